Background: an optimization exercise with open tools, aiming at small area. Do not read the settings as production practice. RTL that was checked went through simulation tests only; none was proved equivalent to the original. Runs are listed by start time; runs that overlapped did not see each other's results, and the first one shown may already differ from the original design. Not every run is shown, and edits may drop behaviour that the tests do not exercise. For runs 5 to 7, 11 to 14, 16, 21 and 22, only the layout was checked, not whether the RTL still works.

===== flow/design.v =====
package svpwm_pkg;
    typedef logic signed [16-1:0] sample_t;
    typedef logic [16-1:0] duty_t;
endpackage
`timescale 1ns/1ps
module space_vector_modulator
(
    input  logic    clk,
    input  logic    reset,
    input  svpwm_pkg::sample_t alpha,
    input  svpwm_pkg::sample_t beta,
    input  logic    in_valid,
    output logic    in_ready,
    output svpwm_pkg::duty_t   duty_u,
    output svpwm_pkg::duty_t   duty_v,
    output svpwm_pkg::duty_t   duty_w,
    output logic    duty_valid
);
    localparam int W    = 16;
    localparam int FRAC = 10;
    localparam logic signed [11:0] SQRT3 = 12'sd1774;
    localparam svpwm_pkg::sample_t PERIOD_S   = svpwm_pkg::sample_t'(3000);
    localparam svpwm_pkg::sample_t DUTY_MIN_S = svpwm_pkg::sample_t'(20);
    localparam svpwm_pkg::sample_t DUTY_MAX_S = svpwm_pkg::sample_t'(2980);
    localparam svpwm_pkg::duty_t   DUTY_LO    = svpwm_pkg::duty_t'(20);
    localparam svpwm_pkg::duty_t   DUTY_HI    = svpwm_pkg::duty_t'(2980);
    logic       accept;
    logic       ready_init;
    logic       captured;
    logic [4:0] busy;
    svpwm_pkg::sample_t a_r, b_r;
    logic signed [W+11:0] a_prod;
    svpwm_pkg::sample_t s1_a_sqrt3, s1_abs_b;
    logic    s1_inv;
    svpwm_pkg::sample_t abs_a;
    svpwm_pkg::sample_t s2_t1, s2_t2;
    logic    s2_small, s2_same, s2_inv;
    svpwm_pkg::sample_t zero_half;
    svpwm_pkg::sample_t base_u, base_v, base_w;
    svpwm_pkg::sample_t s3_u, s3_v, s3_w;
    logic    s3_inv;
    svpwm_pkg::sample_t s4_u, s4_v, s4_w;
    svpwm_pkg::sample_t s5_u, s5_v, s5_w;
    function automatic svpwm_pkg::sample_t clamp_duty(input svpwm_pkg::sample_t x);
        if (x < DUTY_MIN_S) begin
            clamp_duty = DUTY_MIN_S;
        end else if (x > DUTY_MAX_S) begin
            clamp_duty = DUTY_MAX_S;
        end else begin
            clamp_duty = x;
        end
    endfunction
    assign accept = in_valid && in_ready;
    assign a_prod = a_r * SQRT3;
    assign abs_a  = s1_a_sqrt3[W-1] ? -s1_a_sqrt3 : s1_a_sqrt3;
    assign zero_half = (PERIOD_S - s2_t1 - s2_t2) >>> 1;
    always_comb begin
        if (s2_small) begin
            if (s2_same) begin
                base_u = s2_t1 + s2_t2;
                base_v = s2_t1;
                base_w = '0;
            end else begin
                base_u = '0;
                base_v = s2_t1 + s2_t2;
                base_w = s2_t2;
            end
        end else begin
            base_u = s2_inv ? s2_t2 : s2_t1;
            base_v = s2_t1 + s2_t2;
            base_w = '0;
        end
    end
    always_ff @(posedge clk) begin
        if (accept) begin
            a_r <= alpha;
            b_r <= beta;
        end
        s1_a_sqrt3 <= a_prod[FRAC +: W];
        s1_abs_b   <= b_r[W-1] ? -b_r : b_r;
        s1_inv     <= b_r[W-1];
        s2_small   <= s1_abs_b < abs_a;
        s2_same    <= s1_a_sqrt3[W-1] == s1_inv;
        s2_inv     <= s1_inv;
        if (s1_abs_b < abs_a) begin
            s2_t1 <= s1_abs_b;
            s2_t2 <= (abs_a - s1_abs_b) >>> 1;
        end else begin
            s2_t1 <= (s1_abs_b + s1_a_sqrt3) >>> 1;
            s2_t2 <= (s1_abs_b - s1_a_sqrt3) >>> 1;
        end
        s3_u   <= base_u + zero_half;
        s3_v   <= base_v + zero_half;
        s3_w   <= base_w + zero_half;
        s3_inv <= s2_inv;
        s4_u <= s3_inv ? PERIOD_S - s3_u : s3_u;
        s4_v <= s3_inv ? PERIOD_S - s3_v : s3_v;
        s4_w <= s3_inv ? PERIOD_S - s3_w : s3_w;
        s5_u <= clamp_duty(s4_u);
        s5_v <= clamp_duty(s4_v);
        s5_w <= clamp_duty(s4_w);
        if (busy[4]) begin
            duty_u <= svpwm_pkg::duty_t'(s5_u);
            duty_v <= svpwm_pkg::duty_t'(s5_v);
            duty_w <= svpwm_pkg::duty_t'(s5_w);
        end
    end
    always_ff @(posedge clk or posedge reset) begin
        if (reset) begin
            in_ready   <= 1'b0;
            ready_init <= 1'b1;
            captured   <= 1'b0;
            busy       <= '0;
            duty_valid <= 1'b0;
        end else begin
            ready_init <= 1'b0;
            captured   <= accept;
            busy       <= {busy[3:0], captured};
            duty_valid <= busy[4];
            if (ready_init || busy[4]) begin
                in_ready <= 1'b1;
            end
            if (accept) begin
                in_ready <= 1'b0;
            end
        end
    end
endmodule
`timescale 1ns/1ps
module pwm_carrier
(
    input  logic  clk,
    input  logic  reset,
    output svpwm_pkg::duty_t carrier_count,
    output logic  period_start
);
    localparam svpwm_pkg::duty_t PEAK = svpwm_pkg::duty_t'(3000);
    logic count_up;
    always_ff @(posedge clk or posedge reset) begin
        if (reset) begin
            carrier_count <= '0;
            count_up      <= 1'b1;
        end else if (count_up) begin
            carrier_count <= carrier_count + 1'b1;
            if (carrier_count == PEAK - 1'b1) begin
                count_up <= 1'b0;
            end
        end else begin
            carrier_count <= carrier_count - 1'b1;
            if (carrier_count == svpwm_pkg::duty_t'(1)) begin
                count_up <= 1'b1;
            end
        end
    end
    assign period_start = (carrier_count == '0);
endmodule
`timescale 1ns/1ps
module pwm_phase_leg
(
    input  logic  clk,
    input  logic  reset,
    input  svpwm_pkg::duty_t duty,
    input  logic  duty_load,
    input  svpwm_pkg::duty_t carrier_count,
    input  logic  period_start,
    output logic  gate_hi,
    output logic  gate_lo
);
    localparam int DT_W = $clog2(10 + 1);
    svpwm_pkg::duty_t           pending_duty;
    svpwm_pkg::duty_t           active_duty;
    logic            raw;
    logic            raw_q;
    logic [DT_W-1:0] dead_cnt;
    always_ff @(posedge clk or posedge reset) begin
        if (reset) begin
            pending_duty <= '0;
            active_duty  <= '0;
        end else begin
            if (duty_load) begin
                pending_duty <= duty;
            end
            if (period_start) begin
                active_duty <= pending_duty;
            end
        end
    end
    assign raw = carrier_count < active_duty;
    always_ff @(posedge clk or posedge reset) begin
        if (reset) begin
            raw_q    <= 1'b0;
            dead_cnt <= DT_W'(10);
            gate_hi  <= 1'b0;
            gate_lo  <= 1'b0;
        end else begin
            raw_q <= raw;
            if (raw != raw_q) begin
                gate_hi  <= 1'b0;
                gate_lo  <= 1'b0;
                dead_cnt <= DT_W'(10);
            end else if (dead_cnt == DT_W'(1)) begin
                dead_cnt <= '0;
                gate_hi  <= raw_q;
                gate_lo  <= !raw_q;
            end else if (dead_cnt != '0) begin
                dead_cnt <= dead_cnt - 1'b1;
            end
        end
    end
endmodule
`timescale 1ns/1ps
module svpwm_top
(
    input  logic       clk,
    input  logic       reset,
    input  svpwm_pkg::sample_t    alpha,
    input  svpwm_pkg::sample_t    beta,
    input  logic       in_valid,
    output logic       in_ready,
    output svpwm_pkg::duty_t      duty_u,
    output svpwm_pkg::duty_t      duty_v,
    output svpwm_pkg::duty_t      duty_w,
    output logic       duty_valid,
    output logic [2:0] gate_hi,
    output logic [2:0] gate_lo
);
    svpwm_pkg::duty_t carrier_count;
    logic  period_start;
    space_vector_modulator u_modulator (
        .clk        (clk),
        .reset      (reset),
        .alpha      (alpha),
        .beta       (beta),
        .in_valid   (in_valid),
        .in_ready   (in_ready),
        .duty_u     (duty_u),
        .duty_v     (duty_v),
        .duty_w     (duty_w),
        .duty_valid (duty_valid)
    );
    pwm_carrier u_carrier (
        .clk           (clk),
        .reset         (reset),
        .carrier_count (carrier_count),
        .period_start  (period_start)
    );
    pwm_phase_leg u_leg_u (
        .clk           (clk),
        .reset         (reset),
        .duty          (duty_u),
        .duty_load     (duty_valid),
        .carrier_count (carrier_count),
        .period_start  (period_start),
        .gate_hi       (gate_hi[0]),
        .gate_lo       (gate_lo[0])
    );
    pwm_phase_leg u_leg_v (
        .clk           (clk),
        .reset         (reset),
        .duty          (duty_v),
        .duty_load     (duty_valid),
        .carrier_count (carrier_count),
        .period_start  (period_start),
        .gate_hi       (gate_hi[1]),
        .gate_lo       (gate_lo[1])
    );
    pwm_phase_leg u_leg_w (
        .clk           (clk),
        .reset         (reset),
        .duty          (duty_w),
        .duty_load     (duty_valid),
        .carrier_count (carrier_count),
        .period_start  (period_start),
        .gate_hi       (gate_hi[2]),
        .gate_lo       (gate_lo[2])
    );
endmodule

===== flow/run.sh =====
#!/bin/bash
# synth_recipe.tcl (not shown) runs the flow's synth.tcl, then flattens the netlist and writes it again
# the make line also repeats each setting of config.mk as NAME=value (left out here)
make -C /OpenROAD-flow-scripts/flow DESIGN_CONFIG=/design/flow/config.mk WORK_HOME=/design/flow/orfs CLKGATE_MAP_FILE= SYNTH_SCRIPT=/design/flow/synth_recipe.tcl finish

===== flow/config.mk =====
export PLATFORM = sky130hd
export DESIGN_NAME = svpwm_top
export DESIGN_NICKNAME = svpwm_top
export VERILOG_FILES = /design/flow/design.v
export SDC_FILE = /design/flow/constraint.sdc
export NUM_CORES = 4
export LEC_CHECK = 0
export CAP_MARGIN = 20
export CORE_MARGIN = 2
export CORE_UTILIZATION = 40
export SLEW_MARGIN = 20

===== flow/constraint.sdc =====
create_clock -name core_clock -period 10.0 [get_ports {clk}]
set_input_delay 2.0000 -clock core_clock [delete_from_list [all_inputs] [get_ports {clk}]]
set_output_delay 2.0000 -clock core_clock [all_outputs]
set_load 0.01 [all_outputs]

==> summary.txt, run 1 <==
Worst hold path
  – Hold depth: 0
  – Worst Hold Launch: u_modulator.captured
  – HP Class: flop to flop

Yosys
  – Syn_area_per_cell: a little over 10 µm²
  – Mapped Cells: between 2000 and 3000
  – Synthesized area: between 0.02 and 0.03 mm²
  – Top-area cell type share of the netlist area: 0.164
  – Synth cell types: 66
  – Largest cells by area after synthesis: dfxtp_1, ha_1, dfrtp_1
  – Post-synth top area cell: dfxtp_1
  – EDFF count, synth: 80
  – Synth Register Bits: roughly 440
  – Sequential area share after synthesis: 0.395
  – Top FF cell, synth: dfxtp_1
  – YS warnings: 3
  – Synth async-reset ratio: 0.329

Die
  – DIE HEIGHT: about 260 µm
  – Io pins: 91
  – Die ar.: about 0.067 mm²
  – Initial core utilization: 0.404
  – Die X: approximately 260 µm
  – Core ar.: 0.0642 mm²
  – Rows: just over 90

Critical path
  – Crit path max-delay family: adder cells
  – Worst Path Buf+Inv: 4
  – Critical path startpoint: u_modulator.a_r[3]
  – Crit Path Category: flop to flop
  – Worst Setup End Kind: flop
  – Max FO, Critical Path: 6
  – Worst path cell trace: ha_1, inv_1, fa_1, fa_1, inv_1, fa_1, inv_1, fa_1, inv_1, ha_1, o2111ai_1, a21oi_1, o41a_1, a221oi_1, o21ai_0, a221o_1, nor4_1, nor3_1, xnor2_1
  – CP max-delay cell: a221oi_1
  – Worst Setup Start Kind: flop
  – WP depth: 19
  – Critical Path AT: around 6.3 ns
  – Reg-to-reg startpoint: u_modulator.a_r[3]
  – Cells on worst reg2reg path: 19
  – Worst EP required: around 10 ns
  – Max stage delay on crit path: 0.55 ns

Placement
  – Gpl congestion: between 0.8 and 0.9
  – HPWL Detailed: 42200 µm
  – Count of input and output buffers: 90
  – Instance area at placement: about 0.028 mm²

GRT
  – Tot GR Track Use: 0.164
  – First-pass GRT wire length: about 90000 µm
  – Pin count of the biggest net entering global routing: 94
  – Vias in the first global route: 18200
  – Antenna violations before repair: 0
  – Gr ovfl total: 0

STA
  – Slew @ Worst Pin: 1.01 ns
  – Period minus WS final: between 5 and 6 ns
  – Clk_skew: around 0.025 ns
  – Hold Fails Final Rpt: 0
  – Slew Viols, Final: 0
  – Final setup fails: 0
  – Fmax: 173 MHz
  – Tcrit/Tclk final: 0.580
  – Relative slew slack: 0.323
  – Setup TNS: 0 ns
  – RSZ-0062 raised after global routing: false
  – Fin Hold WS: 0.349 ns

Flow run
  – Maxcap violations: 0

Status
  – Outcome: timing/DRC/antenna clean

Clock tree
  – Worst-Skew Late Latency: approximately 0.60 ns
  – Root Driver: clkbuf_16
  – CTS tree: done
  – Bufs on Longest Clock Path: 3
  – CTS H-Tree Depth: 2
  – Clock transition at path regs: 0.06 ns
  – TritonCTS buffer count: 48
  – Post-CTS sizing: 0
  – Clock Sinks: approximately 440
  – Post-CTS setup buffers: 0
  – Post-CTS Hold Buffers: 0

Detailed routing
  – Routed wl met3: 1700 µm
  – Metal2 WL: roughly 27000 µm
  – Metal-1 WL: 22800 µm
  – Post-DRT Antenna Nets: 0
  – DR top layer: met4
  – Iteration-0 DRC count of the detailed router: between 900 and 1000
  – Via density: ~5
  – Drt first pass iters: 5
  – DR vias: ~17000
  – WL/cell: roughly 15 µm
  – # DRC: 0
  – Final wirelength: 53300 µm

Finish
  – Cell area after layout: 0.0294 mm²
  – Ratio of cells with drive above 1 in the final layout: 0.0786
  – Util after Layout: 0.457
  – Multi-input logic area: approximately 0.014 mm²
  – Seq. cell area: around 0.010 mm²
  – Layout fillers: about 6000
  – Area Overhead vs Synth: 13.4%
  – Diode count: 0
  – Final #Nets: around 3000
==> worst register-to-register path: cells and delay by family (launching register included) <==
family,cells,cell delay [ns]
fa+ha+maj,6,2.55
compound gates,6,1.93
flops,1,0.52
simple gates,2,0.34
buf+inv,4,0.19
xor+xnor,1,0.14
==> synth_stat cells, types with 19 or more instances <==
| cell type | n |
|---|---|
| nor2_1 | 164 |
| nand2b_1 | 20 |
| and2_1 | 36 |
| nor2b_1 | 26 |
| ha_1 | 284 |
| clkbuf_1 | 39 |
| a21oi_1 | 103 |
| o21ai_0 | 119 |
| dfrtp_1 | 135 |
| nand3_1 | 37 |
| fa_1 | 92 |
| nand2_1 | 132 |
| mux2_2 | 86 |
| xor2_1 | 50 |
| xnor2_1 | 169 |
| edfxtp_1 | 80 |
| or3_1 | 19 |
| mux2_4 | 20 |
| dfxtp_1 | 212 |
| o21a_1 | 26 |
| inv_1 | 335 |
| a21o_1 | 45 |
| nor3_1 | 51 |
| mux2i_1 | 21 |
==> worst paths after layout <==
check / endpoint / slack (ns)
max: u_modulator.s1_a_sqrt3[15] / 4.20
min: u_modulator.busy[0] / 0.35
max reg2reg: u_modulator.s1_a_sqrt3[15] / 4.20
min reg2reg: u_modulator.busy[0] / 0.35
max in group asynchronous: u_modulator.duty_valid / 6.82
min in group asynchronous: u_leg_u.pending_duty[13] / 1.97
==> cell usage in the layout, fill, tap and decap left out, drive strengths merged, types with 50 or more instances in the layout <==
master / n
mux2: 106
a21oi: 103
dfxtp: 212
clkdlybuf4s50: 90
ha: 284
fa: 92
o21ai: 119
edfxtp: 80
inv: 337
nor2: 164
dfrtp: 135
xnor2: 169
clkbuf: 73
nand2: 132
xor2: 50
nor3: 51
==> cell families (layout without fill, tap and decap cells) <==
kind of cell    count (synthesis)  count (layout)  share of synthesized area
xor+xnor                      219             219                     0.0740
simple gates                  548             548                      0.102
other cells                     1              13                   0.000145
flops                         435             435                      0.395
buf+inv                       390             521                     0.0586
mux                           127             127                     0.0571
compound gates                434             434                      0.105
fa+ha+maj                     376             376                      0.208
==> metrics by stage <==
stage,setup slack (ns),instances
final,4.20,3528
after global routing,3.79,3528
after CTS,4.14,3528
after detailed placement,4.17,3438
after global placement,4.40,3438
after floorplan,4.18,2542
==> metal layers <==
layer,track usage,vias up
met4,0.0698,0
met5,0,-
li1,-,8753
met3,0.0213,105
met2,0.300,268
met1,0.192,8301
==> flip-flops by register name, indices dropped and copies added, names as in the netlist, 16 cells and up <==
signal / flops
u_leg_v.pending_duty: 16
u_modulator.a_r: 16
u_modulator.s1_abs_b: 16
u_leg_u.active_duty: 16
u_leg_w.pending_duty: 16
u_modulator.s3_v: 16
u_leg_w.active_duty: 16
u_modulator.s4_w: 16
u_modulator.s3_u: 16
u_modulator.s5_u: 16
u_leg_u.pending_duty: 16
u_modulator.s4_u: 16
u_modulator.duty_v: 16
u_modulator.s5_w: 16
u_modulator.s1_a_sqrt3: 16
u_modulator.b_r: 16
u_modulator.s3_w: 16
u_modulator.duty_w: 16
u_modulator.s2_t1: 16
u_carrier.carrier_count: 16
u_leg_v.active_duty: 16
u_modulator.duty_u: 16
u_modulator.s4_v: 16
u_modulator.s5_v: 16
==> area by class of cell <==
cell class,count,area share
inverters,335,0.0430
clock inverters,17,0.00937
clock buffers,73,0.0468
repair buffers,96,0.0322
multi-input cells,1717,0.484
flip-flops and latches,435,0.348
well taps,855,0.0364
Power of run 1 is left out: the tool's default activity adds up to more than one toggle a clock period on the data nets, which glitch-free logic cannot reach.
==> run 2, diff against run 1 <==
==> flow/design.v (replaced) <==
package svpwm_pkg;
    typedef logic signed [16-1:0] sample_t;
    typedef logic [16-1:0] duty_t;
endpackage
`timescale 1ns/1ps
module space_vector_modulator
(
    input  logic        clk,
    input  logic        reset,
    input  svpwm_pkg::sample_t alpha,
    input  svpwm_pkg::sample_t beta,
    input  logic        in_valid,
    output logic        in_ready,
    output logic [11:0] duty_u,
    output logic [11:0] duty_v,
    output logic [11:0] duty_w,
    output logic        duty_valid,
    output logic        duty_write
);
    localparam svpwm_pkg::sample_t PERIOD_S = svpwm_pkg::sample_t'(3000);
    logic [2:0] st;
    svpwm_pkg::sample_t a_r, b_r;
    svpwm_pkg::sample_t s1_a;
    svpwm_pkg::sample_t s2_t1, s2_t2;
    logic s2_small, s2_same;
    svpwm_pkg::sample_t s3_d, s3_t;
    logic [1:0] s3_sec;
    logic signed [27:0] a_prod;
    svpwm_pkg::sample_t abs_a, abs_b, dif, pp, qq;
    logic inv, is_small;
    svpwm_pkg::sample_t zz, ww, xo, yo;
    logic [11:0] cz, cx, cy;
    function automatic logic [15:0] radd(input logic [15:0] a, input logic [15:0] b, input logic cin);
        logic c;
        c = cin;
        for (int i = 0; i < 16; i++) begin
            radd[i] = a[i] ^ b[i] ^ c;
            c = (a[i] & b[i]) | (c & (a[i] ^ b[i]));
        end
    endfunction
    function automatic logic [15:0] rsub(input logic [15:0] a, input logic [15:0] b);
        rsub = radd(a, ~b, 1'b1);
    endfunction
    function automatic logic [15:0] rneg(input logic [15:0] a, input logic en);
        rneg = radd(a ^ {16{en}}, 16'd0, en);
    endfunction
    function automatic logic [11:0] clamp_duty(input svpwm_pkg::sample_t x);
        if (x < svpwm_pkg::sample_t'(20)) begin
            clamp_duty = 12'(20);
        end else if (x > svpwm_pkg::sample_t'(2980)) begin
            clamp_duty = 12'(2980);
        end else begin
            clamp_duty = x[11:0];
        end
    endfunction
    assign in_ready   = (st == 3'd0);
    assign duty_write = (st == 3'd6);
    assign inv        = b_r[15];
    logic [27:0] m1, m2;
    always_comb begin
        logic c;
        logic [27:0] x, y, z, r;
        x = {{12{a_r[15]}}, a_r} << 11;
        y = {{12{a_r[15]}}, a_r} << 8;
        z = {{12{a_r[15]}}, a_r} << 4;
        r = {{12{a_r[15]}}, a_r} << 1;
        c = 1'b1;
        for (int i = 0; i < 28; i++) begin
            m1[i] = x[i] ^ ~y[i] ^ c;
            c = (x[i] & ~y[i]) | (c & (x[i] ^ ~y[i]));
        end
        c = 1'b1;
        for (int i = 0; i < 28; i++) begin
            m2[i] = m1[i] ^ ~z[i] ^ c;
            c = (m1[i] & ~z[i]) | (c & (m1[i] ^ ~z[i]));
        end
        c = 1'b1;
        for (int i = 0; i < 28; i++) begin
            a_prod[i] = m2[i] ^ ~r[i] ^ c;
            c = (m2[i] & ~r[i]) | (c & (m2[i] ^ ~r[i]));
        end
    end
    assign abs_a = rneg(s1_a, s1_a[15]);
    assign abs_b = rneg(b_r, inv);
    assign dif   = rsub(abs_a, abs_b);
    assign pp    = radd(abs_b, s1_a, 1'b0);
    assign qq    = rsub(abs_b, s1_a);
    assign is_small = (abs_b[15] != abs_a[15]) ? abs_b[15] : dif[15] == 1'b0 && dif != 16'd0;
    assign zz = s3_d >>> 1;
    assign ww = inv ? rsub(PERIOD_S, zz) : zz;
    assign xo = inv ? radd(zz, 16'd0, s3_d[0]) : radd(PERIOD_S, ~zz, !s3_d[0]);
    assign yo = radd(ww, s3_t ^ {16{inv}}, inv);
    assign cz = clamp_duty(ww);
    assign cx = clamp_duty(xo);
    assign cy = clamp_duty(yo);
    always_ff @(posedge clk) begin
        if (in_ready) begin
            a_r <= alpha;
            b_r <= beta;
        end
        s1_a <= a_prod[25:10];
        s2_small <= is_small;
        s2_same  <= s1_a[15] == inv;
        if (is_small) begin
            s2_t1 <= abs_b;
            s2_t2 <= dif >>> 1;
        end else begin
            s2_t1 <= pp >>> 1;
            s2_t2 <= qq >>> 1;
        end
        s3_d <= rsub(rsub(PERIOD_S, s2_t1), s2_t2);
        if (s2_small) begin
            s3_t   <= s2_same ? s2_t1 : s2_t2;
            s3_sec <= s2_same ? 2'd1 : 2'd2;
        end else begin
            s3_t   <= inv ? s2_t2 : s2_t1;
            s3_sec <= 2'd0;
        end
        if (duty_write) begin
            case (s3_sec)
                2'd0: begin duty_u <= cy; duty_v <= cx; duty_w <= cz; end
                2'd1: begin duty_u <= cx; duty_v <= cy; duty_w <= cz; end
                default: begin duty_u <= cz; duty_v <= cx; duty_w <= cy; end
            endcase
        end
    end
    always_ff @(posedge clk or posedge reset) begin
        if (reset) begin
            st         <= 3'd7;
            duty_valid <= 1'b0;
        end else begin
            duty_valid <= duty_write;
            if (st == 3'd0) begin
                st <= (in_valid) ? 3'd1 : 3'd0;
            end else if (st == 3'd6) begin
                st <= 3'd0;
            end else if (st == 3'd7) begin
                st <= 3'd0;
            end else begin
                st <= st + 3'd1;
            end
        end
    end
endmodule
`timescale 1ns/1ps
module pwm_carrier
(
    input  logic        clk,
    input  logic        reset,
    output logic [11:0] carrier_count,
    output logic        period_start,
    output logic        period_next
);
    logic count_up;
    always_ff @(posedge clk or posedge reset) begin
        if (reset) begin
            carrier_count <= '0;
            count_up      <= 1'b1;
        end else if (count_up) begin
            carrier_count <= carrier_count + 1'b1;
            if (carrier_count == 12'(3000 - 1)) begin
                count_up <= 1'b0;
            end
        end else begin
            carrier_count <= carrier_count - 1'b1;
            if (carrier_count == 12'd1) begin
                count_up <= 1'b1;
            end
        end
    end
    assign period_start = (carrier_count == '0);
    assign period_next  = !count_up && (carrier_count == 12'd1);
endmodule
`timescale 1ns/1ps
module pwm_phase_leg
(
    input  logic        clk,
    input  logic        reset,
    input  logic [11:0] duty,
    input  logic        duty_load,
    input  logic        active_valid,
    input  logic [11:0] carrier_count,
    output logic        gate_hi,
    output logic        gate_lo
);
    logic [11:0] active_duty;
    logic        raw;
    logic        raw_q;
    logic [3:0]  dead_cnt;
    always_ff @(posedge clk) begin
        if (duty_load) begin
            active_duty <= duty;
        end
    end
    assign raw = active_valid && (carrier_count < active_duty);
    always_ff @(posedge clk or posedge reset) begin
        if (reset) begin
            raw_q    <= 1'b0;
            dead_cnt <= 4'(10);
        end else begin
            raw_q <= raw;
            if (raw != raw_q) begin
                dead_cnt <= 4'(10);
            end else if (dead_cnt != '0) begin
                dead_cnt <= dead_cnt - 1'b1;
            end
        end
    end
    assign gate_hi = (dead_cnt == '0) && raw_q;
    assign gate_lo = (dead_cnt == '0) && !raw_q;
endmodule
`timescale 1ns/1ps
module svpwm_top
(
    input  logic       clk,
    input  logic       reset,
    input  svpwm_pkg::sample_t    alpha,
    input  svpwm_pkg::sample_t    beta,
    input  logic       in_valid,
    output logic       in_ready,
    output svpwm_pkg::duty_t      duty_u,
    output svpwm_pkg::duty_t      duty_v,
    output svpwm_pkg::duty_t      duty_w,
    output logic       duty_valid,
    output logic [2:0] gate_hi,
    output logic [2:0] gate_lo
);
    logic [11:0] carrier_count;
    logic        period_start;
    logic        period_next;
    logic [11:0] du, dv, dw;
    logic        duty_write;
    logic        pending_valid;
    logic        active_valid;
    logic        active_load;
    space_vector_modulator u_modulator (
        .clk        (clk),
        .reset      (reset),
        .alpha      (alpha),
        .beta       (beta),
        .in_valid   (in_valid),
        .in_ready   (in_ready),
        .duty_u     (du),
        .duty_v     (dv),
        .duty_w     (dw),
        .duty_valid (duty_valid),
        .duty_write (duty_write)
    );
    assign duty_u = {4'b0, du};
    assign duty_v = {4'b0, dv};
    assign duty_w = {4'b0, dw};
    pwm_carrier u_carrier (
        .clk           (clk),
        .reset         (reset),
        .carrier_count (carrier_count),
        .period_start  (period_start),
        .period_next   (period_next)
    );
    always_ff @(posedge clk or posedge reset) begin
        if (reset) begin
            pending_valid <= 1'b0;
            active_valid  <= 1'b0;
        end else begin
            if (duty_valid) begin
                pending_valid <= 1'b1;
            end
            if (period_start) begin
                active_valid <= pending_valid;
            end
        end
    end
    assign active_load = (period_start && !duty_valid) || (period_next && duty_write);
    pwm_phase_leg u_leg_u (
        .clk           (clk),
        .reset         (reset),
        .duty          (du),
        .duty_load     (active_load),
        .active_valid  (active_valid),
        .carrier_count (carrier_count),
        .gate_hi       (gate_hi[0]),
        .gate_lo       (gate_lo[0])
    );
    pwm_phase_leg u_leg_v (
        .clk           (clk),
        .reset         (reset),
        .duty          (dv),
        .duty_load     (active_load),
        .active_valid  (active_valid),
        .carrier_count (carrier_count),
        .gate_hi       (gate_hi[1]),
        .gate_lo       (gate_lo[1])
    );
    pwm_phase_leg u_leg_w (
        .clk           (clk),
        .reset         (reset),
        .duty          (dw),
        .duty_load     (active_load),
        .active_valid  (active_valid),
        .carrier_count (carrier_count),
        .gate_hi       (gate_hi[2]),
        .gate_lo       (gate_lo[2])
    );
endmodule
==> run 2 against run 1 <==
- area after synthesis down 43%
- die area decreased by 42%
- clock-buffer cell count shrank 40
- design area decreased by 43%
- wire length decreased by 42%
- critical path type unchanged
- highest routed layer unchanged
==> summary.txt, run 2 <==
Yosys
  – Synth Register Bits: approximately 220
  – Largest cells by area after synthesis: edfxtp_1, fa_1, ha_1
  – Top-area cell type share of the netlist area: 0.210
  – Synth top cells by count: inv_1, ha_1, fa_1, edfxtp_1, dfxtp_1
  – YS warnings: 4
  – Sequential area share after synthesis: 0.380
  – Post-synth top area cell: edfxtp_1
  – EDFF count, synth: 104
  – Top FF cell, synth: edfxtp_1
  – Synth cell types: between 80 and 90
  – Synthesized area: between 0.01 and 0.015 mm²
  – Mapped Cells: between 1000 and 1500
  – Syn_area_per_cell: ~11 µm²
  – Synth async-reset ratio: 0.154
  – Count leader, synth: inv_1

Detailed routing
  – Iteration-0 DRC count of the detailed router: between 400 and 500
  – DR vias: around 9700
  – Final wirelength: ~31000 µm
  – WL/cell: between 15 and 20 µm
  – Post-DRT Antenna Nets: 0
  – Drt first pass iters: 6
  – # DRC: 0
  – Via density: roughly 5

Critical path
  – Reg-to-reg startpoint: u_modulator.b_r[15]
  – Critical path startpoint: u_modulator.b_r[15]
  – CP max-delay cell: a21oi_4
  – Worst Setup End Kind: flop
  – Crit Path Category: flop to flop
  – Cells on worst reg2reg path: 26
  – Crit path max-delay family: adder cells
  – Most frequent CP cell: fa_1
  – R2r setup slk: 0.90 ns
  – Worst EP required: about 10 ns
  – Worst Setup Start Kind: flop
  – Max stage delay on crit path: approximately 0.58 ns
  – Max FO, Critical Path: 32
  – Worst setup path endpoint: u_modulator.s2_t1[3]
  – Reg2reg end: u_modulator.s2_t1[3]
  – Worst Path Buf+Inv: 3
  – Critical Path AT: 9.56 ns
  – WP depth: 26

Die
  – Io pins: ~90
  – Initial core utilization: 0.406
  – Rows: 70
  – Core ar.: roughly 0.037 mm²
  – Die X: 197 µm
  – Die ar.: 0.0387 mm²
  – DIE HEIGHT: a little under 200 µm

GRT
  – Antenna violations before repair: 0
  – Pin count of the biggest net entering global routing: roughly 70
  – First-pass GRT wire length: a little over 50000 µm
  – Vias in the first global route: about 10000
  – Gr ovfl total: 0
  – Tot GR Track Use: 0.163

STA
  – RSZ-0062 raised after global routing: false
  – Slew @ Worst Pin: slightly above 1 ns
  – Clk_skew: 0.0176 ns
  – Relative slew slack: 0.316
  – Tcrit/Tclk final: 0.910
  – Fmax: 110 MHz
  – Slew Viols, Final: 0
  – Hold Fails Final Rpt: 0
  – Final setup fails: 0
  – Period minus WS final: approximately 9.1 ns
  – Setup TNS: 0 ns
  – Worst setup margin: 0.897 ns

Clock tree
  – Post-CTS setup buffers: 0
  – Clock Sinks: 221
  – Clock transition at path regs: approximately 0.060 ns
  – CTS tree: done
  – Post-CTS sizing: 0
  – CTS H-Tree Depth: 1
  – Root Driver: clkbuf_16
  – Bufs on Longest Clock Path: 3
  – TritonCTS buffer count: 24
  – Post-CTS Hold Buffers: 0
  – Worst-Skew Late Latency: between 0.5 and 0.6 ns

Placement
  – Setup WS pre-CTS: between 0.9 and 1 ns
  – HPWL Detailed: about 25000 µm
  – Gpl congestion: a little under 0.9
  – Count of input and output buffers: around 80

Worst hold path
  – HP Class: flop to flop
  – Hold depth: 1

Flow run
  – Maxcap violations: 0

Finish
  – Layout fillers: ~3400
  – Most common cell after layout, fill and taps aside: inv_1
  – Ratio of cells with drive above 1 in the final layout: 0.0626
  – Diode count: 0
  – Area Overhead vs Synth: 13.4%
  – Final #Nets: around 1700
  – Most frequent cells in the layout: inv_1, ha_1, fa_1, edfxtp_1, dfxtp_1

Status
  – Outcome: timing/DRC/antenna clean
==> run 2: changes by cell type in the layout (fill, tap and decap cells not counted), sizes merged, moves of 109 or more <==
cell | before | now
ha | 284 | 144
xnor2 | 169 | 33
inv | 337 | 228
dfrtp | 135 | 24
dfxtp | 212 | 83
nor2 | 164 | 53
==> run 2: per-layer routing <==
layer,vias up,track usage,routed length [µm]
met5,-,0,0
met3,58,0.0238,1220
li1,4747,-,-
met1,4690,0.196,12800
met4,0,0.0454,769
met2,202,0.303,16000
==> run 2: kinds of logic (layout without fill, tap and decap cells) <==
group	after synthesis	in the layout	share of synthesized area
AO/OA/AOI/OAI	215	215	0.0969
XOR/XNOR	76	76	0.0453
adder cells (fa/ha/maj)	260	260	0.278
buffers and inverters	277	357	0.0771
flip-flops	221	221	0.380
multiplexers	31	31	0.0221
other	1	12	0.000252
AND/OR/NAND/NOR	281	281	0.101
==> run 2: worst min-delay path by stage <==
stage,startpoint,endpoint,slack [ns]
5_1_grt,u_modulator.s2_same,u_modulator.s3_sec[1],0.43
6_report,u_modulator.s2_same,u_modulator.s3_sec[1],0.40
3_5_place_dp,u_modulator.s2_same,u_modulator.s3_sec[1],0.41
3_3_place_gp,u_modulator.s2_same,u_modulator.s3_sec[1],0.40
2_1_floorplan,u_modulator.s2_same,u_modulator.s3_sec[1],0.38
4_1_cts,u_modulator.s2_same,u_modulator.s3_sec[1],0.41
==> run 2: layout make-up <==
class	count	area [µm²]	share of cell area
tap	468	586	0.0348
inverter	228	856	0.0508
clock buffer	33	706	0.0419
multi-input combinational	875	8130	0.483
clock inverter	9	71.3	0.00423
sequential	221	5650	0.335
timing repair buffer	87	848	0.0504
==> run 2: stage by stage <==
stage	utilization	cell area, µm²	hold WS (ns)	std cells
floorplan	-	14900	0.383	1373
global placement	0.439	16100	0.401	1879
detailed placement	0.439	16100	0.408	1879
CTS	0.460	16800	0.409	1921
global route	0.460	16800	0.425	1921
finish	0.460	16800	0.402	1921
Power of run 2 is left out for the same reason.
==> run 3, diff against run 2 <==
--- a/flow/config.mk
+++ b/flow/config.mk
@@ -9,3 +9,5 @@
 export CORE_MARGIN = 2
-export CORE_UTILIZATION = 40
+export CORE_UTILIZATION = 60
+export CTS_BUF_LIST = sky130_fd_sc_hd__clkbuf_2 sky130_fd_sc_hd__clkbuf_4
+export CTS_CLUSTER_SIZE = 20
 export SLEW_MARGIN = 20
==> run 3 against run 2 <==
- clock-buffer cell count is 57 higher
- critical path depth fell by 1
- critical path type unchanged
- clock skew rose by 0.0080 ns
- core utilization up 22 points
- design area decreased by 1.2%
- non-clock buffer count unchanged
- area after synthesis is the same
- maximum frequency is 0.78% higher
- worst setup slack better by 0.070 ns
- die area down 33%
- sequential share of layout area grew 0.41 points
- critical endpoint is now u_modulator.s2_t2[0]
- still clean
- global-route usage rose by 7.8 points
==> summary.txt, run 3 <==
Yosys
  – Synth async-reset ratio: 0.154
  – Synth top cells by count: inv_1, ha_1, fa_1, edfxtp_1, dfxtp_1
  – Count leader, synth: inv_1
  – Synthesized area: between 0.01 and 0.015 mm²
  – Mux cell area share after synthesis: 0.0221
  – Sequential area share after synthesis: 0.380
  – Mapped Cells: about 1400
  – Simple-Gate Fraction of Synth Area: 0.101
  – XOR/XNOR Fraction of Synth Area: 0.0453
  – Top-area cell type share of the netlist area: 0.210
  – Compound-Gate Fraction of Synth Area: 0.0969
  – Syn_area_per_cell: 10.9 µm²
  – YS warnings: 4
  – Synth cell types: 84
  – Synth Register Bits: between 200 and 250
  – EDFF count, synth: between 100 and 150
  – Top FF cell, synth: edfxtp_1
  – Post-synth top area cell: edfxtp_1
  – Adder-cell share of the synthesized area: 0.278
  – Largest cells by area after synthesis: edfxtp_1, fa_1, ha_1
  – Largest family of logic cells by synthesized area: adder cells

Die
  – DIE HEIGHT: about 160 µm
  – Rows: 57
  – Io pins: 91
  – Core ar.: ~0.024 mm²
  – Die ar.: approximately 0.026 mm²
  – Initial core utilization: 0.611
  – Die X: 161 µm

GRT
  – Antenna violations before repair: 1
  – Pin count of the biggest net entering global routing: approximately 70
  – First-pass GRT wire length: roughly 50000 µm
  – Vias in the first global route: about 10000
  – Gr ovfl total: 0
  – Tot GR Track Use: 0.242

Critical path
  – Reg-to-reg startpoint: u_modulator.b_r[15]
  – Worst EP required: roughly 11 ns
  – Worst Setup End Kind: flop
  – Crit Path Category: flop to flop
  – Crit path max-delay family: adder cells
  – R2r setup slk: slightly below 1 ns
  – Reg2reg end: u_modulator.s2_t2[0]
  – Cells on worst reg2reg path: 25
  – Worst Setup Start Kind: flop
  – Max stage delay on crit path: between 0.5 and 0.6 ns
  – Worst Path Buf+Inv: 3
  – Critical Path AT: 9.55 ns
  – Most frequent CP cell: fa_1
  – CP max-delay cell: a21oi_4
  – Max FO, Critical Path: 33

STA
  – Setup TNS: 0 ns
  – Hold Fails Final Rpt: 0
  – Clk_skew: around 0.026 ns
  – Slew Viols, Final: 0
  – Tcrit/Tclk final: 0.903
  – RSZ-0062 raised after global routing: false
  – Period minus WS final: 9.03 ns
  – Final setup fails: 0
  – Slew @ Worst Pin: 1.02 ns
  – Relative slew slack: 0.319
  – Fmax: ~110 MHz

Detailed routing
  – Via density: about 5.4
  – Drt first pass iters: 5
  – Final wirelength: 29700 µm
  – Post-DRT Antenna Nets: 0
  – WL/cell: 16.1 µm
  – Iteration-0 DRC count of the detailed router: between 500 and 600
  – DR vias: slightly below 10000
  – # DRC: 0

Finish
  – Most common cell after layout, fill and taps aside: inv_1
  – Final #Nets: ~1800
  – Most frequent cells in the layout: inv_1, ha_1, fa_1, edfxtp_1, clkbuf_4
  – Ratio of cells with drive above 1 in the final layout: 0.0987
  – Area Overhead vs Synth: 12.0%
  – Cell area after layout: ~0.017 mm²

Clock tree
  – Clock transition at path regs: roughly 0.080 ns
  – Bufs on Longest Clock Path: 3
  – Post-CTS Hold Buffers: 0
  – Worst-Skew Late Latency: 0.66 ns
  – CTS H-Tree Depth: 2
  – Clock Sinks: ~220
  – Post-CTS sizing: 0
  – Post-CTS setup buffers: 0
  – Root Driver: clkbuf_4
  – TritonCTS buffer count: between 50 and 60
  – CTS tree: done

Worst hold path
  – HP Class: flop to flop
  – Min-Delay Endpoint: u_modulator.s3_sec[1]
  – Hold depth: 1
  – Worst Hold Launch: u_modulator.s2_same

Flow run
  – Maxcap violations: 0

Status
  – Outcome: timing/DRC/antenna clean

Placement
  – HPWL Detailed: 23300 µm
  – Instance area at placement: around 0.016 mm²
  – Gpl congestion: between 0.9 and 1
  – Count of input and output buffers: a little under 80
-- run 3: changes by cell type in the layout (fill, tap and decap cells not counted), sizes merged --
cell / delta
clkinvlp: -2
diode: +1
clkinv: +12
bufinv: -1
clkbuf: +57
inv: +1
-- run 3: metrics by stage --
step	util	hold WS, ns	setup slack, ns	std cells
after floorplan	-	0.383	0.998	1373
after global placement	0.653	0.393	1.13	1735
after detailed placement	0.653	0.394	1.01	1735
after CTS	0.684	0.433	0.969	1844
after global routing	0.684	0.446	0.425	1845
final	0.684	0.423	0.968	1845
-- run 3: how the worst max path moves through the flow --
stage | slack (ns) | endpoint | cells past startpoint | startpoint
finish | 0.97 | u_modulator.s2_t2[0] | 25 | u_modulator.b_r[15]
floorplan | 1.0 | u_modulator.s2_t1[15] | 28 | u_modulator.b_r[15]
detailed placement | 1.01 | u_modulator.s2_t2[0] | 25 | u_modulator.b_r[15]
global route | 0.42 | u_modulator.s2_t1[1] | 26 | u_modulator.b_r[15]
global placement | 1.13 | u_modulator.s2_t1[1] | 26 | u_modulator.b_r[15]
CTS | 0.97 | u_modulator.s2_t2[0] | 25 | u_modulator.b_r[15]
-- run 3: cell type report --
cell class,instances,area [µm²]
well taps,324,405
clock inverters,19,76.3
multi-input cells,875,8130
clock buffers,90,676
diodes,1,2.50
repair buffers,87,848
flip-flops and latches,221,5650
fillers,1909,7680
inverters,228,856
-- run 3: worst reg2reg max path, stage by stage, from the launching register on --
cell and delay [ns]:
edfxtp_1 0.35, buf_4 0.21, ha_1 0.33, xor2_1 0.28
inv_1 0.08, ha_1 0.20, fa_1 0.38, fa_1 0.40
fa_1 0.39, fa_1 0.40, fa_1 0.40, fa_1 0.39
fa_1 0.40, fa_1 0.40, fa_1 0.40, fa_1 0.39
fa_1 0.39, fa_1 0.40, fa_1 0.39, fa_1 0.53
nand4_1 0.09, o41ai_1 0.46, nand2_1 0.18, a21oi_4 0.59
buf_4 0.35, o21ai_0 0.12
-- run 3: kinds of logic (layout without fill, tap and decap cells) --
group                    Yosys count  after routing
AND/OR/NAND/NOR                  281            281
multiplexers                      31             31
flip-flops                       221            221
buffers and inverters            277            424
AO/OA/AOI/OAI                    215            215
other                              1             13
XOR/XNOR                          76             76
adder cells (fa/ha/maj)          260            260
-- run 3: metal layers --
layer  vias up  track usage  part of all wire
met1      4738        0.299              0.42
met3        91       0.0357             0.034
met4         0        0.126             0.052
met2       234        0.413              0.49
li1       4874            -                 -
met5         -            0                 0
Power of run 3 is left out for the same reason.
==> run 4, diff against run 3 <==
--- a/flow/config.mk
+++ b/flow/config.mk
@@ -9,5 +9,4 @@
 export CORE_MARGIN = 2
-export CORE_UTILIZATION = 60
-export CTS_BUF_LIST = sky130_fd_sc_hd__clkbuf_2 sky130_fd_sc_hd__clkbuf_4
-export CTS_CLUSTER_SIZE = 20
+export CORE_UTILIZATION = 70
+export CTS_BUF_LIST = sky130_fd_sc_hd__clkbuf_4
 export SLEW_MARGIN = 20
==> run 4 against run 3 <==
- global-route usage up 4.7 points
- first-iteration DRC count shrank 8.7%
- critical path depth increased by 1
- design area fell by 0.62%
- worst setup slack improved by 0.054 ns
- area after synthesis is the same
- flip-flop and latch count unchanged
- critical path type unchanged
==> summary.txt, run 4 <==
Placement
  – HPWL Detailed: roughly 24000 µm
  – Count of input and output buffers: 78
  – Placed Cells: ~1700
  – Gpl congestion: approximately 0.99
  – Setup WS pre-CTS: around 1.1 ns

Clock tree
  – Clock transition at path regs: 0.06 ns
  – Post-CTS sizing: 0
  – Post-CTS Hold Buffers: 0
  – CTS tree: done
  – CTS H-Tree Depth: 2
  – TritonCTS buffer count: 57
  – Bufs on Longest Clock Path: 3
  – Worst-Skew Late Latency: ~0.69 ns
  – Root Driver: clkbuf_4
  – Post-CTS setup buffers: 0
  – Clock Sinks: 221

Detailed routing
  – Post-DRT Antenna Nets: 0
  – WL/cell: ~17 µm
  – Via density: ~5.7
  – Final wirelength: between 30000 and 40000 µm
  – # DRC: 0
  – DR vias: ~10000
  – Drt first pass iters: 5
  – Iteration-0 DRC count of the detailed router: ~530

GRT
  – Grt met2 use: 0.518
  – Tot GR Track Use: 0.288
  – Pin count of the biggest net entering global routing: between 70 and 80
  – First-pass GRT wire length: around 50000 µm
  – Antenna violations before repair: 1
  – Met1 Use GR: 0.326
  – GRT busiest layer: met2
  – Gr ovfl total: 0
  – Met3 Use GR: 0.0436
  – Vias in the first global route: between 10000 and 15000

Die
  – Io pins: between 90 and 100
  – Initial core utilization: 0.709
  – Core ar.: ~0.021 mm²
  – Die X: between 100 and 150 µm
  – Die ar.: 0.0224 mm²
  – DIE HEIGHT: 150 µm
  – Rows: 53

STA
  – Fmax: 111 MHz
  – Slew Viols, Final: 0
  – Final setup fails: 0
  – Tcrit/Tclk final: 0.898
  – Fin Hold WS: between 0.4 and 0.5 ns
  – Period minus WS final: roughly 9 ns
  – Setup TNS: 0 ns
  – Worst setup margin: between 1 and 1.5 ns
  – Hold Fails Final Rpt: 0
  – Slew @ Worst Pin: 0.979 ns
  – RSZ-0062 raised after global routing: false
  – Relative slew slack: 0.343
  – Clk_skew: around 0.038 ns

Finish
  – Final #Nets: ~1800
  – Most frequent cells in the layout: inv_1, ha_1, fa_1, edfxtp_1
  – Final Non-Filler Cells: 1788
  – Area Overhead vs Synth: 11.3%
  – Most common cell after layout, fill and taps aside: inv_1
  – Ratio of cells with drive above 1 in the final layout: 0.0959

Yosys
  – Syn_area_per_cell: 10.9 µm²
  – Top FF cell, synth: edfxtp_1
  – Count leader, synth: inv_1
  – Sequential area share after synthesis: 0.380
  – Synth async-reset ratio: 0.154
  – Synth top cells by count: inv_1, ha_1, fa_1, edfxtp_1, dfxtp_1
  – Synth Register Bits: between 200 and 250
  – Synthesized area: ~0.015 mm²
  – Top-area cell type share of the netlist area: 0.210
  – Largest cells by area after synthesis: edfxtp_1, fa_1, ha_1
  – Synth cell types: 84
  – YS warnings: 4
  – Mapped Cells: 1362
  – EDFF count, synth: ~100
  – Post-synth top area cell: edfxtp_1

Worst hold path
  – Hold depth: 1
  – HP Class: flop to flop
  – Worst Hold Launch: u_modulator.s2_same

Critical path
  – Worst EP required: 10.53 ns
  – Critical path startpoint: u_modulator.b_r[15]
  – Worst Setup Start Kind: flop
  – Crit Path Category: flop to flop
  – Reg-to-reg startpoint: u_modulator.b_r[15]
  – Cells on worst reg2reg path: 26
  – Max FO, Critical Path: 60
  – Critical Path AT: approximately 9.5 ns
  – Worst Setup End Kind: flop

Status
  – Outcome: timing/DRC/antenna clean

Flow run
  – Maxcap violations: 0
[run 4: cell type report]
class / instances / area [µm²]
Multi-Input combinational cell: 875 / 8140
Sequential cell: 221 / 5650
Fill cell: 1386 / 4420
Inverter: 228 / 856
Timing Repair Buffer: 87 / 848
Clock buffer: 83 / 623
Tap cell: 275 / 344
Clock inverter: 18 / 78.8
Antenna cell: 1 / 2.50
[run 4: metal layers]
| layer | vias to the layer above | share of wire | routed length (µm) |
|---|---|---|---|
| li1 | 4859 | - | - |
| met1 | 4834 | 0.38 | 11700 |
| met2 | 333 | 0.52 | 16200 |
| met3 | 106 | 0.047 | 1470 |
| met4 | 0 | 0.054 | 1670 |
| met5 | - | 0 | 0 |
[run 4: cell families after synthesis]
group | synth area share
and+or+nand+nor | 0.101
buffers and inverters | 0.0771
adders and majority gates | 0.278
DFF | 0.380
AOI/OAI and AO/OA | 0.0969
xor gates and xnor gates | 0.0453
muxes | 0.0221
other | 0.000252
[run 4: critical path, stage by stage (launching register included)]
cell and delay (ns):
edfxtp_1 0.35, buf_4 0.21, ha_1 0.33, xor2_1 0.27
inv_1 0.08, ha_1 0.20, fa_1 0.38, fa_1 0.40
fa_1 0.40, fa_1 0.40, fa_1 0.41, fa_1 0.39
fa_1 0.40, fa_1 0.41, fa_1 0.40, fa_1 0.40
fa_1 0.41, fa_1 0.40, fa_1 0.40, fa_1 0.51
nand4_1 0.09, o41ai_1 0.51, nand2_1 0.20, a21oi_4 0.17
buf_4 0.44, nand2_1 0.13, xnor2_1 0.15
[run 4: stage by stage]
stage | area, µm² | util
global route | 16500 | 0.789
finish | 16500 | 0.789
detailed placement | 15800 | 0.755
global placement | 15800 | 0.755
floorplan | 14900 | -
CTS | 16500 | 0.789
[run 4: final timing paths]
kind / to / slack (ns)
max in group asynchronous: u_leg_u.dead_cnt[1] / 7.89
worst max register to register: u_modulator.s2_t1[15] / 1.02
min in group asynchronous: u_carrier.carrier_count[7] / 1.74
worst min register to register: u_modulator.s3_sec[1] / 0.42
worst min-delay path: u_modulator.s3_sec[1] / 0.42
worst max-delay path: u_modulator.s2_t1[15] / 1.02
Power of run 4 is left out for the same reason.
==> run 5, diff against run 4 <==
--- a/flow/design.v
+++ b/flow/design.v
@@ -27,3 +27,3 @@
     logic [1:0] s3_sec;
-    logic signed [27:0] a_prod;
+    svpwm_pkg::sample_t a_scaled;
     svpwm_pkg::sample_t abs_a, abs_b, dif, pp, qq;
@@ -58,26 +58,21 @@
     assign inv        = b_r[15];
-    logic [27:0] m1, m2;
+    logic [24:0] a9, a137;
     always_comb begin
         logic c;
-        logic [27:0] x, y, z, r;
-        x = {{12{a_r[15]}}, a_r} << 11;
-        y = {{12{a_r[15]}}, a_r} << 8;
-        z = {{12{a_r[15]}}, a_r} << 4;
-        r = {{12{a_r[15]}}, a_r} << 1;
-        c = 1'b1;
-        for (int i = 0; i < 28; i++) begin
-            m1[i] = x[i] ^ ~y[i] ^ c;
-            c = (x[i] & ~y[i]) | (c & (x[i] ^ ~y[i]));
-        end
-        c = 1'b1;
-        for (int i = 0; i < 28; i++) begin
-            m2[i] = m1[i] ^ ~z[i] ^ c;
-            c = (m1[i] & ~z[i]) | (c & (m1[i] ^ ~z[i]));
-        end
-        c = 1'b1;
-        for (int i = 0; i < 28; i++) begin
-            a_prod[i] = m2[i] ^ ~r[i] ^ c;
-            c = (m2[i] & ~r[i]) | (c & (m2[i] ^ ~r[i]));
+        logic [24:0] x, y;
+        x = {{9{a_r[15]}}, a_r};
+        y = {{6{a_r[15]}}, a_r, 3'b0};
+        c = 1'b0;
+        for (int i = 0; i < 25; i++) begin
+            a9[i] = x[i] ^ y[i] ^ c;
+            c = (x[i] & y[i]) | (c & (x[i] ^ y[i]));
+        end
+        y = {{2{a_r[15]}}, a_r, 7'b0};
+        c = 1'b0;
+        for (int i = 0; i < 25; i++) begin
+            a137[i] = a9[i] ^ y[i] ^ c;
+            c = (a9[i] & y[i]) | (c & (a9[i] ^ y[i]));
         end
     end
+    assign a_scaled = radd({a_r[14:0], 1'b0}, ~a137[24:9], a_r[8:0] == 9'd0);
     assign abs_a = rneg(s1_a, s1_a[15]);
@@ -100,3 +95,3 @@
         end
-        s1_a <= a_prod[25:10];
+        s1_a <= a_scaled;
         s2_small <= is_small;
@@ -154,2 +149,11 @@
     logic count_up;
+    logic [11:0] count_next;
+    always_comb begin
+        logic t;
+        t = 1'b1;
+        for (int i = 0; i < 12; i++) begin
+            count_next[i] = carrier_count[i] ^ t;
+            t = t && (carrier_count[i] == count_up);
+        end
+    end
     always_ff @(posedge clk or posedge reset) begin
@@ -159,3 +163,3 @@
         end else if (count_up) begin
-            carrier_count <= carrier_count + 1'b1;
+            carrier_count <= count_next;
             if (carrier_count == 12'(3000 - 1)) begin
@@ -164,3 +168,3 @@
         end else begin
-            carrier_count <= carrier_count - 1'b1;
+            carrier_count <= count_next;
             if (carrier_count == 12'd1) begin
@@ -194,3 +198,10 @@
     end
-    assign raw = active_valid && (carrier_count < active_duty);
+    logic below;
+    always_comb begin
+        below = 1'b0;
+        for (int i = 0; i < 12; i++) begin
+            below = active_duty[i] ? (!carrier_count[i] || below) : (!carrier_count[i] && below);
+        end
+    end
+    assign raw = active_valid && below;
     always_ff @(posedge clk or posedge reset) begin
--- a/flow/config.mk
+++ b/flow/config.mk
@@ -7,6 +7,6 @@
 export LEC_CHECK = 0
+export ABC_AREA = 1
 export CAP_MARGIN = 20
 export CORE_MARGIN = 2
-export CORE_UTILIZATION = 70
-export CTS_BUF_LIST = sky130_fd_sc_hd__clkbuf_4
+export CORE_UTILIZATION = 40
 export SLEW_MARGIN = 20
==> run 5 against run 4 <==
- first-iteration DRC count shrank 17%
- flip-flop and latch count stayed put
- core utilization down 33 points
- critical path type unchanged
- via count decreased by 11%
- synthesized cell count is 3.1% higher
- highest routed layer unchanged
- still clean
- cell count grew 8.8%
==> summary.txt, run 5 <==
Clock tree
  – CTS tree: done
  – Bufs on Longest Clock Path: 3
  – Root Driver: clkbuf_16
  – CTS H-Tree Depth: 1
  – Post-CTS setup buffers: 0
  – TritonCTS buffer count: 25
  – Post-CTS Hold Buffers: 0
  – Post-CTS sizing: 0
  – Worst-Skew Late Latency: roughly 0.51 ns
  – Clock Sinks: between 200 and 250
  – Clock transition at path regs: around 0.06 ns

Detailed routing
  – Via density: roughly 4.6
  – # DRC: 0
  – Final wirelength: about 26000 µm
  – WL/cell: around 13 µm
  – DR vias: about 9000
  – Post-DRT Antenna Nets: 0
  – Drt first pass iters: 8
  – Iteration-0 DRC count of the detailed router: 438

STA
  – Final setup fails: 0
  – Fin Hold WS: ~0.46 ns
  – Clk_skew: around 0.010 ns
  – Tcrit/Tclk final: 0.896
  – Worst setup margin: roughly 1.0 ns
  – Slew @ Worst Pin: just over 0.8 ns
  – Setup TNS: 0 ns
  – Slew Viols, Final: 0
  – Period minus WS final: approximately 9.0 ns
  – Fmax: roughly 110 MHz
  – Hold Fails Final Rpt: 0
  – RSZ-0062 raised after global routing: false
  – Relative slew slack: 0.450

Yosys
  – Mapped Cells: ~1400
  – Synth top cells by count: inv_1, nand2_1, fa_1, ha_1, edfxtp_1
  – Sequential area share after synthesis: 0.408
  – Synthesized area: around 0.014 mm²
  – Largest cells by area after synthesis: edfxtp_1, fa_1, dfxtp_1
  – Synth Register Bits: 221
  – Count leader, synth: inv_1
  – Top FF cell, synth: edfxtp_1
  – Synth async-reset ratio: 0.154
  – YS warnings: 4
  – Post-synth top area cell: edfxtp_1
  – Syn_area_per_cell: about 9.9 µm²
  – Synth cell types: 47
  – Top-area cell type share of the netlist area: 0.226
  – EDFF count, synth: 104

Finish
  – Cell area after layout: 0.0157 mm²
  – Area Overhead vs Synth: 13.5%
  – Diode count: 0
  – Most common cell after layout, fill and taps aside: inv_1
  – Layout fillers: between 3000 and 4000
  – Most frequent cells in the layout: inv_1, nand2_1, fa_1, ha_1, edfxtp_1
  – Ratio of cells with drive above 1 in the final layout: 0.0477
  – Final #Nets: 1723

Critical path
  – Critical path startpoint: u_modulator.a_r[4]
  – Max stage delay on crit path: around 0.52 ns
  – Reg2reg end: u_modulator.s1_a[14]
  – Worst Setup Start Kind: flop
  – Max FO, Critical Path: 5
  – Worst EP required: approximately 10 ns
  – Cells on worst reg2reg path: 29
  – Most frequent CP cell: fa_1
  – Reg-to-reg startpoint: u_modulator.a_r[4]
  – R2r setup slk: about 1.0 ns
  – Crit Path Category: flop to flop
  – Critical Path AT: between 9 and 10 ns
  – Worst setup path endpoint: u_modulator.s1_a[14]
  – CP max-delay cell: edfxtp_1
  – Worst Setup End Kind: flop

Flow run
  – Maxcap violations: 0

Placement
  – Count of input and output buffers: roughly 80
  – HPWL Detailed: between 20000 and 25000 µm
  – Instance area at placement: about 0.015 mm²
  – Gpl congestion: 0.862
  – Setup WS pre-CTS: roughly 1.1 ns

Status
  – Outcome: timing/DRC/antenna clean

GRT
  – Tot GR Track Use: 0.150
  – Pin count of the biggest net entering global routing: 72
  – First-pass GRT wire length: about 44000 µm
  – Antenna violations before repair: 0
  – Vias in the first global route: 9433
  – Gr ovfl total: 0

Die
  – Io pins: 91
  – Die X: around 190 µm
  – Initial core utilization: 0.404
  – Die ar.: around 0.036 mm²
  – Rows: just under 70
  – DIE HEIGHT: 190 µm
  – Core ar.: ~0.034 mm²

Worst hold path
  – HP Class: flop to flop
run 5: metrics by stage:
step | utilization | instances
floorplan | - | 1415
global placement | 0.437 | 1902
detailed placement | 0.437 | 1902
CTS | 0.458 | 1945
global route | 0.458 | 1945
finish | 0.458 | 1945
run 5: layer usage:
metal / vias up / global-route usage / share of wire
met5: - / 0 / 0
met4: 0 / 0.0564 / 0.034
met3: 47 / 0.0199 / 0.044
met2: 203 / 0.274 / 0.50
met1: 4182 / 0.179 / 0.42
li1: 4596 / - / -
run 5: final cells by class:
class                      count  area [µm²]  area share
sequential                   221        5650       0.360
multi-input combinational    873        6910       0.440
clock inverter                 7        33.8     0.00215
tap                          455         569      0.0362
clock buffer                  36         697      0.0444
timing repair buffer          88         856      0.0545
inverter                     265         995      0.0633
run 5: logic make-up after synthesis:
kind of cell / Yosys count / share of synthesized area
DFF: 221 / 0.408
and+or+nand+nor: 415 / 0.129
AOI/OAI and AO/OA: 152 / 0.0626
adders and majority gates: 214 / 0.252
muxes: 2 / 0.00163
buffers and inverters: 321 / 0.0967
xor gates and xnor gates: 78 / 0.0499
other: 1 / 0.000271
run 5: critical path: cells and delay by family, from the launching register on:
kind,cells,cell delay [ns]
fa+ha+maj,20,7.71
compound gates,3,0.30
flops,1,0.52
buf+inv,6,0.37
run 5: worst min-delay path by stage:
| stage | startpoint | to | cells past startpoint |
|---|---|---|---|
| after floorplan | u_modulator.s2_same | u_modulator.s3_sec[1] | 1 |
| after global placement | u_modulator.s2_same | u_modulator.s3_sec[1] | 1 |
| after detailed placement | u_modulator.s2_same | u_modulator.s3_sec[1] | 1 |
| after CTS | u_modulator.s2_same | u_modulator.s3_sec[1] | 1 |
| after global routing | u_modulator.s2_small | u_modulator.s3_sec[0] | 2 |
| final | u_modulator.s2_small | u_modulator.s3_sec[0] | 2 |
Power of run 5 is left out for the same reason.
==> run 6, diff against run 5 <==
--- a/flow/config.mk
+++ b/flow/config.mk
@@ -11,2 +11,4 @@
 export CORE_UTILIZATION = 40
+export CTS_CLUSTER_DIAMETER = 120
+export CTS_CLUSTER_SIZE = 24
 export SLEW_MARGIN = 20
==> run 6 against run 5 <==
- critical path depth stayed put
- clock skew is 0.0082 ns higher
- core utilization is 1.1 points lower
- register-to-register slack better by 0.04 ns
- highest routed layer unchanged
- synthesized cell count stayed put
- sequential share of layout area is 0.85 points higher
- first-iteration DRC count is 4.6% lower
- design area is 2.3% lower
- global-route usage is 0.18 points lower
- worst hold slack better by 0.0054 ns
- worst setup slack better by 0.036 ns
==> summary.txt, run 6 <==
Clock tree
  – Worst-Skew Late Latency: around 0.48 ns
  – Root Driver: clkbuf_16
  – Clock transition at path regs: around 0.10 ns
  – Clock Sinks: between 200 and 250
  – TritonCTS buffer count: 13
  – Post-CTS sizing: 0
  – Bufs on Longest Clock Path: 3
  – Post-CTS Hold Buffers: 0
  – CTS H-Tree Depth: 1
  – Post-CTS setup buffers: 0
  – CTS tree: done

Die
  – Die ar.: between 0.03 and 0.04 mm²
  – Initial core utilization: 0.404
  – Die X: ~190 µm
  – DIE HEIGHT: 190 µm
  – Rows: 68
  – Io pins: between 90 and 100
  – Core ar.: 0.0343 mm²

STA
  – Fmax: between 100 and 150 MHz
  – RSZ-0062 raised after global routing: false
  – Slew @ Worst Pin: between 0.8 and 0.9 ns
  – Clk_skew: roughly 0.019 ns
  – Hold Fails Final Rpt: 0
  – Slew Viols, Final: 0
  – Period minus WS final: 8.93 ns
  – Tcrit/Tclk final: 0.893
  – Final setup fails: 0
  – Relative slew slack: 0.448
  – Setup TNS: 0 ns
  – Fin Hold WS: about 0.46 ns

Yosys
  – Top-area cell type share of the netlist area: 0.226
  – Synth top cells by count: inv_1, nand2_1, fa_1, ha_1, edfxtp_1
  – Synthesized area: between 0.01 and 0.015 mm²
  – Synth cell types: 47
  – Sequential area share after synthesis: 0.408
  – Count leader, synth: inv_1
  – EDFF count, synth: between 100 and 150
  – Mapped Cells: around 1400
  – Synth async-reset ratio: 0.154
  – YS warnings: 4
  – Top FF cell, synth: edfxtp_1
  – Synth Register Bits: 221
  – Post-synth top area cell: edfxtp_1
  – Syn_area_per_cell: 9.86 µm²
  – Largest cells by area after synthesis: edfxtp_1, fa_1, dfxtp_1

Finish
  – Area Overhead vs Synth: 10.9%
  – Diode count: 0
  – Ratio of cells with drive above 1 in the final layout: 0.0375
  – Most common cell after layout, fill and taps aside: inv_1
  – Final #Nets: around 1700
  – Most frequent cells in the layout: inv_1, nand2_1, fa_1, ha_1, edfxtp_1

Critical path
  – Cells on worst reg2reg path: 29
  – Max FO, Critical Path: 5
  – Crit Path Category: flop to flop
  – Reg2reg end: u_modulator.s1_a[14]
  – Worst Setup Start Kind: flop
  – Max stage delay on crit path: about 0.53 ns
  – R2r setup slk: roughly 1.1 ns
  – Crit path max-delay family: adder cells
  – Most frequent CP cell: fa_1
  – Worst Setup End Kind: flop
  – Worst Path Buf+Inv: 6
  – Reg-to-reg startpoint: u_modulator.a_r[4]
  – CP max-delay cell: edfxtp_1
  – Worst EP required: 10.43 ns
  – Critical Path AT: roughly 9.4 ns

Placement
  – Gpl congestion: 0.862
  – HPWL Detailed: roughly 21000 µm
  – Count of input and output buffers: slightly below 80

Worst hold path
  – Min-Delay Endpoint: u_modulator.s3_sec[0]
  – HP Class: flop to flop
  – Hold depth: 2
  – Worst Hold Launch: u_modulator.s2_small

GRT
  – Pin count of the biggest net entering global routing: around 70
  – Met3 Use GR: 0.0179
  – First-pass GRT wire length: about 44000 µm
  – Grt met2 use: 0.272
  – Gr ovfl total: 0
  – GRT busiest layer: met2
  – Antenna violations before repair: 0
  – Vias in the first global route: 9298
  – Tot GR Track Use: 0.148
  – Met1 Use GR: 0.178

Detailed routing
  – Iteration-0 DRC count of the detailed router: ~420
  – Via density: about 4.7
  – Drt first pass iters: 7
  – WL/cell: approximately 13 µm
  – Final wirelength: approximately 25000 µm
  – # DRC: 0
  – Post-DRT Antenna Nets: 0
  – DR vias: 8959

Status
  – Outcome: timing/DRC/antenna clean

Flow run
  – Maxcap violations: 0
## run 6: how the worst max path moves through the flow
stage                        from              endpoint  slack [ns]  cells past startpoint
2_1_floorplan  u_modulator.a_r[4]  u_modulator.s1_a[14]        1.41                     29
3_3_place_gp   u_modulator.a_r[4]  u_modulator.s1_a[14]        1.22                     29
3_5_place_dp   u_modulator.a_r[4]  u_modulator.s1_a[14]        1.07                     31
6_report       u_modulator.a_r[4]  u_modulator.s1_a[14]        1.07                     29
4_1_cts        u_modulator.a_r[4]  u_modulator.s1_a[14]        1.05                     31
5_1_grt        u_modulator.a_r[4]  u_modulator.s1_a[14]        0.69                     31
## run 6: final cells by class
cell class / count / area (µm²)
clock buffer: 18 / 344
clock inverter: 3 / 25.0
fill: 3311 / 18900
inverter: 265 / 995
multi-input combinational: 873 / 6910
sequential: 221 / 5650
tap: 455 / 569
timing repair buffer: 88 / 856
## run 6: kinds of logic (layout without fill, tap and decap cells)
group / after synthesis / count (layout) / share of synthesized area
and+or+nand+nor: 415 / 415 / 0.129
buffers and inverters: 321 / 374 / 0.0967
DFF: 221 / 221 / 0.408
adders and majority gates: 214 / 214 / 0.252
AOI/OAI and AO/OA: 152 / 152 / 0.0626
xor gates and xnor gates: 78 / 78 / 0.0499
muxes: 2 / 2 / 0.00163
other: 1 / 12 / 0.000271
## run 6: through the flow
stage | setup WS, ns | std cells | utilization | area, µm²
after global routing | 0.687 | 1923 | 0.448 | 15300
after detailed placement | 1.07 | 1902 | 0.437 | 15000
after CTS | 1.05 | 1923 | 0.448 | 15300
after floorplan | 1.41 | 1415 | - | 13900
final | 1.07 | 1923 | 0.448 | 15300
after global placement | 1.22 | 1902 | 0.437 | 15000
## run 6: worst reg2reg max path, delay by kind of cell (launching register included)
family | cells | cell delay (ns)
adders and majority gates | 20 | 7.70
buffers and inverters | 6 | 0.36
DFF | 1 | 0.53
AOI/OAI and AO/OA | 3 | 0.30
## run 6: per-layer routing
| metal | vias to the layer above | part of all wire |
|---|---|---|
| met5 | - | 0 |
| li1 | 4558 | - |
| met4 | 0 | 0.031 |
| met3 | 38 | 0.036 |
| met2 | 180 | 0.50 |
| met1 | 4183 | 0.43 |
Power of run 6 is left out for the same reason.
==> run 7, diff against run 6 <==
--- a/flow/config.mk
+++ b/flow/config.mk
@@ -8,7 +8,7 @@
 export ABC_AREA = 1
-export CAP_MARGIN = 20
+export CAP_MARGIN = 0
 export CORE_MARGIN = 2
 export CORE_UTILIZATION = 40
-export CTS_CLUSTER_DIAMETER = 120
-export CTS_CLUSTER_SIZE = 24
-export SLEW_MARGIN = 20
+export CTS_CLUSTER_DIAMETER = 150
+export CTS_CLUSTER_SIZE = 30
+export SLEW_MARGIN = 0
==> run 7 against run 6 <==
- cell count fell by 0.21%
- first-iteration DRC count rose by 5.3%
- critical endpoint unchanged
- worst setup slack got worse by 0.063 ns
- wire length rose by 0.25%
- core utilization fell by 0.16 points
- still clean on timing, DRC and antenna
==> summary.txt, run 7 <==
Status
  – Outcome: timing/DRC/antenna clean

Clock tree
  – CTS tree: done
  – Worst-Skew Late Latency: about 0.48 ns
  – Root Driver: clkbuf_16
  – Post-CTS setup buffers: 0
  – Clock transition at path regs: about 0.12 ns
  – Bufs on Longest Clock Path: 3
  – Post-CTS Hold Buffers: 0
  – TritonCTS buffer count: 11
  – CTS H-Tree Depth: 1
  – Post-CTS sizing: 0
  – Clock Sinks: approximately 220

GRT
  – Pin count of the biggest net entering global routing: between 70 and 80
  – First-pass GRT wire length: ~44000 µm
  – Gr ovfl total: 0
  – Antenna violations before repair: 0
  – Tot GR Track Use: 0.148
  – Vias in the first global route: between 9000 and 10000

Yosys
  – Post-synth top area cell: edfxtp_1
  – Synth Register Bits: 221
  – Mapped Cells: about 1400
  – Synth top cells by count: inv_1, nand2_1, fa_1, ha_1, edfxtp_1
  – Synthesized area: 0.0138 mm²
  – Synth async-reset ratio: 0.154
  – Top-area cell type share of the netlist area: 0.226
  – Count leader, synth: inv_1
  – Largest cells by area after synthesis: edfxtp_1, fa_1, dfxtp_1
  – Sequential area share after synthesis: 0.408
  – YS warnings: 4
  – Synth cell types: 47
  – Syn_area_per_cell: just under 10 µm²
  – EDFF count, synth: around 100
  – Top FF cell, synth: edfxtp_1

Critical path
  – Critical Path AT: approximately 9.4 ns
  – Worst Setup End Kind: flop
  – Max FO, Critical Path: 5
  – Max stage delay on crit path: roughly 0.54 ns
  – Most frequent CP cell: fa_1
  – CP max-delay cell: edfxtp_1
  – Worst Setup Start Kind: flop
  – Worst EP required: between 10 and 15 ns
  – Crit Path Category: flop to flop

Die
  – Io pins: between 90 and 100
  – Rows: a little under 70
  – DIE HEIGHT: around 190 µm
  – Die ar.: between 0.03 and 0.04 mm²
  – Core ar.: roughly 0.034 mm²
  – Die X: about 190 µm
  – Initial core utilization: 0.404

STA
  – Slew Viols, Final: 0
  – Final setup fails: 0
  – Clk_skew: around 0.024 ns
  – Slew @ Worst Pin: roughly 0.83 ns
  – Relative slew slack: 0.446
  – Worst setup margin: between 1 and 1.5 ns
  – Period minus WS final: about 9 ns
  – Hold Fails Final Rpt: 0
  – RSZ-0062 raised after global routing: false
  – Tcrit/Tclk final: 0.899
  – Fmax: between 100 and 150 MHz
  – Setup TNS: 0 ns

Finish
  – Most common cell after layout, fill and taps aside: inv_1
  – Most frequent cells in the layout: inv_1, nand2_1, fa_1, ha_1, edfxtp_1
  – Ratio of cells with drive above 1 in the final layout: 0.0355
  – Final #Nets: roughly 1700
  – Diode count: 0
  – Final Non-Filler Cells: 1919
  – Area Overhead vs Synth: 10.5%

Placement
  – HPWL Detailed: roughly 21000 µm
  – Placed Cells: around 1900
  – Setup WS pre-CTS: 1.07 ns
  – Gpl congestion: 0.862
  – Count of input and output buffers: 78

Detailed routing
  – Final wirelength: between 20000 and 30000 µm
  – Post-DRT Antenna Nets: 0
  – # DRC: 0
  – Iteration-0 DRC count of the detailed router: between 400 and 500
  – Via density: ~4.6
  – DR vias: a little under 9000
  – Drt first pass iters: 5
  – WL/cell: 13.3 µm

Flow run
  – Maxcap violations: 0

Worst hold path
  – HP Class: flop to flop
[run 7: cell types whose count changed in the layout (fill, tap and decap cells not counted), sizes merged]
cell | before | now
clkinv | 5 | 4
clkbuf | 18 | 15
[run 7: cell families (layout without fill, tap and decap cells)]
group,Yosys count,in the layout,synth area share
AND/OR/NAND/NOR,415,415,0.129
buffers and inverters,321,370,0.0967
flip-flops,221,221,0.408
adder cells (fa/ha/maj),214,214,0.252
AO/OA/AOI/OAI,152,152,0.0626
XOR/XNOR,78,78,0.0499
multiplexers,2,2,0.00163
other,1,12,0.000271
[run 7: layer usage]
| metal | routed length, µm | track usage | vias to the layer above |
|---|---|---|---|
| met2 | 12800 | 0.273 | 145 |
| li1 | - | - | 4551 |
| met3 | 850 | 0.0175 | 33 |
| met1 | 11100 | 0.180 | 4163 |
| met4 | 679 | 0.0459 | 0 |
| met5 | 0 | 0 | - |
[run 7: final cells by class]
class / count / area [µm²]
inverter: 265 / 995
timing repair buffer: 88 / 856
fill: 3302 / 19000
sequential: 221 / 5650
clock inverter: 2 / 25.0
clock buffer: 15 / 290
tap: 455 / 569
multi-input combinational: 873 / 6910
[run 7: worst max-delay path, delay by kind of cell (launching register included)]
family                     cells  cell delay [ns]
adders and majority gates     20             7.71
AOI/OAI and AO/OA              3             0.30
buffers and inverters          6             0.36
DFF                            1             0.54
[run 7: final timing paths]
check                               startpoint                     to  slack [ns]  depth (start not counted)
setup / recovery            u_modulator.a_r[4]   u_modulator.s1_a[14]        1.01                         29
setup reg to reg            u_modulator.a_r[4]   u_modulator.s1_a[14]        1.01                         29
hold reg to reg            u_modulator.s2_same  u_modulator.s3_sec[1]        0.47                          1
hold / removal             u_modulator.s2_same  u_modulator.s3_sec[1]        0.47                          1
max in group asynchronous                reset    u_leg_v.dead_cnt[1]        7.72                          3
min in group asynchronous                reset    u_leg_u.dead_cnt[2]        1.92                          3
[run 7: through the flow]
stage	utilization	hold slack (ns)	cell area, µm²
finish	0.446	0.466	15300
global route	0.446	0.493	15300
CTS	0.446	0.466	15300
detailed placement	0.437	0.450	15000
global placement	0.437	0.436	15000
floorplan	-	0.390	13900
Power of run 7 is left out for the same reason.
==> run 8, diff against run 7 <==
--- a/flow/design.v
+++ b/flow/design.v
@@ -19,15 +19,10 @@
 );
-    localparam svpwm_pkg::sample_t PERIOD_S = svpwm_pkg::sample_t'(3000);
+    localparam logic [15:0] PERIOD = 16'(3000);
     logic [2:0] st;
-    svpwm_pkg::sample_t a_r, b_r;
-    svpwm_pkg::sample_t s1_a;
-    svpwm_pkg::sample_t s2_t1, s2_t2;
-    logic s2_small, s2_same;
-    svpwm_pkg::sample_t s3_d, s3_t;
-    logic [1:0] s3_sec;
-    svpwm_pkg::sample_t a_scaled;
-    svpwm_pkg::sample_t abs_a, abs_b, dif, pp, qq;
-    logic inv, is_small;
-    svpwm_pkg::sample_t zz, ww, xo, yo;
-    logic [11:0] cz, cx, cy;
+    logic [15:0] a_r, b_r;
+    logic [15:0] s2_t1, s2_t2;
+    logic        s2_c, s2_e, s2_small;
+    logic [15:0] s3_d, s3_t;
+    logic        s3_c, s3_e;
+    logic [1:0]  s3_sec;
     function automatic logic [15:0] radd(input logic [15:0] a, input logic [15:0] b, input logic cin);
@@ -40,7 +35,4 @@
     endfunction
-    function automatic logic [15:0] rsub(input logic [15:0] a, input logic [15:0] b);
-        rsub = radd(a, ~b, 1'b1);
-    endfunction
-    function automatic logic [15:0] rneg(input logic [15:0] a, input logic en);
-        rneg = radd(a ^ {16{en}}, 16'd0, en);
+    function automatic logic [15:0] sra1(input logic [15:0] x);
+        sra1 = {x[15], x[15:1]};
     endfunction
@@ -57,4 +49,7 @@
     assign duty_write = (st == 3'd6);
-    assign inv        = b_r[15];
+    logic m, sa;
+    assign m  = b_r[15];
+    assign sa = a_r[15];
     logic [24:0] a9, a137;
+    logic [15:0] a_scaled;
     always_comb begin
@@ -77,15 +72,33 @@
     assign a_scaled = radd({a_r[14:0], 1'b0}, ~a137[24:9], a_r[8:0] == 9'd0);
-    assign abs_a = rneg(s1_a, s1_a[15]);
-    assign abs_b = rneg(b_r, inv);
-    assign dif   = rsub(abs_a, abs_b);
-    assign pp    = radd(abs_b, s1_a, 1'b0);
-    assign qq    = rsub(abs_b, s1_a);
-    assign is_small = (abs_b[15] != abs_a[15]) ? abs_b[15] : dif[15] == 1'b0 && dif != 16'd0;
-    assign zz = s3_d >>> 1;
-    assign ww = inv ? rsub(PERIOD_S, zz) : zz;
-    assign xo = inv ? radd(zz, 16'd0, s3_d[0]) : radd(PERIOD_S, ~zz, !s3_d[0]);
-    assign yo = radd(ww, s3_t ^ {16{inv}}, inv);
-    assign cz = clamp_duty(ww);
-    assign cx = clamp_duty(xo);
-    assign cy = clamp_duty(yo);
+    logic [15:0] abs_b, pp, qq, vv;
+    logic        a_min, b_min, is_small;
+    assign abs_b    = radd(b_r ^ {16{m}}, 16'd0, m);
+    assign pp       = radd(abs_b, a_r, 1'b0);
+    assign qq       = radd(abs_b, ~a_r, 1'b1);
+    assign a_min    = (a_r == 16'h8000);
+    assign b_min    = m && abs_b[15];
+    assign is_small = !a_min && (b_min || (sa ? pp[15] : qq[15]));
+    assign vv       = sa ? pp : qq;
+    logic [15:0] kk, d_sum, d_car, d_val;
+    logic        same, sel_t;
+    assign same  = (sa == m);
+    assign sel_t = s2_small ? !same : m;
+    assign kk    = {s2_e, 13'(PERIOD >> 2), s2_c ? 2'b01 : 2'b10};
+    always_comb begin
+        for (int i = 0; i < 16; i++) begin
+            d_sum[i] = kk[i] ^ !s2_t1[i] ^ !s2_t2[i];
+            d_car[i] = (kk[i] & !s2_t1[i]) | (kk[i] & !s2_t2[i]) | (!s2_t1[i] & !s2_t2[i]);
+        end
+    end
+    assign d_val = radd(d_sum, {d_car[14:0], 1'b0}, 1'b0);
+    logic [15:0] zz, ww, xo, yo, ysum;
+    logic [11:0] cz, cx, cy;
+    assign zz   = sra1(s3_d);
+    assign ww   = m ? radd(PERIOD, ~zz, 1'b1) : zz;
+    assign xo   = m ? radd(zz, 16'd0, s3_d[0]) : radd(PERIOD, ~zz, !s3_d[0]);
+    assign ysum = radd(ww, s3_t ^ {16{m}}, s3_c ^ m);
+    assign yo   = {ysum[15] ^ s3_e, ysum[14:0]};
+    assign cz   = clamp_duty(ww);
+    assign cx   = clamp_duty(xo);
+    assign cy   = clamp_duty(yo);
     always_ff @(posedge clk) begin
@@ -94,25 +107,19 @@
             b_r <= beta;
+        end else if (st == 3'd1) begin
+            a_r <= a_scaled;
         end
-        s1_a <= a_scaled;
         s2_small <= is_small;
-        s2_same  <= s1_a[15] == inv;
-        if (is_small) begin
-            s2_t1 <= abs_b;
-            s2_t2 <= dif >>> 1;
-        end else begin
-            s2_t1 <= pp >>> 1;
-            s2_t2 <= qq >>> 1;
-        end
-        s3_d <= rsub(rsub(PERIOD_S, s2_t1), s2_t2);
-        if (s2_small) begin
-            s3_t   <= s2_same ? s2_t1 : s2_t2;
-            s3_sec <= s2_same ? 2'd1 : 2'd2;
-        end else begin
-            s3_t   <= inv ? s2_t2 : s2_t1;
-            s3_sec <= 2'd0;
-        end
+        s2_t1    <= is_small ? abs_b : sra1(pp);
+        s2_t2    <= is_small ? ~sra1(vv) : sra1(qq);
+        s2_c     <= is_small && !vv[0];
+        s2_e     <= is_small && (vv == 16'h8000);
+        s3_d     <= d_val;
+        s3_t     <= sel_t ? s2_t2 : s2_t1;
+        s3_c     <= sel_t && s2_c;
+        s3_e     <= sel_t && s2_e;
+        s3_sec   <= s2_small ? (same ? 2'd1 : 2'd2) : 2'd0;
         if (duty_write) begin
             case (s3_sec)
-                2'd0: begin duty_u <= cy; duty_v <= cx; duty_w <= cz; end
-                2'd1: begin duty_u <= cx; duty_v <= cy; duty_w <= cz; end
+                2'd0:    begin duty_u <= cy; duty_v <= cx; duty_w <= cz; end
+                2'd1:    begin duty_u <= cx; duty_v <= cy; duty_w <= cz; end
                 default: begin duty_u <= cz; duty_v <= cx; duty_w <= cy; end
@@ -128,6 +135,4 @@
             if (st == 3'd0) begin
-                st <= (in_valid) ? 3'd1 : 3'd0;
-            end else if (st == 3'd6) begin
-                st <= 3'd0;
-            end else if (st == 3'd7) begin
+                st <= in_valid ? 3'd1 : 3'd0;
+            end else if (st == 3'd6 || st == 3'd7) begin
                 st <= 3'd0;
--- a/flow/config.mk
+++ b/flow/config.mk
@@ -8,7 +8,7 @@
 export ABC_AREA = 1
-export CAP_MARGIN = 0
+export CAP_MARGIN = 20
 export CORE_MARGIN = 2
 export CORE_UTILIZATION = 40
-export CTS_CLUSTER_DIAMETER = 150
-export CTS_CLUSTER_SIZE = 30
-export SLEW_MARGIN = 0
+export CTS_CLUSTER_DIAMETER = 120
+export CTS_CLUSTER_SIZE = 24
+export SLEW_MARGIN = 20
==> run 8 against run 7 <==
- worst hold slack got worse by 0.0073 ns
- non-clock buffer count increased by 5
- wire length grew 9.1%
- register-to-register slack got worse by 0.57 ns
- critical path depth did not move
- via count increased by 6.1%
==> summary.txt, run 8 <==
Placement
  – Gpl congestion: a little under 0.9
  – Count of input and output buffers: between 70 and 80
  – HPWL Detailed: ~22000 µm
  – Setup WS pre-CTS: 0.0777 ns
  – Instance area at placement: approximately 0.015 mm²

Die
  – Die X: approximately 190 µm
  – Rows: 67
  – Initial core utilization: 0.404
  – DIE HEIGHT: 188 µm
  – Die ar.: 0.0352 mm²
  – Io pins: approximately 90
  – Core ar.: approximately 0.033 mm²

Yosys
  – Simple-Gate Fraction of Synth Area: 0.156
  – Count leader, synth: nand2_1
  – Post-synth top area cell: edfxtp_1
  – Top-area cell type share of the netlist area: 0.232
  – Mapped Cells: 1452
  – Sequential area share after synthesis: 0.400
  – Synth async-reset ratio: 0.163
  – Syn_area_per_cell: 9.29 µm²
  – XOR/XNOR Fraction of Synth Area: 0.0409
  – Synth top cells by count: nand2_1, inv_1, edfxtp_1, fa_1, o21ai_0
  – Synthesized area: 0.0135 mm²
  – Compound-Gate Fraction of Synth Area: 0.0754
  – Largest cells by area after synthesis: edfxtp_1, fa_1, dfxtp_1
  – Top FF cell, synth: edfxtp_1
  – YS warnings: 4
  – Synth Register Bits: around 210
  – Synth cell types: between 50 and 60
  – Largest family of logic cells by synthesized area: adder cells
  – Mux cell area share after synthesis: 0
  – EDFF count, synth: between 100 and 150
  – Adder-cell share of the synthesized area: 0.228

Critical path
  – Worst EP required: ~10 ns
  – Max FO, Critical Path: 2
  – Worst Path Buf+Inv: 5
  – Crit Path Category: flop to flop
  – Worst Setup Start Kind: flop
  – Critical Path AT: 9.89 ns
  – CP max-delay cell: fa_1
  – Crit path max-delay family: adder cells
  – Most frequent CP cell: fa_1
  – Max stage delay on crit path: just under 0.6 ns
  – Worst Setup End Kind: flop

STA
  – Fmax: about 100 MHz
  – Slew @ Worst Pin: ~0.90 ns
  – Hold Fails Final Rpt: 0
  – Tcrit/Tclk final: 0.956
  – Relative slew slack: 0.398
  – RSZ-0062 raised after global routing: false
  – Final setup fails: 0
  – Slew Viols, Final: 0
  – Worst setup margin: around 0.44 ns
  – Period minus WS final: around 9.6 ns
  – Clk_skew: 0.0324 ns
  – Setup TNS: 0 ns

GRT
  – Gr ovfl total: 0
  – Pin count of the biggest net entering global routing: 50
  – Antenna violations before repair: 0
  – Vias in the first global route: between 9000 and 10000
  – First-pass GRT wire length: around 47000 µm
  – Tot GR Track Use: 0.162

Clock tree
  – Worst-Skew Late Latency: around 0.48 ns
  – CTS H-Tree Depth: 1
  – Bufs on Longest Clock Path: 3
  – TritonCTS buffer count: 12
  – CTS tree: done
  – Clock Sinks: approximately 210
  – Root Driver: clkbuf_16
  – Clock transition at path regs: 0.10 ns

Finish
  – Most frequent cells in the layout: nand2_1, inv_1, edfxtp_1, o21ai_0, ha_1
  – Cell area after layout: approximately 0.015 mm²
  – Final #Nets: roughly 1700
  – Area Overhead vs Synth: 11.2%
  – Ratio of cells with drive above 1 in the final layout: 0.0501
  – Util after Layout: 0.449
  – Diode count: 0
  – Most common cell after layout, fill and taps aside: nand2_1

Detailed routing
  – Final wirelength: roughly 28000 µm
  – Post-DRT Antenna Nets: 0
  – Iteration-0 DRC count of the detailed router: approximately 530
  – DR vias: ~9400
  – Drt first pass iters: 6
  – WL/cell: ~14 µm
  – Via density: roughly 4.8
  – # DRC: 0

Flow run
  – Maxcap violations: 0

Worst hold path
  – HP Class: flop to flop

Status
  – Outcome: timing/DRC/antenna clean
-- run 8: cell types whose count changed after synthesis, moves of 12 or more --
cell,change
a21oi_1,-28
nand2_1,+92
o21ai_1,+25
fa_1,-12
dfxtp_1,-13
o21ai_0,+31
ha_1,-14
xor2_1,-16
nor2_1,-20
inv_1,-13
-- run 8: per-stage QoR --
stage	cells	hold WS, ns
after floorplan	1463	0.422
after global placement	1945	0.426
after detailed placement	1945	0.434
after CTS	1964	0.449
after global routing	1964	0.478
final	1964	0.458
-- run 8: layer usage --
metal,GRT usage,part of all wire
met2,0.294,0.50
met3,0.0183,0.035
met5,0,0
met4,0.0363,0.018
met1,0.207,0.45
-- run 8: cell type report --
type,instances,area (µm²)
Fill cell,3243,18400
Sequential cell,208,5390
Clock buffer,17,340
Tap cell,448,561
Timing Repair Buffer,93,893
Multi-Input combinational cell,941,6840
Inverter,255,960
Clock inverter,2,12.5
-- run 8: worst paths after layout --
check / start / endpoint / slack (ns) / cells after the start
setup / recovery: u_modulator.a_r[4] / u_modulator.a_r[14] / 0.44 / 29
hold / removal: u_modulator.s2_small / u_modulator.s3_sec[1] / 0.46 / 2
setup reg to reg: u_modulator.a_r[4] / u_modulator.a_r[14] / 0.44 / 29
hold reg to reg: u_modulator.s2_small / u_modulator.s3_sec[1] / 0.46 / 2
max in group asynchronous: reset / u_leg_w.dead_cnt[3] / 7.71 / 3
min in group asynchronous: reset / u_carrier.carrier_count[5] / 1.93 / 3
-- run 8: worst min-delay path, cell delays in order (launching register included) --
cell and delay, ns:
dfxtp_1 0.33, inv_1 0.05, nor2_1 0.04
-- run 8: what timing repair did --
item,CTS,global route
gates resized for setup,0,9
hold buffers,0,0
setup buffers,0,0
setup endpoints to repair,0,2
-- run 8: kinds of logic after synthesis --
family / after synthesis
and+or+nand+nor: 496
buffers and inverters: 314
DFF: 208
adders and majority gates: 188
AOI/OAI and AO/OA: 182
xor gates and xnor gates: 63
other: 1
Power of run 8 is left out for the same reason.
==> run 9, diff against run 8 <==
==> flow/flow/run.sh (new file) <==
#!/bin/bash
# Standard ORFS layout with two changes: an area-oriented ABC mapping script
# (flow/abc_area.script, used through ABC_AREA=1) and single-drive port buffers.
set -euo pipefail
here=$(pwd)
rm -rf "$here/scripts"
cp -r "$FLOW_HOME/scripts" "$here/scripts"
cp "$here/flow/abc_area.script" "$here/scripts/abc_area.script"
bash standard.sh "SCRIPTS_DIR=$here/scripts" \
    "BUFFER_PORTS_ARGS=-buffer_cell sky130_fd_sc_hd__buf_1" finish > "$here/flow_make.log" 2>&1
==> flow/flow/abc_area.script (new file) <==
&get -n
&st
&syn2
&dch -f
&nf -a
&put
topo
stime -c
==> flow/standard.sh (new file) <==
#!/bin/bash
# synth_recipe.tcl (not shown) runs the flow's synth.tcl, then flattens the netlist and writes it again
# the make line also repeats each setting of config.mk as NAME=value (left out here)
make -C /OpenROAD-flow-scripts/flow DESIGN_CONFIG=/design/flow/config.mk WORK_HOME=/design/flow/orfs CLKGATE_MAP_FILE= SYNTH_SCRIPT=/design/flow/synth_recipe.tcl "${@:-finish}"
removed: flow/run.sh
==> run 9 against run 8 <==
- critical endpoint unchanged
- largest cell class unchanged
- clock-buffer cell count grew 1
- flip-flop and latch count unchanged
- synthesized cell count is 19% lower
- register-to-register slack worse by 0.03 ns
- still clean
- critical path type unchanged
==> summary.txt, run 9 <==
Finish
  – Layout fillers: around 3000
  – Most frequent cells in the layout: clkinv_1, edfxtp_1, ha_1, nand2_1, buf_1
  – Ratio of cells with drive above 1 in the final layout: 0.0578
  – Multi-input logic area: 0.00687 mm²
  – Most common cell after layout, fill and taps aside: clkinv_1
  – Final Non-Filler Cells: about 1700
  – Seq. cell area: between 0.005 and 0.006 mm²
  – Final #Nets: roughly 1500
  – Diode count: 0
  – Util after Layout: 0.449
  – Area Overhead vs Synth: 10.3%

Yosys
  – YS warnings: 4
  – Synthesized area: 0.0129 mm²
  – Sequential area share after synthesis: 0.418
  – Top FF cell, synth: edfxtp_1
  – EDFF count, synth: 104
  – Mapped Cells: 1171
  – Count leader, synth: clkinv_1
  – Post-synth top area cell: edfxtp_1
  – Syn_area_per_cell: approximately 11 µm²
  – Synth Register Bits: about 210
  – Synth top cells by count: clkinv_1, edfxtp_1, fa_1, ha_1, nand2_1
  – Top-area cell type share of the netlist area: 0.243
  – Synth cell types: 58
  – Synth async-reset ratio: 0.163
  – Largest cells by area after synthesis: edfxtp_1, fa_1, dfxtp_1

Detailed routing
  – # DRC: 0
  – DR vias: 8442
  – WL/cell: about 15 µm
  – Final wirelength: ~25000 µm
  – Post-DRT Antenna Nets: 0
  – Via density: about 5
  – Drt first pass iters: 6
  – Iteration-0 DRC count of the detailed router: ~420

Critical path
  – Worst Setup End Kind: flop
  – Reg2reg end: u_modulator.a_r[14]
  – Max FO, Critical Path: 2
  – Cells on worst reg2reg path: 29
  – Critical Path AT: 9.91 ns
  – Crit Path Category: flop to flop
  – Worst EP required: a little over 10 ns
  – Most frequent CP cell: fa_1
  – Reg-to-reg startpoint: u_modulator.a_r[4]
  – R2r setup slk: slightly above 0.4 ns
  – CP max-delay cell: fa_1
  – Max stage delay on crit path: around 0.58 ns
  – Worst Setup Start Kind: flop

Clock tree
  – Clock transition at path regs: 0.10 ns
  – Root Driver: clkbuf_16
  – Post-CTS sizing: 0
  – CTS H-Tree Depth: 1
  – TritonCTS buffer count: 12
  – CTS tree: done
  – Clock Sinks: ~210
  – Post-CTS setup buffers: 0
  – Worst-Skew Late Latency: 0.47 ns
  – Post-CTS Hold Buffers: 0
  – Bufs on Longest Clock Path: 3

STA
  – Final setup fails: 0
  – Period minus WS final: 9.59 ns
  – Relative slew slack: 0.515
  – Slew Viols, Final: 0
  – Clk_skew: roughly 0.021 ns
  – Fmax: about 100 MHz
  – Tcrit/Tclk final: 0.959
  – Slew @ Worst Pin: 0.726 ns
  – Worst setup margin: 0.410 ns
  – Hold Fails Final Rpt: 0

Placement
  – Count of input and output buffers: 78
  – Setup WS pre-CTS: roughly 0.045 ns
  – HPWL Detailed: 20300 µm
  – Placed Cells: 1663
  – Gpl congestion: around 0.84

Worst hold path
  – Worst Hold Launch: u_modulator.s2_t1[2]
  – Min-Delay Endpoint: u_modulator.s3_t[2]
  – HP Class: flop to flop
  – Hold depth: 2

Die
  – Die ar.: around 0.034 mm²
  – Die X: 183 µm
  – Rows: 65
  – Io pins: 91
  – Core ar.: between 0.03 and 0.04 mm²
  – DIE HEIGHT: roughly 180 µm
  – Initial core utilization: 0.407

Status
  – Outcome: timing/DRC/antenna clean

GRT
  – Antenna violations before repair: 0
  – Vias in the first global route: 8563
  – Pin count of the biggest net entering global routing: 58
  – Gr ovfl total: 0
  – Tot GR Track Use: 0.154
  – First-pass GRT wire length: ~42000 µm

Flow run
  – Maxcap violations: 0
run 9: how the worst max path moves through the flow:
stage / from / to / slack (ns) / cells after the start
after global placement: u_modulator.a_r[1] / u_modulator.a_r[14] / 0.20 / 29
after global routing: u_modulator.a_r[1] / u_modulator.a_r[15] / -0.003 / 30
after CTS: u_modulator.a_r[4] / u_modulator.a_r[14] / 0.01 / 29
final: u_modulator.a_r[4] / u_modulator.a_r[14] / 0.41 / 29
after floorplan: u_modulator.b_r[15] / u_modulator.s2_t1[1] / 0.02 / 25
after detailed placement: u_modulator.a_r[4] / u_modulator.a_r[14] / 0.05 / 29
run 9: logic make-up after synthesis:
kind of cell             share of synthesized area
AND/OR/NAND/NOR                             0.0926
AO/OA/AOI/OAI                                0.108
flip-flops                                   0.418
buffers and inverters                       0.0604
adder cells (fa/ha/maj)                      0.239
XOR/XNOR                                    0.0442
multiplexers                                0.0378
other                                     0.000291
run 9: worst max-delay path, delay by kind of cell, from the launching register on:
family / cells / cell delay [ns]
compound gates: 4 / 0.50
flops: 1 / 0.41
fa+ha+maj: 20 / 8.16
buf+inv: 5 / 0.38
run 9: layout make-up:
class / instances / area share
clock inverters: 2 / 0.00185
well taps: 402 / 0.0354
clock buffers: 18 / 0.0242
multi-input cells: 785 / 0.483
inverters: 171 / 0.0452
flip-flops and latches: 208 / 0.379
repair buffers: 97 / 0.0307
run 9: layer usage:
metal,vias up,global-route usage,share of wire
li1,4205,-,-
met5,-,0,0
met2,157,0.283,0.50
met1,4054,0.196,0.45
met3,26,0.0175,0.030
met4,0,0.0314,0.018
run 9: stage by stage:
stage          area [µm²]  hold slack [ns]  setup TNS (ns)
2_1_floorplan       13000            0.421               0
6_report            14200            0.442               0
3_5_place_dp        13800            0.440               0
4_1_cts             14200            0.447               0
3_3_place_gp        13800            0.439               0
5_1_grt             14200            0.473        -0.00598
Power of run 9 is left out for the same reason.
==> run 10, diff against run 9 <==
--- a/flow/design.v
+++ b/flow/design.v
@@ -88,4 +88,4 @@
         for (int i = 0; i < 16; i++) begin
-            d_sum[i] = kk[i] ^ !s2_t1[i] ^ !s2_t2[i];
-            d_car[i] = (kk[i] & !s2_t1[i]) | (kk[i] & !s2_t2[i]) | (!s2_t1[i] & !s2_t2[i]);
+            d_sum[i] = kk[i] ^ s2_t1[i] ^ s2_t2[i];
+            d_car[i] = (kk[i] & s2_t1[i]) | (kk[i] & s2_t2[i]) | (s2_t1[i] & s2_t2[i]);
         end
@@ -97,3 +97,3 @@
     assign ww   = m ? radd(PERIOD, ~zz, 1'b1) : zz;
-    assign xo   = m ? radd(zz, 16'd0, s3_d[0]) : radd(PERIOD, ~zz, !s3_d[0]);
+    assign xo   = radd(~ww, {PERIOD[15:2], m ? {s3_d[0], !s3_d[0]} : {1'b0, !s3_d[0]}}, 1'b0);
     assign ysum = radd(ww, s3_t ^ {16{m}}, s3_c ^ m);
@@ -111,4 +111,4 @@
         s2_small <= is_small;
-        s2_t1    <= is_small ? abs_b : sra1(pp);
-        s2_t2    <= is_small ? ~sra1(vv) : sra1(qq);
+        s2_t1    <= ~(is_small ? abs_b : sra1(pp));
+        s2_t2    <= is_small ? sra1(vv) : ~sra1(qq);
         s2_c     <= is_small && !vv[0];
@@ -116,3 +116,3 @@
         s3_d     <= d_val;
-        s3_t     <= sel_t ? s2_t2 : s2_t1;
+        s3_t     <= ~(sel_t ? s2_t2 : s2_t1);
         s3_c     <= sel_t && s2_c;
==> flow/flow/abc_area.script (replaced) <==
&get -n
&st
&deepsyn -T 20
&dch -f
&nf -a
&put
topo
stime -c
==> run 10 against run 9 <==
- cell count decreased by 4.2%
- sequential share of layout area rose by 1.7 points
- still clean on timing, DRC and antenna
- register-to-register slack improved by 0.04 ns
- maximum frequency rose by 0.47%
- design area is 4.3% lower
- die area shrank 4.3%
==> summary.txt, run 10 <==
Status
  – Outcome: timing/DRC/antenna clean

Placement
  – Instance area at placement: around 0.013 mm²
  – Gpl congestion: 0.949
  – Count of input and output buffers: 78
  – HPWL Detailed: between 20000 and 25000 µm

Yosys
  – Count leader, synth: clkinv_1
  – Top FF cell, synth: edfxtp_1
  – Synth cell types: a little over 50
  – Mapped Cells: between 1000 and 1500
  – Synth async-reset ratio: 0.163
  – Top-area cell type share of the netlist area: 0.254
  – Largest cells by area after synthesis: edfxtp_1, fa_1, dfxtp_1
  – Post-synth top area cell: edfxtp_1
  – YS warnings: 4
  – Synthesized area: approximately 0.012 mm²
  – EDFF count, synth: between 100 and 150
  – Synth top cells by count: clkinv_1, edfxtp_1, fa_1, ha_1, dfxtp_1
  – Synth Register Bits: about 210
  – Sequential area share after synthesis: 0.438
  – Syn_area_per_cell: roughly 11 µm²

Die
  – Core ar.: approximately 0.030 mm²
  – Initial core utilization: 0.405
  – Io pins: 91
  – Die X: about 180 µm
  – DIE HEIGHT: around 180 µm
  – Rows: 64
  – Die ar.: ~0.032 mm²

Finish
  – Most common cell after layout, fill and taps aside: clkinv_1
  – Area Overhead vs Synth: 10.4%
  – Most frequent cells in the layout: clkinv_1, edfxtp_1, buf_1, ha_1, fa_1
  – Cell area after layout: between 0.01 and 0.015 mm²
  – Diode count: 0
  – Ratio of cells with drive above 1 in the final layout: 0.0608
  – Final #Nets: roughly 1400

Detailed routing
  – DR vias: around 8000
  – Final wirelength: ~26000 µm
  – Drt first pass iters: 4
  – Post-DRT Antenna Nets: 0
  – WL/cell: 16.3 µm
  – Iteration-0 DRC count of the detailed router: between 300 and 400
  – # DRC: 0
  – Via density: 4.94

Critical path
  – Crit Path Category: flop to flop
  – Most frequent CP cell: fa_1
  – Crit path max-delay family: adder cells
  – Worst EP required: 10.21 ns
  – Critical Path AT: just under 10 ns
  – Worst Path Buf+Inv: 4
  – Worst Setup End Kind: flop
  – Worst Setup Start Kind: flop
  – CP max-delay cell: fa_2
  – Max FO, Critical Path: 2
  – R2r setup slk: 0.45 ns
  – Max stage delay on crit path: 0.58 ns

Clock tree
  – Root Driver: clkbuf_16
  – Clock Sinks: around 210
  – Clock transition at path regs: around 0.1 ns
  – CTS tree: done
  – CTS H-Tree Depth: 1
  – Post-CTS Hold Buffers: 0
  – Worst-Skew Late Latency: 0.48 ns
  – TritonCTS buffer count: 12
  – Bufs on Longest Clock Path: 3

STA
  – Period minus WS final: about 9.5 ns
  – Clk_skew: between 0.01 and 0.015 ns
  – Final setup fails: 0
  – Fmax: ~100 MHz
  – Hold Fails Final Rpt: 0
  – Slew @ Worst Pin: between 0.9 and 1 ns
  – Tcrit/Tclk final: 0.955
  – Relative slew slack: 0.382
  – RSZ-0062 raised after global routing: false
  – Slew Viols, Final: 0

GRT
  – First-pass GRT wire length: around 43000 µm
  – Tot GR Track Use: 0.166
  – Pin count of the biggest net entering global routing: 48
  – Antenna violations before repair: 0
  – Gr ovfl total: 0
  – Vias in the first global route: 8248

Flow run
  – Maxcap violations: 0

Worst hold path
  – HP Class: flop to flop
==> run 10: changes by cell type after synthesis, moves of 8 or more <==
| cell | previous run | this run |
|---|---|---|
| a21o_1 | 9 | 1 |
| a21oi_1 | 72 | 60 |
| a22o_1 | 1 | 10 |
| a22oi_1 | 6 | 20 |
| clkinv_1 | 171 | 188 |
| ha_1 | 92 | 76 |
| mux2_1 | 21 | 4 |
| nand2_1 | 82 | 59 |
| nand2b_1 | 15 | 6 |
==> run 10: timing repair <==
action | 4_1_cts | 5_1_grt
endpoints found under the hold margin | 0 | 0
resized for setup | 0 | 10
setup endpoints to repair | 0 | 3
setup buffers | 0 | 1
==> run 10: worst reg2reg max path: cells and delay by family (launching register included) <==
kind                       cells  cell delay, ns
adders and majority gates     20            7.96
DFF                            1            0.41
buffers and inverters          4            0.29
xor gates and xnor gates       1            0.13
AOI/OAI and AO/OA              5            0.50
==> run 10: layer usage <==
metal | part of all wire | global-route usage | up-vias
met2 | 0.52 | 0.311 | 161
met1 | 0.42 | 0.200 | 3833
met3 | 0.033 | 0.0227 | 28
met4 | 0.026 | 0.0433 | 0
li1 | - | - | 3947
met5 | 0 | 0 | -
==> run 10: through the flow <==
step	instances	setup slack, ns	util	hold slack, ns	setup TNS (ns)
2_1_floorplan	1119	-0.0773	-	0.413	-0.0773
3_3_place_gp	1592	0.191	0.434	0.427	0
3_5_place_dp	1592	0.0709	0.434	0.427	0
4_1_cts	1612	0.0269	0.446	0.442	0
5_1_grt	1613	0.0217	0.447	0.470	0
6_report	1613	0.455	0.447	0.447	0
==> run 10: final timing paths <==
kind | start | endpoint | cells past startpoint
worst max-delay path | u_modulator.a_r[4] | u_modulator.a_r[15] | 30
worst min-delay path | u_modulator.s2_t1[5] | u_modulator.s3_t[5] | 1
worst max register to register | u_modulator.a_r[4] | u_modulator.a_r[15] | 30
worst min register to register | u_modulator.s2_t1[5] | u_modulator.s3_t[5] | 1
max in group asynchronous | reset | u_carrier.count_up | 3
min in group asynchronous | reset | u_leg_v.dead_cnt[0] | 3
==> run 10: final cells by class <==
cell class	count	area, µm²
clock buffer	19	348
multi-input combinational	705	6220
inverter	188	707
timing repair buffer	96	428
tap	396	495
sequential	208	5390
clock inverter	1	8.76
fill	2919	16800
==> run 10: kinds of logic after synthesis <==
kind of cell | count (synthesis) | synth area share
other | 1 | 0.000305
flip-flops | 208 | 0.438
AO/OA/AOI/OAI | 219 | 0.110
AND/OR/NAND/NOR | 212 | 0.0825
adder cells (fa/ha/maj) | 173 | 0.235
multiplexers | 28 | 0.0232
XOR/XNOR | 61 | 0.0434
buffers and inverters | 206 | 0.0683
Power of run 10 is left out for the same reason.
==> run 11, diff against run 10 <==
--- a/flow/design.v
+++ b/flow/design.v
@@ -22,7 +22,3 @@
     logic [15:0] a_r, b_r;
-    logic [15:0] s2_t1, s2_t2;
-    logic        s2_c, s2_e, s2_small;
-    logic [15:0] s3_d, s3_t;
-    logic        s3_c, s3_e;
-    logic [1:0]  s3_sec;
+    logic        f_m, f_small, f_same, f_c, f_e;
     function automatic logic [15:0] radd(input logic [15:0] a, input logic [15:0] b, input logic cin);
@@ -50,3 +46,3 @@
     logic m, sa;
-    assign m  = b_r[15];
+    assign m  = f_m;
     assign sa = a_r[15];
@@ -75,2 +71,5 @@
     assign abs_b    = radd(b_r ^ {16{m}}, 16'd0, m);
+    logic [15:0] t1_n, t2_n;
+    assign t1_n     = ~(is_small ? abs_b : sra1(pp));
+    assign t2_n     = is_small ? sra1(vv) : ~sra1(qq);
     assign pp       = radd(abs_b, a_r, 1'b0);
@@ -83,9 +82,9 @@
     logic        same, sel_t;
-    assign same  = (sa == m);
-    assign sel_t = s2_small ? !same : m;
-    assign kk    = {s2_e, 13'(PERIOD >> 2), s2_c ? 2'b01 : 2'b10};
+    assign same  = f_same;
+    assign sel_t = f_small ? !same : m;
+    assign kk    = {f_e, 13'(PERIOD >> 2), f_c ? 2'b01 : 2'b10};
     always_comb begin
         for (int i = 0; i < 16; i++) begin
-            d_sum[i] = kk[i] ^ s2_t1[i] ^ s2_t2[i];
-            d_car[i] = (kk[i] & s2_t1[i]) | (kk[i] & s2_t2[i]) | (s2_t1[i] & s2_t2[i]);
+            d_sum[i] = kk[i] ^ a_r[i] ^ b_r[i];
+            d_car[i] = (kk[i] & a_r[i]) | (kk[i] & b_r[i]) | (a_r[i] & b_r[i]);
         end
@@ -95,7 +94,9 @@
     logic [11:0] cz, cx, cy;
-    assign zz   = sra1(s3_d);
+    logic [1:0] sec;
+    assign sec  = f_small ? (f_same ? 2'd1 : 2'd2) : 2'd0;
+    assign zz   = sra1(a_r);
     assign ww   = m ? radd(PERIOD, ~zz, 1'b1) : zz;
-    assign xo   = radd(~ww, {PERIOD[15:2], m ? {s3_d[0], !s3_d[0]} : {1'b0, !s3_d[0]}}, 1'b0);
-    assign ysum = radd(ww, s3_t ^ {16{m}}, s3_c ^ m);
-    assign yo   = {ysum[15] ^ s3_e, ysum[14:0]};
+    assign xo   = radd(~ww, {PERIOD[15:2], m ? {a_r[0], !a_r[0]} : {1'b0, !a_r[0]}}, 1'b0);
+    assign ysum = radd(ww, b_r ^ {16{m}}, f_c ^ m);
+    assign yo   = {ysum[15] ^ f_e, ysum[14:0]};
     assign cz   = clamp_duty(ww);
@@ -107,17 +108,20 @@
             b_r <= beta;
+            f_m <= beta[15];
         end else if (st == 3'd1) begin
             a_r <= a_scaled;
+        end else if (st == 3'd2) begin
+            a_r     <= t1_n;
+            b_r     <= t2_n;
+            f_small <= is_small;
+            f_same  <= (sa == m);
+            f_c     <= is_small && !vv[0];
+            f_e     <= is_small && (vv == 16'h8000);
+        end else if (st == 3'd3) begin
+            a_r <= d_val;
+            b_r <= ~(sel_t ? b_r : a_r);
+            f_c <= sel_t && f_c;
+            f_e <= sel_t && f_e;
         end
-        s2_small <= is_small;
-        s2_t1    <= ~(is_small ? abs_b : sra1(pp));
-        s2_t2    <= is_small ? sra1(vv) : ~sra1(qq);
-        s2_c     <= is_small && !vv[0];
-        s2_e     <= is_small && (vv == 16'h8000);
-        s3_d     <= d_val;
-        s3_t     <= ~(sel_t ? s2_t2 : s2_t1);
-        s3_c     <= sel_t && s2_c;
-        s3_e     <= sel_t && s2_e;
-        s3_sec   <= s2_small ? (same ? 2'd1 : 2'd2) : 2'd0;
         if (duty_write) begin
-            case (s3_sec)
+            case (sec)
                 2'd0:    begin duty_u <= cy; duty_v <= cx; duty_w <= cz; end
==> run 11 against run 10 <==
- cell count down 3.0%
- via count up 9.1%
- maximum frequency down 0.36%
- worst setup slack worse by 0.035 ns
- clock-buffer cell count down 2
- wire length up 18%
- area after synthesis down 9.2%
- die area down 9.0%
- non-clock buffer count up 11
- critical path depth up 2
- flip-flop and latch count down 65
- design area down 6.0%
==> summary.txt, run 11 <==
Status
  – Outcome: timing/DRC/antenna clean

GRT
  – Gr ovfl total: 0
  – Pin count of the biggest net entering global routing: 41
  – Antenna violations before repair: 0
  – First-pass GRT wire length: 48400 µm
  – Tot GR Track Use: 0.221
  – Vias in the first global route: between 8000 and 9000

Critical path
  – Worst Setup End Kind: flop
  – Worst EP required: around 10 ns
  – Crit path max-delay family: adder cells
  – CP max-delay cell: fa_2
  – Critical Path AT: roughly 9.8 ns
  – Max stage delay on crit path: 0.58 ns
  – Worst Setup Start Kind: flop
  – Crit Path Category: flop to flop
  – Worst Path Buf+Inv: 4
  – Max FO, Critical Path: 2

Flow run
  – Maxcap violations: 0

Die
  – Initial core utilization: 0.404
  – Die ar.: 0.0293 mm²
  – DIE HEIGHT: between 150 and 200 µm
  – Rows: between 60 and 70
  – Io pins: around 90
  – Core ar.: 0.0276 mm²
  – Die X: 171 µm

Detailed routing
  – Via density: 5.56
  – Drt first pass iters: 6
  – Iteration-0 DRC count of the detailed router: around 730
  – DR vias: ~8700
  – WL/cell: ~20 µm
  – # DRC: 0
  – Final wirelength: about 31000 µm
  – Post-DRT Antenna Nets: 0

STA
  – Worst setup margin: between 0.4 and 0.5 ns
  – Setup TNS: 0 ns
  – Relative slew slack: 0.239
  – Fmax: 104 MHz
  – RSZ-0062 raised after global routing: false
  – Slew @ Worst Pin: 1.14 ns
  – Clk_skew: between 0.01 and 0.015 ns
  – Tcrit/Tclk final: 0.958
  – Fin Hold WS: 0.454 ns
  – Hold Fails Final Rpt: 0
  – Slew Viols, Final: 0
  – Final setup fails: 0
  – Period minus WS final: roughly 9.6 ns

Clock tree
  – Bufs on Longest Clock Path: 2
  – Root Driver: clkbuf_16
  – Clock transition at path regs: ~0.07 ns
  – TritonCTS buffer count: 17
  – Post-CTS Hold Buffers: 0
  – Worst-Skew Late Latency: 0.44 ns
  – CTS tree: done
  – Clock Sinks: 143
  – CTS H-Tree Depth: 4

Yosys
  – Synthesized area: roughly 0.011 mm²
  – Synth Register Bits: approximately 140
  – EDFF count, synth: between 100 and 150
  – Top-area cell type share of the netlist area: 0.293
  – Post-synth top area cell: edfxtp_1
  – Mapped Cells: approximately 1100
  – Synth cell types: 52
  – Synth async-reset ratio: 0.238
  – Top FF cell, synth: edfxtp_1
  – XOR/XNOR Fraction of Synth Area: 0.0368
  – Synth top cells by count: clkinv_1, edfxtp_1, fa_1, ha_1, nor2_1
  – Syn_area_per_cell: about 11 µm²
  – Largest cells by area after synthesis: edfxtp_1, fa_1, ha_1
  – YS warnings: 4
  – Adder-cell share of the synthesized area: 0.260
  – Largest family of logic cells by synthesized area: adder cells
  – Count leader, synth: clkinv_1
  – Mux cell area share after synthesis: 0.00907
  – Simple-Gate Fraction of Synth Area: 0.100
  – Sequential area share after synthesis: 0.370
  – Compound-Gate Fraction of Synth Area: 0.154

Placement
  – Count of input and output buffers: 78
  – HPWL Detailed: about 25000 µm
  – Gpl congestion: roughly 0.96
  – Setup WS pre-CTS: -0.232 ns

Finish
  – Layout fillers: between 2000 and 3000
  – Most frequent cells in the layout: clkinv_1, edfxtp_1, buf_1, ha_1, fa_1
  – Area Overhead vs Synth: 14.4%
  – Seq. cell area: roughly 0.0041 mm²
  – Diode count: 0
  – Most common cell after layout, fill and taps aside: clkinv_1
  – Multi-input logic area: between 0.006 and 0.007 mm²
  – Largest registers: u_modulator.a_r (16), u_modulator.b_r (16)
  – Final #Nets: approximately 1400
  – Ratio of cells with drive above 1 in the final layout: 0.0792

Worst hold path
  – HP Class: flop to flop
[run 11: layer usage]
layer	part of all wire	global-route usage
met1	0.42	0.279
met2	0.47	0.362
met3	0.065	0.0437
met4	0.048	0.113
met5	0	0
[run 11: kinds of logic after synthesis]
family                     after synthesis
xor gates and xnor gates                47
and+or+nand+nor                        239
adders and majority gates              174
muxes                                   10
other                                    1
buffers and inverters                  189
AOI/OAI and AO/OA                      252
DFF                                    143
[run 11: stage by stage]
stage                     cell area (µm²)  cells   util
after floorplan                     11200   1066      -
after global placement              12100   1533  0.437
after detailed placement            12100   1533  0.437
after CTS                           12700   1565  0.461
after global routing                12800   1565  0.463
final                               12800   1565  0.463
[run 11: timing repair]
action | in CTS | in global routing
pin swaps | 1 | 3
gates resized for setup | 7 | 12
endpoints found under the setup margin | 2 | 2
cloned | 0 | 0
setup buffers | 0 | 0
[run 11: worst reg2reg max path, delay by kind of cell (launching register included)]
kind,cells,cell delay [ns]
adder cells (fa/ha/maj),20,7.67
XOR/XNOR,1,0.14
AO/OA/AOI/OAI,7,0.84
flip-flops,1,0.40
buffers and inverters,4,0.30
[run 11: layout make-up]
cell class | count | area share
tap | 378 | 0.0370
sequential | 143 | 0.324
clock buffer | 17 | 0.0333
timing repair buffer | 107 | 0.0399
clock inverter | 15 | 0.0173
multi-input combinational | 734 | 0.499
inverter | 171 | 0.0502
[run 11: final timing paths]
kind                                       start                endpoint  slack, ns  depth (start not counted)
max                           u_modulator.a_r[1]     u_modulator.a_r[15]       0.42                         32
min                        u_modulator.duty_w[0]  u_leg_w.active_duty[0]       0.45                          0
max reg2reg                   u_modulator.a_r[1]     u_modulator.a_r[15]       0.42                         32
min reg2reg                u_modulator.duty_w[0]  u_leg_w.active_duty[0]       0.45                          0
max in group asynchronous                  reset      u_carrier.count_up       8.00                          3
min in group asynchronous                  reset     u_leg_v.dead_cnt[0]       1.62                          3
Power of run 11 is left out for the same reason.
==> run 12, diff against run 11 <==
--- a/flow/design.v
+++ b/flow/design.v
@@ -22,3 +22,3 @@
     logic [15:0] a_r, b_r;
-    logic        f_m, f_small, f_same, f_c, f_e;
+    logic        f_m, f_small, f_same, f_p, f_c, f_e;
     function automatic logic [15:0] radd(input logic [15:0] a, input logic [15:0] b, input logic cin);
@@ -68,8 +68,5 @@
     assign a_scaled = radd({a_r[14:0], 1'b0}, ~a137[24:9], a_r[8:0] == 9'd0);
-    logic [15:0] abs_b, pp, qq, vv;
-    logic        a_min, b_min, is_small;
+    logic [15:0] abs_b, pp, qq, vv, other, hh, s_half, t_raw;
+    logic        a_min, b_min, is_small, same;
     assign abs_b    = radd(b_r ^ {16{m}}, 16'd0, m);
-    logic [15:0] t1_n, t2_n;
-    assign t1_n     = ~(is_small ? abs_b : sra1(pp));
-    assign t2_n     = is_small ? sra1(vv) : ~sra1(qq);
     assign pp       = radd(abs_b, a_r, 1'b0);
@@ -79,15 +76,16 @@
     assign is_small = !a_min && (b_min || (sa ? pp[15] : qq[15]));
+    assign same     = (sa == m);
     assign vv       = sa ? pp : qq;
-    logic [15:0] kk, d_sum, d_car, d_val;
-    logic        same, sel_t;
-    assign same  = f_same;
-    assign sel_t = f_small ? !same : m;
-    assign kk    = {f_e, 13'(PERIOD >> 2), f_c ? 2'b01 : 2'b10};
+    assign other    = sa ? qq : pp;
+    assign hh       = {(pp[15] & qq[15]) | (pp[15] & abs_b[14]) | (qq[15] & abs_b[14]), abs_b[14:0]};
+    assign s_half   = is_small ? {1'b0, other[15:1]} : hh;
     always_comb begin
-        for (int i = 0; i < 16; i++) begin
-            d_sum[i] = kk[i] ^ a_r[i] ^ b_r[i];
-            d_car[i] = (kk[i] & a_r[i]) | (kk[i] & b_r[i]) | (a_r[i] & b_r[i]);
+        if (is_small) begin
+            t_raw = same ? abs_b : ~sra1(vv);
+        end else begin
+            t_raw = m ? sra1(qq) : sra1(pp);
         end
     end
-    assign d_val = radd(d_sum, {d_car[14:0], 1'b0}, 1'b0);
+    logic [15:0] d_val;
+    assign d_val = radd(~a_r, {PERIOD[15:1], 1'b1}, f_p);
     logic [15:0] zz, ww, xo, yo, ysum;
@@ -96,6 +94,6 @@
     assign sec  = f_small ? (f_same ? 2'd1 : 2'd2) : 2'd0;
-    assign zz   = sra1(a_r);
+    assign zz   = sra1(d_val);
     assign ww   = m ? radd(PERIOD, ~zz, 1'b1) : zz;
-    assign xo   = radd(~ww, {PERIOD[15:2], m ? {a_r[0], !a_r[0]} : {1'b0, !a_r[0]}}, 1'b0);
-    assign ysum = radd(ww, b_r ^ {16{m}}, f_c ^ m);
+    assign xo   = radd(~ww, {PERIOD[15:2], m ? {d_val[0], !d_val[0]} : {1'b0, !d_val[0]}}, 1'b0);
+    assign ysum = radd(ww, ~b_r ^ {16{m}}, f_c ^ m);
     assign yo   = {ysum[15] ^ f_e, ysum[14:0]};
@@ -112,13 +110,9 @@
         end else if (st == 3'd2) begin
-            a_r     <= t1_n;
-            b_r     <= t2_n;
+            a_r     <= s_half;
+            b_r     <= ~t_raw;
             f_small <= is_small;
-            f_same  <= (sa == m);
-            f_c     <= is_small && !vv[0];
-            f_e     <= is_small && (vv == 16'h8000);
-        end else if (st == 3'd3) begin
-            a_r <= d_val;
-            b_r <= ~(sel_t ? b_r : a_r);
-            f_c <= sel_t && f_c;
-            f_e <= sel_t && f_e;
+            f_same  <= same;
+            f_p     <= !is_small && pp[0];
+            f_c     <= is_small && !same && !vv[0];
+            f_e     <= is_small && !same && (vv == 16'h8000);
         end
==> run 12 against run 11 <==
- still clean on timing, DRC and antenna
- non-clock buffer count decreased by 6
- flip-flop and latch count increased by 1
- core utilization decreased by 0.12 points
- clock skew increased by 0.0075 ns
- maximum frequency decreased by 0.18%
- global-route usage decreased by 1.5 points
- register-to-register slack got worse by 0.02 ns
- worst hold slack got worse by 0.0059 ns
- first-iteration DRC count increased by 8.1%
- worst setup slack got worse by 0.017 ns
- synthesized cell count decreased by 2.4%
- largest cell class unchanged
- highest routed layer unchanged
==> summary.txt, run 12 <==
Critical path
  – Worst EP required: just over 10 ns
  – Critical Path AT: just under 10 ns
  – Worst setup path endpoint: u_modulator.a_r[15]
  – Worst Setup End Kind: flop
  – Most frequent CP cell: fa_1
  – Critical path startpoint: u_modulator.a_r[4]
  – Max stage delay on crit path: 0.57 ns
  – Reg-to-reg startpoint: u_modulator.a_r[4]
  – Max FO, Critical Path: 2
  – Crit Path Category: flop to flop
  – Cells on worst reg2reg path: 31
  – Reg2reg end: u_modulator.a_r[15]
  – R2r setup slk: 0.40 ns
  – Worst Setup Start Kind: flop
  – CP max-delay cell: fa_2

GRT
  – Pin count of the biggest net entering global routing: 54
  – Tot GR Track Use: 0.207
  – First-pass GRT wire length: roughly 46000 µm
  – Gr ovfl total: 0
  – Antenna violations before repair: 0
  – Vias in the first global route: between 8000 and 9000

Die
  – Initial core utilization: 0.406
  – Die X: 169 µm
  – Rows: 60
  – DIE HEIGHT: around 170 µm
  – Core ar.: roughly 0.027 mm²
  – Io pins: 91
  – Die ar.: 0.0286 mm²

Flow run
  – Maxcap violations: 0

STA
  – Setup TNS: 0 ns
  – Slew @ Worst Pin: ~0.96 ns
  – Fmax: ~100 MHz
  – Clk_skew: 0.0208 ns
  – Period minus WS final: roughly 9.6 ns
  – Relative slew slack: 0.353
  – Slew Viols, Final: 0
  – Tcrit/Tclk final: 0.960
  – Final setup fails: 0
  – Hold Fails Final Rpt: 0
  – RSZ-0062 raised after global routing: true

Clock tree
  – Clock Sinks: 144
  – Clock transition at path regs: approximately 0.080 ns
  – Worst-Skew Late Latency: around 0.44 ns
  – Bufs on Longest Clock Path: 2
  – CTS tree: done
  – CTS H-Tree Depth: 4
  – TritonCTS buffer count: 17
  – Root Driver: clkbuf_16
  – Post-CTS Hold Buffers: 0

Yosys
  – Mapped Cells: between 1000 and 1500
  – Synth top cells by count: clkinv_1, edfxtp_1, fa_1, ha_1, nand2_1
  – Mux cell area share after synthesis: 0.0166
  – XOR/XNOR Fraction of Synth Area: 0.0450
  – Sequential area share after synthesis: 0.382
  – Largest cells by area after synthesis: edfxtp_1, fa_1, ha_1
  – Largest family of logic cells by synthesized area: adder cells
  – Synthesized area: roughly 0.011 mm²
  – Compound-Gate Fraction of Synth Area: 0.147
  – Count leader, synth: clkinv_1
  – Synth async-reset ratio: 0.236
  – Syn_area_per_cell: 10.6 µm²
  – YS warnings: 4
  – Post-synth top area cell: edfxtp_1
  – Top FF cell, synth: edfxtp_1
  – EDFF count, synth: 110
  – Synth Register Bits: 144
  – Synth cell types: between 50 and 60
  – Adder-cell share of the synthesized area: 0.239
  – Simple-Gate Fraction of Synth Area: 0.110
  – Top-area cell type share of the netlist area: 0.303

Detailed routing
  – WL/cell: 19.1 µm
  – Drt first pass iters: 5
  – Via density: 5.58
  – Final wirelength: around 29000 µm
  – DR vias: roughly 8400
  – # DRC: 0
  – Post-DRT Antenna Nets: 0
  – Iteration-0 DRC count of the detailed router: 784

Finish
  – Final Non-Filler Cells: approximately 1500
  – Diode count: 0
  – Most frequent cells in the layout: clkinv_1, edfxtp_1, buf_1, ha_1, nand2_1
  – Ratio of cells with drive above 1 in the final layout: 0.0822
  – Largest registers: u_modulator.a_r (16), u_modulator.b_r (16)
  – Cell area after layout: between 0.01 and 0.015 mm²
  – Most common cell after layout, fill and taps aside: clkinv_1
  – Util after Layout: 0.461
  – Area Overhead vs Synth: 13.7%
  – Final #Nets: about 1300

Placement
  – HPWL Detailed: approximately 23000 µm
  – Instance area at placement: 0.0118 mm²
  – Placed Cells: roughly 1500
  – Gpl congestion: 0.934
  – Count of input and output buffers: between 70 and 80

Worst hold path
  – HP Class: flop to flop

Status
  – Outcome: timing/DRC/antenna clean
[run 12: cell count changes after synthesis, sizes merged, moves of 10 or more]
cell,delta
clkinv,-30
a21oi,-22
o21ai,+20
o221ai,-19
fa,-15
o22ai,+11
a21o,-10
xor2,+10
[run 12: cell type report]
type	instances	area, µm²
clock buffers	18	429
clock inverters	14	149
fillers	2522	14500
inverters	141	531
multi-input cells	738	6230
flip-flops and latches	144	4170
well taps	341	427
repair buffers	101	465
[run 12: cells by family (layout without fill, tap and decap cells)]
| logic type | after synthesis | after routing |
|---|---|---|
| and+or+nand+nor | 251 | 251 |
| AOI/OAI and AO/OA | 242 | 242 |
| adders and majority gates | 159 | 159 |
| buffers and inverters | 159 | 274 |
| DFF | 144 | 144 |
| xor gates and xnor gates | 56 | 56 |
| muxes | 18 | 18 |
| other | 1 | 12 |
[run 12: how the worst min path moves through the flow]
stage                           from                      to  slack [ns]  cells after the start
2_1_floorplan          pending_valid           pending_valid        0.44                      1
3_3_place_gp   u_modulator.duty_u[1]  u_leg_u.active_duty[1]        0.43                      0
3_5_place_dp   u_modulator.duty_w[1]  u_leg_w.active_duty[1]        0.43                      0
4_1_cts        u_modulator.duty_w[1]  u_leg_w.active_duty[1]        0.45                      0
5_1_grt        u_modulator.duty_u[1]  u_leg_u.active_duty[1]        0.47                      0
6_report       u_modulator.duty_w[1]  u_leg_w.active_duty[1]        0.45                      0
[run 12: per-stage QoR]
step | setup WS, ns | hold WS (ns)
global route | -0.0122 | 0.469
floorplan | -0.00391 | 0.436
CTS | 0.00373 | 0.447
global placement | 0.101 | 0.431
detailed placement | -0.142 | 0.431
finish | 0.403 | 0.448
[run 12: routing by layer]
metal,part of all wire,vias to the layer above,track usage
met5,0,-,0
met4,0.022,0,0.0557
met3,0.065,47,0.0431
met2,0.47,298,0.336
met1,0.44,4089,0.282
li1,-,3916,-
[run 12: worst max-delay path, delay by kind of cell (launching register included)]
kind	cells	cell delay, ns
xor+xnor	1	0.13
flops	1	0.40
compound gates	6	0.87
buf+inv	4	0.30
fa+ha+maj	20	7.66
[run 12: repair_timing]
item                       in CTS  in global routing
pin swaps                       1                  2
setup endpoints to repair       2                 19
setup buffers                   1                  1
hold endpoints to repair        0                  0
gates resized for setup         2                 14
Power of run 12 is left out for the same reason.
==> run 13, diff against run 12 <==
--- a/flow/flow/run.sh
+++ b/flow/flow/run.sh
@@ -9,2 +9,4 @@
 bash standard.sh "SCRIPTS_DIR=$here/scripts" \
-    "BUFFER_PORTS_ARGS=-buffer_cell sky130_fd_sc_hd__buf_1" finish > "$here/flow_make.log" 2>&1
+    "BUFFER_PORTS_ARGS=-buffer_cell sky130_fd_sc_hd__buf_1" \
+    "CTS_ARGS=-sink_clustering_enable -repair_clock_nets -sink_clustering_size 24 -sink_clustering_max_diameter 120 -dont_use_dummy_load" \
+    finish > "$here/flow_make.log" 2>&1
--- a/flow/config.mk
+++ b/flow/config.mk
@@ -8,7 +8,5 @@
 export ABC_AREA = 1
-export CAP_MARGIN = 20
+export CAP_MARGIN = 0
 export CORE_MARGIN = 2
 export CORE_UTILIZATION = 40
-export CTS_CLUSTER_DIAMETER = 120
-export CTS_CLUSTER_SIZE = 24
-export SLEW_MARGIN = 20
+export SLEW_MARGIN = 0
==> run 13 against run 12 <==
- worst hold slack got worse by 0.0092 ns
- largest cell class unchanged
- clock skew rose by 0.015 ns
- area after synthesis stayed put
- wire length down 0.47%
- die area stayed put
- core utilization down 0.59 points
- sequential share of layout area up 0.44 points
- non-clock buffer count is the same
- global-route usage fell by 0.22 points
- critical endpoint unchanged
- critical path type unchanged
- clock-buffer cell count fell by 1
==> summary.txt, run 13 <==
STA
  – Slew Viols, Final: 0
  – Relative slew slack: 0.256
  – Tcrit/Tclk final: 0.959
  – Final setup fails: 0
  – Slew @ Worst Pin: between 1 and 1.5 ns
  – Hold Fails Final Rpt: 0
  – Fmax: 104 MHz
  – Period minus WS final: roughly 9.6 ns
  – Clk_skew: between 0.03 and 0.04 ns

Placement
  – Count of input and output buffers: between 70 and 80
  – Gpl congestion: slightly above 0.9
  – HPWL Detailed: 23000 µm

Die
  – Rows: 60
  – Io pins: slightly above 90
  – Initial core utilization: 0.406
  – Die X: approximately 170 µm
  – DIE HEIGHT: between 150 and 200 µm
  – Die ar.: between 0.02 and 0.03 mm²
  – Core ar.: 0.0269 mm²

GRT
  – Antenna violations before repair: 0
  – Gr ovfl total: 0
  – Pin count of the biggest net entering global routing: between 50 and 60
  – First-pass GRT wire length: ~45000 µm
  – Tot GR Track Use: 0.204
  – Vias in the first global route: approximately 8300

Yosys
  – Largest family of logic cells by synthesized area: adder cells
  – Simple-Gate Fraction of Synth Area: 0.110
  – EDFF count, synth: 110
  – Count leader, synth: clkinv_1
  – Synth top cells by count: clkinv_1, edfxtp_1, fa_1, ha_1, nand2_1
  – Synth cell types: 57
  – Synth Register Bits: about 140
  – Synth async-reset ratio: 0.236
  – Adder-cell share of the synthesized area: 0.239
  – Largest cells by area after synthesis: edfxtp_1, fa_1, ha_1
  – Mux cell area share after synthesis: 0.0166
  – Compound-Gate Fraction of Synth Area: 0.147
  – Top FF cell, synth: edfxtp_1
  – Synthesized area: 0.0109 mm²
  – Post-synth top area cell: edfxtp_1
  – Syn_area_per_cell: around 11 µm²
  – Mapped Cells: 1030
  – Sequential area share after synthesis: 0.382
  – YS warnings: 4
  – Top-area cell type share of the netlist area: 0.303
  – XOR/XNOR Fraction of Synth Area: 0.0450

Clock tree
  – TritonCTS buffer count: 17
  – Worst-Skew Late Latency: between 0.4 and 0.5 ns
  – CTS tree: done
  – Clock transition at path regs: roughly 0.07 ns
  – CTS H-Tree Depth: 4
  – Bufs on Longest Clock Path: 2
  – Root Driver: clkbuf_16
  – Clock Sinks: ~140

Critical path
  – Critical Path AT: between 9 and 10 ns
  – Max stage delay on crit path: between 0.5 and 0.6 ns
  – CP max-delay cell: fa_2
  – Worst Setup End Kind: flop
  – Most frequent CP cell: fa_1
  – Reg-to-reg startpoint: u_modulator.a_r[1]
  – Max FO, Critical Path: 2
  – Crit Path Category: flop to flop
  – WP depth: 31
  – Crit path max-delay family: adder cells
  – Worst Path Buf+Inv: 4
  – Worst Setup Start Kind: flop
  – Worst EP required: 10.16 ns
  – Reg2reg end: u_modulator.a_r[15]
  – Cells on worst reg2reg path: 31
  – R2r setup slk: slightly above 0.4 ns

Detailed routing
  – Iteration-0 DRC count of the detailed router: between 700 and 800
  – Drt first pass iters: 5
  – WL/cell: ~19 µm
  – # DRC: 0
  – Post-DRT Antenna Nets: 0
  – DR vias: approximately 8300
  – Final wirelength: between 20000 and 30000 µm
  – Via density: approximately 5.6

Finish
  – Area Overhead vs Synth: 12.2%
  – Most common cell after layout, fill and taps aside: clkinv_1
  – Ratio of cells with drive above 1 in the final layout: 0.0701
  – Diode count: 0
  – Final #Nets: 1336
  – Util after Layout: 0.455
  – Largest registers: u_modulator.a_r (16), u_modulator.b_r (16)
  – Most frequent cells in the layout: clkinv_1, edfxtp_1, buf_1, ha_1, nand2_1

Worst hold path
  – HP Class: flop to flop
  – Hold depth: 0
  – Worst Hold Launch: u_modulator.duty_w[3]
  – Min-Delay Endpoint: u_leg_w.active_duty[3]

Status
  – Outcome: timing/DRC/antenna clean

Flow run
  – Maxcap violations: 0
-- run 13: worst max path at each step --
stage                       startpoint             endpoint  slack, ns
floorplan              u_modulator.f_m   u_modulator.a_r[8]     -0.004
global placement    u_modulator.a_r[4]  u_modulator.a_r[15]       0.10
detailed placement  u_modulator.a_r[4]  u_modulator.a_r[15]      -0.14
CTS                 u_modulator.a_r[1]  u_modulator.a_r[15]      0.009
global route        u_modulator.a_r[4]  u_modulator.a_r[15]     -0.007
finish              u_modulator.a_r[1]  u_modulator.a_r[15]       0.41
-- run 13: per-layer routing --
layer | global-route usage | part of all wire | up-vias
met2 | 0.333 | 0.47 | 281
met3 | 0.0413 | 0.069 | 39
met4 | 0.0557 | 0.020 | 0
met5 | 0 | 0 | -
met1 | 0.279 | 0.44 | 4105
li1 | - | - | 3888
-- run 13: cells by family (layout without fill, tap and decap cells) --
family	count (synthesis)	in the layout
AND/OR/NAND/NOR	251	251
XOR/XNOR	56	56
AO/OA/AOI/OAI	242	242
adder cells (fa/ha/maj)	159	159
other	1	12
multiplexers	18	18
flip-flops	144	144
buffers and inverters	159	259
-- run 13: layout make-up --
type / instances / area [µm²]
clock buffers: 17 / 425
fillers: 2529 / 14600
inverters: 141 / 531
repair buffers: 101 / 465
flip-flops and latches: 144 / 4170
well taps: 341 / 427
multi-input cells: 738 / 6220
-- run 13: repair_timing --
action | CTS | global route
setup buffers | 1 | 1
pin swaps | 1 | 2
hold buffers | 0 | 0
gates resized for setup | 2 | 14
endpoints found under the setup margin | 2 | 19
cloned | 0 | 0
-- run 13: per-stage QoR --
stage | std cells | cell area [µm²] | setup WS (ns) | setup TNS (ns) | hold slack (ns)
after CTS | 1481 | 12200 | 0.00861 | 0 | 0.447
after global routing | 1482 | 12200 | -0.00695 | -0.00695 | 0.460
after global placement | 1463 | 11800 | 0.101 | 0 | 0.431
after floorplan | 1041 | 11000 | -0.00391 | -0.00391 | 0.436
after detailed placement | 1463 | 11800 | -0.142 | -0.197 | 0.431
final | 1482 | 12200 | 0.410 | 0 | 0.439
Power of run 13 is left out for the same reason.
==> run 14, diff against run 13 <==
--- a/flow/flow/run.sh
+++ b/flow/flow/run.sh
@@ -10,3 +10,3 @@
     "BUFFER_PORTS_ARGS=-buffer_cell sky130_fd_sc_hd__buf_1" \
-    "CTS_ARGS=-sink_clustering_enable -repair_clock_nets -sink_clustering_size 24 -sink_clustering_max_diameter 120 -dont_use_dummy_load" \
+    "CTS_ARGS=-sink_clustering_enable -repair_clock_nets -sink_clustering_size 24 -sink_clustering_max_diameter 120 -dont_use_dummy_load -buf_list sky130_fd_sc_hd__clkbuf_8" \
     finish > "$here/flow_make.log" 2>&1
==> run 14 against run 13 <==
- die area unchanged
- cell count increased by 0.27%
- critical endpoint unchanged
- clock-buffer cell count unchanged
- worst hold slack got worse by 0.0071 ns
- first-iteration DRC count decreased by 4.6%
- clock skew increased by 0.012 ns
- wire length increased by 0.24%
- global-route usage about the same
- synthesized cell count unchanged
- non-clock buffer count increased by 4
- register-to-register slack got worse by 0.05 ns
==> summary.txt, run 14 <==
Status
  – Outcome: timing/DRC/antenna clean

Critical path
  – Critical Path AT: between 9 and 10 ns
  – Most frequent CP cell: fa_1
  – CP max-delay cell: fa_2
  – Cells on worst reg2reg path: 31
  – Worst EP required: 10.18 ns
  – Crit Path Category: flop to flop
  – Worst Setup Start Kind: flop
  – Max stage delay on crit path: ~0.57 ns
  – Worst Setup End Kind: flop
  – Max FO, Critical Path: 2

Finish
  – Diode count: 0
  – Most frequent cells in the layout: clkinv_1, edfxtp_1, buf_1, ha_1, nand2_1
  – Cell area after layout: approximately 0.012 mm²
  – Ratio of cells with drive above 1 in the final layout: 0.0725
  – Final #Nets: 1340
  – Seq. cell area: between 0.004 and 0.005 mm²
  – Final Non-Filler Cells: approximately 1500
  – Most common cell after layout, fill and taps aside: clkinv_1
  – Largest registers: u_modulator.a_r (16), u_modulator.b_r (16)
  – Area Overhead vs Synth: 10.7%
  – Multi-input logic area: 0.00622 mm²
  – Layout fillers: about 2600

Die
  – Initial core utilization: 0.406
  – Core ar.: 0.0269 mm²
  – Die ar.: 0.0286 mm²
  – DIE HEIGHT: between 150 and 200 µm
  – Rows: 60
  – Die X: around 170 µm
  – Io pins: 91

Clock tree
  – CTS H-Tree Depth: 4
  – Bufs on Longest Clock Path: 2
  – Worst-Skew Late Latency: 0.44 ns
  – Clock Sinks: between 100 and 150
  – TritonCTS buffer count: 17
  – Clock transition at path regs: roughly 0.1 ns
  – Root Driver: clkbuf_8
  – CTS tree: done

Detailed routing
  – Via density: 5.61
  – Post-DRT Antenna Nets: 0
  – WL/cell: 19.2 µm
  – DR vias: between 8000 and 9000
  – # DRC: 0
  – Drt first pass iters: 6
  – Iteration-0 DRC count of the detailed router: roughly 750
  – Final wirelength: 28500 µm

Yosys
  – Largest cells by area after synthesis: edfxtp_1, fa_1, ha_1
  – Sequential area share after synthesis: 0.382
  – Synthesized area: approximately 0.011 mm²
  – Synth Register Bits: roughly 140
  – Mapped Cells: 1030
  – Synth top cells by count: clkinv_1, edfxtp_1, fa_1, ha_1, nand2_1
  – Top-area cell type share of the netlist area: 0.303
  – YS warnings: 4
  – Post-synth top area cell: edfxtp_1
  – Syn_area_per_cell: 10.6 µm²
  – EDFF count, synth: 110
  – Synth async-reset ratio: 0.236
  – Synth cell types: 57
  – Top FF cell, synth: edfxtp_1
  – Count leader, synth: clkinv_1

STA
  – Period minus WS final: around 9.6 ns
  – Slew Viols, Final: 0
  – Tcrit/Tclk final: 0.964
  – Relative slew slack: 0.264
  – Hold Fails Final Rpt: 0
  – Fmax: approximately 100 MHz
  – Final setup fails: 0
  – RSZ-0062 raised after global routing: false
  – Clk_skew: 0.0479 ns
  – Slew @ Worst Pin: 1.09 ns

Placement
  – Placed Cells: ~1500
  – Count of input and output buffers: 78
  – Instance area at placement: between 0.01 and 0.015 mm²
  – HPWL Detailed: 23000 µm
  – Gpl congestion: ~0.93

GRT
  – Tot GR Track Use: 0.204
  – Antenna violations before repair: 0
  – First-pass GRT wire length: around 45000 µm
  – Pin count of the biggest net entering global routing: 54
  – Vias in the first global route: 8300
  – Gr ovfl total: 0

Flow run
  – Maxcap violations: 0

Worst hold path
  – Hold depth: 0
  – HP Class: flop to flop
run 14: final timing paths:
kind                                       start                         end  slack [ns]
setup reg to reg              u_modulator.a_r[4]         u_modulator.a_r[15]        0.36
hold reg to reg            u_modulator.duty_w[3]      u_leg_w.active_duty[3]        0.43
hold / removal             u_modulator.duty_w[3]      u_leg_w.active_duty[3]        0.43
setup / recovery              u_modulator.a_r[4]         u_modulator.a_r[15]        0.36
min in group asynchronous                  reset  u_carrier.carrier_count[8]        1.62
max in group asynchronous                  reset         u_leg_v.dead_cnt[1]        8.02
run 14: cell families (layout without fill, tap and decap cells):
group / count (synthesis) / count (layout) / share of synthesized area
AO/OA/AOI/OAI: 242 / 242 / 0.147
XOR/XNOR: 56 / 56 / 0.0450
adder cells (fa/ha/maj): 159 / 159 / 0.239
buffers and inverters: 159 / 263 / 0.0609
flip-flops: 144 / 144 / 0.382
multiplexers: 18 / 18 / 0.0166
other: 1 / 12 / 0.000344
AND/OR/NAND/NOR: 251 / 251 / 0.110
run 14: layout make-up:
| type | instances | area share |
|---|---|---|
| clock buffer | 17 | 0.0194 |
| tap | 341 | 0.0353 |
| multi-input combinational | 738 | 0.515 |
| inverter | 141 | 0.0439 |
| timing repair buffer | 105 | 0.0410 |
| sequential | 144 | 0.345 |
run 14: critical path: cells and delay by family (launching register included):
kind	cells	cell delay, ns
AOI/OAI and AO/OA	6	0.90
xor gates and xnor gates	1	0.13
adders and majority gates	20	7.66
buffers and inverters	4	0.30
DFF	1	0.41
run 14: through the flow:
step | setup WS, ns | util | hold WS [ns] | setup TNS (ns)
2_1_floorplan | -0.00391 | - | 0.436 | -0.00391
3_3_place_gp | 0.101 | 0.437 | 0.431 | 0
3_5_place_dp | -0.142 | 0.437 | 0.431 | -0.197
4_1_cts | 0.0188 | 0.446 | 0.441 | 0
5_1_grt | 0.00230 | 0.449 | 0.451 | 0
6_report | 0.362 | 0.449 | 0.432 | 0
run 14: timing repair:
action / CTS / global route
setup buffers: 1 / 5
gates cloned: 0 / 0
hold buffers: 0 / 0
hold endpoints to repair: 0 / 0
resized for setup: 2 / 13
pin swaps: 1 / 2
endpoints found under the setup margin: 2 / 19
run 14: routing by layer:
metal	track usage	wire length [µm]	vias to the layer above
li1	-	-	3888
met1	0.280	12800	4135
met2	0.333	13400	279
met3	0.0413	1780	29
met4	0.0513	499	0
met5	0	0	-
Power of run 14 is left out for the same reason.
==> run 15, diff against run 14 <==
--- a/flow/design.v
+++ b/flow/design.v
@@ -88,5 +88,3 @@
     end
-    logic [15:0] d_val;
-    assign d_val = radd(~a_r, {PERIOD[15:1], 1'b1}, f_p);
-    logic [15:0] zz, ww, xo, yo, ysum;
+    logic [15:0] ww, xo, yo, ysum;
     logic [11:0] cz, cx, cy;
@@ -94,5 +92,8 @@
     assign sec  = f_small ? (f_same ? 2'd1 : 2'd2) : 2'd0;
-    assign zz   = sra1(d_val);
-    assign ww   = m ? radd(PERIOD, ~zz, 1'b1) : zz;
-    assign xo   = radd(~ww, {PERIOD[15:2], m ? {d_val[0], !d_val[0]} : {1'b0, !d_val[0]}}, 1'b0);
+    logic [15:0] rr;
+    logic        d0;
+    assign d0   = f_p ^ a_r[0];
+    assign rr   = radd(a_r ^ {16{!m}}, {PERIOD[15:2], m ? {1'b0, !f_p} : {f_p, !f_p}}, 1'b0);
+    assign ww   = {m ? (rr > 16'd38769) : rr[15], rr[15:1]};
+    assign xo   = radd(~ww, {PERIOD[15:2], m ? {d0, !d0} : {1'b0, !d0}}, 1'b0);
     assign ysum = radd(ww, ~b_r ^ {16{m}}, f_c ^ m);
@@ -116,3 +117,3 @@
             f_c     <= is_small && !same && !vv[0];
-            f_e     <= is_small && !same && (vv == 16'h8000);
+            f_e     <= b_min && (a_r == 16'd0);
         end
==> run 15 against run 14 <==
- via count fell by 5.1%
- global-route usage shrank 0.35 points
- non-clock buffer count fell by 5
- synthesized cell count down 4.4%
- critical path depth unchanged
- clock-buffer cell count unchanged
- worst setup slack gained 0.13 ns
- still clean
- worst hold slack gained 0.0049 ns
- critical path type unchanged
- largest cell class unchanged
- maximum frequency grew 1.4%
- area after synthesis shrank 1.9%
- highest routed layer unchanged
- sequential share of layout area increased by 0.96 points
==> summary.txt, run 15 <==
Status
  – Outcome: timing/DRC/antenna clean

STA
  – Final setup fails: 0
  – Setup TNS: 0 ns
  – Period minus WS final: between 9 and 10 ns
  – Tcrit/Tclk final: 0.950
  – Slew @ Worst Pin: 1.14 ns
  – Hold Fails Final Rpt: 0
  – Clk_skew: ~0.031 ns
  – Relative slew slack: 0.243
  – Fmax: ~110 MHz
  – RSZ-0062 raised after global routing: false
  – Slew Viols, Final: 0

Critical path
  – Max stage delay on crit path: around 0.52 ns
  – Max FO, Critical Path: 2
  – Worst Setup End Kind: flop
  – Worst EP required: around 10 ns
  – Critical Path AT: roughly 9.8 ns
  – Cells on worst reg2reg path: 31
  – Reg-to-reg startpoint: u_modulator.a_r[4]
  – CP max-delay cell: fa_1
  – R2r setup slk: between 0.4 and 0.5 ns
  – Most frequent CP cell: fa_1
  – Worst Setup Start Kind: flop
  – Reg2reg end: u_modulator.a_r[14]
  – Worst Path Buf+Inv: 5
  – Crit path max-delay family: adder cells
  – Crit Path Category: flop to flop

Yosys
  – Top-area cell type share of the netlist area: 0.309
  – Synthesized area: 0.0107 mm²
  – Synth cell types: 56
  – Post-synth top area cell: edfxtp_1
  – YS warnings: 4
  – Synth async-reset ratio: 0.236
  – Largest cells by area after synthesis: edfxtp_1, fa_1, ha_1
  – EDFF count, synth: 110
  – Synth Register Bits: approximately 140
  – Top FF cell, synth: edfxtp_1
  – Sequential area share after synthesis: 0.389
  – Count leader, synth: clkinv_1
  – Synth top cells by count: clkinv_1, edfxtp_1, fa_1, nand2_1, ha_1
  – Syn_area_per_cell: about 11 µm²
  – Mapped Cells: between 900 and 1000

Worst hold path
  – Hold depth: 0
  – Min-Delay Endpoint: u_leg_w.active_duty[0]
  – Worst Hold Launch: u_modulator.duty_w[0]
  – HP Class: flop to flop

Finish
  – Diode count: 0
  – Area Overhead vs Synth: 9.76%
  – Largest registers: u_modulator.a_r (16), u_modulator.b_r (16)
  – Final #Nets: 1278
  – Most frequent cells in the layout: clkinv_1, edfxtp_1, fa_1, buf_1, nand2_1
  – Most common cell after layout, fill and taps aside: clkinv_1
  – Ratio of cells with drive above 1 in the final layout: 0.0502
  – Layout fillers: between 2000 and 2500

GRT
  – Pin count of the biggest net entering global routing: 40
  – First-pass GRT wire length: ~44000 µm
  – Vias in the first global route: slightly above 8000
  – Tot GR Track Use: 0.201
  – Gr ovfl total: 0
  – Antenna violations before repair: 0

Clock tree
  – CTS tree: done
  – Root Driver: clkbuf_8
  – Clock transition at path regs: approximately 0.080 ns
  – Post-CTS Hold Buffers: 0
  – Bufs on Longest Clock Path: 2
  – TritonCTS buffer count: 17
  – Clock Sinks: between 100 and 150
  – CTS H-Tree Depth: 4
  – Worst-Skew Late Latency: roughly 0.46 ns

Die
  – Die X: between 150 and 200 µm
  – Io pins: 91
  – Core ar.: roughly 0.026 mm²
  – Initial core utilization: 0.410
  – DIE HEIGHT: roughly 170 µm
  – Die ar.: around 0.028 mm²
  – Rows: just under 60

Detailed routing
  – Final wirelength: between 20000 and 30000 µm
  – # DRC: 0
  – Iteration-0 DRC count of the detailed router: 633
  – Via density: 5.53
  – Drt first pass iters: 6
  – Post-DRT Antenna Nets: 0
  – DR vias: 7908
  – WL/cell: about 19 µm

Placement
  – Gpl congestion: 0.917
  – HPWL Detailed: around 21000 µm
  – Count of input and output buffers: 78

Flow run
  – Maxcap violations: 0
run 15: changes by cell type in the layout (fill, tap and decap cells not counted), moves of 12 or more:
cell | before | now
a21oi_1 | 37 | 51
a221oi_1 | 20 | 7
fa_1 | 65 | 82
fa_2 | 17 | 1
ha_1 | 75 | 63
nor2_1 | 66 | 54
o21ai_0 | 60 | 38
run 15: layout make-up:
cell class	instances	area, µm²	area share
inverter	130	489	0.0416
multi-input combinational	704	5980	0.509
tap	335	419	0.0357
clock buffer	17	234	0.0199
sequential	144	4170	0.355
timing repair buffer	100	458	0.0390
run 15: worst max path at each step:
stage | startpoint | to | slack (ns) | cells past startpoint
after CTS | u_modulator.a_r[2] | u_modulator.a_r[14] | 0.39 | 30
final | u_modulator.a_r[4] | u_modulator.a_r[14] | 0.50 | 31
after global placement | u_modulator.a_r[2] | u_modulator.a_r[15] | 0.50 | 28
after global routing | u_modulator.a_r[4] | u_modulator.a_r[14] | 0.02 | 31
after detailed placement | u_modulator.a_r[2] | u_modulator.a_r[14] | 0.39 | 30
after floorplan | u_modulator.f_m | u_modulator.b_r[10] | 0.004 | 30
run 15: worst reg2reg max path, delay by kind of cell, from the launching register on:
kind	cells	cell delay, ns
AO/OA/AOI/OAI	5	0.57
AND/OR/NAND/NOR	1	0.06
flip-flops	1	0.41
adder cells (fa/ha/maj)	20	7.97
buffers and inverters	5	0.36
run 15: timing repair:
action                     CTS  global route
setup buffers                0             6
resized for setup            0             1
setup endpoints to repair    0             1
run 15: logic make-up (layout without fill, tap and decap cells):
kind of cell             after synthesis  in the layout  share of synthesized area
flip-flops                           144            144                      0.389
XOR/XNOR                              73             73                     0.0597
multiplexers                          12             12                     0.0113
AND/OR/NAND/NOR                      224            224                      0.101
buffers and inverters                148            247                     0.0582
other                                  1             12                   0.000350
AO/OA/AOI/OAI                        237            237                      0.151
adder cells (fa/ha/maj)              146            146                      0.229
run 15: layer usage:
| metal | track usage | wire length [µm] |
|---|---|---|
| met4 | 0.0639 | 676 |
| met3 | 0.0350 | 1530 |
| met5 | 0 | 0 |
| met1 | 0.263 | 11800 |
| met2 | 0.340 | 13100 |
run 15: metrics by stage:
stage | util | setup slack [ns] | hold slack, ns | std cells | instance area (µm²)
after floorplan | - | 0.00358 | 0.440 | 996 | 10700
after global placement | 0.439 | 0.498 | 0.435 | 1407 | 11500
after detailed placement | 0.439 | 0.393 | 0.435 | 1407 | 11500
after CTS | 0.448 | 0.386 | 0.441 | 1424 | 11700
after global routing | 0.450 | 0.0227 | 0.459 | 1430 | 11700
final | 0.450 | 0.496 | 0.437 | 1430 | 11700
Power of run 15 is left out for the same reason.
==> run 16, diff against run 15 <==
--- a/flow/design.v
+++ b/flow/design.v
@@ -88,3 +88,5 @@
     end
-    logic [15:0] ww, xo, yo, ysum;
+    logic [15:0] d_val;
+    assign d_val = radd(~a_r, {PERIOD[15:1], 1'b1}, f_p);
+    logic [15:0] zz, ww, xo, yo, ysum;
     logic [11:0] cz, cx, cy;
@@ -92,8 +94,5 @@
     assign sec  = f_small ? (f_same ? 2'd1 : 2'd2) : 2'd0;
-    logic [15:0] rr;
-    logic        d0;
-    assign d0   = f_p ^ a_r[0];
-    assign rr   = radd(a_r ^ {16{!m}}, {PERIOD[15:2], m ? {1'b0, !f_p} : {f_p, !f_p}}, 1'b0);
-    assign ww   = {m ? (rr > 16'd38769) : rr[15], rr[15:1]};
-    assign xo   = radd(~ww, {PERIOD[15:2], m ? {d0, !d0} : {1'b0, !d0}}, 1'b0);
+    assign zz   = sra1(d_val);
+    assign ww   = m ? radd(PERIOD, ~zz, 1'b1) : zz;
+    assign xo   = radd(~ww, {PERIOD[15:2], m ? {d_val[0], !d_val[0]} : {1'b0, !d_val[0]}}, 1'b0);
     assign ysum = radd(ww, ~b_r ^ {16{m}}, f_c ^ m);
@@ -117,3 +116,3 @@
             f_c     <= is_small && !same && !vv[0];
-            f_e     <= b_min && (a_r == 16'd0);
+            f_e     <= is_small && !same && (vv == 16'h8000);
         end
--- a/flow/flow/run.sh
+++ b/flow/flow/run.sh
@@ -10,3 +10,3 @@
     "BUFFER_PORTS_ARGS=-buffer_cell sky130_fd_sc_hd__buf_1" \
-    "CTS_ARGS=-sink_clustering_enable -repair_clock_nets -sink_clustering_size 24 -sink_clustering_max_diameter 120 -dont_use_dummy_load -buf_list sky130_fd_sc_hd__clkbuf_8" \
+    "CTS_ARGS=-sink_clustering_enable -repair_clock_nets -sink_clustering_size 32 -sink_clustering_max_diameter 150 -dont_use_dummy_load -buf_list sky130_fd_sc_hd__clkbuf_8" \
     finish > "$here/flow_make.log" 2>&1
==> run 16 against run 15 <==
- still clean on timing, DRC and antenna
- die area rose by 1.9%
- synthesized cell count rose by 4.6%
- clock skew rose by 0.017 ns
- via count rose by 5.3%
- clock-buffer cell count did not move
- global-route usage rose by 0.35 points
- design area rose by 2.8%
- critical path depth did not move
- sequential share of layout area fell by 0.96 points
- core utilization barely moved
- register-to-register slack got worse by 0.13 ns
- wire length rose by 5.0%
- critical path type unchanged
- highest routed layer unchanged
==> summary.txt, run 16 <==
Yosys
  – Post-synth top area cell: edfxtp_1
  – EDFF count, synth: between 100 and 150
  – Syn_area_per_cell: around 11 µm²
  – Count leader, synth: clkinv_1
  – Top-area cell type share of the netlist area: 0.303
  – Sequential area share after synthesis: 0.382
  – Largest cells by area after synthesis: edfxtp_1, fa_1, ha_1
  – Synth async-reset ratio: 0.236
  – Synthesized area: approximately 0.011 mm²
  – Synth Register Bits: approximately 140
  – YS warnings: 4
  – Synth cell types: 57
  – Mapped Cells: 1030
  – Top FF cell, synth: edfxtp_1
  – Synth top cells by count: clkinv_1, edfxtp_1, fa_1, ha_1, nand2_1

Critical path
  – Critical Path AT: a little under 10 ns
  – Worst Setup Start Kind: flop
  – Most frequent CP cell: fa_1
  – Crit Path Category: flop to flop
  – Worst Setup End Kind: flop
  – Worst Path Buf+Inv: 4
  – Max FO, Critical Path: 2
  – Worst EP required: 10.18 ns
  – CP max-delay cell: fa_2
  – Crit path max-delay family: adder cells
  – Max stage delay on crit path: approximately 0.57 ns

GRT
  – First-pass GRT wire length: approximately 45000 µm
  – Vias in the first global route: 8300
  – Antenna violations before repair: 0
  – Tot GR Track Use: 0.204
  – Gr ovfl total: 0
  – Pin count of the biggest net entering global routing: between 50 and 60

Detailed routing
  – DR vias: roughly 8300
  – Drt first pass iters: 6
  – Iteration-0 DRC count of the detailed router: about 750
  – Via density: around 5.6
  – Post-DRT Antenna Nets: 0
  – WL/cell: between 15 and 20 µm
  – Final wirelength: 28500 µm
  – # DRC: 0

Clock tree
  – CTS H-Tree Depth: 4
  – Clock Sinks: roughly 140
  – CTS tree: done
  – Bufs on Longest Clock Path: 2
  – Clock transition at path regs: approximately 0.1 ns
  – Worst-Skew Late Latency: 0.44 ns
  – TritonCTS buffer count: 17
  – Root Driver: clkbuf_8

Finish
  – Final #Nets: roughly 1300
  – Largest registers: u_modulator.a_r (16), u_modulator.b_r (16)
  – Diode count: 0
  – Most frequent cells in the layout: clkinv_1, edfxtp_1, buf_1, ha_1, nand2_1
  – Most common cell after layout, fill and taps aside: clkinv_1
  – Cell area after layout: roughly 0.012 mm²
  – Area Overhead vs Synth: 10.7%
  – Ratio of cells with drive above 1 in the final layout: 0.0725

STA
  – Fmax: 104 MHz
  – Period minus WS final: 9.64 ns
  – Slew @ Worst Pin: 1.09 ns
  – RSZ-0062 raised after global routing: false
  – Relative slew slack: 0.264
  – Worst setup margin: roughly 0.36 ns
  – Final setup fails: 0
  – Tcrit/Tclk final: 0.964
  – Slew Viols, Final: 0
  – Clk_skew: between 0.04 and 0.05 ns
  – Hold Fails Final Rpt: 0

Die
  – Io pins: slightly above 90
  – Core ar.: around 0.027 mm²
  – Initial core utilization: 0.406
  – DIE HEIGHT: roughly 170 µm
  – Die ar.: 0.0286 mm²
  – Die X: about 170 µm
  – Rows: 60

Placement
  – Instance area at placement: ~0.012 mm²
  – Gpl congestion: between 0.9 and 1
  – HPWL Detailed: 23000 µm
  – Setup WS pre-CTS: -0.142 ns
  – Count of input and output buffers: 78

Status
  – Outcome: timing/DRC/antenna clean

Worst hold path
  – HP Class: flop to flop

Flow run
  – Maxcap violations: 0
## run 16: kinds of logic after synthesis
logic type | share of synthesized area
AND/OR/NAND/NOR | 0.110
adder cells (fa/ha/maj) | 0.239
buffers and inverters | 0.0609
AO/OA/AOI/OAI | 0.147
multiplexers | 0.0166
other | 0.000344
flip-flops | 0.382
XOR/XNOR | 0.0450
## run 16: layout make-up
type,instances,area [µm²]
timing repair buffer,105,495
tap,341,427
sequential,144,4170
multi-input combinational,738,6220
clock buffer,17,234
inverter,141,531
fill,2563,14800
## run 16: stage by stage
stage / hold slack (ns) / utilization / std cells / setup TNS, ns
2_1_floorplan: 0.436 / - / 1041 / -0.00391
5_1_grt: 0.451 / 0.449 / 1486 / 0
3_3_place_gp: 0.431 / 0.437 / 1463 / 0
4_1_cts: 0.441 / 0.446 / 1481 / 0
6_report: 0.432 / 0.449 / 1486 / 0
3_5_place_dp: 0.431 / 0.437 / 1463 / -0.197
## run 16: path summary, 6_finish.rpt
| path | start | endpoint | slack (ns) | cells after the start |
|---|---|---|---|---|
| min in group asynchronous | reset | u_carrier.carrier_count[8] | 1.62 | 3 |
| max | u_modulator.a_r[4] | u_modulator.a_r[15] | 0.36 | 31 |
| min | u_modulator.duty_w[3] | u_leg_w.active_duty[3] | 0.43 | 0 |
| max in group asynchronous | reset | u_leg_v.dead_cnt[1] | 8.02 | 3 |
| min reg2reg | u_modulator.duty_w[3] | u_leg_w.active_duty[3] | 0.43 | 0 |
| max reg2reg | u_modulator.a_r[4] | u_modulator.a_r[15] | 0.36 | 31 |
## run 16: what timing repair did
item                                   CTS  global route
pin swaps                                1             2
setup endpoints to repair                2            19
endpoints found under the hold margin    0             0
resized for setup                        2            13
hold buffers                             0             0
setup buffers                            1             5
## run 16: metal layers
layer,part of all wire,global-route usage,vias to the layer above
met5,0,0,-
met4,0.018,0.0513,0
met3,0.063,0.0413,29
met2,0.47,0.333,279
met1,0.45,0.280,4135
li1,-,-,3888
Power of run 16 is left out for the same reason.
==> run 17, diff against run 16 <==
--- a/flow/design.v
+++ b/flow/design.v
@@ -70,3 +70,3 @@
     logic        a_min, b_min, is_small, same;
-    assign abs_b    = radd(b_r ^ {16{m}}, 16'd0, m);
+    assign abs_b    = b_r;
     assign pp       = radd(abs_b, a_r, 1'b0);
@@ -88,5 +88,3 @@
     end
-    logic [15:0] d_val;
-    assign d_val = radd(~a_r, {PERIOD[15:1], 1'b1}, f_p);
-    logic [15:0] zz, ww, xo, yo, ysum;
+    logic [15:0] ww, xo, yo, ysum;
     logic [11:0] cz, cx, cy;
@@ -94,6 +92,9 @@
     assign sec  = f_small ? (f_same ? 2'd1 : 2'd2) : 2'd0;
-    assign zz   = sra1(d_val);
-    assign ww   = m ? radd(PERIOD, ~zz, 1'b1) : zz;
-    assign xo   = radd(~ww, {PERIOD[15:2], m ? {d_val[0], !d_val[0]} : {1'b0, !d_val[0]}}, 1'b0);
-    assign ysum = radd(ww, ~b_r ^ {16{m}}, f_c ^ m);
+    logic [15:0] rr;
+    logic        d0;
+    assign d0   = f_p ^ a_r[0];
+    assign rr   = radd(a_r ^ {16{!m}}, {PERIOD[15:2], m ? {1'b0, !f_p} : {f_p, !f_p}}, 1'b0);
+    assign ww   = {m ? (rr > 16'd38769) : rr[15], rr[15:1]};
+    assign xo   = radd(~ww, {PERIOD[15:2], m ? {d0, !d0} : {1'b0, !d0}}, 1'b0);
+    assign ysum = radd(ww, b_r, f_c ^ m);
     assign yo   = {ysum[15] ^ f_e, ysum[14:0]};
@@ -105,3 +106,3 @@
             a_r <= alpha;
-            b_r <= beta;
+            b_r <= radd(beta ^ {16{beta[15]}}, 16'd0, beta[15]);
             f_m <= beta[15];
@@ -111,3 +112,3 @@
             a_r     <= s_half;
-            b_r     <= ~t_raw;
+            b_r     <= t_raw ^ {16{m}};
             f_small <= is_small;
@@ -116,3 +117,3 @@
             f_c     <= is_small && !same && !vv[0];
-            f_e     <= is_small && !same && (vv == 16'h8000);
+            f_e     <= b_min && (a_r == 16'd0);
         end
--- a/flow/flow/run.sh
+++ b/flow/flow/run.sh
@@ -10,3 +10,3 @@
     "BUFFER_PORTS_ARGS=-buffer_cell sky130_fd_sc_hd__buf_1" \
-    "CTS_ARGS=-sink_clustering_enable -repair_clock_nets -sink_clustering_size 32 -sink_clustering_max_diameter 150 -dont_use_dummy_load -buf_list sky130_fd_sc_hd__clkbuf_8" \
+    "CTS_ARGS=-sink_clustering_enable -repair_clock_nets -sink_clustering_size 24 -sink_clustering_max_diameter 120 -dont_use_dummy_load -buf_list sky130_fd_sc_hd__clkbuf_8" \
     finish > "$here/flow_make.log" 2>&1
==> run 17 against run 16 <==
- still clean on timing, DRC and antenna
- worst hold slack better by 0.025 ns
- global-route usage rose by 0.12 points
- clock skew down 0.010 ns
- via count shrank 3.0%
- largest cell class unchanged
==> summary.txt, run 17 <==
Finish
  – Final #Nets: between 1000 and 1500
  – Most frequent cells in the layout: clkinv_1, edfxtp_1, fa_1, buf_1, nor2_1
  – Area Overhead vs Synth: 10.0%
  – Seq. cell area: 0.00417 mm²
  – Multi-input logic area: a little under 0.006 mm²
  – Largest registers: u_modulator.a_r (16), u_modulator.b_r (16)
  – Diode count: 0
  – Most common cell after layout, fill and taps aside: clkinv_1
  – Layout fillers: between 2000 and 3000
  – Ratio of cells with drive above 1 in the final layout: 0.0534

STA
  – Tcrit/Tclk final: 0.952
  – Setup TNS: 0 ns
  – Slew @ Worst Pin: approximately 1.3 ns
  – Clk_skew: 0.0376 ns
  – RSZ-0062 raised after global routing: false
  – Slew Viols, Final: 0
  – Relative slew slack: 0.119
  – Final setup fails: 0
  – Fmax: between 100 and 150 MHz
  – Period minus WS final: 9.52 ns
  – Hold Fails Final Rpt: 0

Yosys
  – Top FF cell, synth: edfxtp_1
  – Synthesized area: 0.0106 mm²
  – Count leader, synth: clkinv_1
  – Syn_area_per_cell: around 11 µm²
  – Largest cells by area after synthesis: edfxtp_1, fa_1, ha_1
  – Synth top cells by count: clkinv_1, edfxtp_1, fa_1, nor2_1, nand2_1
  – Synth async-reset ratio: 0.236
  – Sequential area share after synthesis: 0.394
  – Post-synth top area cell: edfxtp_1
  – Synth cell types: 57
  – Synth Register Bits: approximately 140
  – YS warnings: 4
  – Mapped Cells: around 970
  – EDFF count, synth: 110
  – Top-area cell type share of the netlist area: 0.313

Critical path
  – Crit path max-delay family: adder cells
  – Max FO, Critical Path: 3
  – Worst EP required: 10.28 ns
  – Critical Path AT: between 9 and 10 ns
  – Worst Setup End Kind: flop
  – Max stage delay on crit path: 0.57 ns
  – Crit Path Category: flop to flop
  – CP max-delay cell: fa_1
  – Worst Setup Start Kind: flop
  – Worst Path Buf+Inv: 5
  – Most frequent CP cell: fa_1

Detailed routing
  – Drt first pass iters: 7
  – Final wirelength: ~28000 µm
  – WL/cell: between 15 and 20 µm
  – Iteration-0 DRC count of the detailed router: 808
  – DR vias: around 8100
  – Post-DRT Antenna Nets: 0
  – Via density: about 5.7
  – # DRC: 0

Clock tree
  – CTS H-Tree Depth: 4
  – TritonCTS buffer count: 17
  – Clock transition at path regs: approximately 0.090 ns
  – Worst-Skew Late Latency: roughly 0.45 ns
  – Clock Sinks: 144
  – Bufs on Longest Clock Path: 2
  – Root Driver: clkbuf_8
  – CTS tree: done
  – Post-CTS Hold Buffers: 0

GRT
  – Antenna violations before repair: 0
  – First-pass GRT wire length: 44800 µm
  – Gr ovfl total: 0
  – Vias in the first global route: between 8000 and 9000
  – Pin count of the biggest net entering global routing: 40
  – Tot GR Track Use: 0.205

Status
  – Outcome: timing/DRC/antenna clean

Die
  – Initial core utilization: 0.407
  – DIE HEIGHT: ~170 µm
  – Rows: between 50 and 60
  – Core ar.: around 0.026 mm²
  – Io pins: 91
  – Die ar.: about 0.028 mm²
  – Die X: ~170 µm

Placement
  – HPWL Detailed: between 20000 and 25000 µm
  – Count of input and output buffers: 78
  – Gpl congestion: about 0.88

Flow run
  – Maxcap violations: 0

Worst hold path
  – HP Class: flop to flop
[run 17: cells by family (layout without fill, tap and decap cells)]
logic type                 count (synthesis)  count (layout)  synth area share
AOI/OAI and AO/OA                        240             240             0.156
other                                      1              12          0.000355
xor gates and xnor gates                  60              60            0.0497
and+or+nand+nor                          240             240             0.105
DFF                                      144             144             0.394
buffers and inverters                    133             234            0.0536
adders and majority gates                147             147             0.233
muxes                                      9               9           0.00923
[run 17: final cells by class]
type	count	share of cell area
timing repair buffer	102	0.0407
inverter	115	0.0371
sequential	144	0.358
tap	335	0.0360
multi-input combinational	708	0.508
clock buffer	17	0.0201
[run 17: repair_timing]
| item | 4_1_cts | 5_1_grt |
|---|---|---|
| gates resized for setup | 0 | 5 |
| setup endpoints to repair | 0 | 2 |
| setup buffers | 0 | 2 |
[run 17: through the flow]
stage,setup slack (ns),hold WS (ns),instance area [µm²],util,instances
after floorplan,0.437,0.440,10600,-,985
after global placement,0.272,0.438,11400,0.438,1402
after detailed placement,0.101,0.446,11400,0.438,1402
after CTS,0.0572,0.461,11600,0.447,1419
after global routing,0.0105,0.470,11600,0.448,1421
final,0.479,0.457,11600,0.448,1421
[run 17: per-layer routing]
metal | global-route usage | part of all wire
met2 | 0.346 | 0.49
met5 | 0 | 0
met3 | 0.0364 | 0.057
met4 | 0.0611 | 0.021
met1 | 0.272 | 0.43
[run 17: worst paths after layout]
check / endpoint / depth (start not counted) / slack (ns) / start
max in group asynchronous: u_leg_v.dead_cnt[1] / 3 / 8.02 / reset
hold reg to reg: u_leg_w.active_duty[0] / 0 / 0.46 / u_modulator.duty_w[0]
min in group asynchronous: u_leg_u.dead_cnt[0] / 3 / 1.60 / reset
setup reg to reg: u_modulator.a_r[14] / 31 / 0.48 / u_modulator.a_r[4]
hold / removal: u_leg_w.active_duty[0] / 0 / 0.46 / u_modulator.duty_w[0]
setup / recovery: u_modulator.a_r[14] / 31 / 0.48 / u_modulator.a_r[4]
Power of run 17 is left out for the same reason.
==> run 18, diff against run 17 <==
==> flow/flow/abc_area.script (replaced) <==
&get -n
&st
&deepsyn -J 50 -T 60
&dch -f
&nf -a
&put
topo
stime -c
--- a/flow/config.mk
+++ b/flow/config.mk
@@ -11,2 +11,3 @@
 export CORE_UTILIZATION = 40
+export GPL_TIMING_DRIVEN = 0
 export SLEW_MARGIN = 0
==> run 18 against run 17 <==
- non-clock buffer count up 3
- first-iteration DRC count shrank 3.1%
- worst setup slack improved by 0.030 ns
- critical endpoint unchanged
- largest cell class unchanged
==> summary.txt, run 18 <==
Critical path
  – Critical Path AT: between 9 and 10 ns
  – Max FO, Critical Path: 2
  – Worst EP required: 10.29 ns
  – Max stage delay on crit path: around 0.57 ns
  – Worst Setup End Kind: flop
  – Reg-to-reg startpoint: u_modulator.a_r[1]
  – Crit Path Category: flop to flop
  – Cells on worst reg2reg path: 31
  – Crit path max-delay family: adder cells
  – Most frequent CP cell: fa_1
  – CP max-delay cell: fa_1
  – R2r setup slk: 0.51 ns
  – Reg2reg end: u_modulator.a_r[14]
  – Worst Path Buf+Inv: 5
  – Worst Setup Start Kind: flop

Yosys
  – Largest cells by area after synthesis: edfxtp_1, fa_1, ha_1
  – Synth async-reset ratio: 0.236
  – Mapped Cells: approximately 970
  – Synth top cells by count: clkinv_1, edfxtp_1, fa_1, nor2_1, nand2_1
  – Synthesized area: about 0.011 mm²
  – EDFF count, synth: 110
  – Count leader, synth: clkinv_1
  – YS warnings: 4
  – Synth Register Bits: 144
  – Post-synth top area cell: edfxtp_1
  – Top-area cell type share of the netlist area: 0.313
  – Top FF cell, synth: edfxtp_1
  – Syn_area_per_cell: 10.9 µm²
  – Sequential area share after synthesis: 0.394
  – Synth cell types: 57

Finish
  – Diode count: 0
  – Most common cell after layout, fill and taps aside: clkinv_1
  – Seq. cell area: 0.00417 mm²
  – Largest registers: u_modulator.a_r (16), u_modulator.b_r (16)
  – Ratio of cells with drive above 1 in the final layout: 0.0606
  – Final Non-Filler Cells: roughly 1400
  – Final #Nets: approximately 1300
  – Multi-input logic area: 0.00592 mm²
  – Most frequent cells in the layout: clkinv_1, edfxtp_1, fa_1, buf_1, nor2_1
  – Layout fillers: between 2000 and 2500
  – Area Overhead vs Synth: 10.7%
  – Cell area after layout: roughly 0.012 mm²

Worst hold path
  – Hold depth: 0
  – Worst Hold Launch: u_modulator.duty_u[9]
  – Min-Delay Endpoint: u_leg_u.active_duty[9]
  – HP Class: flop to flop

STA
  – Final setup fails: 0
  – RSZ-0062 raised after global routing: false
  – Tcrit/Tclk final: 0.949
  – Slew Viols, Final: 0
  – Period minus WS final: between 9 and 10 ns
  – Fmax: between 100 and 150 MHz
  – Clk_skew: 0.0411 ns
  – Slew @ Worst Pin: around 1.3 ns
  – Relative slew slack: 0.106
  – Fin Hold WS: approximately 0.44 ns
  – Setup TNS: 0 ns
  – Hold Fails Final Rpt: 0

GRT
  – Antenna violations before repair: 0
  – Vias in the first global route: about 8000
  – Gr ovfl total: 0
  – First-pass GRT wire length: ~43000 µm
  – Tot GR Track Use: 0.199
  – Pin count of the biggest net entering global routing: 40

Clock tree
  – CTS tree: done
  – TritonCTS buffer count: 17
  – Clock transition at path regs: about 0.10 ns
  – Worst-Skew Late Latency: 0.45 ns
  – Bufs on Longest Clock Path: 2
  – Post-CTS Hold Buffers: 0
  – Root Driver: clkbuf_8
  – CTS H-Tree Depth: 4
  – Clock Sinks: approximately 140

Detailed routing
  – DR vias: 7919
  – Post-DRT Antenna Nets: 0
  – Routed wl met3: roughly 1700 µm
  – DR top layer: met4
  – WL/cell: between 15 and 20 µm
  – Iteration-0 DRC count of the detailed router: about 780
  – Via density: approximately 5.6
  – Drt first pass iters: 6
  – # DRC: 0
  – Metal2 WL: approximately 13000 µm
  – Metal-1 WL: about 11000 µm
  – Final wirelength: ~27000 µm

Placement
  – Gpl congestion: just under 0.9
  – Count of input and output buffers: between 70 and 80
  – Instance area at placement: between 0.01 and 0.015 mm²
  – Placed Cells: around 1400
  – HPWL Detailed: ~21000 µm

Die
  – Die X: about 170 µm
  – Die ar.: between 0.02 and 0.03 mm²
  – Core ar.: 0.0260 mm²
  – Rows: a little under 60
  – Initial core utilization: 0.407
  – DIE HEIGHT: around 170 µm
  – Io pins: 91

Flow run
  – Maxcap violations: 0

Status
  – Outcome: timing/DRC/antenna clean
## run 18: cell counts after synthesis
No cell type changed its count.
## run 18: layout make-up
class                           count  share of cell area
Buffer                             18              0.0116
Clock buffer                       17              0.0200
Timing Repair Buffer               87              0.0332
Inverter                          115              0.0369
Sequential cell                   144               0.356
Multi-Input combinational cell    708               0.506
Tap cell                          335              0.0358
## run 18: cell families after synthesis
logic type,after synthesis,share of synthesized area
other,1,0.000355
buffers and inverters,133,0.0536
AND/OR/NAND/NOR,240,0.105
adder cells (fa/ha/maj),147,0.233
flip-flops,144,0.394
XOR/XNOR,60,0.0497
AO/OA/AOI/OAI,240,0.156
multiplexers,9,0.00923
## run 18: per-stage QoR
stage                     worst slack, ns  utilization
after CTS                          0.0235        0.448
after detailed placement          -0.0124        0.438
after global routing              0.00684        0.450
final                               0.509        0.450
after global placement             -0.425        0.436
after floorplan                     0.437            -
## run 18: worst max-delay path by stage
stage / start / endpoint / slack [ns] / cells past startpoint
2_1_floorplan: u_modulator.a_r[1] / u_modulator.a_r[14] / 0.44 / 31
3_3_place_gp: u_modulator.f_m / u_modulator.duty_u[1] / -0.43 / 31
6_report: u_modulator.a_r[1] / u_modulator.a_r[14] / 0.51 / 31
3_5_place_dp: u_modulator.a_r[1] / u_modulator.a_r[14] / -0.01 / 31
5_1_grt: u_modulator.f_m / u_modulator.duty_u[1] / 0.007 / 31
4_1_cts: u_modulator.f_m / u_modulator.duty_u[1] / 0.02 / 32
## run 18: what timing repair did
action	4_1_cts	5_1_grt
setup buffers	1	5
endpoints found under the setup margin	4	49
endpoints found under the hold margin	0	0
gates resized for setup	1	10
## run 18: per-layer routing
metal,up-vias,global-route usage
li1,3733,-
met1,3798,0.258
met2,328,0.329
met3,60,0.0430
met4,0,0.0727
met5,-,0
Power of run 18 is left out for the same reason.
==> run 19, diff against run 18 <==
--- a/flow/config.mk
+++ b/flow/config.mk
@@ -11,3 +11,2 @@
 export CORE_UTILIZATION = 40
-export GPL_TIMING_DRIVEN = 0
 export SLEW_MARGIN = 0
==> run 19 against run 18 <==
- worst setup slack worse by 0.030 ns
- worst hold slack improved by 0.013 ns
- sequential share of layout area increased by 0.20 points
- global-route usage increased by 0.65 points
- flip-flop and latch count stayed put
- critical path type unchanged
- critical endpoint unchanged
- highest routed layer unchanged
==> summary.txt, run 19 <==
Yosys
  – Largest family of logic cells by synthesized area: adder cells
  – Syn_area_per_cell: roughly 11 µm²
  – YS warnings: 4
  – Simple-Gate Fraction of Synth Area: 0.105
  – Compound-Gate Fraction of Synth Area: 0.156
  – Top FF cell, synth: edfxtp_1
  – Synthesized area: between 0.01 and 0.015 mm²
  – Synth async-reset ratio: 0.236
  – Top-area cell type share of the netlist area: 0.313
  – Adder-cell share of the synthesized area: 0.233
  – Post-synth top area cell: edfxtp_1
  – Synth cell types: 57
  – Sequential area share after synthesis: 0.394
  – Mux cell area share after synthesis: 0.00923
  – Mapped Cells: between 900 and 1000
  – EDFF count, synth: 110
  – Synth Register Bits: between 100 and 150
  – Largest cells by area after synthesis: edfxtp_1, fa_1, ha_1
  – Synth top cells by count: clkinv_1, edfxtp_1, fa_1, nor2_1, nand2_1
  – XOR/XNOR Fraction of Synth Area: 0.0497
  – Count leader, synth: clkinv_1

STA
  – Slew @ Worst Pin: between 1 and 1.5 ns
  – Period minus WS final: 9.52 ns
  – RSZ-0062 raised after global routing: false
  – Slew Viols, Final: 0
  – Setup TNS: 0 ns
  – Hold Fails Final Rpt: 0
  – Tcrit/Tclk final: 0.952
  – Fmax: 105 MHz
  – Clk_skew: 0.0376 ns
  – Relative slew slack: 0.119
  – Final setup fails: 0

Detailed routing
  – Iteration-0 DRC count of the detailed router: about 810
  – Final wirelength: 27900 µm
  – Via density: roughly 5.7
  – # DRC: 0
  – Post-DRT Antenna Nets: 0
  – Drt first pass iters: 7
  – WL/cell: slightly below 20 µm
  – DR vias: approximately 8100

Critical path
  – Max stage delay on crit path: around 0.57 ns
  – Worst Setup End Kind: flop
  – Worst Setup Start Kind: flop
  – Max FO, Critical Path: 3
  – CP max-delay cell: fa_1
  – Crit Path Category: flop to flop
  – Most frequent CP cell: fa_1
  – Critical Path AT: 9.80 ns
  – Worst EP required: approximately 10 ns
  – R2r setup slk: around 0.48 ns

GRT
  – Pin count of the biggest net entering global routing: 40
  – First-pass GRT wire length: between 40000 and 50000 µm
  – Gr ovfl total: 0
  – Vias in the first global route: 8035
  – Tot GR Track Use: 0.205
  – Antenna violations before repair: 0

Die
  – Io pins: between 90 and 100
  – Initial core utilization: 0.407
  – Die X: 167 µm
  – Rows: slightly below 60
  – Die ar.: roughly 0.028 mm²
  – Core ar.: roughly 0.026 mm²
  – DIE HEIGHT: about 170 µm

Clock tree
  – CTS tree: done
  – Clock Sinks: about 140
  – CTS H-Tree Depth: 4
  – Root Driver: clkbuf_8
  – Worst-Skew Late Latency: around 0.45 ns
  – Clock transition at path regs: about 0.090 ns
  – TritonCTS buffer count: 17
  – Bufs on Longest Clock Path: 2

Finish
  – Final #Nets: about 1300
  – Largest registers: u_modulator.a_r (16), u_modulator.b_r (16)
  – Area Overhead vs Synth: 10.0%
  – Diode count: 0
  – Most frequent cells in the layout: clkinv_1, edfxtp_1, fa_1, buf_1, nor2_1
  – Most common cell after layout, fill and taps aside: clkinv_1
  – Ratio of cells with drive above 1 in the final layout: 0.0534

Status
  – Outcome: timing/DRC/antenna clean

Placement
  – Count of input and output buffers: between 70 and 80
  – HPWL Detailed: 22000 µm
  – Gpl congestion: just under 0.9

Flow run
  – Maxcap violations: 0

Worst hold path
  – HP Class: flop to flop
-- run 19: cell types whose count changed in the layout (fill, tap and decap cells not counted), sizes merged --
| cell | previous run | this run |
|---|---|---|
| buf | 105 | 102 |
| clkinv | 114 | 115 |
| inv | 1 | 0 |
-- run 19: layout make-up --
type | count | area (µm²)
clock buffers | 17 | 234
repair buffers | 102 | 473
flip-flops and latches | 144 | 4170
multi-input cells | 708 | 5910
inverters | 115 | 432
fillers | 2510 | 14400
well taps | 335 | 419
-- run 19: repair_timing --
action,CTS,global route
endpoints found under the setup margin,0,2
hold buffers,0,0
setup buffers,0,2
resized for setup,0,5
-- run 19: worst paths after layout --
path | from | to | cells past startpoint
setup / recovery | u_modulator.a_r[4] | u_modulator.a_r[14] | 31
max in group asynchronous | reset | u_leg_v.dead_cnt[1] | 3
hold reg to reg | u_modulator.duty_w[0] | u_leg_w.active_duty[0] | 0
min in group asynchronous | reset | u_leg_u.dead_cnt[0] | 3
hold / removal | u_modulator.duty_w[0] | u_leg_w.active_duty[0] | 0
setup reg to reg | u_modulator.a_r[4] | u_modulator.a_r[14] | 31
-- run 19: routing by layer --
metal  global-route usage  wire, µm
met1                0.272     12000
met2                0.346     13700
met3               0.0364      1580
met4               0.0611       588
met5                    0         0
-- run 19: cell families (layout without fill, tap and decap cells) --
kind of cell | Yosys count | in the layout
AOI/OAI and AO/OA | 240 | 240
xor gates and xnor gates | 60 | 60
adders and majority gates | 147 | 147
buffers and inverters | 133 | 234
DFF | 144 | 144
muxes | 9 | 9
other | 1 | 12
and+or+nand+nor | 240 | 240
-- run 19: critical path, delay by kind of cell (launching register included) --
| family | cells | cell delay, ns |
|---|---|---|
| adders and majority gates | 20 | 7.88 |
| AOI/OAI and AO/OA | 5 | 0.62 |
| DFF | 1 | 0.43 |
| buffers and inverters | 5 | 0.37 |
| and+or+nand+nor | 1 | 0.07 |
-- run 19: stage by stage --
step	util	cells	setup slack (ns)	area (µm²)	hold WS [ns]
5_1_grt	0.448	1421	0.0105	11600	0.470
3_5_place_dp	0.438	1402	0.101	11400	0.446
3_3_place_gp	0.438	1402	0.272	11400	0.438
6_report	0.448	1421	0.479	11600	0.457
2_1_floorplan	-	985	0.437	10600	0.440
4_1_cts	0.447	1419	0.0572	11600	0.461
Power of run 19 is left out for the same reason.
==> run 20, diff against run 19 <==
--- a/flow/config.mk
+++ b/flow/config.mk
@@ -10,3 +10,3 @@
 export CORE_MARGIN = 2
-export CORE_UTILIZATION = 40
+export CORE_UTILIZATION = 65
 export SLEW_MARGIN = 0
==> run 20 against run 19 <==
- still clean on timing, DRC and antenna
- first-iteration DRC count is 20% lower
- synthesized cell count stayed put
- die area is 38% lower
- sequential share of layout area is 0.41 points higher
- non-clock buffer count is 2 higher
- worst hold slack worse by 0.0048 ns
- via count is 0.53% lower
- clock-buffer cell count stayed put
- core utilization is 28 points higher
- flip-flop and latch count stayed put
- register-to-register slack worse by 0.02 ns
- largest cell class unchanged
==> summary.txt, run 20 <==
Finish
  – Layout fillers: 1222
  – Largest registers: u_modulator.a_r (16), u_modulator.b_r (16)
  – Most common cell after layout, fill and taps aside: clkinv_1
  – Ratio of cells with drive above 1 in the final layout: 0.0561
  – Most frequent cells in the layout: clkinv_1, edfxtp_1, fa_1, buf_1, nor2_1
  – Final #Nets: around 1300
  – Diode count: 0
  – Area Overhead vs Synth: 8.80%

STA
  – Worst setup margin: 0.463 ns
  – RSZ-0062 raised after global routing: false
  – Tcrit/Tclk final: 0.954
  – Final setup fails: 0
  – Slew @ Worst Pin: about 1.1 ns
  – Slew Viols, Final: 0
  – Setup TNS: 0 ns
  – Clk_skew: between 0.02 and 0.025 ns
  – Period minus WS final: ~9.5 ns
  – Hold Fails Final Rpt: 0
  – Fmax: roughly 100 MHz
  – Relative slew slack: 0.243

GRT
  – First-pass GRT wire length: around 43000 µm
  – Tot GR Track Use: 0.319
  – Pin count of the biggest net entering global routing: 39
  – Gr ovfl total: 0
  – Antenna violations before repair: 0
  – Vias in the first global route: roughly 8000

Critical path
  – Worst Setup Start Kind: flop
  – Worst Setup End Kind: flop
  – Most frequent CP cell: fa_1
  – Crit Path Category: flop to flop
  – Max FO, Critical Path: 7
  – CP max-delay cell: nor3_1
  – Critical Path AT: 9.74 ns
  – Worst EP required: 10.20 ns
  – Max stage delay on crit path: 0.96 ns

Placement
  – HPWL Detailed: between 20000 and 25000 µm
  – Count of input and output buffers: 78
  – Gpl congestion: slightly above 0.9
  – Setup WS pre-CTS: roughly 0.11 ns

Die
  – Core ar.: between 0.015 and 0.02 mm²
  – Die ar.: around 0.017 mm²
  – Rows: 46
  – Io pins: 91
  – Die X: between 100 and 150 µm
  – Initial core utilization: 0.665
  – DIE HEIGHT: roughly 130 µm

Worst hold path
  – HP Class: flop to flop

Yosys
  – Synth cell types: 57
  – Syn_area_per_cell: 10.9 µm²
  – Largest cells by area after synthesis: edfxtp_1, fa_1, ha_1
  – Synthesized area: 0.0106 mm²
  – Synth Register Bits: approximately 140
  – Top FF cell, synth: edfxtp_1
  – Post-synth top area cell: edfxtp_1
  – EDFF count, synth: 110
  – Sequential area share after synthesis: 0.394
  – Synth async-reset ratio: 0.236
  – Mapped Cells: about 970
  – Synth top cells by count: clkinv_1, edfxtp_1, fa_1, nor2_1, nand2_1
  – YS warnings: 4
  – Count leader, synth: clkinv_1
  – Top-area cell type share of the netlist area: 0.313

Status
  – Outcome: timing/DRC/antenna clean

Flow run
  – Maxcap violations: 0

Detailed routing
  – # DRC: 0
  – Drt first pass iters: 5
  – Via density: ~6
  – WL/cell: between 15 and 20 µm
  – DR vias: 8036
  – Final wirelength: 26000 µm
  – Iteration-0 DRC count of the detailed router: around 650
  – Post-DRT Antenna Nets: 0

Clock tree
  – Clock transition at path regs: about 0.070 ns
  – Post-CTS Hold Buffers: 0
  – Bufs on Longest Clock Path: 2
  – CTS tree: done
  – TritonCTS buffer count: 17
  – Clock Sinks: approximately 140
  – CTS H-Tree Depth: 4
  – Root Driver: clkbuf_8
  – Worst-Skew Late Latency: 0.45 ns
-- run 20: timing repair --
action                                  4_1_cts  5_1_grt
endpoints found under the setup margin        0        4
setup buffers                                 0        2
resized for setup                             0        6
hold endpoints to repair                      0        0
-- run 20: worst max-delay path, delay by kind of cell (launching register included) --
family / cells / cell delay (ns)
adder cells (fa/ha/maj): 15 / 6.21
flip-flops: 1 / 0.46
AND/OR/NAND/NOR: 5 / 1.61
AO/OA/AOI/OAI: 3 / 0.66
buffers and inverters: 3 / 0.35
-- run 20: worst paths after layout --
| path | from | endpoint | slack [ns] | depth (start not counted) |
|---|---|---|---|---|
| setup reg to reg | u_modulator.a_r[0] | u_modulator.a_r[6] | 0.46 | 26 |
| hold / removal | u_modulator.duty_w[0] | u_leg_w.active_duty[0] | 0.45 | 0 |
| hold reg to reg | u_modulator.duty_w[0] | u_leg_w.active_duty[0] | 0.45 | 0 |
| min in group asynchronous | reset | u_leg_v.raw_q | 1.61 | 3 |
| max in group asynchronous | reset | u_carrier.count_up | 8.04 | 3 |
| setup / recovery | u_modulator.a_r[0] | u_modulator.a_r[6] | 0.46 | 26 |
-- run 20: area by class of cell --
cell class                      count  area, µm²  share of cell area
Sequential cell                   144       4170               0.362
Tap cell                          216        270              0.0235
Clock buffer                       17        234              0.0203
Multi-Input combinational cell    708       5910               0.514
Inverter                          115        432              0.0375
Timing Repair Buffer              104        488              0.0424
-- run 20: metal layers --
metal / vias to the layer above / GRT usage / share of wire
met5: - / 0 / 0
met4: 0 / 0.151 / 0.045
met1: 3875 / 0.395 / 0.39
li1: 3728 / - / -
met2: 355 / 0.552 / 0.51
met3: 78 / 0.0502 / 0.060
-- run 20: cells by family after synthesis --
kind of cell	synth area share
DFF	0.394
other	0.000355
buffers and inverters	0.0536
and+or+nand+nor	0.105
AOI/OAI and AO/OA	0.156
adders and majority gates	0.233
xor gates and xnor gates	0.0497
muxes	0.00923
-- run 20: per-stage QoR --
stage / util / area (µm²) / std cells / hold WS [ns]
finish: 0.724 / 11500 / 1304 / 0.452
global route: 0.724 / 11500 / 1304 / 0.472
CTS: 0.722 / 11500 / 1302 / 0.453
detailed placement: 0.707 / 11200 / 1285 / 0.433
global placement: 0.707 / 11200 / 1285 / 0.436
floorplan: - / 10600 / 985 / 0.440
Power of run 20 is left out for the same reason.
==> run 21, diff against run 20 <==
--- a/flow/design.v
+++ b/flow/design.v
@@ -286,3 +286,3 @@
     end
-    assign active_load = (period_start && !duty_valid) || (period_next && duty_write);
+    assign active_load = period_next;
     pwm_phase_leg u_leg_u (
==> flow/flow/abc_area.script (replaced) <==
&get -n
&st
&deepsyn -I 8 -J 50 -T 240
&dch -f
&nf -a
&put
topo
stime -c
--- a/flow/config.mk
+++ b/flow/config.mk
@@ -10,3 +10,3 @@
 export CORE_MARGIN = 2
-export CORE_UTILIZATION = 65
+export CORE_UTILIZATION = 40
 export SLEW_MARGIN = 0
==> run 21 against run 20 <==
- still clean
- via count decreased by 1.0%
- die area is 60% higher
- clock skew up 0.034 ns
- critical endpoint is now u_modulator.a_r[13]
- highest routed layer unchanged
==> summary.txt, run 21 <==
Placement
  – Gpl congestion: 0.941
  – Count of input and output buffers: between 70 and 80
  – HPWL Detailed: between 20000 and 25000 µm

Detailed routing
  – DR vias: 7956
  – # DRC: 0
  – WL/cell: 19.6 µm
  – Iteration-0 DRC count of the detailed router: 731
  – Drt first pass iters: 5
  – Final wirelength: ~28000 µm
  – Via density: approximately 5.6
  – Post-DRT Antenna Nets: 0

Worst hold path
  – HP Class: flop to flop
  – Hold depth: 0
  – Worst Hold Launch: u_modulator.duty_v[11]
  – Min-Delay Endpoint: u_leg_v.active_duty[11]

GRT
  – Pin count of the biggest net entering global routing: 39
  – Gr ovfl total: 0
  – First-pass GRT wire length: ~45000 µm
  – Tot GR Track Use: 0.207
  – Antenna violations before repair: 0
  – Vias in the first global route: between 8000 and 9000

Finish
  – Diode count: 0
  – Most common cell after layout, fill and taps aside: clkinv_1
  – Largest registers: u_modulator.a_r (16), u_modulator.b_r (16)
  – Ratio of cells with drive above 1 in the final layout: 0.0468
  – Final #Nets: about 1300
  – Layout fillers: between 2000 and 2500
  – Area Overhead vs Synth: 9.69%
  – Most frequent cells in the layout: clkinv_1, edfxtp_1, nor2_1, fa_1, buf_1

Die
  – Rows: 59
  – Die ar.: approximately 0.028 mm²
  – Io pins: slightly above 90
  – Initial core utilization: 0.406
  – Core ar.: ~0.026 mm²
  – Die X: ~170 µm
  – DIE HEIGHT: between 150 and 200 µm

Critical path
  – Worst Setup End Kind: flop
  – Worst Setup Start Kind: flop
  – CP max-delay cell: fa_1
  – Most frequent CP cell: fa_1
  – Reg-to-reg startpoint: u_modulator.a_r[4]
  – Crit Path Category: flop to flop
  – Max FO, Critical Path: 3
  – Worst EP required: 10.16 ns
  – R2r setup slk: between 0.4 and 0.5 ns
  – Cells on worst reg2reg path: 28
  – Reg2reg end: u_modulator.a_r[13]
  – Critical Path AT: slightly below 10 ns
  – Max stage delay on crit path: roughly 0.53 ns

Yosys
  – Synth async-reset ratio: 0.236
  – Synth Register Bits: roughly 140
  – Syn_area_per_cell: between 10 and 15 µm²
  – Synth cell types: 57
  – Synth top cells by count: clkinv_1, edfxtp_1, nor2_1, fa_1, nand2_1
  – Top FF cell, synth: edfxtp_1
  – Post-synth top area cell: edfxtp_1
  – EDFF count, synth: 110
  – Synthesized area: between 0.01 and 0.015 mm²
  – YS warnings: 4
  – Mapped Cells: 980
  – Count leader, synth: clkinv_1
  – Sequential area share after synthesis: 0.395
  – Top-area cell type share of the netlist area: 0.313
  – Largest cells by area after synthesis: edfxtp_1, fa_1, ha_1

STA
  – Slew Viols, Final: 0
  – Tcrit/Tclk final: 0.958
  – Hold Fails Final Rpt: 0
  – Relative slew slack: 0.369
  – Final setup fails: 0
  – Clk_skew: approximately 0.056 ns
  – Fmax: ~100 MHz
  – Period minus WS final: ~9.6 ns
  – Slew @ Worst Pin: about 0.94 ns
  – RSZ-0062 raised after global routing: false
  – Setup TNS: 0 ns

Clock tree
  – CTS H-Tree Depth: 4
  – TritonCTS buffer count: 17
  – CTS tree: done
  – Clock Sinks: roughly 140
  – Worst-Skew Late Latency: roughly 0.46 ns
  – Bufs on Longest Clock Path: 2
  – Root Driver: clkbuf_8
  – Clock transition at path regs: 0.11 ns

Flow run
  – Maxcap violations: 0

Status
  – Outcome: timing/DRC/antenna clean
-- run 21: changes by cell type after synthesis, moves of 5 or more --
cell / change
o211ai_1: +9
nor3_1: -7
o221ai_1: -10
nor2_1: +7
a22o_1: -8
mux2_1: -5
a221oi_1: +10
nand2b_1: -5
clkinv_1: +8
o21ai_0: +6
-- run 21: how the worst max path moves through the flow --
stage	slack (ns)	from	endpoint
2_1_floorplan	0.56	u_modulator.a_r[1]	u_modulator.a_r[13]
3_3_place_gp	0.43	u_modulator.a_r[4]	u_modulator.a_r[13]
3_5_place_dp	0.28	u_modulator.a_r[4]	u_modulator.a_r[15]
4_1_cts	0.23	u_modulator.a_r[4]	u_modulator.a_r[13]
5_1_grt	0.02	u_modulator.a_r[4]	u_modulator.a_r[15]
6_report	0.42	u_modulator.a_r[4]	u_modulator.a_r[13]
-- run 21: timing repair --
item / CTS / global route
resized for setup: 0 / 2
hold buffers: 0 / 0
setup buffers: 0 / 2
endpoints found under the setup margin: 0 / 3
-- run 21: critical path: cells and delay by family (launching register included) --
kind | cells | cell delay, ns
adder cells (fa/ha/maj) | 19 | 7.73
AO/OA/AOI/OAI | 5 | 0.80
flip-flops | 1 | 0.43
buffers and inverters | 4 | 0.32
-- run 21: per-layer routing --
layer  GRT usage  up-vias  wire [µm]
met5           0        -          0
met4      0.0693        0        860
met3      0.0343       57       1360
met2       0.356      288      13700
met1       0.267     3873      12000
li1            -     3738          -
-- run 21: area by class of cell --
class	count	area, µm²	area share
clock buffers	17	234	0.0202
inverters	123	462	0.0399
multi-input cells	706	5840	0.505
flip-flops and latches	144	4170	0.360
well taps	335	419	0.0362
repair buffers	99	450	0.0389
-- run 21: cells by family (layout without fill, tap and decap cells) --
| logic type | Yosys count | after routing | synth area share |
|---|---|---|---|
| buffers and inverters | 141 | 239 | 0.0566 |
| AND/OR/NAND/NOR | 241 | 241 | 0.105 |
| multiplexers | 1 | 1 | 0.00107 |
| adder cells (fa/ha/maj) | 148 | 148 | 0.234 |
| XOR/XNOR | 62 | 62 | 0.0515 |
| other | 1 | 12 | 0.000356 |
| flip-flops | 144 | 144 | 0.395 |
| AO/OA/AOI/OAI | 242 | 242 | 0.157 |
-- run 21: metrics by stage --
step	setup slack (ns)	hold WS [ns]	cells	instance area (µm²)	utilization
after floorplan	0.560	0.436	991	10600	-
after global placement	0.429	0.429	1405	11300	0.435
after detailed placement	0.284	0.432	1405	11300	0.435
after CTS	0.226	0.439	1422	11500	0.444
after global routing	0.0154	0.458	1424	11600	0.445
final	0.424	0.440	1424	11600	0.445
Power of run 21 is left out for the same reason.
==> run 22, diff against run 21 <==
--- a/flow/flow/run.sh
+++ b/flow/flow/run.sh
@@ -10,3 +10,3 @@
     "BUFFER_PORTS_ARGS=-buffer_cell sky130_fd_sc_hd__buf_1" \
-    "CTS_ARGS=-sink_clustering_enable -repair_clock_nets -sink_clustering_size 24 -sink_clustering_max_diameter 120 -dont_use_dummy_load -buf_list sky130_fd_sc_hd__clkbuf_8" \
+    "CTS_ARGS=-sink_clustering_enable -repair_clock_nets -sink_clustering_size 30 -sink_clustering_max_diameter 150 -dont_use_dummy_load -buf_list sky130_fd_sc_hd__clkbuf_16" \
     finish > "$here/flow_make.log" 2>&1
==> run 22 against run 21 <==
- core utilization increased by 0.74 points
- via count about the same
- register-to-register slack improved by 0.03 ns
- clock skew decreased by 0.020 ns
- worst hold slack got worse by 0.0027 ns
- still clean
- die area unchanged
- maximum frequency increased by 0.29%
- first-iteration DRC count decreased by 0.27%
- flip-flop and latch count unchanged
- largest cell class unchanged
- worst setup slack improved by 0.027 ns
- critical endpoint unchanged
- global-route usage increased by 0.21 points
- critical path depth unchanged
==> summary.txt, run 22 <==
Critical path
  – CP max-delay cell: fa_1
  – Most frequent CP cell: fa_1
  – Critical Path AT: slightly below 10 ns
  – Worst Setup End Kind: flop
  – Crit Path Category: flop to flop
  – Crit path max-delay family: adder cells
  – Worst Path Buf+Inv: 4
  – Max FO, Critical Path: 3
  – Worst EP required: 10.15 ns
  – Worst Setup Start Kind: flop
  – Max stage delay on crit path: ~0.53 ns

Detailed routing
  – Iteration-0 DRC count of the detailed router: between 700 and 800
  – Metal-1 WL: 11900 µm
  – Post-DRT Antenna Nets: 0
  – DR top layer: met4
  – DR vias: 7949
  – Drt first pass iters: 7
  – Via density: between 5 and 6
  – Routed wl met3: 1600 µm
  – # DRC: 0
  – Metal2 WL: between 10000 and 15000 µm
  – Final wirelength: ~28000 µm
  – WL/cell: approximately 20 µm

Die
  – Core ar.: ~0.026 mm²
  – Io pins: a little over 90
  – Die ar.: between 0.02 and 0.03 mm²
  – Rows: ~60
  – Initial core utilization: 0.406
  – Die X: 166 µm
  – DIE HEIGHT: approximately 170 µm

GRT
  – Vias in the first global route: ~8300
  – Pin count of the biggest net entering global routing: 39
  – First-pass GRT wire length: between 40000 and 50000 µm
  – Antenna violations before repair: 0
  – Tot GR Track Use: 0.209
  – Gr ovfl total: 0

Clock tree
  – Clock transition at path regs: approximately 0.08 ns
  – CTS tree: done
  – Worst-Skew Late Latency: around 0.44 ns
  – CTS H-Tree Depth: 4
  – Bufs on Longest Clock Path: 2
  – Root Driver: clkbuf_16
  – Clock Sinks: about 140
  – TritonCTS buffer count: 17

Finish
  – Most frequent cells in the layout: clkinv_1, edfxtp_1, nor2_1, fa_1, buf_1
  – Most common cell after layout, fill and taps aside: clkinv_1
  – Final #Nets: about 1300
  – Largest registers: u_modulator.a_r (16), u_modulator.b_r (16)
  – Final Non-Filler Cells: 1424
  – Layout fillers: roughly 2500
  – Diode count: 0
  – Area Overhead vs Synth: 11.5%
  – Ratio of cells with drive above 1 in the final layout: 0.0468

Flow run
  – Maxcap violations: 0

Placement
  – HPWL Detailed: between 20000 and 25000 µm
  – Count of input and output buffers: 78
  – Gpl congestion: roughly 0.94
  – Placed Cells: 1405

STA
  – Period minus WS final: 9.55 ns
  – Fin Hold WS: between 0.4 and 0.5 ns
  – Fmax: roughly 100 MHz
  – RSZ-0062 raised after global routing: false
  – Tcrit/Tclk final: 0.955
  – Clk_skew: around 0.037 ns
  – Final setup fails: 0
  – Relative slew slack: 0.377
  – Slew Viols, Final: 0
  – Hold Fails Final Rpt: 0
  – Setup TNS: 0 ns
  – Slew @ Worst Pin: roughly 0.93 ns

Worst hold path
  – HP Class: flop to flop

Yosys
  – Top-area cell type share of the netlist area: 0.313
  – Mapped Cells: slightly below 1000
  – Largest cells by area after synthesis: edfxtp_1, fa_1, ha_1
  – Count leader, synth: clkinv_1
  – Synth Register Bits: about 140
  – Synth cell types: 57
  – Top FF cell, synth: edfxtp_1
  – Synth async-reset ratio: 0.236
  – Post-synth top area cell: edfxtp_1
  – Syn_area_per_cell: around 11 µm²
  – Sequential area share after synthesis: 0.395
  – YS warnings: 4
  – Synth top cells by count: clkinv_1, edfxtp_1, nor2_1, fa_1, nand2_1
  – Synthesized area: between 0.01 and 0.015 mm²
  – EDFF count, synth: 110

Status
  – Outcome: timing/DRC/antenna clean
==> run 22: cell count changes in the layout (fill, tap and decap cells not counted) <==
cell       previous run  this run
clkbuf_8             17         0
clkbuf_16             0        17
==> run 22: logic make-up after synthesis <==
logic type | synth area share
compound gates | 0.157
simple gates | 0.105
fa+ha+maj | 0.234
flops | 0.395
buf+inv | 0.0566
xor+xnor | 0.0515
other cells | 0.000356
mux | 0.00107
==> run 22: timing repair <==
action	4_1_cts	5_1_grt
hold buffers	0	0
setup endpoints to repair	0	3
setup buffers	0	2
resized for setup	0	2
==> run 22: metrics by stage <==
| stage | cell area [µm²] | setup WS [ns] | util |
|---|---|---|---|
| final | 11800 | 0.451 | 0.453 |
| after global routing | 11800 | 0.0336 | 0.453 |
| after CTS | 11700 | 0.242 | 0.452 |
| after detailed placement | 11300 | 0.284 | 0.435 |
| after global placement | 11300 | 0.429 | 0.435 |
| after floorplan | 10600 | 0.560 | - |
==> run 22: path summary, 6_finish.rpt <==
kind / slack, ns / depth (start not counted) / endpoint / start
worst max-delay path: 0.45 / 28 / u_modulator.a_r[13] / u_modulator.a_r[4]
worst min-delay path: 0.44 / 0 / u_leg_v.active_duty[11] / u_modulator.duty_v[11]
worst max register to register: 0.45 / 28 / u_modulator.a_r[13] / u_modulator.a_r[4]
worst min register to register: 0.44 / 0 / u_leg_v.active_duty[11] / u_modulator.duty_v[11]
max in group asynchronous: 8.00 / 3 / u_carrier.count_up / reset
min in group asynchronous: 1.63 / 3 / u_leg_w.raw_q / reset
==> run 22: per-layer routing <==
metal / GRT usage / up-vias
met2: 0.358 / 311
li1: - / 3734
met5: 0 / -
met1: 0.269 / 3848
met4: 0.0727 / 0
met3: 0.0369 / 56
==> run 22: layout make-up <==
cell class | instances | area [µm²] | share of cell area
clock buffers | 17 | 425 | 0.0362
inverters | 123 | 462 | 0.0393
multi-input cells | 706 | 5840 | 0.496
flip-flops and latches | 144 | 4170 | 0.354
well taps | 335 | 419 | 0.0356
repair buffers | 99 | 450 | 0.0383
==> run 22: worst reg2reg max path: cells and delay by family, from the launching register on <==
family | cells | cell delay [ns]
adder cells (fa/ha/maj) | 19 | 7.73
flip-flops | 1 | 0.42
AO/OA/AOI/OAI | 5 | 0.80
buffers and inverters | 4 | 0.32
Power of run 22 is left out for the same reason.
==> run 23, diff against run 22 <==
--- a/flow/design.v
+++ b/flow/design.v
@@ -22,3 +22,3 @@
     logic [15:0] a_r, b_r;
-    logic        f_m, f_small, f_same, f_p, f_c, f_e;
+    logic        f_m, f_small, f_same, f_p, f_c;
     function automatic logic [15:0] radd(input logic [15:0] a, input logic [15:0] b, input logic cin);
@@ -99,3 +99,3 @@
     assign ysum = radd(ww, b_r, f_c ^ m);
-    assign yo   = {ysum[15] ^ f_e, ysum[14:0]};
+    assign yo   = ysum;
     assign cz   = clamp_duty(ww);
@@ -112,3 +112,3 @@
             a_r     <= s_half;
-            b_r     <= t_raw ^ {16{m}};
+            b_r     <= t_raw ^ {b_min && (a_r == 16'd0), 15'd0} ^ {16{m}};
             f_small <= is_small;
@@ -117,3 +117,2 @@
             f_c     <= is_small && !same && !vv[0];
-            f_e     <= b_min && (a_r == 16'd0);
         end
--- a/flow/flow/run.sh
+++ b/flow/flow/run.sh
@@ -10,3 +10,3 @@
     "BUFFER_PORTS_ARGS=-buffer_cell sky130_fd_sc_hd__buf_1" \
-    "CTS_ARGS=-sink_clustering_enable -repair_clock_nets -sink_clustering_size 30 -sink_clustering_max_diameter 150 -dont_use_dummy_load -buf_list sky130_fd_sc_hd__clkbuf_16" \
+    "CTS_ARGS=-sink_clustering_enable -repair_clock_nets -sink_clustering_size 24 -sink_clustering_max_diameter 120 -dont_use_dummy_load -buf_list sky130_fd_sc_hd__clkbuf_8" \
     finish > "$here/flow_make.log" 2>&1
==> run 23 against run 22 <==
- still clean
- global-route usage decreased by 1.6 points
- flip-flop and latch count decreased by 1
- maximum frequency increased by 0.77%
- sequential share of layout area increased by 0.44 points
- via count decreased by 2.1%
- design area decreased by 1.9%
==> summary.txt, run 23 <==
Status
  – Outcome: timing/DRC/antenna clean

Clock tree
  – Bufs on Longest Clock Path: 2
  – CTS H-Tree Depth: 4
  – Worst-Skew Late Latency: 0.45 ns
  – CTS tree: done
  – Clock Sinks: 143
  – TritonCTS buffer count: 17
  – Post-CTS Hold Buffers: 0
  – Clock transition at path regs: around 0.080 ns
  – Root Driver: clkbuf_8

Critical path
  – Critical path startpoint: u_modulator.a_r[4]
  – Worst Setup Start Kind: flop
  – CP max-delay cell: fa_1
  – Worst setup path endpoint: u_modulator.a_r[15]
  – R2r setup slk: about 0.52 ns
  – Worst EP required: 10.18 ns
  – Cells on worst reg2reg path: 29
  – Reg-to-reg startpoint: u_modulator.a_r[4]
  – Crit Path Category: flop to flop
  – Critical Path AT: between 9 and 10 ns
  – Max stage delay on crit path: about 0.52 ns
  – Reg2reg end: u_modulator.a_r[15]
  – Worst Setup End Kind: flop
  – Most frequent CP cell: fa_1
  – Max FO, Critical Path: 2

GRT
  – Gr ovfl total: 0
  – Pin count of the biggest net entering global routing: 43
  – Tot GR Track Use: 0.193
  – Antenna violations before repair: 0
  – Vias in the first global route: 7766
  – First-pass GRT wire length: 42300 µm

Yosys
  – Top FF cell, synth: edfxtp_1
  – Sequential area share after synthesis: 0.394
  – Synthesized area: about 0.010 mm²
  – Synth top cells by count: clkinv_1, edfxtp_1, fa_1, nor2_1, nand2_1
  – Top-area cell type share of the netlist area: 0.312
  – Synth async-reset ratio: 0.238
  – YS warnings: 4
  – Largest cells by area after synthesis: edfxtp_1, fa_1, ha_1
  – EDFF count, synth: about 110
  – Synth Register Bits: 143
  – Count leader, synth: clkinv_1
  – Mapped Cells: 972
  – Compound-Gate Fraction of Synth Area: 0.153
  – Simple-Gate Fraction of Synth Area: 0.0997
  – XOR/XNOR Fraction of Synth Area: 0.0492
  – Synth cell types: 55
  – Syn_area_per_cell: 10.8 µm²
  – Mux cell area share after synthesis: 0.0154
  – Largest family of logic cells by synthesized area: adder cells
  – Post-synth top area cell: edfxtp_1
  – Adder-cell share of the synthesized area: 0.233

STA
  – Slew Viols, Final: 0
  – Relative slew slack: 0.271
  – Slew @ Worst Pin: 1.09 ns
  – Period minus WS final: roughly 9.5 ns
  – RSZ-0062 raised after global routing: false
  – Clk_skew: 0.0387 ns
  – Setup TNS: 0 ns
  – Tcrit/Tclk final: 0.948
  – Fmax: roughly 110 MHz
  – Hold Fails Final Rpt: 0
  – Final setup fails: 0

Finish
  – Final #Nets: approximately 1300
  – Area Overhead vs Synth: 9.91%
  – Most common cell after layout, fill and taps aside: clkinv_1
  – Diode count: 0
  – Ratio of cells with drive above 1 in the final layout: 0.0518
  – Largest registers: u_modulator.a_r (16), u_modulator.b_r (16)
  – Most frequent cells in the layout: clkinv_1, edfxtp_1, fa_1, buf_1, nor2_1

Placement
  – Count of input and output buffers: between 70 and 80
  – HPWL Detailed: about 21000 µm
  – Gpl congestion: about 0.90

Die
  – Rows: between 50 and 60
  – Die ar.: about 0.028 mm²
  – Initial core utilization: 0.405
  – Core ar.: 0.0259 mm²
  – DIE HEIGHT: approximately 170 µm
  – Die X: 166 µm
  – Io pins: 91

Worst hold path
  – HP Class: flop to flop

Detailed routing
  – # DRC: 0
  – Drt first pass iters: 5
  – DR vias: approximately 7800
  – Post-DRT Antenna Nets: 0
  – Iteration-0 DRC count of the detailed router: about 570
  – Final wirelength: ~26000 µm
  – WL/cell: 18.5 µm
  – Via density: 5.49

Flow run
  – Maxcap violations: 0
-- run 23: cell type report --
| type | instances | area [µm²] |
|---|---|---|
| sequential | 143 | 4140 |
| inverter | 117 | 439 |
| timing repair buffer | 100 | 458 |
| clock buffer | 17 | 234 |
| multi-input combinational | 705 | 5850 |
| fill | 2468 | 14400 |
| tap | 335 | 419 |
-- run 23: repair_timing --
item | CTS | global route
gates resized for setup | 0 | 6
setup endpoints to repair | 0 | 2
setup buffers | 0 | 2
-- run 23: metal layers --
| layer | routed length, µm | GRT usage | part of all wire |
|---|---|---|---|
| met5 | 0 | 0 | 0 |
| met4 | 350 | 0.0476 | 0.013 |
| met3 | 1310 | 0.0360 | 0.050 |
| met2 | 12900 | 0.328 | 0.49 |
| met1 | 11700 | 0.257 | 0.45 |
-- run 23: worst max-delay path: cells and delay by family, from the launching register on --
family | cells | cell delay (ns)
buffers and inverters | 3 | 0.21
AO/OA/AOI/OAI | 5 | 0.59
adder cells (fa/ha/maj) | 20 | 7.84
flip-flops | 1 | 0.40
XOR/XNOR | 1 | 0.17
-- run 23: kinds of logic after synthesis --
logic type                 after synthesis
AOI/OAI and AO/OA                      245
and+or+nand+nor                        227
adders and majority gates              146
DFF                                    143
buffers and inverters                  135
xor gates and xnor gates                59
muxes                                   16
other                                    1
-- run 23: worst min path at each step --
stage | start | end | depth (start not counted) | slack [ns]
6_report | u_modulator.duty_u[11] | u_leg_u.active_duty[11] | 0 | 0.43
5_1_grt | u_modulator.duty_w[10] | u_leg_w.active_duty[10] | 0 | 0.46
3_5_place_dp | u_modulator.duty_u[11] | u_leg_u.active_duty[11] | 0 | 0.44
4_1_cts | u_modulator.duty_u[11] | u_leg_u.active_duty[11] | 0 | 0.44
2_1_floorplan | pending_valid | pending_valid | 1 | 0.44
3_3_place_gp | u_modulator.duty_v[11] | u_leg_v.active_duty[11] | 0 | 0.44
-- run 23: per-stage QoR --
step | area (µm²) | util | hold slack, ns | setup slack (ns) | instances
after global routing | 11500 | 0.445 | 0.459 | 0.0579 | 1417
after CTS | 11500 | 0.444 | 0.441 | 0.158 | 1415
after global placement | 11300 | 0.435 | 0.440 | 0.299 | 1398
after detailed placement | 11300 | 0.435 | 0.444 | 0.156 | 1398
after floorplan | 10500 | - | 0.440 | 0.385 | 983
final | 11500 | 0.445 | 0.435 | 0.524 | 1417
Power of run 23 is left out for the same reason.
==> run 24, diff against run 23 <==
--- a/flow/config.mk
+++ b/flow/config.mk
@@ -10,3 +10,3 @@
 export CORE_MARGIN = 2
-export CORE_UTILIZATION = 40
+export CORE_UTILIZATION = 60
 export SLEW_MARGIN = 0
==> run 24 against run 23 <==
- die area is 33% lower
- wire length is 4.4% lower
- core utilization is 22 points higher
- cell count is 7.7% lower
- area after synthesis stayed put
- flip-flop and latch count stayed put
- critical path depth is 2 higher
- critical endpoint is now u_modulator.a_r[14]
- largest cell class unchanged
- highest routed layer unchanged
==> summary.txt, run 24 <==
Yosys
  – Syn_area_per_cell: between 10 and 15 µm²
  – Sequential area share after synthesis: 0.394
  – EDFF count, synth: between 100 and 150
  – Post-synth top area cell: edfxtp_1
  – Synthesized area: about 0.010 mm²
  – Synth top cells by count: clkinv_1, edfxtp_1, fa_1, nor2_1, nand2_1
  – Synth async-reset ratio: 0.238
  – Synth cell types: between 50 and 60
  – Mapped Cells: roughly 1000
  – Top-area cell type share of the netlist area: 0.312
  – Largest cells by area after synthesis: edfxtp_1, fa_1, ha_1
  – YS warnings: 4
  – Top FF cell, synth: edfxtp_1
  – Synth Register Bits: between 100 and 150
  – Count leader, synth: clkinv_1

Clock tree
  – Clock transition at path regs: roughly 0.080 ns
  – Worst-Skew Late Latency: 0.45 ns
  – TritonCTS buffer count: 17
  – Bufs on Longest Clock Path: 2
  – Clock Sinks: 143
  – CTS H-Tree Depth: 4
  – Root Driver: clkbuf_8
  – Post-CTS Hold Buffers: 0
  – CTS tree: done

GRT
  – Vias in the first global route: 7946
  – Grt met2 use: 0.490
  – Gr ovfl total: 0
  – Met3 Use GR: 0.0623
  – Pin count of the biggest net entering global routing: between 40 and 50
  – Tot GR Track Use: 0.287
  – First-pass GRT wire length: between 40000 and 50000 µm
  – GRT busiest layer: met2
  – Antenna violations before repair: 0
  – Met1 Use GR: 0.354

Finish
  – Final Non-Filler Cells: 1308
  – Seq. cell area: 0.00414 mm²
  – Area Overhead vs Synth: 8.57%
  – Diode count: 0
  – Final #Nets: approximately 1300
  – Util after Layout: 0.663
  – Largest registers: u_modulator.a_r (16), u_modulator.b_r (16)
  – Most common cell after layout, fill and taps aside: clkinv_1
  – Most frequent cells in the layout: clkinv_1, edfxtp_1, fa_1, buf_1, nor2_1
  – Ratio of cells with drive above 1 in the final layout: 0.0499
  – Multi-input logic area: approximately 0.006 mm²
  – Cell area after layout: between 0.01 and 0.015 mm²
  – Layout fillers: approximately 1400

Status
  – Outcome: timing/DRC/antenna clean

Critical path
  – Max FO, Critical Path: 2
  – Max stage delay on crit path: around 0.55 ns
  – Critical Path AT: around 10 ns
  – Worst EP required: slightly above 10 ns
  – CP max-delay cell: fa_1
  – Most frequent CP cell: fa_1
  – Worst Setup Start Kind: flop
  – Worst Setup End Kind: flop
  – Crit Path Category: flop to flop

Detailed routing
  – Iteration-0 DRC count of the detailed router: about 480
  – Via density: approximately 6.0
  – Drt first pass iters: 6
  – DR vias: 7794
  – Post-DRT Antenna Nets: 0
  – Final wirelength: between 20000 and 30000 µm
  – WL/cell: ~19 µm
  – # DRC: 0

Placement
  – Count of input and output buffers: between 70 and 80
  – Gpl congestion: 0.908
  – HPWL Detailed: 19800 µm
  – Instance area at placement: around 0.011 mm²
  – Placed Cells: roughly 1300

Die
  – Rows: 48
  – Die ar.: around 0.019 mm²
  – Io pins: 91
  – Initial core utilization: 0.611
  – Die X: between 100 and 150 µm
  – Core ar.: approximately 0.017 mm²
  – DIE HEIGHT: roughly 140 µm

STA
  – Period minus WS final: 9.58 ns
  – Slew @ Worst Pin: about 0.93 ns
  – Final setup fails: 0
  – Relative slew slack: 0.377
  – Slew Viols, Final: 0
  – Hold Fails Final Rpt: 0
  – Clk_skew: between 0.02 and 0.03 ns
  – Setup TNS: 0 ns
  – Fmax: ~100 MHz
  – Tcrit/Tclk final: 0.958
  – RSZ-0062 raised after global routing: false

Worst hold path
  – HP Class: flop to flop

Flow run
  – Maxcap violations: 0
[run 24: worst max-delay path: cells and delay by family (launching register included)]
| family | cells | cell delay, ns |
|---|---|---|
| DFF | 1 | 0.41 |
| buffers and inverters | 5 | 0.37 |
| AOI/OAI and AO/OA | 6 | 0.67 |
| adders and majority gates | 20 | 7.85 |
[run 24: cells by family after synthesis]
family                     after synthesis  share of synthesized area
AOI/OAI and AO/OA                      245                      0.153
xor gates and xnor gates                59                     0.0492
adders and majority gates              146                      0.233
buffers and inverters                  135                     0.0547
DFF                                    143                      0.394
muxes                                   16                     0.0154
other                                    1                   0.000357
and+or+nand+nor                        227                     0.0997
[run 24: cell type report]
class / count / area share
timing repair buffer: 101 / 0.0409
clock buffer: 17 / 0.0205
multi-input combinational: 705 / 0.512
inverter: 117 / 0.0385
tap: 225 / 0.0247
sequential: 143 / 0.363
[run 24: layer usage]
metal	vias to the layer above	share of wire	wire [µm]
met5	-	0	0
met4	0	0.036	890
met3	65	0.055	1380
met2	268	0.50	12500
met1	3781	0.41	10200
li1	3680	-	-
[run 24: final timing paths]
path / from / endpoint / slack [ns] / cells past startpoint
min in group asynchronous: reset / u_leg_u.dead_cnt[2] / 1.60 / 3
max in group asynchronous: reset / u_leg_u.dead_cnt[1] / 8.04 / 3
max: u_modulator.a_r[4] / u_modulator.a_r[14] / 0.42 / 31
max reg2reg: u_modulator.a_r[4] / u_modulator.a_r[14] / 0.42 / 31
min reg2reg: u_modulator.duty_w[1] / u_leg_w.active_duty[1] / 0.43 / 0
min: u_modulator.duty_w[1] / u_leg_w.active_duty[1] / 0.43 / 0
[run 24: repair_timing]
action / 4_1_cts / 5_1_grt
gates resized for setup: 0 / 4
setup buffers: 0 / 1
endpoints found under the setup margin: 0 / 2
[run 24: per-stage QoR]
stage	setup slack [ns]	hold slack, ns
6_report	0.422	0.433
5_1_grt	0.0239	0.444
4_1_cts	0.157	0.431
3_3_place_gp	0.277	0.431
3_5_place_dp	0.184	0.433
2_1_floorplan	0.385	0.440
Power of run 24 is left out for the same reason.
==> run 25, diff against run 24 <==
==> flow/flow/abc_area.script (replaced) <==
&get -n
&st
&deepsyn -I 8 -J 50 -T 240
&put
strash
dch -f
amap -F 3 -A 10
topo
stime -c
==> run 25 against run 24 <==
- still clean on timing, DRC and antenna
- wire length grew 7.9%
- worst setup slack gained 0.025 ns
- cell count grew 0.92%
- flip-flop and latch count is the same
- global-route usage grew 2.3 points
- via count grew 6.2%
- maximum frequency grew 0.26%
- area after synthesis shrank 1.1%
- clock skew grew 0.010 ns
- first-iteration DRC count grew 110%
- sequential share of layout area grew 0.18 points
- non-clock buffer count grew 3
- critical path type unchanged
- largest cell class unchanged
- highest routed layer unchanged
==> summary.txt, run 25 <==
Yosys
  – Synth top cells by count: clkinv_1, edfxtp_1, nor2_1, fa_1, o22ai_1
  – Synth Register Bits: 143
  – Count leader, synth: clkinv_1
  – Synth async-reset ratio: 0.238
  – Largest cells by area after synthesis: edfxtp_1, fa_1, ha_1
  – Sequential area share after synthesis: 0.399
  – Post-synth top area cell: edfxtp_1
  – Top-area cell type share of the netlist area: 0.315
  – YS warnings: 4
  – Synth cell types: 50
  – Top FF cell, synth: edfxtp_1
  – Syn_area_per_cell: around 11 µm²
  – Synthesized area: just over 0.01 mm²
  – Mapped Cells: between 900 and 1000
  – EDFF count, synth: 109

Finish
  – Most common cell after layout, fill and taps aside: clkinv_1
  – Diode count: 0
  – Final Non-Filler Cells: ~1300
  – Area Overhead vs Synth: 9.25%
  – Ratio of cells with drive above 1 in the final layout: 0.0612
  – Final #Nets: between 1000 and 1500
  – Largest registers: u_modulator.a_r (16), u_modulator.b_r (16)
  – Most frequent cells in the layout: clkinv_1, edfxtp_1, nor2_1, buf_1, fa_1

Die
  – Core ar.: ~0.017 mm²
  – Die ar.: between 0.015 and 0.02 mm²
  – Die X: 136 µm
  – DIE HEIGHT: 136 µm
  – Rows: 48
  – Initial core utilization: 0.606
  – Io pins: a little over 90

Placement
  – Count of input and output buffers: 78
  – HPWL Detailed: approximately 21000 µm
  – Placed Cells: ~1300
  – Gpl congestion: just under 1

Clock tree
  – Post-CTS sizing: 0
  – CTS tree: done
  – Post-CTS Hold Buffers: 0
  – Clock transition at path regs: ~0.09 ns
  – Clock Sinks: ~140
  – Bufs on Longest Clock Path: 2
  – Worst-Skew Late Latency: around 0.46 ns
  – Root Driver: clkbuf_8
  – TritonCTS buffer count: 17
  – Post-CTS setup buffers: 0
  – CTS H-Tree Depth: 4

STA
  – Tcrit/Tclk final: 0.955
  – Relative slew slack: 0.159
  – Clk_skew: ~0.038 ns
  – Hold Fails Final Rpt: 0
  – Fmax: about 100 MHz
  – Slew Viols, Final: 0
  – Final setup fails: 0
  – Period minus WS final: around 9.6 ns
  – Slew @ Worst Pin: about 1.3 ns

GRT
  – Tot GR Track Use: 0.309
  – Antenna violations before repair: 1
  – Gr ovfl total: 0
  – Vias in the first global route: ~8000
  – Pin count of the biggest net entering global routing: 39
  – First-pass GRT wire length: between 40000 and 50000 µm

Critical path
  – Worst Setup Start Kind: flop
  – Worst EP required: 10.21 ns
  – CP max-delay cell: fa_1
  – R2r setup slk: about 0.45 ns
  – Max FO, Critical Path: 4
  – Most frequent CP cell: fa_1
  – Max stage delay on crit path: between 0.5 and 0.6 ns
  – Critical Path AT: 9.76 ns
  – Worst Setup End Kind: flop
  – Crit Path Category: flop to flop

Detailed routing
  – # DRC: 0
  – Drt first pass iters: 8
  – Via density: 6.27
  – DR vias: roughly 8300
  – Post-DRT Antenna Nets: 0
  – Iteration-0 DRC count of the detailed router: roughly 990
  – WL/cell: just over 20 µm
  – Final wirelength: between 20000 and 30000 µm

Status
  – Outcome: timing/DRC/antenna clean

Flow run
  – Maxcap violations: 0

Worst hold path
  – HP Class: flop to flop
-- run 25: cell count changes in the layout (fill, tap and decap cells not counted), moves of 9 or more --
cell,change
nor2_1,+36
xor2_1,-23
nand2_1,-35
o21a_1,+9
and2_0,-9
a222oi_1,+15
o21ai_0,-15
xnor2_1,-34
clkinv_1,+53
a21oi_1,-9
mux2i_1,-15
o22a_1,+15
a22o_1,-15
o22ai_1,+36
-- run 25: layer usage --
metal  global-route usage  wire length, µm  vias up
met3               0.0744             2470       43
met4               0.0972              578        0
met2                0.465            12200      393
met5                    0                0        -
li1                     -                -     3824
met1                0.447            11800     4014
-- run 25: metrics by stage --
stage	setup slack (ns)	instance area, µm²	utilization	TNS, ns	hold WS [ns]
finish	0.447	11300	0.662	0	0.436
global route	-0.00498	11300	0.662	-0.00498	0.444
CTS	0.0304	11300	0.661	0	0.433
detailed placement	0.0183	11100	0.647	0	0.430
global placement	0.246	11100	0.647	0	0.427
floorplan	0.271	10400	-	0	0.445
-- run 25: final timing paths --
| kind | start | end | depth (start not counted) |
|---|---|---|---|
| max | u_modulator.a_r[4] | u_modulator.a_r[14] | 32 |
| min | u_modulator.duty_u[10] | u_leg_u.active_duty[10] | 0 |
| max reg2reg | u_modulator.a_r[4] | u_modulator.a_r[14] | 32 |
| min reg2reg | u_modulator.duty_u[10] | u_leg_u.active_duty[10] | 0 |
| max in group asynchronous | reset | u_modulator.st[2] | 3 |
| min in group asynchronous | reset | u_leg_w.dead_cnt[0] | 3 |
-- run 25: logic make-up after synthesis --
logic type               after synthesis  share of synthesized area
AO/OA/AOI/OAI                        296                      0.202
AND/OR/NAND/NOR                      204                     0.0867
buffers and inverters                189                     0.0749
adder cells (fa/ha/maj)              146                      0.236
flip-flops                           143                      0.399
XOR/XNOR                               2                    0.00169
other                                  1                   0.000361
-- run 25: layout make-up --
cell class / instances / area (µm²)
inverters: 171 / 643
flip-flops and latches: 143 / 4140
clock buffers: 17 / 234
well taps: 225 / 282
fillers: 1398 / 5780
repair buffers: 104 / 488
multi-input cells: 660 / 5560
-- run 25: worst max-delay path, delay by kind of cell (launching register included) --
family	cells	cell delay, ns
adders and majority gates	20	7.72
AOI/OAI and AO/OA	5	0.65
DFF	1	0.44
buffers and inverters	5	0.38
and+or+nand+nor	2	0.13
Power of run 25 is left out for the same reason.
==> run 26, diff against run 25 <==
--- a/flow/design.v
+++ b/flow/design.v
@@ -22,3 +22,6 @@
     logic [15:0] a_r, b_r;
-    logic        f_m, f_small, f_same, f_p, f_c;
+    logic        f_m, f_small, f_same, f_p;
+    logic        c_d, c_t;
+    assign c_d = !f_small && f_p;
+    assign c_t = f_small && !f_same && !f_p;
     function automatic logic [15:0] radd(input logic [15:0] a, input logic [15:0] b, input logic cin);
@@ -94,7 +97,7 @@
     logic        d0;
-    assign d0   = f_p ^ a_r[0];
-    assign rr   = radd(a_r ^ {16{!m}}, {PERIOD[15:2], m ? {1'b0, !f_p} : {f_p, !f_p}}, 1'b0);
+    assign d0   = c_d ^ a_r[0];
+    assign rr   = radd(a_r ^ {16{!m}}, {PERIOD[15:2], m ? {1'b0, !c_d} : {c_d, !c_d}}, 1'b0);
     assign ww   = {m ? (rr > 16'd38769) : rr[15], rr[15:1]};
     assign xo   = radd(~ww, {PERIOD[15:2], m ? {d0, !d0} : {1'b0, !d0}}, 1'b0);
-    assign ysum = radd(ww, b_r, f_c ^ m);
+    assign ysum = radd(ww, b_r, c_t ^ m);
     assign yo   = ysum;
@@ -115,4 +118,3 @@
             f_same  <= same;
-            f_p     <= !is_small && pp[0];
-            f_c     <= is_small && !same && !vv[0];
+            f_p     <= pp[0];
         end
==> run 26 against run 25 <==
- design area down 0.28%
- critical path type unchanged
- first-iteration DRC count fell by 43%
- critical path depth decreased by 1
- clock skew is 0.018 ns lower
- critical endpoint unchanged
- area after synthesis about the same
- synthesized cell count up 1.6%
- via count fell by 3.6%
==> summary.txt, run 26 <==
Clock tree
  – Clock transition at path regs: ~0.080 ns
  – Clock Sinks: 142
  – CTS H-Tree Depth: 4
  – Post-CTS Hold Buffers: 0
  – TritonCTS buffer count: 17
  – Worst-Skew Late Latency: 0.45 ns
  – CTS tree: done
  – Root Driver: clkbuf_8
  – Bufs on Longest Clock Path: 2

Detailed routing
  – WL/cell: approximately 19 µm
  – DR vias: approximately 8000
  – Via density: approximately 6
  – Final wirelength: around 25000 µm
  – Post-DRT Antenna Nets: 0
  – # DRC: 0
  – Iteration-0 DRC count of the detailed router: around 560
  – Drt first pass iters: 8

GRT
  – Gr ovfl total: 0
  – Grt met2 use: 0.513
  – GRT busiest layer: met2
  – First-pass GRT wire length: 40300 µm
  – Met1 Use GR: 0.358
  – Vias in the first global route: about 7700
  – Antenna violations before repair: 0
  – Met3 Use GR: 0.0535
  – Pin count of the biggest net entering global routing: 39
  – Tot GR Track Use: 0.289

Yosys
  – Top-area cell type share of the netlist area: 0.313
  – Top FF cell, synth: edfxtp_1
  – Count leader, synth: clkinv_1
  – Synth Register Bits: 142
  – Mapped Cells: ~1000
  – Synth top cells by count: clkinv_1, edfxtp_1, fa_1, nor2_1, o22ai_1
  – EDFF count, synth: about 110
  – Synthesized area: roughly 0.010 mm²
  – Sequential area share after synthesis: 0.396
  – YS warnings: 4
  – Largest cells by area after synthesis: edfxtp_1, fa_1, ha_1
  – Post-synth top area cell: edfxtp_1
  – Synth cell types: between 40 and 50
  – Syn_area_per_cell: around 10 µm²
  – Synth async-reset ratio: 0.239

STA
  – Hold Fails Final Rpt: 0
  – Worst setup margin: approximately 0.5 ns
  – Slew Viols, Final: 0
  – Setup TNS: 0 ns
  – Tcrit/Tclk final: 0.951
  – Final setup fails: 0
  – Period minus WS final: ~9.5 ns
  – Relative slew slack: 0.199
  – Slew @ Worst Pin: ~1.2 ns
  – RSZ-0062 raised after global routing: false
  – Clk_skew: ~0.020 ns
  – Fmax: approximately 110 MHz

Worst hold path
  – Worst Hold Launch: u_modulator.duty_v[0]
  – HP Class: flop to flop

Critical path
  – Critical path startpoint: u_modulator.a_r[4]
  – Critical Path AT: ~9.8 ns
  – Crit Path Category: flop to flop
  – Most frequent CP cell: fa_1
  – Worst EP required: just over 10 ns
  – Max FO, Critical Path: 3
  – CP max-delay cell: fa_1
  – Worst Setup End Kind: flop
  – Max stage delay on crit path: approximately 0.57 ns
  – Reg-to-reg startpoint: u_modulator.a_r[4]
  – Worst Setup Start Kind: flop

Die
  – Rows: between 40 and 50
  – Die X: ~140 µm
  – Initial core utilization: 0.606
  – DIE HEIGHT: between 100 and 150 µm
  – Die ar.: between 0.015 and 0.02 mm²
  – Io pins: a little over 90
  – Core ar.: 0.0171 mm²

Finish
  – Final #Nets: between 1000 and 1500
  – Largest registers: u_modulator.a_r (16), u_modulator.b_r (16)
  – Area Overhead vs Synth: 9.02%
  – Ratio of cells with drive above 1 in the final layout: 0.0550
  – Diode count: 0
  – Most common cell after layout, fill and taps aside: clkinv_1
  – Most frequent cells in the layout: clkinv_1, edfxtp_1, buf_1, fa_1, nor2_1

Status
  – Outcome: timing/DRC/antenna clean

Placement
  – Count of input and output buffers: 78
  – Gpl congestion: approximately 0.9
  – Setup WS pre-CTS: around 0.09 ns
  – HPWL Detailed: 19900 µm

Flow run
  – Maxcap violations: 0
-- run 26: cell types whose count changed in the layout (fill, tap and decap cells not counted), moves of 7 or more --
cell and change:
nand2_1 +10, o21ai_0 +23, nor2_1 -31, o21a_1 -10
a22oi_1 -7, a21oi_1 -14, clkinv_1 +27, a221oi_1 -10
a211oi_1 +12, o22ai_1 +9, o221ai_1 +12
-- run 26: worst paths after layout --
kind | endpoint | slack, ns | cells past startpoint
worst max-delay path | u_modulator.a_r[14] | 0.49 | 31
max in group asynchronous | u_leg_u.dead_cnt[1] | 8.05 | 3
worst max register to register | u_modulator.a_r[14] | 0.49 | 31
min in group asynchronous | u_leg_v.dead_cnt[0] | 1.59 | 3
worst min register to register | u_leg_v.active_duty[0] | 0.45 | 0
worst min-delay path | u_leg_v.active_duty[0] | 0.45 | 0
-- run 26: layer usage --
layer,part of all wire,vias up
met4,0.024,0
met2,0.52,254
met3,0.053,34
met1,0.40,3820
met5,0,-
li1,-,3865
-- run 26: through the flow --
step           cell area (µm²)   util  instances  hold slack (ns)
6_report                 11300  0.661       1335            0.446
5_1_grt                  11300  0.661       1335            0.455
4_1_cts                  11300  0.659       1334            0.441
3_5_place_dp             11100  0.646       1317            0.433
3_3_place_gp             11100  0.646       1317            0.429
2_1_floorplan            10400      -       1008            0.443
-- run 26: worst max-delay path: cells and delay by family (launching register included) --
kind	cells	cell delay, ns
AO/OA/AOI/OAI	6	0.71
adder cells (fa/ha/maj)	20	7.85
buffers and inverters	5	0.38
flip-flops	1	0.42
-- run 26: layout make-up --
type,count,area [µm²]
tap,225,282
clock buffer,17,234
multi-input combinational,651,5470
fill,1439,5810
timing repair buffer,103,480
inverter,197,739
sequential,142,4110
-- run 26: logic make-up after synthesis --
| group | after synthesis | synth area share |
|---|---|---|
| adders and majority gates | 146 | 0.236 |
| other | 1 | 0.000362 |
| and+or+nand+nor | 187 | 0.0807 |
| AOI/OAI and AO/OA | 305 | 0.202 |
| DFF | 142 | 0.396 |
| xor gates and xnor gates | 1 | 0.000845 |
| buffers and inverters | 215 | 0.0843 |
-- run 26: timing repair --
item / CTS / global route
hold endpoints to repair: 0 / 0
setup buffers: 0 / 1
setup endpoints to repair: 0 / 3
resized for setup: 0 / 6
Power of run 26 is left out for the same reason.
==> run 27, diff against run 26 <==
--- a/flow/flow/run.sh
+++ b/flow/flow/run.sh
@@ -1,4 +1,6 @@
 #!/bin/bash
-# Standard ORFS layout with two changes: an area-oriented ABC mapping script
-# (flow/abc_area.script, used through ABC_AREA=1) and single-drive port buffers.
+# Standard ORFS layout with these changes: synthesis maps all logic with an
+# area-oriented ABC script (flow/abc_area.script, used through ABC_AREA=1)
+# instead of placing full/half adder cells first (ADDER_MAP_FILE empty);
+# single-drive port buffers; clock tree with clkbuf_8 and no dummy loads.
 set -euo pipefail
@@ -9,2 +11,3 @@
 bash standard.sh "SCRIPTS_DIR=$here/scripts" \
+    "ADDER_MAP_FILE=" \
     "BUFFER_PORTS_ARGS=-buffer_cell sky130_fd_sc_hd__buf_1" \
==> run 27 against run 26 <==
- still clean on timing, DRC and antenna
- cell count rose by 21%
- critical path depth increased by 9
- sequential share of layout area increased by 1.6 points
- clock-buffer cell count is the same
- wire length rose by 18%
- non-clock buffer count down 12
- worst hold slack worse by 0.0011 ns
- die area down 3.5%
- first-iteration DRC count rose by 81%
- via count rose by 29%
- synthesized cell count is 30% higher
- flip-flop and latch count is the same
- critical path type unchanged
- largest cell class unchanged
==> summary.txt, run 27 <==
Clock tree
  – Post-CTS Hold Buffers: 0
  – CTS tree: done
  – Worst-Skew Late Latency: 0.46 ns
  – TritonCTS buffer count: 17
  – Bufs on Longest Clock Path: 2
  – CTS H-Tree Depth: 4
  – Clock transition at path regs: roughly 0.080 ns
  – Post-CTS sizing: 0
  – Post-CTS setup buffers: 0
  – Clock Sinks: between 100 and 150
  – Root Driver: clkbuf_8

Critical path
  – Worst Setup End Kind: flop
  – Worst Setup Start Kind: flop
  – CP max-delay cell: edfxtp_1
  – Max stage delay on crit path: 0.62 ns
  – Reg2reg end: u_modulator.duty_w[2]
  – Crit Path Category: flop to flop
  – R2r setup slk: roughly 1.0 ns
  – Most frequent CP cell: nor2_1
  – Reg-to-reg startpoint: u_modulator.f_small
  – Cells on worst reg2reg path: 40
  – Critical Path AT: roughly 9.2 ns
  – Worst EP required: just over 10 ns
  – Max FO, Critical Path: 12

Finish
  – Cell area after layout: about 0.011 mm²
  – Util after Layout: 0.659
  – Area Overhead vs Synth: 8.22%
  – Multi-input logic area: around 0.0053 mm²
  – Diode count: 0
  – Most frequent cells in the layout: nor2_1, o21ai_0, clkinv_1, nand2_1, a21oi_1
  – Final #Nets: 1432
  – Layout fillers: roughly 1400
  – Ratio of cells with drive above 1 in the final layout: 0.0308
  – Most common cell after layout, fill and taps aside: nor2_1
  – Seq. cell area: between 0.004 and 0.005 mm²
  – Largest registers: u_modulator.a_r (16), u_modulator.b_r (16)

Placement
  – HPWL Detailed: 22200 µm
  – Instance area at placement: 0.0106 mm²
  – Gpl congestion: around 0.98
  – Count of input and output buffers: 78

Detailed routing
  – DR vias: between 10000 and 15000
  – Final wirelength: just under 30000 µm
  – Iteration-0 DRC count of the detailed router: 1020
  – Via density: 6.39
  – Post-DRT Antenna Nets: 0
  – Drt first pass iters: 6
  – WL/cell: ~18 µm
  – # DRC: 0

Worst hold path
  – Worst Hold Launch: u_modulator.duty_w[1]
  – HP Class: flop to flop
  – Min-Delay Endpoint: u_leg_w.active_duty[1]
  – Hold depth: 0

Die
  – DIE HEIGHT: around 130 µm
  – Initial core utilization: 0.609
  – Io pins: 91
  – Die ar.: between 0.015 and 0.02 mm²
  – Core ar.: 0.0164 mm²
  – Die X: ~130 µm
  – Rows: between 40 and 50

Yosys
  – Mapped Cells: roughly 1300
  – Syn_area_per_cell: around 7.7 µm²
  – Adder-cell share of the synthesized area: 0
  – Synthesized area: around 0.01 mm²
  – Synth top cells by count: nor2_1, o21ai_0, clkinv_1, nand2_1, a21oi_1
  – EDFF count, synth: between 100 and 150
  – Synth Register Bits: 142
  – Mux cell area share after synthesis: 0
  – Top FF cell, synth: edfxtp_1
  – Synth async-reset ratio: 0.239
  – Synth cell types: 48
  – Largest family of logic cells by synthesized area: compound AO/OA/AOI/OAI gates
  – YS warnings: 4
  – Top-area cell type share of the netlist area: 0.324
  – Simple-Gate Fraction of Synth Area: 0.173
  – Compound-Gate Fraction of Synth Area: 0.347
  – Post-synth top area cell: edfxtp_1
  – Sequential area share after synthesis: 0.411
  – Largest cells by area after synthesis: edfxtp_1, o21ai_0, nor2_1
  – Count leader, synth: nor2_1
  – XOR/XNOR Fraction of Synth Area: 0

STA
  – Slew Viols, Final: 0
  – Hold Fails Final Rpt: 0
  – Clk_skew: approximately 0.025 ns
  – Fmax: 112 MHz
  – Period minus WS final: 8.96 ns
  – Relative slew slack: 0.331
  – Setup TNS: 0 ns
  – Fin Hold WS: 0.445 ns
  – Final setup fails: 0
  – RSZ-0062 raised after global routing: false
  – Tcrit/Tclk final: 0.896
  – Slew @ Worst Pin: around 1 ns

GRT
  – Tot GR Track Use: 0.330
  – Antenna violations before repair: 0
  – First-pass GRT wire length: 46200 µm
  – Vias in the first global route: 9385
  – Pin count of the biggest net entering global routing: 38
  – Gr ovfl total: 0

Flow run
  – Maxcap violations: 0

Status
  – Outcome: timing/DRC/antenna clean
run 27: changes by cell type in the layout (fill, tap and decap cells not counted), moves of 12 or more:
| cell | before | now |
|---|---|---|
| a21oi_1 | 35 | 112 |
| o21ai_0 | 59 | 181 |
| buf_4 | 25 | 13 |
| fa_1 | 77 | 0 |
| o21a_1 | 4 | 18 |
| o22ai_1 | 73 | 102 |
| ha_1 | 63 | 0 |
| nor2_1 | 76 | 208 |
| nand2_1 | 41 | 133 |
| a22oi_1 | 13 | 25 |
| clkinv_1 | 197 | 150 |
run 27: logic make-up (layout without fill, tap and decap cells):
family / count (synthesis) / after routing
DFF: 142 / 142
other: 1 / 12
and+or+nand+nor: 420 / 420
buffers and inverters: 168 / 258
AOI/OAI and AO/OA: 563 / 563
run 27: critical path, delay by kind of cell (launching register included):
family	cells	cell delay (ns)
AOI/OAI and AO/OA	16	3.97
buffers and inverters	4	0.89
DFF	1	0.62
and+or+nand+nor	20	3.19
run 27: through the flow:
step	setup WS, ns	std cells
detailed placement	0.977	1598
CTS	0.902	1615
floorplan	1.65	1305
global placement	1.40	1598
global route	0.0610	1615
finish	1.04	1615
run 27: final cells by class:
cell class	instances	share of cell area
Sequential cell	142	0.380
Timing Repair Buffer	91	0.0361
Tap cell	220	0.0254
Multi-Input combinational cell	995	0.485
Inverter	150	0.0520
Clock buffer	17	0.0216
run 27: how the worst max path moves through the flow:
stage / cells after the start / startpoint / to
detailed placement: 39 / u_modulator.a_r[1] / u_modulator.duty_w[2]
CTS: 38 / u_modulator.f_small / u_modulator.duty_w[2]
finish: 40 / u_modulator.f_small / u_modulator.duty_w[2]
global placement: 41 / u_modulator.f_m / u_modulator.duty_w[2]
global route: 40 / u_modulator.f_small / u_modulator.duty_w[2]
floorplan: 39 / u_modulator.f_m / u_modulator.duty_w[2]
run 27: per-layer routing:
layer,routed length [µm],GRT usage
met2,13800,0.564
met3,2290,0.0552
met1,11800,0.413
met4,1210,0.151
met5,0,0
Power of run 27 is left out for the same reason.
==> run 28, diff against run 27 <==
--- a/flow/design.v
+++ b/flow/design.v
@@ -83,10 +83,7 @@
     assign hh       = {(pp[15] & qq[15]) | (pp[15] & abs_b[14]) | (qq[15] & abs_b[14]), abs_b[14:0]};
-    assign s_half   = is_small ? {1'b0, other[15:1]} : hh;
-    always_comb begin
-        if (is_small) begin
-            t_raw = same ? abs_b : ~sra1(vv);
-        end else begin
-            t_raw = m ? sra1(qq) : sra1(pp);
-        end
-    end
+    logic [15:0] rsel, roth;
+    assign rsel     = m ? qq : pp;
+    assign roth     = m ? pp : qq;
+    assign s_half   = is_small ? {1'b0, same ? rsel[15:1] : roth[15:1]} : hh;
+    assign t_raw    = (is_small && same) ? abs_b : (sra1(rsel) ^ {16{is_small}});
     logic [15:0] ww, xo, yo, ysum;
==> run 28 against run 27 <==
- die area down 1.3%
- core utilization up 0.84 points
- wire length up 0.72%
- critical path depth up 5
- first-iteration DRC count up 6.8%
- maximum frequency up 0.23%
- register-to-register slack better by 0.02 ns
- synthesized cell count down 2.7%
- sequential share of layout area up 0.48 points
- critical path type unchanged
- largest cell class unchanged
==> summary.txt, run 28 <==
Critical path
  – Max stage delay on crit path: between 0.6 and 0.7 ns
  – Critical Path AT: about 9.2 ns
  – Worst EP required: 10.27 ns
  – Max FO, Critical Path: 12
  – Cells on worst reg2reg path: 45
  – Worst Setup End Kind: flop
  – Worst Setup Start Kind: flop
  – R2r setup slk: roughly 1.1 ns
  – CP max-delay cell: edfxtp_1
  – Crit Path Category: flop to flop
  – Reg2reg end: u_modulator.duty_u[3]
  – Reg-to-reg startpoint: u_modulator.f_small

STA
  – Tcrit/Tclk final: 0.894
  – Hold Fails Final Rpt: 0
  – Final setup fails: 0
  – Fmax: 112 MHz
  – Period minus WS final: around 8.9 ns
  – RSZ-0062 raised after global routing: false
  – Clk_skew: ~0.021 ns
  – Setup TNS: 0 ns
  – Slew Viols, Final: 0
  – Relative slew slack: 0.204
  – Slew @ Worst Pin: between 1 and 1.5 ns

Yosys
  – Largest cells by area after synthesis: edfxtp_1, o21ai_0, nor2_1
  – Count leader, synth: nor2_1
  – Mapped Cells: approximately 1300
  – Synth cell types: 52
  – Sequential area share after synthesis: 0.416
  – Syn_area_per_cell: slightly below 8 µm²
  – Top FF cell, synth: edfxtp_1
  – Synth Register Bits: roughly 140
  – Top-area cell type share of the netlist area: 0.329
  – Synth top cells by count: nor2_1, o21ai_0, clkinv_1, o22ai_1
  – Synthesized area: 0.00987 mm²
  – Post-synth top area cell: edfxtp_1
  – YS warnings: 4
  – Synth async-reset ratio: 0.239
  – EDFF count, synth: between 100 and 150

GRT
  – Vias in the first global route: ~9000
  – Pin count of the biggest net entering global routing: 38
  – Met1 Use GR: 0.417
  – Gr ovfl total: 0
  – Tot GR Track Use: 0.330
  – Antenna violations before repair: 0
  – First-pass GRT wire length: approximately 46000 µm
  – GRT busiest layer: met2
  – Grt met2 use: 0.540
  – Met3 Use GR: 0.0496

Status
  – Outcome: timing/DRC/antenna clean

Worst hold path
  – Min-Delay Endpoint: u_leg_v.active_duty[0]
  – HP Class: flop to flop
  – Hold depth: 0
  – Worst Hold Launch: u_modulator.duty_v[0]

Die
  – Die ar.: 0.0175 mm²
  – Core ar.: approximately 0.016 mm²
  – DIE HEIGHT: between 100 and 150 µm
  – Io pins: about 90
  – Die X: approximately 130 µm
  – Rows: 46
  – Initial core utilization: 0.617

Detailed routing
  – # DRC: 0
  – Drt first pass iters: 8
  – Post-DRT Antenna Nets: 0
  – Final wirelength: approximately 29000 µm
  – Iteration-0 DRC count of the detailed router: 1089
  – Via density: ~6.5
  – WL/cell: between 15 and 20 µm
  – DR vias: approximately 10000

Placement
  – Gpl congestion: 1.01
  – Count of input and output buffers: 78
  – Instance area at placement: ~0.010 mm²
  – HPWL Detailed: between 20000 and 25000 µm

Clock tree
  – Post-CTS sizing: 0
  – Bufs on Longest Clock Path: 2
  – Clock Sinks: approximately 140
  – CTS H-Tree Depth: 4
  – Clock transition at path regs: around 0.070 ns
  – Root Driver: clkbuf_8
  – Post-CTS setup buffers: 0
  – CTS tree: done
  – TritonCTS buffer count: 17
  – Post-CTS Hold Buffers: 0
  – Worst-Skew Late Latency: 0.46 ns

Finish
  – Largest registers: u_modulator.a_r (16), u_modulator.b_r (16)
  – Final #Nets: approximately 1400
  – Ratio of cells with drive above 1 in the final layout: 0.0331
  – Most common cell after layout, fill and taps aside: nor2_1
  – Most frequent cells in the layout: nor2_1, o21ai_0, clkinv_1, o22ai_1
  – Diode count: 0
  – Area Overhead vs Synth: 8.28%
  – Cell area after layout: roughly 0.011 mm²

Flow run
  – Maxcap violations: 0
==> run 28: through the flow <==
| stage | hold WS [ns] | utilization | cells | setup slack [ns] |
|---|---|---|---|---|
| 2_1_floorplan | 0.418 | - | 1270 | 1.72 |
| 3_3_place_gp | 0.430 | 0.652 | 1557 | 1.08 |
| 3_5_place_dp | 0.436 | 0.652 | 1557 | 0.419 |
| 4_1_cts | 0.439 | 0.667 | 1574 | 0.305 |
| 5_1_grt | 0.443 | 0.668 | 1574 | 0.0165 |
| 6_report | 0.438 | 0.668 | 1574 | 1.06 |
==> run 28: critical path, delay by kind of cell, from the launching register on <==
kind / cells / cell delay [ns]
AO/OA/AOI/OAI: 23 / 4.27
flip-flops: 1 / 0.65
AND/OR/NAND/NOR: 14 / 2.54
buffers and inverters: 8 / 1.30
==> run 28: cell families after synthesis <==
group                  count (synthesis)  share of synthesized area
AO/OA/AOI/OAI                        573                      0.356
buffers and inverters                155                     0.0658
flip-flops                           142                      0.416
other                                  1                   0.000380
AND/OR/NAND/NOR                      388                      0.162
==> run 28: area by class of cell <==
type / instances / area (µm²)
clock buffer: 17 / 234
timing repair buffer: 89 / 375
tap: 216 / 270
inverter: 137 / 518
sequential: 142 / 4110
fill: 1459 / 5310
multi-input combinational: 973 / 5180
==> run 28: routing by layer <==
| metal | part of all wire | routed length [µm] |
|---|---|---|
| met5 | 0 | 0 |
| met4 | 0.058 | 1700 |
| met3 | 0.074 | 2180 |
| met2 | 0.46 | 13600 |
| met1 | 0.41 | 11900 |
==> run 28: how the worst max path moves through the flow <==
stage                              from                    end  slack, ns  depth (start not counted)
floorplan               u_modulator.f_m  u_modulator.duty_u[2]       1.72                         42
detailed placement  u_modulator.f_small  u_modulator.duty_u[3]       0.42                         41
global route        u_modulator.f_small  u_modulator.duty_u[3]       0.02                         45
CTS                 u_modulator.f_small  u_modulator.duty_u[3]       0.31                         41
finish              u_modulator.f_small  u_modulator.duty_u[3]       1.06                         45
global placement    u_modulator.f_small  u_modulator.duty_u[2]       1.08                         41
Power of run 28 is left out for the same reason.

==> port drivers added, routing unchanged <==
In the flow no input, the clock included, has a driving cell. The finished layouts below were timed again as built, in two steps. Step 1 sets driving cells, clkbuf_16 on the clock port and buf_2 on the other inputs (assumed; they add their load-dependent delay and slew). Step 2 adds t to the input delays and takes it off the output delays; t is the mean of the earliest and latest rising clock arrival at the registers after step 1. Input paths then give back, and output paths get back, about the clock's delay inside the block. Slacks: no drivers / after step 1 / after step 2; pairs: no drivers / after step 1.
run	t, ns	setup WS [ns]	worst setup path after step 2
run 1	0.645	4.204 / 4.204 / 4.204	register to register
run 2	0.577	0.897 / 0.897 / 0.897	register to register
run 3	0.695	0.968 / 0.968 / 0.968	register to register
run 4	0.706	1.021 / 1.021 / 1.021	register to register
run 5	0.557	1.039 / 1.039 / 1.039	register to register
run 6	0.522	1.074 / 1.074 / 1.074	register to register
run 7	0.518	1.011 / 1.011 / 1.011	register to register
run 8	0.516	0.439 / 0.439 / 0.439	register to register
run 9	0.506	0.410 / 0.410 / 0.410	register to register
run 10	0.516	0.455 / 0.455 / 0.455	register to register
run 11	0.484	0.420 / 0.420 / 0.420	register to register
run 12	0.475	0.403 / 0.403 / 0.403	register to register
run 13	0.450	0.410 / 0.410 / 0.410	register to register
run 14	0.456	0.362 / 0.362 / 0.362	register to register
run 15	0.484	0.496 / 0.496 / 0.496	register to register
run 16	0.456	0.362 / 0.362 / 0.362	register to register
run 17	0.473	0.479 / 0.479 / 0.479	register to register
run 18	0.472	0.509 / 0.509 / 0.509	register to register
run 19	0.473	0.479 / 0.479 / 0.479	register to register
run 20	0.477	0.463 / 0.463 / 0.463	register to register
run 21	0.472	0.424 / 0.424 / 0.424	register to register
run 22	0.470	0.451 / 0.451 / 0.451	register to register
run 23	0.477	0.524 / 0.524 / 0.524	register to register
run 24	0.481	0.422 / 0.422 / 0.422	register to register
run 25	0.483	0.447 / 0.447 / 0.447	register to register
run 26	0.483	0.490 / 0.490 / 0.490	register to register
run 27	0.489	1.041 / 1.041 / 1.041	register to register
run 28	0.494	1.061 / 1.061 / 1.061	register to register
After both steps every run listed still meets setup and hold.
